Source: an optimization exercise on an open RTL-to-GDS flow (aim: small area, a short achievable clock period and few clock cycles per item). Production flows keep margins and buffers that such runs may drop.
The RTL was checked by simulation tests, not by an equivalence proof against the original design.
The runs stand in the order in which they began. Some may have run side by side, so a run need not build on the results above it, and the first need not be the original design.
The series may have gaps, and a smaller design here may also do less where the tests do not look.

## design/flow/design.v

```verilog
package dehaze_pkg;
    localparam int CH_W       = 8;
    localparam int Q_W        = 16;
    localparam int WIN_N      = 9;
    localparam int CENTER_IDX = 4;
    localparam int MEAN_MUL   = 57;
    localparam int MEAN_SHIFT = 9;
    localparam int OMEGA_SHIFT = 4;
    localparam int T_MIN = 6554;
    localparam int RECIP_BITS  = 24;
    localparam int RECIP_SHIFT = 8;
    localparam int DIV_CYCLES = 25;
    localparam int FIFO_DEPTH = 4;
    typedef logic [CH_W-1:0] channel_t;
    typedef struct packed {
        channel_t red;
        channel_t green;
        channel_t blue;
    } pixel_t;
    typedef logic [Q_W-1:0] q16_t;
    typedef struct packed {
        pixel_t center;
        pixel_t atm;
        q16_t   trans;
    } haze_rec_t;
endpackage
`timescale 1ns/1ns
module transmission_estimator (
    input  logic      clk,
    input  logic      rst,
    input  logic      in_valid,
    output logic      in_ready,
    input  logic [dehaze_pkg::WIN_N*dehaze_pkg::CH_W*3-1:0] window,
    input  dehaze_pkg::pixel_t    atm,
    input  logic [3*dehaze_pkg::Q_W-1:0] atm_inv,
    output logic      est_valid,
    input  logic      est_ready,
    output dehaze_pkg::haze_rec_t est_rec
);
    logic advance;
    logic     v1;
    dehaze_pkg::channel_t mean1_r;
    dehaze_pkg::channel_t mean1_g;
    dehaze_pkg::channel_t mean1_b;
    dehaze_pkg::pixel_t   center1;
    dehaze_pkg::pixel_t   atm1;
    logic [3*dehaze_pkg::Q_W-1:0] inv1;
    logic     v2;
    dehaze_pkg::channel_t dark2;
    dehaze_pkg::q16_t     sinv2;
    dehaze_pkg::pixel_t   center2;
    dehaze_pkg::pixel_t   atm2;
    logic      v3;
    dehaze_pkg::haze_rec_t rec3;
    logic [dehaze_pkg::CH_W+3:0]     sum_r;
    logic [dehaze_pkg::CH_W+3:0]     sum_g;
    logic [dehaze_pkg::CH_W+3:0]     sum_b;
    dehaze_pkg::channel_t            dark_mean;
    dehaze_pkg::q16_t                dark_inv;
    dehaze_pkg::q16_t                scaled_inv;
    logic [dehaze_pkg::CH_W+dehaze_pkg::Q_W-1:0] prod;
    dehaze_pkg::q16_t                ratio;
    dehaze_pkg::q16_t                t_raw;
    dehaze_pkg::q16_t                t_clamped;
    function automatic dehaze_pkg::channel_t mean_of(input logic [dehaze_pkg::CH_W+3:0] sum);
        logic [dehaze_pkg::CH_W+9:0] scaled;
        scaled = sum * (dehaze_pkg::CH_W+10)'(dehaze_pkg::MEAN_MUL);
        mean_of = scaled[dehaze_pkg::MEAN_SHIFT +: dehaze_pkg::CH_W];
    endfunction
    assign advance  = !v3 || est_ready;
    assign in_ready = advance;
    always_comb begin
        sum_r = '0;
        sum_g = '0;
        sum_b = '0;
        for (int i = 0; i < dehaze_pkg::WIN_N; i++) begin
            sum_r = sum_r + window[i*3*dehaze_pkg::CH_W+2*dehaze_pkg::CH_W +: dehaze_pkg::CH_W];
            sum_g = sum_g + window[i*3*dehaze_pkg::CH_W+dehaze_pkg::CH_W +: dehaze_pkg::CH_W];
            sum_b = sum_b + window[i*3*dehaze_pkg::CH_W +: dehaze_pkg::CH_W];
        end
    end
    always_comb begin
        if (mean1_r <= mean1_g && mean1_r <= mean1_b) begin
            dark_mean = mean1_r;
            dark_inv  = inv1[0*dehaze_pkg::Q_W +: dehaze_pkg::Q_W];
        end else if (mean1_g <= mean1_b) begin
            dark_mean = mean1_g;
            dark_inv  = inv1[1*dehaze_pkg::Q_W +: dehaze_pkg::Q_W];
        end else begin
            dark_mean = mean1_b;
            dark_inv  = inv1[2*dehaze_pkg::Q_W +: dehaze_pkg::Q_W];
        end
    end
    assign scaled_inv = dark_inv - (dark_inv >> dehaze_pkg::OMEGA_SHIFT);
    assign prod      = dark2 * sinv2;
    assign ratio     = (|prod[dehaze_pkg::CH_W+dehaze_pkg::Q_W-1:dehaze_pkg::Q_W]) ? '1 : prod[dehaze_pkg::Q_W-1:0];
    assign t_raw     = {dehaze_pkg::Q_W{1'b1}} - ratio;
    assign t_clamped = (t_raw < (dehaze_pkg::Q_W)'(dehaze_pkg::T_MIN)) ? (dehaze_pkg::Q_W)'(dehaze_pkg::T_MIN) : t_raw;
    always_ff @(posedge clk) begin
        if (rst) begin
            v1 <= 1'b0;
            v2 <= 1'b0;
            v3 <= 1'b0;
        end else if (advance) begin
            v1 <= in_valid;
            v2 <= v1;
            v3 <= v2;
        end
    end
    always_ff @(posedge clk) begin
        if (advance) begin
            mean1_r <= mean_of(sum_r);
            mean1_g <= mean_of(sum_g);
            mean1_b <= mean_of(sum_b);
            center1 <= window[dehaze_pkg::CENTER_IDX*3*dehaze_pkg::CH_W +: 3*dehaze_pkg::CH_W];
            atm1    <= atm;
            inv1    <= atm_inv;
            dark2   <= dark_mean;
            sinv2   <= scaled_inv;
            center2 <= center1;
            atm2    <= atm1;
            rec3.center <= center2;
            rec3.atm    <= atm2;
            rec3.trans  <= t_clamped;
        end
    end
    assign est_valid = v3;
    assign est_rec   = rec3;
endmodule
`timescale 1ns/1ns
module record_fifo #(
    parameter int W     = 2*3*dehaze_pkg::CH_W+dehaze_pkg::Q_W,
    parameter int DEPTH = dehaze_pkg::FIFO_DEPTH
) (
    input  logic clk,
    input  logic rst,
    input  logic in_valid,
    output logic in_ready,
    input  logic [W-1:0] in_data,
    output logic out_valid,
    input  logic out_ready,
    output logic [W-1:0] out_data
);
    logic [W-1:0] mem [DEPTH];
    logic [$clog2(DEPTH)-1:0]   wr_ptr;
    logic [$clog2(DEPTH)-1:0]   rd_ptr;
    logic [$clog2(DEPTH+1)-1:0] count;
    logic                       wr_en;
    logic                       rd_en;
    assign out_valid = count != 0;
    assign in_ready  = (count != DEPTH) || out_ready;
    assign out_data  = mem[rd_ptr];
    assign wr_en = in_valid && in_ready;
    assign rd_en = out_valid && out_ready;
    always_ff @(posedge clk) begin
        if (rst) begin
            wr_ptr <= '0;
            rd_ptr <= '0;
            count  <= '0;
        end else begin
            if (wr_en) begin
                wr_ptr <= (wr_ptr == DEPTH - 1) ? '0 : wr_ptr + 1'b1;
            end
            if (rd_en) begin
                rd_ptr <= (rd_ptr == DEPTH - 1) ? '0 : rd_ptr + 1'b1;
            end
            case ({wr_en, rd_en})
                2'b10:   count <= count + 1'b1;
                2'b01:   count <= count - 1'b1;
                default: count <= count;
            endcase
        end
    end
    always_ff @(posedge clk) begin
        if (wr_en) begin
            mem[wr_ptr] <= in_data;
        end
    end
endmodule
`timescale 1ns/1ns
module scene_recovery (
    input  logic      clk,
    input  logic      rst,
    input  logic      in_valid,
    output logic      in_ready,
    input  dehaze_pkg::haze_rec_t in_rec,
    output logic      out_valid,
    input  logic      out_ready,
    output dehaze_pkg::pixel_t    out_pixel
);
    typedef enum logic [1:0] {
        ST_IDLE,
        ST_DIV,
        ST_HOLD
    } state_t;
    state_t state;
    logic [$clog2(dehaze_pkg::DIV_CYCLES+1)-1:0] cnt_q;
    logic [dehaze_pkg::Q_W-1:0] rem_q;
    dehaze_pkg::q16_t           quo_q;
    dehaze_pkg::q16_t           trans_q;
    dehaze_pkg::pixel_t     atm_q;
    dehaze_pkg::pixel_t     diff_q;
    logic [2:0] below_q;
    logic           div_bit;
    logic [dehaze_pkg::Q_W:0]   rem_sh;
    logic [dehaze_pkg::Q_W:0]   rem_sub;
    logic           ge;
    logic [dehaze_pkg::Q_W-1:0] rem_nx;
    dehaze_pkg::q16_t           quo_nx;
    dehaze_pkg::pixel_t rec_pix;
    function automatic dehaze_pkg::channel_t abs_diff(input dehaze_pkg::channel_t a, input dehaze_pkg::channel_t b);
        abs_diff = (a > b) ? a - b : b - a;
    endfunction
    function automatic dehaze_pkg::channel_t recover_ch(
        input dehaze_pkg::channel_t a,
        input dehaze_pkg::channel_t d,
        input logic     below,
        input dehaze_pkg::q16_t     recip
    );
        logic [dehaze_pkg::CH_W+dehaze_pkg::Q_W-1:0] prod;
        logic [dehaze_pkg::CH_W+dehaze_pkg::Q_W-1:0] off;
        dehaze_pkg::channel_t            mag;
        logic [dehaze_pkg::CH_W:0]       sum;
        dehaze_pkg::channel_t            res;
        prod = d * recip;
        off  = prod >> dehaze_pkg::RECIP_SHIFT;
        mag  = (|off[dehaze_pkg::CH_W+dehaze_pkg::Q_W-1:dehaze_pkg::CH_W]) ? '1 : off[dehaze_pkg::CH_W-1:0];
        sum  = {1'b0, a} + {1'b0, mag};
        if (below) begin
            res = (mag > a) ? '0 : a - mag;
        end else begin
            res = sum[dehaze_pkg::CH_W] ? '1 : sum[dehaze_pkg::CH_W-1:0];
        end
        recover_ch = res;
    endfunction
    assign div_bit = (dehaze_pkg::DIV_CYCLES - 1 - int'(cnt_q)) == dehaze_pkg::RECIP_BITS;
    assign rem_sh  = {rem_q, div_bit};
    assign rem_sub = rem_sh - {1'b0, trans_q};
    assign ge      = rem_sh >= {1'b0, trans_q};
    assign rem_nx  = ge ? rem_sub[dehaze_pkg::Q_W-1:0] : rem_sh[dehaze_pkg::Q_W-1:0];
    assign quo_nx  = {quo_q[dehaze_pkg::Q_W-2:0], ge};
    assign rec_pix.red   = recover_ch(atm_q.red, diff_q.red, below_q[2], quo_q);
    assign rec_pix.green = recover_ch(atm_q.green, diff_q.green, below_q[1], quo_q);
    assign rec_pix.blue  = recover_ch(atm_q.blue, diff_q.blue, below_q[0], quo_q);
    always_ff @(posedge clk) begin
        if (rst) begin
            state <= ST_IDLE;
            cnt_q <= '0;
        end else begin
            case (state)
                ST_IDLE: begin
                    if (in_valid) begin
                        state <= ST_DIV;
                        cnt_q <= '0;
                    end
                end
                ST_DIV: begin
                    if (cnt_q == dehaze_pkg::DIV_CYCLES) begin
                        state <= ST_HOLD;
                    end else begin
                        cnt_q <= cnt_q + 1'b1;
                    end
                end
                ST_HOLD: begin
                    if (out_ready) begin
                        state <= ST_IDLE;
                    end
                end
                default: state <= ST_IDLE;
            endcase
        end
    end
    always_ff @(posedge clk) begin
        if (state == ST_IDLE && in_valid) begin
            trans_q    <= in_rec.trans;
            atm_q      <= in_rec.atm;
            rem_q      <= '0;
            quo_q      <= '0;
            diff_q.red   <= abs_diff(in_rec.center.red, in_rec.atm.red);
            diff_q.green <= abs_diff(in_rec.center.green, in_rec.atm.green);
            diff_q.blue  <= abs_diff(in_rec.center.blue, in_rec.atm.blue);
            below_q[2] <= in_rec.center.red < in_rec.atm.red;
            below_q[1] <= in_rec.center.green < in_rec.atm.green;
            below_q[0] <= in_rec.center.blue < in_rec.atm.blue;
        end else if (state == ST_DIV) begin
            if (cnt_q == dehaze_pkg::DIV_CYCLES) begin
                out_pixel <= rec_pix;
            end else begin
                rem_q <= rem_nx;
                quo_q <= quo_nx;
            end
        end
    end
    assign in_ready  = state == ST_IDLE;
    assign out_valid = state == ST_HOLD;
endmodule
`timescale 1ns/1ns
module dehaze_top (
    input  logic   clk,
    input  logic   rst,
    input  logic   in_valid,
    output logic   in_ready,
    input  logic [dehaze_pkg::WIN_N*3*dehaze_pkg::CH_W-1:0] window,
    input  dehaze_pkg::pixel_t atm,
    input  logic [3*dehaze_pkg::Q_W-1:0] atm_inv,
    output logic   out_valid,
    input  logic   out_ready,
    output dehaze_pkg::pixel_t out_pixel
);
    logic      est_valid;
    logic      est_ready;
    dehaze_pkg::haze_rec_t est_rec;
    logic      buf_valid;
    logic      buf_ready;
    dehaze_pkg::haze_rec_t buf_rec;
    transmission_estimator est0 (
        .clk       (clk),
        .rst       (rst),
        .in_valid  (in_valid),
        .in_ready  (in_ready),
        .window    (window),
        .atm       (atm),
        .atm_inv   (atm_inv),
        .est_valid (est_valid),
        .est_ready (est_ready),
        .est_rec   (est_rec)
    );
    record_fifo #(
        .W     (2*3*dehaze_pkg::CH_W+dehaze_pkg::Q_W),
        .DEPTH (dehaze_pkg::FIFO_DEPTH)
    ) fifo0 (
        .clk       (clk),
        .rst       (rst),
        .in_valid  (est_valid),
        .in_ready  (est_ready),
        .in_data   (est_rec),
        .out_valid (buf_valid),
        .out_ready (buf_ready),
        .out_data  (buf_rec)
    );
    scene_recovery rec0 (
        .clk       (clk),
        .rst       (rst),
        .in_valid  (buf_valid),
        .in_ready  (buf_ready),
        .in_rec    (buf_rec),
        .out_valid (out_valid),
        .out_ready (out_ready),
        .out_pixel (out_pixel)
    );
endmodule
```

## design/flow/run.sh

```bash
#!/bin/bash
# synth_recipe.tcl (not shown) runs the flow's synth.tcl, then flattens the netlist and writes it again
# the make line also repeats each setting of config.mk as NAME=value (left out here)
make -C /OpenROAD-flow-scripts/flow DESIGN_CONFIG=/design/flow/config.mk WORK_HOME=/design/flow/orfs CLKGATE_MAP_FILE= SYNTH_SCRIPT=/design/flow/synth_recipe.tcl finish
```

## design/flow/config.mk

```make
export PLATFORM = sky130hd
export DESIGN_NAME = dehaze_top
export DESIGN_NICKNAME = dehaze_top
export VERILOG_FILES = /design/flow/design.v
export SDC_FILE = /design/flow/constraint.sdc
export NUM_CORES = 4
export LEC_CHECK = 0
export CAP_MARGIN = 20
export CORE_MARGIN = 2
export CORE_UTILIZATION = 40
export SLEW_MARGIN = 20
```

## design/flow/constraint.sdc

```tcl
create_clock -name core_clock -period 10.0 [get_ports {clk}]
set_input_delay 2.0000 -clock core_clock [delete_from_list [all_inputs] [get_ports {clk}]]
set_output_delay 2.0000 -clock core_clock [all_outputs]
set_load 0.01 [all_outputs]
```

==> results.tsv, run 1 <==
stage	metric	value	unit
global_routing	antenna_found_initial	2	
clocking	holdBufCountCts	0	
status	status	complete, no violations	
floorplan	row_count	133	
setup_path	reg2reg_slack	1.47	ns
floorplan	io_pins	318	
detailed_routing	ant_nets	0	
detailed_routing	finalWirelength	110000	um
floorplan	die_h	368	um
logic_synthesis	synth_common_cells	inv_1 (818), edfxtp_1 (603), fa_1 (523)	
logic_synthesis	syn_area	0.0530	sq mm
setup_path	r2r_start	rec0.quo_q[3]	
logic_synthesis	syn_inst	4650	
finish	syn2layout_area_growth	14.4	%
sta	slew-limit-headroom	33.5	%
clocking	cts_resized	0	
logic_synthesis	yosys-top-cells-area	edfxtp_1 (34%), fa_1 (20%), ha_1 (12%), inv_1 (5.8%), and2_1 (4.9%)	
logic_synthesis	seq_area_frac_synth	36.1	%
setup_path	worstRegToRegCells	25	
sta	hold_violations	0	
floorplan	initial_core_util	40.3	%
logic_synthesis	synth-main-ff-cell	edfxtp_1	
clocking	clock_latency	0.66	ns
sta	fin_worst_skew	0.0471	ns
placement	place_congestion	0.855	
sta	finalMaxSlewViolations	0	
global_routing	grt_pass1_wl	184000	um
placement	portBuffers	317	
sta	period_share	91.4	%
clocking	cts.sinks	654	
clocking	numCtsBuffers	73	
detailed_routing	vias	33600	
setup_path	critical_path_class	in2reg	
setup_path	crit_path_max_fanout	3	
floorplan	die_area	0.135	sq mm
setup_path	timing.critical_path.to	est0.mean1_g[7]	
logic_synthesis	syn_nets	5952	
placement	place_hpwl	85500	um
clocking	clk_path_buf_depth	3	
clocking	cts.reportedPaths.clkPinSlew	0.06	ns
min_path	hp-class	reg2reg	
detailed_routing	drc	0	
global_routing	first_global_vias	35600	
logic_synthesis	synthArstFlopShare	0	%
sta	max_freq	109	MHz
setup_path	critPathMaxStageDelay	0.50	ns
sta	setup_violations	0	
setup_path	path_buf_inv	7	
sta	rsz0062_at_grt	false	
setup_path	worst_path_max_delay_cell	fa_1	
floorplan	dieWidth	368	um
global_routing	grt.overflow.total	0	
finish	antenna_cells	0	
finish	multiInputGateArea	0.0303	sq mm
job	drv_cap	0	
setup_path	cp-start-kind	primary input	
global_routing	track_usage	16.6	%
setup_path	critical_path.top_delay_family	adder cells	
floorplan	core_area	0.131	sq mm
detailed_routing	drtIter0Drc	1521	
clocking	post_cts_buffers	0	
logic_synthesis	yosysMostFrequentCell	inv_1	
global_routing	grt_max_degree	78	
logic_synthesis	synth_cell_types	83	
clocking	tritoncts	built	
setup_path	reg2reg_to	rec0.out_pixel[23]	
logic_synthesis	ys_seq_elements	654	
logic_synthesis	postSynthAreaPerCell	11.4	sq um
finish	seq_area	0.0191	sq mm
setup_path	path_depth	31	
setup_path	critPathLaunch	window[8]	
logic_synthesis	yosysWarnings	3	
setup_path	required	10.37	ns
finish	fin_nets	6255	
detailed_routing	first_pass_iters	5	
logic_synthesis	synth_top_cell_by_area	edfxtp_1	
finish	layout-drive-gt1-share	5.37	%
logic_synthesis	synth-edff-count	603	
setup_path	crit_path_end_kind	register	
sta	tightestPinTransition	0.998	ns
logic_synthesis	yosysTopAreaCellShare	34.2	%
sta	period_needed	9.14	ns
detailed_routing	vias_per_cell	4.97	
sta	setup-tns-final	0	ns
finish	fill_cells	12100	
clocking	cts_root_buf	clkbuf_16	
clocking	cts_max_level	3	
setup_path	arrival	9.50	ns
detailed_routing	routedWlPerCell	16.2	um
## how the worst min path moves through the flow
stage                         start             to  depth (start not counted)
floorplan              est0.atm1[0]   est0.atm2[0]                          0
global placement       est0.atm1[0]   est0.atm2[0]                          0
detailed placement     est0.atm2[3]  est0.rec3[19]                          0
CTS                 est0.center2[7]  est0.rec3[47]                          0
global route        est0.center2[7]  est0.rec3[47]                          0
finish              est0.center2[7]  est0.rec3[47]                          0
## per-layer routing
metal | vias up | global-route usage, % | share of wire, %
met4 | 2 | 3.57 | 1.5
met1 | 16800 | 22.0 | 45
met5 | - | 0 | 0.012
met3 | 99 | 2.44 | 3.5
met2 | 500 | 29.0 | 50
li1 | 16200 | - | -
## area by class of cell
cell class	instances	share of cell area, %
multi-input cells	3048	50.0
flip-flops and latches	654	31.6
repair buffers	357	5.73
inverters	819	5.07
well taps	1755	3.62
clock buffers	83	3.08
clock inverters	47	0.898
## cells in the final DEF, fill, tap and decap left out, drive strengths merged, types with 40 or more instances in the layout
master	count
inv	826
edfxtp	603
fa	523
ha	487
and2	411
clkdlybuf4s50	317
nand2	237
a21oi	209
nor2	161
o21ai	99
a21o	95
xnor2	90
xor2	83
clkbuf	83
mux4	64
mux2i	61
dfxtp	51
nor2b	41
o21bai	40
buf	40
## cells by family (layout without fill, tap and decap cells)
family / Yosys count / count (layout) / synth area share [%]
buf+inv: 948 / 1306 / 6.73
compound gates: 676 / 676 / 8.41
flops: 654 / 654 / 36.1
fa+ha+maj: 1011 / 1011 / 31.3
mux: 130 / 130 / 3.98
xor+xnor: 174 / 174 / 2.90
simple gates: 1057 / 1057 / 10.6
## per-stage QoR
stage / area (sq um) / worst slack [ns] / hold slack (ns) / utilization, % / instances
final: 60600 / 0.863 / 0.399 / 46.1 / 6763
after global routing: 60600 / 0.357 / 0.392 / 46.1 / 6763
after CTS: 60600 / 0.880 / 0.392 / 46.1 / 6763
after detailed placement: 58200 / 0.180 / 0.405 / 44.3 / 6633
after global placement: 58200 / 0.287 / 0.401 / 44.3 / 6633
after floorplan: 53000 / 1.25 / 0.400 / - / 4650
## state kept, by name, summed over array words and instances (netlist names), 3 cells and up, named ones only
register / cells
fifo0.count: 3
rec0.atm_q: 24
est0.dark2: 8
est0.mean1_b: 8
rec0.out_pixel: 24
est0.center2: 24
est0.atm1: 24
est0.mean1_r: 8
rec0.trans_q: 16
rec0.diff_q: 24
est0.sinv2: 16
est0.center1: 24
est0.rec3: 64
est0.mean1_g: 8
rec0.below_q: 3
rec0.rem_q: 16
rec0.quo_q: 16
fifo0.mem: 256
est0.inv1: 48
est0.atm2: 24
rec0.cnt_q: 5
Testbench counts, summed over its fixed seeds: cycles 67,232, items 2,400.
Power of run 1 is left out: the tool's default activity adds up to more than one toggle a clock period on the data nets, which glitch-free logic cannot reach.
==> run 2: changes to the inputs <==
==> design/flow/design.v (replaced) <==
package dehaze_pkg;
    localparam int CH_W  = 8;
    localparam int Q_W   = 16;
    localparam int WIN_N = 9;
    localparam int T_MIN = 6554;
    localparam int RATIO_CLAMP = 65535 - T_MIN;
endpackage
`timescale 1ns/1ns
module mean9 (
    input  logic [11:0] sum,
    output logic [7:0]  mean
);
    logic [17:0] scaled;
    assign scaled = {sum, 6'd0} - {3'd0, sum, 3'd0} + {6'd0, sum};
    assign mean   = scaled[16:9];
endmodule
module omega_scale (
    input  logic [15:0] inv,
    output logic [15:0] s
);
    assign s = inv - {4'd0, inv[15:4]};
endmodule
module dark_select (
    input  logic [7:0]  m_r,
    input  logic [7:0]  m_g,
    input  logic [7:0]  m_b,
    input  logic [15:0] s_r,
    input  logic [15:0] s_g,
    input  logic [15:0] s_b,
    output logic [7:0]  m_sel,
    output logic [15:0] s_sel
);
    logic rg, rb, gb;
    assign rg = m_r <= m_g;
    assign rb = m_r <= m_b;
    assign gb = m_g <= m_b;
    always_comb begin
        if (rg && rb) begin
            m_sel = m_r;
            s_sel = s_r;
        end else if (gb) begin
            m_sel = m_g;
            s_sel = s_g;
        end else begin
            m_sel = m_b;
            s_sel = s_b;
        end
    end
endmodule
module trans_calc (
    input  logic [7:0]  m,
    input  logic [15:0] s,
    output logic [15:0] t
);
    logic [23:0] prod;
    assign prod = m * s;
    assign t = (prod >= 24'(dehaze_pkg::RATIO_CLAMP)) ? 16'(dehaze_pkg::T_MIN) : ~prod[15:0];
endmodule
`timescale 1ns/1ns
module record_fifo #(
    parameter int W = 24
) (
    input  logic         clk,
    input  logic         rst,
    input  logic         in_valid,
    output logic         in_ready,
    input  logic [W-1:0] in_data,
    output logic         out_valid,
    input  logic         out_ready,
    output logic [W-1:0] out_data
);
    logic         skid_valid;
    logic [W-1:0] skid_data;
    logic         pop;
    assign in_ready = !skid_valid;
    assign pop      = out_valid && out_ready;
    always_ff @(posedge clk) begin
        if (rst) begin
            out_valid  <= 1'b0;
            skid_valid <= 1'b0;
        end else begin
            if (pop) begin
                out_valid  <= skid_valid || in_valid;
                skid_valid <= 1'b0;
            end else if (!out_valid) begin
                out_valid  <= in_valid;
            end else if (in_valid && !skid_valid) begin
                skid_valid <= 1'b1;
            end
        end
    end
    always_ff @(posedge clk) begin
        if (pop || !out_valid) begin
            out_data <= skid_valid ? skid_data : in_data;
        end
        if (!skid_valid && out_valid && !pop) begin
            skid_data <= in_data;
        end
    end
endmodule
`timescale 1ns/1ns
module recip_step (
    input  logic [15:0] p_in,
    input  logic [15:0] t,
    output logic [15:0] p_out,
    output logic        q
);
    logic [16:0] p2;
    logic [16:0] diff;
    assign p2    = {p_in, 1'b0};
    assign diff  = p2 - {1'b0, t};
    assign q     = !diff[16];
    assign p_out = q ? diff[15:0] : p2[15:0];
endmodule
module recover_ch (
    input  logic [7:0]  a,
    input  logic [7:0]  d,
    input  logic        below,
    input  logic [11:0] r,
    output logic [7:0]  y
);
    logic [19:0] prod;
    logic [7:0]  mag;
    logic [8:0]  sum;
    logic [8:0]  dif;
    assign prod = d * r;
    assign mag  = (|prod[19:16]) ? 8'hff : prod[15:8];
    assign sum  = {1'b0, a} + {1'b0, mag};
    assign dif  = {1'b0, a} - {1'b0, mag};
    always_comb begin
        if (below) y = dif[8] ? 8'h00 : dif[7:0];
        else       y = sum[8] ? 8'hff : sum[7:0];
    end
endmodule
`timescale 1ns/1ns
module dehaze_top (
    input  logic         clk,
    input  logic         rst,
    input  logic         in_valid,
    output logic         in_ready,
    input  logic [215:0] window,
    input  logic [23:0]  atm,
    input  logic [47:0]  atm_inv,
    output logic         out_valid,
    input  logic         out_ready,
    output logic [23:0]  out_pixel
);
    logic adv;
    logic [35:0] sum_c;
    logic [47:0] sinv_c;
    for (genvar c = 0; c < 3; c++) begin : g_sum
        assign sum_c[12*c +: 12] =
              12'(window[24*0 + 16 - 8*c +: 8]) + 12'(window[24*1 + 16 - 8*c +: 8])
            + 12'(window[24*2 + 16 - 8*c +: 8]) + 12'(window[24*3 + 16 - 8*c +: 8])
            + 12'(window[24*4 + 16 - 8*c +: 8]) + 12'(window[24*5 + 16 - 8*c +: 8])
            + 12'(window[24*6 + 16 - 8*c +: 8]) + 12'(window[24*7 + 16 - 8*c +: 8])
            + 12'(window[24*8 + 16 - 8*c +: 8]);
        omega_scale u_os (.inv(atm_inv[16*c +: 16]), .s(sinv_c[16*c +: 16]));
    end
    logic        v1;
    logic [35:0] s1_sum;
    logic [47:0] s1_sinv;
    logic [23:0] s1_ctr;
    logic [23:0] s1_atm;
    logic [23:0] mean_c;
    logic [7:0]  m_sel;
    logic [15:0] s_sel;
    for (genvar c = 0; c < 3; c++) begin : g_mean
        mean9 u_m (.sum(s1_sum[12*c +: 12]), .mean(mean_c[8*c +: 8]));
    end
    dark_select u_sel (
        .m_r(mean_c[7:0]), .m_g(mean_c[15:8]), .m_b(mean_c[23:16]),
        .s_r(s1_sinv[15:0]), .s_g(s1_sinv[31:16]), .s_b(s1_sinv[47:32]),
        .m_sel(m_sel), .s_sel(s_sel)
    );
    logic        v2;
    logic [7:0]  s2_m;
    logic [15:0] s2_s;
    logic [23:0] s2_ctr;
    logic [23:0] s2_atm;
    logic [15:0] trans;
    trans_calc u_tc (.m(s2_m), .s(s2_s), .t(trans));
    logic        v3;
    logic [15:0] s3_t;
    logic [23:0] s3_ctr;
    logic [23:0] s3_atm;
    logic        v4, v5, v6, v7;
    logic [15:0] s4_t, s5_t, s6_t;
    logic [15:0] s4_p, s5_p, s6_p;
    logic [2:0]  s4_q;
    logic [5:0]  s5_q;
    logic [8:0]  s6_q;
    logic [23:0] s4_ctr, s5_ctr, s6_ctr;
    logic [23:0] s4_atm, s5_atm, s6_atm, s7_atm;
    logic [11:0] s7_r;
    logic [23:0] s7_d;
    logic [2:0]  s7_below;
    logic [63:0] dp_in;
    logic [63:0] dt_in;
    logic [63:0] dp_out;
    logic [11:0] dq_out;
    assign dp_in = {s6_p, s5_p, s4_p, 16'd4096};
    assign dt_in = {s6_t, s5_t, s4_t, s3_t};
    for (genvar g = 0; g < 4; g++) begin : g_div
        logic [15:0] pm0, pm1;
        logic q0, q1, q2;
        recip_step u_a (.p_in(dp_in[16*g +: 16]), .t(dt_in[16*g +: 16]), .p_out(pm0), .q(q0));
        recip_step u_b (.p_in(pm0), .t(dt_in[16*g +: 16]), .p_out(pm1), .q(q1));
        recip_step u_c (.p_in(pm1), .t(dt_in[16*g +: 16]), .p_out(dp_out[16*g +: 16]), .q(q2));
        assign dq_out[3*g +: 3] = {q0, q1, q2};
    end
    logic [23:0] cdist;
    logic [2:0]  below;
    always_comb begin
        for (int c = 0; c < 3; c++) begin
            below[c]          = s6_ctr[8*c +: 8] < s6_atm[8*c +: 8];
            cdist[8*c +: 8]    = below[c] ? s6_atm[8*c +: 8] - s6_ctr[8*c +: 8]
                                         : s6_ctr[8*c +: 8] - s6_atm[8*c +: 8];
        end
    end
    logic [23:0] rec_pix;
    for (genvar c = 0; c < 3; c++) begin : g_rec
        recover_ch u_r (
            .a(s7_atm[8*c +: 8]), .d(s7_d[8*c +: 8]), .below(s7_below[c]),
            .r(s7_r), .y(rec_pix[8*c +: 8])
        );
    end
    record_fifo #(.W(24)) u_out (
        .clk       (clk),
        .rst       (rst),
        .in_valid  (v7 && adv),
        .in_ready  (adv),
        .in_data   (rec_pix),
        .out_valid (out_valid),
        .out_ready (out_ready),
        .out_data  (out_pixel)
    );
    assign in_ready = adv;
    always_ff @(posedge clk) begin
        if (rst) begin
            v1 <= 1'b0;
            v2 <= 1'b0;
            v3 <= 1'b0;
            v4 <= 1'b0;
            v5 <= 1'b0;
            v6 <= 1'b0;
            v7 <= 1'b0;
        end else if (adv) begin
            v1 <= in_valid;
            v2 <= v1;
            v3 <= v2;
            v4 <= v3;
            v5 <= v4;
            v6 <= v5;
            v7 <= v6;
        end
    end
    always_ff @(posedge clk) begin
        if (adv) begin
            s1_sum  <= sum_c;
            s1_sinv <= sinv_c;
            s1_ctr  <= window[24*4 +: 24];
            s1_atm  <= atm;
            s2_m    <= m_sel;
            s2_s    <= s_sel;
            s2_ctr  <= s1_ctr;
            s2_atm  <= s1_atm;
            s3_t    <= trans;
            s3_ctr  <= s2_ctr;
            s3_atm  <= s2_atm;
            s4_t    <= s3_t;
            s4_p    <= dp_out[15:0];
            s4_q    <= dq_out[2:0];
            s4_ctr  <= s3_ctr;
            s4_atm  <= s3_atm;
            s5_t    <= s4_t;
            s5_p    <= dp_out[31:16];
            s5_q    <= {s4_q, dq_out[5:3]};
            s5_ctr  <= s4_ctr;
            s5_atm  <= s4_atm;
            s6_t    <= s5_t;
            s6_p    <= dp_out[47:32];
            s6_q    <= {s5_q, dq_out[8:6]};
            s6_ctr  <= s5_ctr;
            s6_atm  <= s5_atm;
            s7_r     <= {s6_q, dq_out[11:9]};
            s7_d     <= cdist;
            s7_below <= below;
            s7_atm   <= s6_atm;
        end
    end
endmodule
--- a/design/flow/config.mk
+++ b/design/flow/config.mk
@@ -7,2 +7,3 @@
 export LEC_CHECK = 0
+export ABC_AREA = 1
 export CAP_MARGIN = 20
==> run 2 against run 1 <==
Still clean on timing, DRC and antenna. Global-route usage is 1.4 points higher. First-iteration DRC count is 52% higher. Setup slack better by 1.2 ns. Critical path type is now reg2reg. Critical endpoint is now u_out.out_data[10].
==> results.tsv, run 2 <==
stage	metric	value	unit	change
sta	hold_violations	0		unchanged
logic_synthesis	synth_top_cell_by_area	edfxtp_1		
logic_synthesis	yosysWarnings	4		+1
global_routing	track_usage	18.1	%	+1.4 points
logic_synthesis	ys_seq_elements	646		-1.2%
sta	setup-tns-final	0	ns	unchanged
clocking	post_cts_buffers	0		unchanged
sta	fin_worst_skew	0.0596	ns	+0.0125 ns
setup_path	crit_path_end_kind	register		
placement	place_hpwl	105000	um	+23%
logic_synthesis	seq_area_frac_synth	34.1	%	-2.0 points
logic_synthesis	synth-main-ff-cell	edfxtp_1		
global_routing	grt_max_degree	200		+160%
sta	finalMaxSlewViolations	0		unchanged
logic_synthesis	syn_area	0.0565	sq mm	+6.7%
finish	layout-drive-gt1-share	2.78	%	-2.6 points
clocking	cts_max_level	3		unchanged
sta	setup_violations	0		unchanged
clocking	numCtsBuffers	76		+4.1%
placement	portBuffers	317		unchanged
detailed_routing	finalWirelength	129000	um	+18%
logic_synthesis	synth_cell_types	64		-23%
sta	tightestPinTransition	1.09	ns	+0.0941 ns
setup_path	required	10.46	ns	+0.09 ns
logic_synthesis	postSynthAreaPerCell	9.13	sq um	-20%
floorplan	die_area	0.144	sq mm	+6.7%
clocking	cts_resized	0		unchanged
finish	largest_reg_flops	48		-81%
clocking	clock_latency	0.70	ns	+0.04 ns
job	drv_cap	0		unchanged
setup_path	critPathMaxStageDelay	0.94	ns	+0.44 ns
clocking	clk_path_buf_depth	3		unchanged
clocking	holdBufCountCts	0		unchanged
sta	max_freq	127	MHz	+16%
detailed_routing	first_pass_iters	5		unchanged
finish	syn2layout_area_growth	13.6	%	
logic_synthesis	syn_inst	6195		+33%
finish	fill_cells	13400		+10%
setup_path	critical_path_class	reg2reg		
detailed_routing	vias_per_cell	4.83		-2.9%
setup_path	crit_top_cell	nand2_1		
finish	largest-register	s1_sinv		
floorplan	die_h	380	um	+3.3%
sta	slew-limit-headroom	27.2	%	-6.3 points
setup_path	crit_path_max_fanout	24		+21
logic_synthesis	yosysMostFrequentCell	nand2_1		
floorplan	dieWidth	380	um	+3.3%
finish	most-common-layout-cells	nand2_1 (1416), inv_1 (1253), edfxtp_1 (637)		
finish	seq_area	0.0193	sq mm	+0.92%
floorplan	io_pins	318		unchanged
logic_synthesis	synth_common_cells	nand2_1 (1416), inv_1 (1253), edfxtp_1 (637)		
logic_synthesis	syn_nets	7524		+26%
global_routing	antenna_found_initial	6		+4
sta	holdWs	0.383	ns	-0.0164 ns
detailed_routing	drc	0		unchanged
sta	period_share	79.0	%	-12 points
clocking	cts.sinks	646		-1.2%
finish	multiInputGateArea	0.0320	sq mm	+5.5%
floorplan	row_count	137		+3.0%
finish	reg_top3	s1_sinv x48, s1_sum x36		
clocking	cts_root_buf	clkbuf_16		
setup_path	arrival	8.35	ns	-1.15 ns
detailed_routing	drtIter0Drc	2316		+52%
global_routing	grt_pass1_wl	212000	um	+16%
setup_path	worst_path_max_delay_cell	edfxtp_1		
global_routing	grt.overflow.total	0		unchanged
global_routing	first_global_vias	41600		+17%
logic_synthesis	synth-edff-count	637		+5.6%
logic_synthesis	yosys-top-cells-area	edfxtp_1 (34%), fa_1 (16%), ha_1 (13%), nand2_1 (9.4%), inv_1 (8.3%)		
floorplan	core_area	0.140	sq mm	+6.4%
logic_synthesis	yosysTopAreaCellShare	33.8	%	-0.35 points
min_path	hp-class	reg2reg		
status	status	complete, no violations		
logic_synthesis	synthArstFlopShare	0	%	unchanged
detailed_routing	ant_nets	0		unchanged
placement	place_congestion	0.886		+3.7%
floorplan	initial_core_util	40.4	%	+0.13 points
detailed_routing	vias	40600		+21%
finish	mostFrequentLayoutCell	nand2_1		
clocking	tritoncts	built		
clocking	cts.reportedPaths.clkPinSlew	0.06	ns	about the same
sta	period_needed	7.90	ns	-1.24 ns
finish	fin_nets	7815		+25%
setup_path	cp-start-kind	register		
sta	rsz0062_at_grt	false		
detailed_routing	routedWlPerCell	15.3	um	-5.5%
-- run 2: cell types whose count changed in the layout (fill, tap and decap cells not counted), sizes merged, moves of 42 or more --
cell,previous run,this run
nand2,237,1424
fa,523,459
inv,826,1268
mux2i,61,9
nor2,161,248
ha,487,578
a21oi,209,388
o21ai,99,270
nand3,33,154
dfxtp,51,9
mux4,64,0
a21o,95,19
xor2,83,212
and2,411,6
-- run 2: cells by family after synthesis --
family | count (synthesis) | share of synthesized area (%)
AND/OR/NAND/NOR | 1937 | 13.8
AO/OA/AOI/OAI | 853 | 8.44
XOR/XNOR | 324 | 5.09
adder cells (fa/ha/maj) | 1037 | 29.0
other | 1 | 0.00663
buffers and inverters | 1388 | 9.30
flip-flops | 646 | 34.1
multiplexers | 9 | 0.159
-- run 2: through the flow --
stage	area, sq um	std cells	utilization (%)	setup slack [ns]
floorplan	56500	6195	-	0.0267
global placement	61700	8284	44.1	2.32
detailed placement	61700	8284	44.1	2.13
CTS	64200	8420	45.9	2.11
global route	64200	8421	45.9	1.30
finish	64300	8422	45.9	2.10
-- run 2: path summary, 6_finish.rpt --
check | from | to | slack [ns] | depth (start not counted)
worst max-delay path | s7_r[2] | u_out.out_data[10] | 2.10 | 33
worst min-delay path | s6_q[8] | s7_r[11] | 0.38 | 0
worst max register to register | s7_r[2] | u_out.out_data[10] | 2.10 | 33
worst min register to register | s6_q[8] | s7_r[11] | 0.38 | 0
-- run 2: layout make-up --
cell class / count / share of cell area [%]
inverter: 1264 / 7.40
clock inverter: 49 / 0.874
antenna: 2 / 0.00779
timing repair buffer: 337 / 5.21
clock buffer: 87 / 3.02
tap: 1876 / 3.65
sequential: 646 / 30.1
multi-input combinational: 4161 / 49.8
-- run 2: critical path, delay by kind of cell (launching register included) --
kind,cells,cell delay (ns)
adder cells (fa/ha/maj),7,2.98
AND/OR/NAND/NOR,16,2.11
AO/OA/AOI/OAI,6,1.25
flip-flops,1,0.94
buffers and inverters,3,0.21
XOR/XNOR,1,0.15
-- run 2: layer usage --
| layer | part of all wire, % | global-route usage, % |
|---|---|---|
| met5 | 0 | 0 |
| met4 | 2.4 | 5.45 |
| met3 | 4.6 | 2.22 |
| met2 | 48 | 31.1 |
| met1 | 45 | 23.8 |
Testbench counts for the RTL of run 2, summed over its fixed seeds: cycles 2,464, items 2,400.
Power of run 2 is left out for the same reason.
==> run 3: changes to the inputs <==
==> design/flow/design.v (replaced) <==
package dehaze_pkg;
    localparam int CH_W  = 8;
    localparam int Q_W   = 16;
    localparam int WIN_N = 9;
    localparam int T_MIN = 6554;
    localparam int RATIO_CLAMP = 65535 - T_MIN;
endpackage
`timescale 1ns/1ns
module csa #(
    parameter int W = 12
) (
    input  logic [W-1:0] a,
    input  logic [W-1:0] b,
    input  logic [W-1:0] c,
    output logic [W-1:0] s,
    output logic [W-1:0] cy
);
    logic [W-1:0] maj;
    assign s   = a ^ b ^ c;
    assign maj = (a & b) | (a & c) | (b & c);
    assign cy  = {maj[W-2:0], 1'b0};
endmodule
module sum9_cs (
    input  logic [71:0] x,
    output logic [11:0] ps,
    output logic [11:0] pc
);
    logic [8:0][11:0] v;
    logic [11:0] a0, a1, b0, b1, c0, c1;
    logic [11:0] d0, d1, e0, e1;
    logic [11:0] f0, f1;
    for (genvar k = 0; k < 9; k++) begin : g_ext
        assign v[k] = {4'd0, x[8*k +: 8]};
    end
    csa u_a (.a(v[0]), .b(v[1]), .c(v[2]), .s(a0), .cy(a1));
    csa u_b (.a(v[3]), .b(v[4]), .c(v[5]), .s(b0), .cy(b1));
    csa u_c (.a(v[6]), .b(v[7]), .c(v[8]), .s(c0), .cy(c1));
    csa u_d (.a(a0), .b(a1), .c(b0), .s(d0), .cy(d1));
    csa u_e (.a(b1), .b(c0), .c(c1), .s(e0), .cy(e1));
    csa u_f (.a(d0), .b(d1), .c(e0), .s(f0), .cy(f1));
    csa u_g (.a(f0), .b(f1), .c(e1), .s(ps), .cy(pc));
endmodule
module mean9 (
    input  logic [11:0] ps,
    input  logic [11:0] pc,
    output logic [7:0]  mean
);
    logic [11:0] sum;
    logic [17:0] scaled;
    assign sum    = ps + pc;
    assign scaled = {sum, 6'd0} - {3'd0, sum, 3'd0} + {6'd0, sum};
    assign mean   = scaled[16:9];
endmodule
module dark_select (
    input  logic [7:0]  m_r,
    input  logic [7:0]  m_g,
    input  logic [7:0]  m_b,
    input  logic [15:0] i_r,
    input  logic [15:0] i_g,
    input  logic [15:0] i_b,
    output logic [7:0]  m_sel,
    output logic [15:0] i_sel
);
    logic rg, rb, gb;
    assign rg = m_r <= m_g;
    assign rb = m_r <= m_b;
    assign gb = m_g <= m_b;
    always_comb begin
        if (rg && rb) begin
            m_sel = m_r;
            i_sel = i_r;
        end else if (gb) begin
            m_sel = m_g;
            i_sel = i_g;
        end else begin
            m_sel = m_b;
            i_sel = i_b;
        end
    end
endmodule
module trans_calc (
    input  logic [7:0]  m,
    input  logic [15:0] s,
    output logic [15:0] t
);
    logic [23:0] prod;
    assign prod = m * s;
    assign t = (prod >= 24'(dehaze_pkg::RATIO_CLAMP)) ? 16'(dehaze_pkg::T_MIN) : ~prod[15:0];
endmodule
`timescale 1ns/1ns
module record_fifo #(
    parameter int W = 24
) (
    input  logic         clk,
    input  logic         rst,
    input  logic         in_valid,
    output logic         in_ready,
    input  logic [W-1:0] in_data,
    output logic         out_valid,
    input  logic         out_ready,
    output logic [W-1:0] out_data
);
    logic         skid_valid;
    logic [W-1:0] skid_data;
    logic         pop;
    assign in_ready = !skid_valid;
    assign pop      = out_valid && out_ready;
    always_ff @(posedge clk) begin
        if (rst) begin
            out_valid  <= 1'b0;
            skid_valid <= 1'b0;
        end else begin
            if (pop) begin
                out_valid  <= skid_valid || in_valid;
                skid_valid <= 1'b0;
            end else if (!out_valid) begin
                out_valid  <= in_valid;
            end else if (in_valid && !skid_valid) begin
                skid_valid <= 1'b1;
            end
        end
    end
    always_ff @(posedge clk) begin
        if (pop || !out_valid) begin
            out_data <= skid_valid ? skid_data : in_data;
        end
        if (!skid_valid && out_valid && !pop) begin
            skid_data <= in_data;
        end
    end
endmodule
`timescale 1ns/1ns
module recip_norm (
    input  logic [15:0] t,
    output logic [15:0] tn,
    output logic [1:0]  k
);
    always_comb begin
        if (t[15]) begin
            k  = 2'd0;
            tn = t;
        end else if (t[14]) begin
            k  = 2'd1;
            tn = {t[14:0], 1'b0};
        end else if (t[13]) begin
            k  = 2'd2;
            tn = {t[13:0], 2'b0};
        end else begin
            k  = 2'd3;
            tn = {t[12:0], 3'b0};
        end
    end
endmodule
module recip_seed (
    input  logic [15:0] tn,
    input  logic [1:0]  k,
    output logic [11:0] rs
);
    logic [19:0] c0;
    logic [6:0]  c1;
    logic [19:0] q;
    always_comb begin
        case (tn[14:10])
            5'd0: begin c0 = 20'd524297; c1 = 7'd124; end
            5'd1: begin c0 = 20'd508415; c1 = 7'd117; end
            5'd2: begin c0 = 20'd493466; c1 = 7'd110; end
            5'd3: begin c0 = 20'd479372; c1 = 7'd104; end
            5'd4: begin c0 = 20'd466061; c1 = 7'd98; end
            5'd5: begin c0 = 20'd453468; c1 = 7'd93; end
            5'd6: begin c0 = 20'd441539; c1 = 7'd88; end
            5'd7: begin c0 = 20'd430221; c1 = 7'd84; end
            5'd8: begin c0 = 20'd419469; c1 = 7'd80; end
            5'd9: begin c0 = 20'd409241; c1 = 7'd76; end
            5'd10: begin c0 = 20'd399500; c1 = 7'd73; end
            5'd11: begin c0 = 20'd390212; c1 = 7'd69; end
            5'd12: begin c0 = 20'd381346; c1 = 7'd66; end
            5'd13: begin c0 = 20'd372875; c1 = 7'd63; end
            5'd14: begin c0 = 20'd364771; c1 = 7'd61; end
            5'd15: begin c0 = 20'd357012; c1 = 7'd58; end
            5'd16: begin c0 = 20'd349577; c1 = 7'd56; end
            5'd17: begin c0 = 20'd342445; c1 = 7'd53; end
            5'd18: begin c0 = 20'd335598; c1 = 7'd51; end
            5'd19: begin c0 = 20'd329020; c1 = 7'd49; end
            5'd20: begin c0 = 20'd322694; c1 = 7'd48; end
            5'd21: begin c0 = 20'd316607; c1 = 7'd46; end
            5'd22: begin c0 = 20'd310746; c1 = 7'd44; end
            5'd23: begin c0 = 20'd305098; c1 = 7'd43; end
            5'd24: begin c0 = 20'd299651; c1 = 7'd41; end
            5'd25: begin c0 = 20'd294396; c1 = 7'd40; end
            5'd26: begin c0 = 20'd289322; c1 = 7'd38; end
            5'd27: begin c0 = 20'd284420; c1 = 7'd37; end
            5'd28: begin c0 = 20'd279681; c1 = 7'd36; end
            5'd29: begin c0 = 20'd275097; c1 = 7'd35; end
            5'd30: begin c0 = 20'd270662; c1 = 7'd34; end
            5'd31: begin c0 = 20'd266367; c1 = 7'd33; end
            default: begin c0 = 20'd0; c1 = 7'd0; end
        endcase
    end
    assign q = c0 - 20'(c1 * tn[9:3]);
    always_comb begin
        case (k)
            2'd0:    rs = 12'(q >> 10);
            2'd1:    rs = 12'(q >> 9);
            2'd2:    rs = 12'(q >> 8);
            default: rs = 12'(q >> 7);
        endcase
    end
endmodule
module recip_fix (
    input  logic [11:0] rs,
    input  logic [15:0] t,
    output logic [11:0] r
);
    logic [16:0] m;
    logic        over;
    assign m    = 17'(rs) * 17'(t);
    assign over = !m[16] && (|m[15:0]);
    assign r    = over ? rs - 12'd1 : rs;
endmodule
module recover_mul (
    input  logic [7:0]  d,
    input  logic [11:0] r,
    output logic [11:0] p
);
    logic [19:0] prod;
    assign prod = d * r;
    assign p    = prod[19:8];
endmodule
module recover_ch (
    input  logic [7:0]  a,
    input  logic [11:0] p,
    input  logic        below,
    output logic [7:0]  y
);
    logic [7:0] mag;
    logic [8:0] sum;
    assign mag = (|p[11:8]) ? 8'hff : p[7:0];
    assign sum = {1'b0, a} + {1'b0, mag ^ {8{below}}} + {8'd0, below};
    always_comb begin
        if (below) y = sum[8] ? sum[7:0] : 8'h00;
        else       y = sum[8] ? 8'hff : sum[7:0];
    end
endmodule
`timescale 1ns/1ns
module dehaze_top (
    input  logic         clk,
    input  logic         rst,
    input  logic         in_valid,
    output logic         in_ready,
    input  logic [215:0] window,
    input  logic [23:0]  atm,
    input  logic [47:0]  atm_inv,
    output logic         out_valid,
    input  logic         out_ready,
    output logic [23:0]  out_pixel
);
    logic adv;
    logic [71:0] chan_r, chan_g, chan_b;
    logic [11:0] ps_r, pc_r, ps_g, pc_g, ps_b, pc_b;
    for (genvar k = 0; k < 9; k++) begin : g_chan
        assign chan_r[8*k +: 8] = window[24*k + 16 +: 8];
        assign chan_g[8*k +: 8] = window[24*k + 8 +: 8];
        assign chan_b[8*k +: 8] = window[24*k +: 8];
    end
    sum9_cs u_sr (.x(chan_r), .ps(ps_r), .pc(pc_r));
    sum9_cs u_sg (.x(chan_g), .ps(ps_g), .pc(pc_g));
    sum9_cs u_sb (.x(chan_b), .ps(ps_b), .pc(pc_b));
    logic [47:0] sinv_c;
    for (genvar c = 0; c < 3; c++) begin : g_sinv
        assign sinv_c[16*c +: 16] = atm_inv[16*c +: 16] - {4'd0, atm_inv[16*c+4 +: 12]};
    end
    logic        v1;
    logic [11:0] s1_ps_r, s1_pc_r, s1_ps_g, s1_pc_g, s1_ps_b, s1_pc_b;
    logic [47:0] s1_sinv;
    logic [23:0] s1_ctr;
    logic [23:0] s1_atm;
    logic [7:0]  mean_r, mean_g, mean_b;
    logic [7:0]  m_sel;
    logic [15:0] i_sel;
    mean9 u_mr (.ps(s1_ps_r), .pc(s1_pc_r), .mean(mean_r));
    mean9 u_mg (.ps(s1_ps_g), .pc(s1_pc_g), .mean(mean_g));
    mean9 u_mb (.ps(s1_ps_b), .pc(s1_pc_b), .mean(mean_b));
    dark_select u_sel (
        .m_r(mean_r), .m_g(mean_g), .m_b(mean_b),
        .i_r(s1_sinv[15:0]), .i_g(s1_sinv[31:16]), .i_b(s1_sinv[47:32]),
        .m_sel(m_sel), .i_sel(i_sel)
    );
    logic        v2;
    logic [7:0]  s2_m;
    logic [15:0] s2_i;
    logic [23:0] s2_ctr;
    logic [23:0] s2_atm;
    logic [15:0] trans;
    trans_calc u_tc (.m(s2_m), .s(s2_i), .t(trans));
    logic        v3;
    logic [15:0] s3_t;
    logic [23:0] s3_ctr;
    logic [23:0] s3_atm;
    logic [15:0] tn;
    logic [1:0]  tk;
    logic [11:0] rseed;
    logic [23:0] cdist;
    logic [2:0]  below;
    recip_norm u_nm (.t(s3_t), .tn(tn), .k(tk));
    recip_seed u_rs (.tn(tn), .k(tk), .rs(rseed));
    for (genvar c = 0; c < 3; c++) begin : g_dist
        assign below[c]       = s3_ctr[8*c +: 8] < s3_atm[8*c +: 8];
        assign cdist[8*c +: 8] = below[c] ? s3_atm[8*c +: 8] - s3_ctr[8*c +: 8]
                                          : s3_ctr[8*c +: 8] - s3_atm[8*c +: 8];
    end
    logic        v4;
    logic [15:0] s4_t;
    logic [11:0] s4_rs;
    logic [23:0] s4_d;
    logic [2:0]  s4_below;
    logic [23:0] s4_atm;
    logic [11:0] recip;
    recip_fix u_rf (.rs(s4_rs), .t(s4_t), .r(recip));
    logic        v5;
    logic [11:0] s5_r;
    logic [23:0] s5_d;
    logic [2:0]  s5_below;
    logic [23:0] s5_atm;
    logic [35:0] offp;
    for (genvar c = 0; c < 3; c++) begin : g_mag
        recover_mul u_mg (.d(s5_d[8*c +: 8]), .r(s5_r), .p(offp[12*c +: 12]));
    end
    logic        v6;
    logic [35:0] s6_p;
    logic [2:0]  s6_below;
    logic [23:0] s6_atm;
    logic [23:0] rec_pix;
    for (genvar c = 0; c < 3; c++) begin : g_rec
        recover_ch u_rc (
            .a(s6_atm[8*c +: 8]), .p(s6_p[12*c +: 12]), .below(s6_below[c]),
            .y(rec_pix[8*c +: 8])
        );
    end
    record_fifo #(.W(24)) u_out (
        .clk       (clk),
        .rst       (rst),
        .in_valid  (v6 && adv),
        .in_ready  (adv),
        .in_data   (rec_pix),
        .out_valid (out_valid),
        .out_ready (out_ready),
        .out_data  (out_pixel)
    );
    assign in_ready = adv;
    always_ff @(posedge clk) begin
        if (rst) begin
            v1 <= 1'b0;
            v2 <= 1'b0;
            v3 <= 1'b0;
            v4 <= 1'b0;
            v5 <= 1'b0;
            v6 <= 1'b0;
        end else if (adv) begin
            v1 <= in_valid;
            v2 <= v1;
            v3 <= v2;
            v4 <= v3;
            v5 <= v4;
            v6 <= v5;
        end
    end
    always_ff @(posedge clk) begin
        if (adv) begin
            s1_ps_r  <= ps_r;
            s1_pc_r  <= pc_r;
            s1_ps_g  <= ps_g;
            s1_pc_g  <= pc_g;
            s1_ps_b  <= ps_b;
            s1_pc_b  <= pc_b;
            s1_sinv  <= sinv_c;
            s1_ctr   <= window[24*4 +: 24];
            s1_atm   <= atm;
            s2_m     <= m_sel;
            s2_i     <= i_sel;
            s2_ctr   <= s1_ctr;
            s2_atm   <= s1_atm;
            s3_t     <= trans;
            s3_ctr   <= s2_ctr;
            s3_atm   <= s2_atm;
            s4_t     <= s3_t;
            s4_rs    <= rseed;
            s4_d     <= cdist;
            s4_below <= below;
            s4_atm   <= s3_atm;
            s5_r     <= recip;
            s5_d     <= s4_d;
            s5_below <= s4_below;
            s5_atm   <= s4_atm;
            s6_p     <= offp;
            s6_below <= s5_below;
            s6_atm   <= s5_atm;
        end
    end
endmodule
--- a/design/flow/config.mk
+++ b/design/flow/config.mk
@@ -7,3 +7,2 @@
 export LEC_CHECK = 0
-export ABC_AREA = 1
 export CAP_MARGIN = 20
==> run 3 against run 2 <==
Still clean. Sequential share of layout area fell by 1.6 points. Final cell count fell by 20%. Hold slack improved by 0.020 ns. Setup slack got worse by 1.1 ns. Non-clock buffer count rose by 20. Global-route usage barely moved. Critical path depth did not move.
==> results.tsv, run 3 <==
stage	metric	value	unit	change
status	status	complete, no violations		
global_routing	grt.overflow.total	0		unchanged
min_path	hp-class	reg2reg		
clocking	cts_resized	0		unchanged
detailed_routing	drtIter0Drc	1572		-32%
job	drv_cap	0		unchanged
logic_synthesis	synth_cell_types	90		+41%
global_routing	grt_pass1_wl	188000	um	-11%
finish	multiInputGateArea	0.0304	sq mm	-4.8%
finish	postLayoutCellArea	0.0578	sq mm	-10%
floorplan	core_area	0.125	sq mm	-10%
floorplan	initial_core_util	40.3	%	-0.16 points
sta	period_needed	9.00	ns	+1.10 ns
logic_synthesis	seq_area_frac_synth	32.5	%	-1.6 points
finish	seq_area	0.0164	sq mm	-15%
setup_path	crit_top_cell	fa_1		
floorplan	die_h	359	um	-5.4%
detailed_routing	vias	33500		-18%
logic_synthesis	yosysMostFrequentCell	inv_1		
global_routing	track_usage	18.1	%	about the same
finish	mostFrequentLayoutCell	inv_1		
finish	largest-register	s1_sinv		
logic_synthesis	synth-main-ff-cell	edfxtp_1		
detailed_routing	ant_nets	0		unchanged
floorplan	io_pins	318		unchanged
global_routing	antenna_found_initial	3		-3
clocking	holdBufCountCts	0		unchanged
logic_synthesis	synth_top_cell_by_area	edfxtp_1		
setup_path	crit_path_max_fanout	23		-4.2%
detailed_routing	finalWirelength	113000	um	-12%
setup_path	path_buf_inv	4		+1
logic_synthesis	synth_common_cells	inv_1 (820), fa_1 (566), edfxtp_1 (542)		
clocking	post_cts_buffers	0		unchanged
logic_synthesis	postSynthAreaPerCell	10.6	sq um	+16%
sta	period_share	90.0	%	+11 points
detailed_routing	drc	0		unchanged
logic_synthesis	syn_area	0.0505	sq mm	-11%
logic_synthesis	yosysWarnings	6		+2
setup_path	critPathMaxStageDelay	0.77	ns	-0.17 ns
placement	place_area	0.0555	sq mm	-10%
clocking	clock_latency	0.65	ns	-0.05 ns
setup_path	required	10.38	ns	-0.08 ns
sta	rsz0062_at_grt	false		
finish	largest_reg_flops	48		unchanged
placement	place_hpwl	90500	um	-14%
logic_synthesis	yosys-top-cells-area	edfxtp_1 (32%), fa_1 (22%), ha_1 (12%), inv_1 (6.1%), nand2_1 (3.7%)		
floorplan	die_area	0.129	sq mm	-11%
finish	syn2layout_area_growth	14.4	%	
setup_path	critical_path_class	reg2reg		
detailed_routing	first_pass_iters	7		+2
clocking	cts.sinks	550		-15%
logic_synthesis	synthArstFlopShare	0	%	unchanged
sta	tightestPinTransition	1.10	ns	+0.00628 ns
sta	setup-tns-final	0	ns	unchanged
finish	most-common-layout-cells	inv_1 (819), fa_1 (566), edfxtp_1 (542)		
floorplan	dieWidth	359	um	-5.4%
finish	layout-drive-gt1-share	4.23	%	+1.4 points
logic_synthesis	synth-edff-count	542		-15%
setup_path	arrival	9.38	ns	+1.03 ns
logic_synthesis	ys_seq_elements	550		-15%
setup_path	cp-start-kind	register		
detailed_routing	vias_per_cell	4.95		+2.5%
sta	max_freq	111	MHz	-12%
sta	fin_worst_skew	0.0362	ns	-0.0233 ns
detailed_routing	routedWlPerCell	16.8	um	+9.2%
clocking	cts_max_level	3		unchanged
clocking	clk_path_buf_depth	3		unchanged
finish	fill_cells	11600		-13%
finish	reg_top3	s1_sinv x48, s6_p x36		
clocking	tritoncts	built		
setup_path	crit_path_end_kind	register		
logic_synthesis	syn_inst	4774		-23%
sta	setup_violations	0		unchanged
finish	fin_nets	6400		-18%
setup_path	critical_path.top_delay_family	adder cells		
placement	place_congestion	0.877		-1.1%
clocking	numCtsBuffers	68		-11%
logic_synthesis	yosysTopAreaCellShare	32.2	%	-1.6 points
setup_path	worst_path_max_delay_cell	edfxtp_1		
clocking	cts.reportedPaths.clkPinSlew	0.06	ns	about the same
clocking	cts_root_buf	clkbuf_16		
sta	slew-limit-headroom	26.7	%	-0.49 points
global_routing	first_global_vias	35600		-14%
sta	finalMaxSlewViolations	0		unchanged
placement	portBuffers	317		unchanged
sta	hold_violations	0		unchanged
floorplan	row_count	130		-5.1%
logic_synthesis	syn_nets	6113		-19%
global_routing	grt_max_degree	78		-61%
-- run 3: cell count changes in the layout (fill, tap and decap cells not counted), moves of 45 or more --
cell and delta:
fa_1 +107, a21oi_1 -222, nand2_1 -913, ha_1 -97
o21a_1 +50, edfxtp_1 -95, xnor2_1 +45, and2_1 +234
xor2_1 -142, o21ai_1 -51, a21o_1 +47, inv_1 -434
o21ai_0 -83, nand3_1 -115
-- run 3: metal layers --
layer  routed length, um  up-vias  GRT usage, %
met5                   0        -             0
met4                2670        0          4.84
met3                3650      134          2.18
met2               55500      554          31.1
met1               51500    16600          24.1
li1                    -    16200             -
-- run 3: worst paths after layout --
path	from	to	slack, ns	cells after the start
hold / removal	s2_ctr[17]	s3_ctr[17]	0.40	0
setup / recovery	s3_t[14]	s4_rs[10]	1.00	33
setup reg to reg	s3_t[14]	s4_rs[10]	1.00	33
hold reg to reg	s2_ctr[17]	s3_ctr[17]	0.40	0
-- run 3: through the flow --
stage	instances	hold WS [ns]	utilization, %	setup WS, ns
4_1_cts	6762	0.404	46.1	1.10
5_1_grt	6763	0.408	46.1	0.451
3_5_place_dp	6641	0.405	44.3	1.13
6_report	6764	0.403	46.1	1.00
2_1_floorplan	4774	0.400	-	1.35
3_3_place_gp	6641	0.400	44.3	1.16
-- run 3: cells by family (layout without fill, tap and decap cells) --
family,Yosys count,after routing,synth area share [%]
other,0,2,0
adder cells (fa/ha/maj),1070,1070,34.8
XOR/XNOR,225,225,3.90
AND/OR/NAND/NOR,1258,1258,11.7
flip-flops,550,550,32.5
multiplexers,67,67,1.39
AO/OA/AOI/OAI,642,642,8.41
buffers and inverters,962,1300,7.21
-- run 3: final cells by class --
type                            instances  share of cell area (%)
Antenna cell                            2                 0.00866
Clock buffer                           74                    2.98
Clock inverter                         47                   0.951
Inverter                              822                    5.35
Multi-Input combinational cell       3262                    52.7
Sequential cell                       550                    28.4
Tap cell                             1650                    3.57
Timing Repair Buffer                  357                    6.01
Testbench counts for the RTL of run 3, summed over its fixed seeds: cycles 2,456, items 2,400.
Power of run 3 is left out for the same reason.
==> run 4: changes to the inputs <==
--- a/design/flow/design.v
+++ b/design/flow/design.v
@@ -132,5 +132,4 @@
 `timescale 1ns/1ns
-module recip_norm (
+module recip_lz (
     input  logic [15:0] t,
-    output logic [15:0] tn,
     output logic [1:0]  k
@@ -138,15 +137,20 @@
     always_comb begin
-        if (t[15]) begin
-            k  = 2'd0;
-            tn = t;
-        end else if (t[14]) begin
-            k  = 2'd1;
-            tn = {t[14:0], 1'b0};
-        end else if (t[13]) begin
-            k  = 2'd2;
-            tn = {t[13:0], 2'b0};
-        end else begin
-            k  = 2'd3;
-            tn = {t[12:0], 3'b0};
-        end
+        if (t[15])      k = 2'd0;
+        else if (t[14]) k = 2'd1;
+        else if (t[13]) k = 2'd2;
+        else            k = 2'd3;
+    end
+endmodule
+module recip_norm (
+    input  logic [15:0] t,
+    input  logic [1:0]  k,
+    output logic [15:0] tn
+);
+    always_comb begin
+        case (k)
+            2'd0:    tn = t;
+            2'd1:    tn = {t[14:0], 1'b0};
+            2'd2:    tn = {t[13:0], 2'b0};
+            default: tn = {t[12:0], 3'b0};
+        endcase
     end
@@ -155,4 +159,3 @@
     input  logic [15:0] tn,
-    input  logic [1:0]  k,
-    output logic [11:0] rs
+    output logic [12:0] qh
 );
@@ -198,9 +201,16 @@
     end
-    assign q = c0 - 20'(c1 * tn[9:3]);
+    assign q  = c0 - 20'(c1 * tn[9:3]);
+    assign qh = q[19:7];
+endmodule
+module recip_shift (
+    input  logic [12:0] qh,
+    input  logic [1:0]  k,
+    output logic [11:0] rs
+);
     always_comb begin
         case (k)
-            2'd0:    rs = 12'(q >> 10);
-            2'd1:    rs = 12'(q >> 9);
-            2'd2:    rs = 12'(q >> 8);
-            default: rs = 12'(q >> 7);
+            2'd0:    rs = 12'(qh >> 3);
+            2'd1:    rs = 12'(qh >> 2);
+            2'd2:    rs = 12'(qh >> 1);
+            default: rs = 12'(qh);
         endcase
@@ -211,9 +221,7 @@
     input  logic [15:0] t,
-    output logic [11:0] r
+    output logic        over
 );
     logic [16:0] m;
-    logic        over;
     assign m    = 17'(rs) * 17'(t);
     assign over = !m[16] && (|m[15:0]);
-    assign r    = over ? rs - 12'd1 : rs;
 endmodule
@@ -221,3 +229,4 @@
     input  logic [7:0]  d,
-    input  logic [11:0] r,
+    input  logic [11:0] rs,
+    input  logic        over,
     output logic [11:0] p
@@ -225,3 +234,3 @@
     logic [19:0] prod;
-    assign prod = d * r;
+    assign prod = 20'(d) * 20'(rs) - (over ? 20'(d) : 20'd0);
     assign p    = prod[19:8];
@@ -293,5 +302,8 @@
     logic [15:0] trans;
+    logic [1:0]  tk;
     trans_calc u_tc (.m(s2_m), .s(s2_i), .t(trans));
+    recip_lz   u_lz (.t(trans), .k(tk));
     logic        v3;
     logic [15:0] s3_t;
+    logic [1:0]  s3_k;
     logic [23:0] s3_ctr;
@@ -299,8 +311,7 @@
     logic [15:0] tn;
-    logic [1:0]  tk;
-    logic [11:0] rseed;
+    logic [12:0] qh;
     logic [23:0] cdist;
     logic [2:0]  below;
-    recip_norm u_nm (.t(s3_t), .tn(tn), .k(tk));
-    recip_seed u_rs (.tn(tn), .k(tk), .rs(rseed));
+    recip_norm u_nm (.t(s3_t), .k(s3_k), .tn(tn));
+    recip_seed u_rs (.tn(tn), .qh(qh));
     for (genvar c = 0; c < 3; c++) begin : g_dist
@@ -312,3 +323,4 @@
     logic [15:0] s4_t;
-    logic [11:0] s4_rs;
+    logic [1:0]  s4_k;
+    logic [12:0] s4_qh;
     logic [23:0] s4_d;
@@ -316,6 +328,9 @@
     logic [23:0] s4_atm;
-    logic [11:0] recip;
-    recip_fix u_rf (.rs(s4_rs), .t(s4_t), .r(recip));
+    logic [11:0] rseed;
+    logic        over;
+    recip_shift u_sh (.qh(s4_qh), .k(s4_k), .rs(rseed));
+    recip_fix   u_rf (.rs(rseed), .t(s4_t), .over(over));
     logic        v5;
-    logic [11:0] s5_r;
+    logic [11:0] s5_rs;
+    logic        s5_over;
     logic [23:0] s5_d;
@@ -325,3 +340,3 @@
     for (genvar c = 0; c < 3; c++) begin : g_mag
-        recover_mul u_mg (.d(s5_d[8*c +: 8]), .r(s5_r), .p(offp[12*c +: 12]));
+        recover_mul u_mg (.d(s5_d[8*c +: 8]), .rs(s5_rs), .over(s5_over), .p(offp[12*c +: 12]));
     end
@@ -382,2 +397,3 @@
             s3_t     <= trans;
+            s3_k     <= tk;
             s3_ctr   <= s2_ctr;
@@ -385,3 +401,4 @@
             s4_t     <= s3_t;
-            s4_rs    <= rseed;
+            s4_k     <= s3_k;
+            s4_qh    <= qh;
             s4_d     <= cdist;
@@ -389,3 +406,4 @@
             s4_atm   <= s3_atm;
-            s5_r     <= recip;
+            s5_rs    <= rseed;
+            s5_over  <= over;
             s5_d     <= s4_d;
--- a/design/flow/config.mk
+++ b/design/flow/config.mk
@@ -7,2 +7,3 @@
 export LEC_CHECK = 0
+export ABC_AREA = 1
 export CAP_MARGIN = 20
@@ -10,2 +11,3 @@
 export CORE_UTILIZATION = 40
+export SETUP_SLACK_MARGIN = 3.5
 export SLEW_MARGIN = 20
==> run 4 against run 3 <==
Critical path type unchanged. Sequential share of layout area shrank 1.3 points. Non-clock buffer count rose by 48. Still clean. Maximum frequency grew 35%. Largest cell class unchanged. Area after synthesis grew 4.3%. Via count up 12%. Final cell count grew 15%. Highest routed layer is now met5. Hold slack gained 0.0068 ns. Core utilization rose by 0.57 points.
==> results.tsv, run 4 <==
stage	metric	value	unit	change
logic_synthesis	syn_area	0.0527	sq mm	+4.3%
floorplan	core_area	0.131	sq mm	+4.6%
setup_path	path_buf_inv	7		+3
sta	slew-limit-headroom	28.9	%	+2.2 points
finish	largest-register	s1_sinv		
sta	rsz0062_at_grt	true		
sta	setup-tns-final	0	ns	unchanged
floorplan	initial_core_util	40.2	%	-0.090 points
sta	max_freq	150	MHz	+35%
setup_path	worst_path_max_delay_cell	fa_1		
floorplan	die_area	0.135	sq mm	+4.3%
global_routing	antenna_found_initial	3		unchanged
clocking	numCtsBuffers	69		+1.5%
logic_synthesis	yosys-top-cells-area	edfxtp_1 (31%), fa_1 (22%), ha_1 (12%), nand2_1 (9.2%), inv_1 (8.5%)		
logic_synthesis	postSynthAreaPerCell	9.33	sq um	-12%
sta	period_share	66.7	%	-23 points
finish	layout-drive-gt1-share	6.10	%	+1.9 points
logic_synthesis	synth-edff-count	548		+1.1%
logic_synthesis	yosysTopAreaCellShare	31.2	%	-1.0 points
setup_path	required	10.40	ns	+0.02 ns
detailed_routing	finalWirelength	120000	um	+5.8%
placement	place_hpwl	94700	um	+4.7%
detailed_routing	drtIter0Drc	2036		+30%
finish	largest_reg_flops	48		unchanged
sta	finalMaxSlewViolations	0		unchanged
logic_synthesis	synth_top_cell_by_area	edfxtp_1		
floorplan	row_count	133		+2.3%
detailed_routing	ant_nets	0		unchanged
finish	syn2layout_area_growth	16.1	%	
placement	place_congestion	0.924		+5.5%
logic_synthesis	yosysWarnings	8		+2
setup_path	crit_path_max_fanout	7		-70%
logic_synthesis	synthArstFlopShare	0	%	unchanged
detailed_routing	vias_per_cell	4.82		-2.7%
global_routing	track_usage	18.0	%	-0.11 points
logic_synthesis	synth_cell_types	65		-28%
finish	fin_nets	7380		+15%
global_routing	grt_pass1_wl	196000	um	+4.3%
global_routing	grt_max_degree	176		+130%
clocking	clk_path_buf_depth	3		unchanged
logic_synthesis	syn_nets	7038		+15%
clocking	cts.reportedPaths.clkPinSlew	0.06	ns	about the same
floorplan	die_h	367	um	+2.1%
detailed_routing	drc	0		unchanged
detailed_routing	first_pass_iters	8		+1
setup_path	crit_path_end_kind	register		
setup_path	critPathMaxStageDelay	0.51	ns	-0.26 ns
clocking	clock_latency	0.65	ns	about the same
logic_synthesis	ys_seq_elements	556		+1.1%
clocking	cts_root_buf	clkbuf_16		
finish	reg_top3	s1_sinv x48, s6_p x36		
logic_synthesis	synth-main-ff-cell	edfxtp_1		
sta	tightestPinTransition	1.07	ns	-0.0313 ns
clocking	tritoncts	built		
finish	mostFrequentLayoutCell	nand2_1		
clocking	holdBufCountCts	0		unchanged
logic_synthesis	seq_area_frac_synth	31.5	%	-1.0 points
clocking	cts_max_level	3		unchanged
detailed_routing	routedWlPerCell	15.4	um	-8.3%
global_routing	first_global_vias	38800		+9.0%
status	status	complete, no violations		
sta	period_needed	6.67	ns	-2.32 ns
logic_synthesis	synth_common_cells	nand2_1 (1292), inv_1 (1197), fa_1 (587)		
setup_path	cp-start-kind	register		
setup_path	arrival	7.07	ns	-2.31 ns
global_routing	grt.overflow.total	0		unchanged
sta	fin_worst_skew	0.0374	ns	+0.00113 ns
placement	portBuffers	317		unchanged
job	drv_cap	0		unchanged
logic_synthesis	syn_inst	5646		+18%
floorplan	io_pins	318		unchanged
sta	hold_violations	0		unchanged
clocking	cts.sinks	556		+1.1%
finish	most-common-layout-cells	nand2_1 (1267), inv_1 (1179), fa_1 (586)		
sta	setup_violations	0		unchanged
min_path	hp-class	reg2reg		
logic_synthesis	yosysMostFrequentCell	nand2_1		
floorplan	dieWidth	367	um	+2.1%
detailed_routing	vias	37600		+12%
setup_path	crit_top_cell	nand2_1		
setup_path	critical_path.top_delay_family	adder cells		
setup_path	critical_path_class	reg2reg		
==> run 4: kinds of logic (layout without fill, tap and decap cells) <==
logic type,count (synthesis),after routing,synth area share (%)
mux,6,6,0.114
other cells,0,4,0
buf+inv,1346,1741,9.70
flops,556,556,31.5
fa+ha+maj,1100,1100,34.5
simple gates,1855,1859,14.5
compound gates,569,569,6.14
xor+xnor,214,214,3.56
==> run 4: repair_timing <==
item	in CTS	in global routing
resized for setup	71	79
gates cloned	3	2
setup buffers	46	20
setup endpoints to repair	35	36
pin swaps	40	53
==> run 4: final timing paths <==
check	from	end	slack [ns]	cells past startpoint
max reg2reg	s3_k[0]	s4_qh[11]	3.33	38
min	s1_ctr[16]	s2_ctr[16]	0.41	0
max	s3_k[0]	s4_qh[11]	3.33	38
min reg2reg	s1_ctr[16]	s2_ctr[16]	0.41	0
==> run 4: area by class of cell <==
type	count	area (sq um)
Multi-Input combinational cell	3748	31600
Timing Repair inverter	1	7.51
Fill cell	12500	70000
Antenna cell	4	10.0
Timing Repair Buffer	405	3870
Clock inverter	45	504
Tap cell	1755	2200
Inverter	1207	4570
Clock buffer	83	1800
Sequential cell	556	16600
==> run 4: metrics by stage <==
stage          cells  util (%)  instance area, sq um  hold WS, ns  worst slack [ns]
2_1_floorplan   5646         -                 52700        0.400              3.51
3_3_place_gp    7601      44.0                 57700        0.401              2.22
3_5_place_dp    7601      44.0                 57700        0.405              2.17
4_1_cts         7778      46.3                 60700        0.414              3.34
5_1_grt         7803      46.6                 61200        0.416              2.91
6_report        7804      46.6                 61200        0.410              3.33
==> run 4: routing by layer <==
| layer | wire, um | up-vias | track usage (%) |
|---|---|---|---|
| met5 | 27 | - | 0 |
| met4 | 2960 | 4 | 5.41 |
| met3 | 4810 | 164 | 2.20 |
| met2 | 59900 | 676 | 31.6 |
| met1 | 52200 | 18300 | 23.1 |
| li1 | - | 18500 | - |
Testbench counts for the RTL of run 4, summed over its fixed seeds: cycles 2,456, items 2,400.
Power of run 4 is left out for the same reason.
==> run 5: changes to the inputs <==
--- a/design/flow/design.v
+++ b/design/flow/design.v
@@ -43,9 +43,6 @@
 module mean9 (
-    input  logic [11:0] ps,
-    input  logic [11:0] pc,
+    input  logic [11:0] sum,
     output logic [7:0]  mean
 );
-    logic [11:0] sum;
     logic [17:0] scaled;
-    assign sum    = ps + pc;
     assign scaled = {sum, 6'd0} - {3'd0, sum, 3'd0} + {6'd0, sum};
@@ -102,20 +99,8 @@
 );
-    logic         skid_valid;
-    logic [W-1:0] skid_data;
-    logic         pop;
-    assign in_ready = !skid_valid;
-    assign pop      = out_valid && out_ready;
+    assign in_ready = !out_valid || out_ready;
     always_ff @(posedge clk) begin
         if (rst) begin
-            out_valid  <= 1'b0;
-            skid_valid <= 1'b0;
-        end else begin
-            if (pop) begin
-                out_valid  <= skid_valid || in_valid;
-                skid_valid <= 1'b0;
-            end else if (!out_valid) begin
-                out_valid  <= in_valid;
-            end else if (in_valid && !skid_valid) begin
-                skid_valid <= 1'b1;
-            end
+            out_valid <= 1'b0;
+        end else if (in_ready) begin
+            out_valid <= in_valid;
         end
@@ -123,7 +108,4 @@
     always_ff @(posedge clk) begin
-        if (pop || !out_valid) begin
-            out_data <= skid_valid ? skid_data : in_data;
-        end
-        if (!skid_valid && out_valid && !pop) begin
-            skid_data <= in_data;
+        if (in_ready) begin
+            out_data <= in_data;
         end
@@ -201,3 +183,3 @@
     end
-    assign q  = c0 - 20'(c1 * tn[9:3]);
+    assign q  = c0 - {13'd0, c1} * {13'd0, tn[9:3]};
     assign qh = q[19:7];
@@ -220,3 +202,3 @@
     input  logic [11:0] rs,
-    input  logic [15:0] t,
+    input  logic [15:0] tn,
     output logic        over
@@ -224,3 +206,3 @@
     logic [16:0] m;
-    assign m    = 17'(rs) * 17'(t);
+    assign m    = {5'd0, rs} * {1'd0, tn};
     assign over = !m[16] && (|m[15:0]);
@@ -268,2 +250,3 @@
     logic [11:0] ps_r, pc_r, ps_g, pc_g, ps_b, pc_b;
+    logic [11:0] sum_r, sum_g, sum_b;
     for (genvar k = 0; k < 9; k++) begin : g_chan
@@ -280,4 +263,7 @@
     end
+    assign sum_r = ps_r + pc_r;
+    assign sum_g = ps_g + pc_g;
+    assign sum_b = ps_b + pc_b;
     logic        v1;
-    logic [11:0] s1_ps_r, s1_pc_r, s1_ps_g, s1_pc_g, s1_ps_b, s1_pc_b;
+    logic [11:0] s1_sum_r, s1_sum_g, s1_sum_b;
     logic [47:0] s1_sinv;
@@ -288,5 +274,5 @@
     logic [15:0] i_sel;
-    mean9 u_mr (.ps(s1_ps_r), .pc(s1_pc_r), .mean(mean_r));
-    mean9 u_mg (.ps(s1_ps_g), .pc(s1_pc_g), .mean(mean_g));
-    mean9 u_mb (.ps(s1_ps_b), .pc(s1_pc_b), .mean(mean_b));
+    mean9 u_mr (.sum(s1_sum_r), .mean(mean_r));
+    mean9 u_mg (.sum(s1_sum_g), .mean(mean_g));
+    mean9 u_mb (.sum(s1_sum_b), .mean(mean_b));
     dark_select u_sel (
@@ -303,6 +289,8 @@
     logic [1:0]  tk;
+    logic [15:0] tn;
     trans_calc u_tc (.m(s2_m), .s(s2_i), .t(trans));
     recip_lz   u_lz (.t(trans), .k(tk));
+    recip_norm u_nm (.t(trans), .k(tk), .tn(tn));
     logic        v3;
-    logic [15:0] s3_t;
+    logic [15:0] s3_tn;
     logic [1:0]  s3_k;
@@ -310,3 +298,2 @@
     logic [23:0] s3_atm;
-    logic [15:0] tn;
     logic [12:0] qh;
@@ -314,4 +301,3 @@
     logic [2:0]  below;
-    recip_norm u_nm (.t(s3_t), .k(s3_k), .tn(tn));
-    recip_seed u_rs (.tn(tn), .qh(qh));
+    recip_seed u_rs (.tn(s3_tn), .qh(qh));
     for (genvar c = 0; c < 3; c++) begin : g_dist
@@ -322,3 +308,3 @@
     logic        v4;
-    logic [15:0] s4_t;
+    logic [15:0] s4_tn;
     logic [1:0]  s4_k;
@@ -331,3 +317,3 @@
     recip_shift u_sh (.qh(s4_qh), .k(s4_k), .rs(rseed));
-    recip_fix   u_rf (.rs(rseed), .t(s4_t), .over(over));
+    recip_fix   u_rf (.rs(rseed), .tn(s4_tn), .over(over));
     logic        v5;
@@ -356,3 +342,3 @@
         .rst       (rst),
-        .in_valid  (v6 && adv),
+        .in_valid  (v6),
         .in_ready  (adv),
@@ -383,8 +369,5 @@
         if (adv) begin
-            s1_ps_r  <= ps_r;
-            s1_pc_r  <= pc_r;
-            s1_ps_g  <= ps_g;
-            s1_pc_g  <= pc_g;
-            s1_ps_b  <= ps_b;
-            s1_pc_b  <= pc_b;
+            s1_sum_r <= sum_r;
+            s1_sum_g <= sum_g;
+            s1_sum_b <= sum_b;
             s1_sinv  <= sinv_c;
@@ -396,3 +379,3 @@
             s2_atm   <= s1_atm;
-            s3_t     <= trans;
+            s3_tn    <= tn;
             s3_k     <= tk;
@@ -400,3 +383,3 @@
             s3_atm   <= s2_atm;
-            s4_t     <= s3_t;
+            s4_tn    <= s3_tn;
             s4_k     <= s3_k;
--- a/design/flow/config.mk
+++ b/design/flow/config.mk
@@ -11,3 +11,3 @@
 export CORE_UTILIZATION = 40
-export SETUP_SLACK_MARGIN = 3.5
+export SETUP_SLACK_MARGIN = 4.5
 export SLEW_MARGIN = 20
==> run 5 against run 4 <==
Setup slack better by 0.54 ns. Die area is 3.6% lower. Count of clock-buffer cells in the layout is 9 lower. Sequential cell count is 19 lower. Maximum frequency is 8.9% higher. Synthesized cell count is 4.4% lower. Area after synthesis is 3.7% lower. Clock skew is 0.014 ns lower. Critical path type unchanged. Highest routed layer unchanged.
==> results.tsv, run 5 <==
stage	metric	value	unit	change
status	status	complete, no violations		
global_routing	first_global_vias	37800		-2.5%
setup_path	crit_top_cell	nand2_1		
logic_synthesis	synth_common_cells	inv_1 (1315), nand2_1 (1136), fa_1 (587)		
logic_synthesis	yosysWarnings	8		unchanged
clocking	cts.sinks	537		-3.4%
logic_synthesis	postSynthAreaPerCell	9.40	sq um	+0.73%
clocking	cts.reportedPaths.clkPinSlew	0.06	ns	about the same
placement	place_area	0.0560	sq mm	-3.0%
detailed_routing	first_pass_iters	6		-2
detailed_routing	vias	36500		-2.8%
setup_path	worst_path_max_delay_cell	fa_1		
detailed_routing	drtIter0Drc	2236		+9.8%
logic_synthesis	syn_area	0.0508	sq mm	-3.7%
clocking	clk_path_buf_depth	3		unchanged
sta	period_needed	6.13	ns	-0.544 ns
sta	finalMaxSlewViolations	0		unchanged
detailed_routing	ant_nets	0		unchanged
min_path	hp-class	reg2reg		
detailed_routing	routedWlPerCell	15.3	um	-0.28%
placement	place_congestion	0.882		-4.6%
sta	period_share	61.3	%	-5.4 points
sta	setup_violations	0		unchanged
finish	mostFrequentLayoutCell	inv_1		
logic_synthesis	syn_nets	6786		-3.6%
clocking	tritoncts	built		
logic_synthesis	synth_top_cell_by_area	edfxtp_1		
detailed_routing	vias_per_cell	4.79		-0.59%
floorplan	row_count	130		-2.3%
setup_path	crit_path_max_fanout	7		unchanged
sta	setup-tns-final	0	ns	unchanged
clocking	holdBufCountCts	0		unchanged
logic_synthesis	synthArstFlopShare	0	%	unchanged
sta	tightestPinTransition	1.04	ns	-0.0243 ns
finish	most-common-layout-cells	inv_1 (1218), nand2_1 (1058), fa_1 (557)		
setup_path	required	10.52	ns	+0.12 ns
job	drv_cap	0		unchanged
logic_synthesis	yosys-top-cells-area	edfxtp_1 (30%), fa_1 (23%), ha_1 (12%), inv_1 (9.7%), nand2_1 (8.4%)		
finish	largest_reg_flops	48		unchanged
sta	fin_worst_skew	0.0233	ns	-0.0140 ns
logic_synthesis	yosysTopAreaCellShare	29.8	%	-1.5 points
finish	fin_nets	7311		-0.93%
floorplan	die_area	0.130	sq mm	-3.6%
sta	hold_violations	0		unchanged
logic_synthesis	synth_cell_types	56		-14%
global_routing	grt.overflow.total	0		unchanged
placement	portBuffers	317		unchanged
finish	seq_area	0.0158	sq mm	-5.0%
logic_synthesis	yosysMostFrequentCell	inv_1		
logic_synthesis	synth-main-ff-cell	edfxtp_1		
clocking	numCtsBuffers	67		-2.9%
setup_path	critical_path_class	reg2reg		
finish	postLayoutCellArea	0.0620	sq mm	+1.4%
finish	syn2layout_area_growth	22.2	%	
logic_synthesis	syn_inst	5400		-4.4%
floorplan	die_h	360	um	-1.8%
setup_path	arrival	6.64	ns	-0.43 ns
finish	reg_top3	s1_sinv x48, s6_p x36		
detailed_routing	drc	0		unchanged
sta	rsz0062_at_grt	true		
placement	place_hpwl	88300	um	-6.8%
floorplan	dieWidth	360	um	-1.8%
finish	layout-drive-gt1-share	13.6	%	+7.5 points
sta	slew-limit-headroom	30.5	%	+1.6 points
sta	max_freq	163	MHz	+8.9%
setup_path	crit_path_end_kind	register		
global_routing	antenna_found_initial	5		+2
finish	multiInputGateArea	0.0313	sq mm	-0.91%
detailed_routing	finalWirelength	117000	um	-2.5%
setup_path	cp-start-kind	register		
finish	fill_cells	11400		-8.6%
logic_synthesis	synth-edff-count	503		-8.2%
floorplan	io_pins	318		unchanged
global_routing	grt_max_degree	86		-51%
sta	holdWs	0.406	ns	-0.00319 ns
global_routing	track_usage	18.0	%	+0.024 points
clocking	cts_max_level	3		unchanged
clocking	clock_latency	0.65	ns	about the same
global_routing	grt_pass1_wl	190000	um	-3.3%
logic_synthesis	seq_area_frac_synth	31.1	%	-0.44 points
floorplan	core_area	0.126	sq mm	-4.1%
setup_path	critPathMaxStageDelay	0.58	ns	+0.07 ns
floorplan	initial_core_util	40.4	%	+0.19 points
clocking	cts_root_buf	clkbuf_16		
finish	largest-register	s1_sinv		
logic_synthesis	ys_seq_elements	537		-3.4%
[run 5: cell types whose count changed in the layout (fill, tap and decap cells not counted), sizes merged, moves of 14 or more]
cell,delta
clkdlybuf4s50,-121
a31oi,-16
dlygate4sd2,+14
dlymetal6s2s,+98
edfxtp,-45
nor3,-22
nand2,-139
buf,+162
inv,+130
nor2,-77
dfxtp,+26
xor2,+15
nand3,-44
[run 5: layout make-up]
type                            count  area share, %
Antenna cell                        1        0.00404
Clock buffer                       74           2.76
Clock inverter                     50          0.827
Inverter                         1330           8.18
Multi-Input combinational cell   3419           50.5
Sequential cell                   537           25.5
Tap cell                         1650           3.33
Timing Repair Buffer              566           8.91
Timing Repair inverter              4         0.0585
[run 5: what timing repair did]
action,in CTS,in global routing
setup buffers,145,78
pin swaps,104,218
cloned,11,4
setup endpoints to repair,86,95
resized for setup,242,380
[run 5: final timing paths]
| check | from | end | slack, ns | cells after the start |
|---|---|---|---|---|
| setup / recovery | s2_m[3] | u_rs.c0[6] | 3.87 | 36 |
| hold / removal | s1_ctr[2] | s2_ctr[2] | 0.41 | 0 |
| setup reg to reg | s2_m[3] | u_rs.c0[6] | 3.87 | 36 |
| hold reg to reg | s1_ctr[2] | s2_ctr[2] | 0.41 | 0 |
[run 5: layer usage]
layer / vias up / GRT usage [%] / share of wire, %
met3: 206 / 2.74 / 4.8
met4: 4 / 5.50 / 2.6
met1: 17700 / 22.8 / 43
met5: - / 0 / 0.024
met2: 867 / 31.6 / 50
li1: 17800 / - / -
[run 5: worst max-delay path, delay by kind of cell, from the launching register on]
kind	cells	cell delay [ns]
flops	1	0.46
simple gates	24	2.20
fa+ha+maj	6	2.69
buf+inv	6	0.63
[run 5: cells by family after synthesis]
| family | synth area share [%] |
|---|---|
| compound gates | 5.95 |
| simple gates | 12.2 |
| xor+xnor | 4.11 |
| flops | 31.1 |
| mux | 0.177 |
| buf+inv | 10.9 |
| fa+ha+maj | 35.6 |
| other cells | 0.00739 |
[run 5: metrics by stage]
stage	instances	utilization, %	setup WS (ns)
finish	7631	49.3	3.87
global route	7631	49.3	3.61
CTS	7548	47.9	4.09
detailed placement	7268	44.5	2.94
global placement	7268	44.5	3.08
floorplan	5400	-	4.41
Testbench counts for the RTL of run 5, summed over its fixed seeds: cycles 2,456, items 2,400.
Power of run 5 is left out for the same reason.
==> run 6: changes to the inputs <==
--- a/design/flow/config.mk
+++ b/design/flow/config.mk
@@ -10,3 +10,3 @@
 export CORE_MARGIN = 2
-export CORE_UTILIZATION = 40
+export CORE_UTILIZATION = 55
 export SETUP_SLACK_MARGIN = 4.5
==> run 6 against run 5 <==
Wire length shrank 1.1%. Via count grew 1.7%. Maximum frequency grew 1.7%. Non-clock buffer count up 46. Register-to-register slack gained 0.10 ns. Final cell count fell by 5.6%. Count of clock-buffer cells in the layout fell by 8. Die area is 27% lower. Global-route usage up 6.6 points. Critical path depth is the same. First-iteration DRC count increased by 8.4%. Hold slack lost 0.0043 ns.
==> results.tsv, run 6 <==
stage	metric	value	unit	change
sta	rsz0062_at_grt	true		
sta	finalMaxSlewViolations	0		unchanged
setup_path	crit_path_max_fanout	10		+3
setup_path	crit_path_end_kind	register		
clocking	clock_latency	0.68	ns	+0.03 ns
setup_path	worst_path_max_delay_cell	fa_1		
global_routing	grt.overflow.total	0		unchanged
finish	largest_reg_flops	48		unchanged
logic_synthesis	seq_area_frac_synth	31.1	%	unchanged
sta	max_freq	166	MHz	+1.7%
floorplan	core_area	0.0915	sq mm	-27%
detailed_routing	routedWlPerCell	16.1	um	+4.8%
logic_synthesis	yosysWarnings	8		unchanged
logic_synthesis	syn_inst	5400		unchanged
finish	syn2layout_area_growth	22.0	%	
setup_path	reg2reg_slack	3.97	ns	+0.10 ns
logic_synthesis	postSynthAreaPerCell	9.40	sq um	unchanged
sta	setup-tns-final	0	ns	unchanged
sta	fin_worst_skew	0.0237	ns	+0.000357 ns
clocking	tritoncts	built		
logic_synthesis	synth_common_cells	inv_1 (1315), nand2_1 (1136), fa_1 (587)		
logic_synthesis	yosysMostFrequentCell	inv_1		
global_routing	antenna_found_initial	10		+5
sta	tightestPinTransition	1.03	ns	-0.0115 ns
setup_path	required	10.56	ns	+0.04 ns
global_routing	first_global_vias	37900		+0.090%
detailed_routing	finalWirelength	116000	um	-1.1%
finish	final_cells	7203		-5.6%
sta	period_share	60.3	%	-1.0 points
setup_path	cp-start-kind	register		
floorplan	die_h	308	um	-15%
finish	largest-register	s1_sinv		
logic_synthesis	syn_nets	6786		unchanged
global_routing	grt_max_degree	189		+120%
floorplan	dieWidth	308	um	-15%
floorplan	io_pins	318		unchanged
detailed_routing	drtIter0Drc	2424		+8.4%
clocking	cts.reportedPaths.clkPinSlew	0.07	ns	about the same
sta	period_needed	6.03	ns	-0.102 ns
logic_synthesis	synth-edff-count	503		unchanged
min_path	hp-class	reg2reg		
finish	layout-drive-gt1-share	15.0	%	+1.4 points
detailed_routing	vias_per_cell	5.16		+7.8%
global_routing	track_usage	24.6	%	+6.6 points
sta	worst_slack	3.97	ns	+0.102 ns
sta	setup_violations	0		unchanged
clocking	cts_root_buf	clkbuf_16		
global_routing	grt_pass1_wl	186000	um	-2.1%
detailed_routing	drc	0		unchanged
finish	mostFrequentLayoutCell	inv_1		
logic_synthesis	synth-main-ff-cell	edfxtp_1		
placement	place_hpwl	85800	um	-2.8%
setup_path	critPathMaxStageDelay	0.54	ns	-0.04 ns
clocking	cts_max_level	2		-1
clocking	cts.sinks	537		unchanged
finish	most-common-layout-cells	inv_1 (1211), nand2_1 (1027), fa_1 (560)		
logic_synthesis	synth_top_cell_by_area	edfxtp_1		
clocking	clk_path_buf_depth	3		unchanged
finish	fin_nets	7350		+0.53%
placement	dp.cells	6797		-6.5%
logic_synthesis	yosys-top-cells-area	edfxtp_1 (30%), fa_1 (23%), ha_1 (12%), inv_1 (9.7%), nand2_1 (8.4%)		
detailed_routing	ant_nets	0		unchanged
clocking	numCtsBuffers	60		-10%
finish	post-route-util	67.6	%	+18 points
status	status	complete, no violations		
placement	place_ws	3.00	ns	+0.0611 ns
finish	reg_top3	s1_sinv x48, s6_p x36		
placement	portBuffers	317		unchanged
floorplan	row_count	111		-15%
logic_synthesis	syn_area	0.0508	sq mm	unchanged
logic_synthesis	synthArstFlopShare	0	%	unchanged
job	drv_cap	0		unchanged
logic_synthesis	ys_seq_elements	537		unchanged
placement	place_congestion	0.924		+4.7%
floorplan	initial_core_util	55.5	%	+15 points
floorplan	die_area	0.0947	sq mm	-27%
logic_synthesis	yosysTopAreaCellShare	29.8	%	unchanged
setup_path	arrival	6.59	ns	-0.05 ns
sta	slew-limit-headroom	31.2	%	+0.76 points
setup_path	crit_top_cell	nand2_1		
detailed_routing	vias	37200		+1.7%
setup_path	critical_path_class	reg2reg		
detailed_routing	first_pass_iters	6		unchanged
logic_synthesis	synth_cell_types	56		unchanged
sta	hold_violations	0		unchanged
## run 6: cell count changes in the layout (fill, tap and decap cells not counted), sizes merged, moves of 7 or more
cell,before,now
dlygate4sd2,14,6
dlymetal6s2s,98,79
clkinv,24,31
clkbuf,80,68
clkdlybuf4s50,196,230
buf,250,295
## run 6: logic make-up after synthesis
kind of cell	after synthesis	share of synthesized area, %
XOR/XNOR	238	4.11
flip-flops	537	31.1
multiplexers	9	0.177
buffers and inverters	1453	10.9
adder cells (fa/ha/maj)	1094	35.6
AO/OA/AOI/OAI	537	5.95
AND/OR/NAND/NOR	1531	12.2
other	1	0.00739
## run 6: repair_timing
item / 4_1_cts / 5_1_grt
hold buffers: 0 / 0
pin swaps: 173 / 219
gates resized for setup: 315 / 344
setup buffers: 195 / 82
setup endpoints to repair: 90 / 92
cloned: 10 / 4
## run 6: final cells by class
| class | count | area [sq um] |
|---|---|---|
| sequential | 537 | 15800 |
| timing repair inverter | 5 | 52.6 |
| clock inverter | 48 | 549 |
| clock buffer | 66 | 1520 |
| tap | 1186 | 1480 |
| multi-input combinational | 3418 | 31500 |
| fill | 7271 | 29600 |
| antenna | 1 | 2.50 |
| timing repair buffer | 612 | 5960 |
| inverter | 1330 | 5080 |
## run 6: per-layer routing
layer	vias up	global-route usage [%]	share of wire [%]
met5	-	0	0.010
met4	2	7.66	3.4
met3	271	3.45	5.5
met2	1059	43.6	50
met1	18000	31.0	41
li1	17900	-	-
## run 6: per-stage QoR
stage / hold slack, ns / cell area, sq um
2_1_floorplan: 0.400 / 51200
3_3_place_gp: 0.400 / 55400
3_5_place_dp: 0.405 / 55400
4_1_cts: 0.405 / 60300
5_1_grt: 0.404 / 61900
6_report: 0.402 / 61900
## run 6: path summary, 6_finish.rpt
| check | start | end | cells after the start |
|---|---|---|---|
| worst max-delay path | s2_m[3] | u_rs.c1[0] | 36 |
| worst min-delay path | s4_atm[5] | s5_atm[5] | 0 |
| worst max register to register | s2_m[3] | u_rs.c1[0] | 36 |
| worst min register to register | s4_atm[5] | s5_atm[5] | 0 |
## run 6: worst max-delay path: cells and delay by family (launching register included)
kind,cells,cell delay [ns]
AOI/OAI and AO/OA,2,0.36
adders and majority gates,5,2.22
buffers and inverters,10,1.03
DFF,1,0.46
and+or+nand+nor,19,1.85
Power of run 6 is left out for the same reason.
==> run 7: changes to the inputs <==
--- a/design/flow/config.mk
+++ b/design/flow/config.mk
@@ -10,4 +10,4 @@
 export CORE_MARGIN = 2
-export CORE_UTILIZATION = 55
-export SETUP_SLACK_MARGIN = 4.5
+export CORE_UTILIZATION = 40
+export SETUP_SLACK_MARGIN = 5
 export SLEW_MARGIN = 20
==> run 7 against run 6 <==
Clock skew up 0.035 ns. Setup slack worse by 0.14 ns. Final cell count up 7.6%. Core utilization decreased by 17 points. Synthesized cell count unchanged. Maximum frequency fell by 2.2%. Wire length up 6.4%. Die area rose by 37%. Critical path type unchanged. Highest routed layer unchanged.
==> results.tsv, run 7 <==
stage	metric	value	unit	change
logic_synthesis	synth_cell_types	56		unchanged
setup_path	critical_path.top_delay_family	adder cells		
logic_synthesis	yosys-top-cells-area	edfxtp_1 (30%), fa_1 (23%), ha_1 (12%), inv_1 (9.7%), nand2_1 (8.4%)		
sta	holdWs	0.393	ns	-0.00892 ns
logic_synthesis	synth_common_cells	inv_1 (1315), nand2_1 (1136), fa_1 (587)		
sta	finalMaxSlewViolations	0		unchanged
global_routing	grt_max_degree	183		-3.2%
logic_synthesis	synth-simple-area-share	12.2	%	unchanged
floorplan	dieWidth	360	um	+17%
finish	most-common-layout-cells	inv_1 (1164), nand2_1 (1018), fa_1 (537)		
status	status	complete, no violations		
sta	fin_worst_skew	0.0592	ns	+0.0355 ns
clocking	cts_max_level	2		unchanged
sta	period_share	61.6	%	+1.4 points
logic_synthesis	yosysTopAreaCellShare	29.8	%	unchanged
sta	worst_slack	3.84	ns	-0.137 ns
min_path	hp-class	reg2reg		
logic_synthesis	seq_area_frac_synth	31.1	%	unchanged
logic_synthesis	syn_area	0.0508	sq mm	unchanged
global_routing	grt_pass1_wl	197000	um	+5.8%
sta	setup-tns-final	0	ns	unchanged
clocking	numCtsBuffers	61		+1.7%
logic_synthesis	synth_mux_area_share	0.177	%	unchanged
finish	largest-register	s1_sinv		
setup_path	cp-start-kind	register		
clocking	clk_path_buf_depth	3		unchanged
placement	portBuffers	317		unchanged
clocking	clock_latency	0.69	ns	about the same
detailed_routing	ant_nets	0		unchanged
setup_path	critical_path_class	reg2reg		
global_routing	grt.overflow.total	0		unchanged
logic_synthesis	synth_compound_area_share	5.95	%	unchanged
logic_synthesis	syn_inst	5400		unchanged
sta	slew-limit-headroom	33.9	%	+2.7 points
detailed_routing	vias_per_cell	4.85		-6.0%
logic_synthesis	ys_seq_elements	537		unchanged
setup_path	crit_top_cell	nand2_1		
placement	place_hpwl	88800	um	+3.5%
global_routing	antenna_found_initial	11		+1
finish	fill_cells	11300		+55%
job	drv_cap	0		unchanged
clocking	cts_root_buf	clkbuf_16		
logic_synthesis	synthAdderAreaFrac	35.6	%	unchanged
floorplan	initial_core_util	40.4	%	-15 points
detailed_routing	drtIter0Drc	2225		-8.2%
setup_path	required	10.57	ns	about the same
sta	setup_violations	0		unchanged
placement	place_ws	2.99	ns	-0.0101 ns
finish	largest_reg_flops	48		unchanged
logic_synthesis	yosysWarnings	8		unchanged
finish	layout-drive-gt1-share	19.6	%	+4.6 points
finish	multiInputGateArea	0.0322	sq mm	+2.4%
finish	syn2layout_area_growth	25.9	%	
detailed_routing	vias	37600		+1.2%
floorplan	die_h	360	um	+17%
setup_path	critPathMaxStageDelay	0.54	ns	about the same
floorplan	core_area	0.126	sq mm	+37%
logic_synthesis	synth-edff-count	503		unchanged
setup_path	crit_path_end_kind	register		
global_routing	track_usage	18.6	%	-5.9 points
logic_synthesis	synth-main-ff-cell	edfxtp_1		
detailed_routing	first_pass_iters	6		unchanged
logic_synthesis	synthArstFlopShare	0	%	unchanged
logic_synthesis	synth_xor_area_share	4.11	%	unchanged
sta	max_freq	162	MHz	-2.2%
floorplan	row_count	130		+17%
sta	rsz0062_at_grt	true		
detailed_routing	routedWlPerCell	15.9	um	-1.1%
finish	reg_top3	s1_sinv x48, s6_p x36		
finish	seq_area	0.0158	sq mm	unchanged
sta	hold_violations	0		unchanged
logic_synthesis	synth_comb_area_leader	adder cells		
setup_path	crit_path_max_fanout	6		-4
global_routing	first_global_vias	38900		+2.8%
finish	fin_nets	7430		+1.1%
logic_synthesis	synth_top_cell_by_area	edfxtp_1		
floorplan	die_area	0.130	sq mm	+37%
floorplan	io_pins	318		unchanged
finish	mostFrequentLayoutCell	inv_1		
clocking	cts.reportedPaths.clkPinSlew	0.07	ns	about the same
logic_synthesis	postSynthAreaPerCell	9.40	sq um	unchanged
setup_path	worst_path_max_delay_cell	fa_1		
clocking	cts.sinks	537		unchanged
placement	place_congestion	0.881		-4.6%
detailed_routing	drc	0		unchanged
logic_synthesis	syn_nets	6786		unchanged
detailed_routing	finalWirelength	123000	um	+6.4%
logic_synthesis	yosysMostFrequentCell	inv_1		
setup_path	arrival	6.74	ns	+0.15 ns
clocking	tritoncts	built		
sta	period_needed	6.16	ns	+0.137 ns
sta	tightestPinTransition	0.991	ns	-0.0404 ns
setup_path	path_buf_inv	8		-2
run 7: cell counts after synthesis:
No cell type changed its count.
run 7: worst paths after layout:
kind | startpoint | end | slack (ns) | cells after the start
max | s2_m[4] | u_rs.c1[2] | 3.84 | 37
min | s2_atm[0] | s3_atm[0] | 0.39 | 0
max reg2reg | s2_m[4] | u_rs.c1[2] | 3.84 | 37
min reg2reg | s2_atm[0] | s3_atm[0] | 0.39 | 0
run 7: timing repair:
item | CTS | global route
setup buffers | 224 | 113
setup endpoints to repair | 321 | 190
gates cloned | 14 | 13
hold buffers | 0 | 0
gates resized for setup | 701 | 494
pin swaps | 278 | 301
run 7: cell families (layout without fill, tap and decap cells):
kind of cell / Yosys count / count (layout)
other: 1 / 4
AND/OR/NAND/NOR: 1531 / 1539
adder cells (fa/ha/maj): 1094 / 1094
AO/OA/AOI/OAI: 537 / 538
multiplexers: 9 / 9
XOR/XNOR: 238 / 238
flip-flops: 537 / 537
buffers and inverters: 1453 / 2139
run 7: stage by stage:
step	std cells	area, sq um	utilization (%)
2_1_floorplan	5400	51300	-
3_3_place_gp	7267	56100	44.6
3_5_place_dp	7267	56100	44.6
4_1_cts	7619	61500	48.9
5_1_grt	7748	63900	50.8
6_report	7748	63900	50.8
run 7: layer usage:
metal / wire length, um / global-route usage, % / up-vias / part of all wire (%)
li1: - / - / 18000 / -
met1: 51600 / 23.8 / 18200 / 42
met2: 61600 / 32.7 / 1038 / 50
met3: 5740 / 2.30 / 295 / 4.7
met4: 4110 / 6.17 / 4 / 3.3
met5: 27 / 0 / - / 0.022
run 7: layout make-up:
type / instances / area share (%)
inverters: 1330 / 8.06
well taps: 1650 / 3.23
repair buffers: 688 / 10.1
clock inverters: 43 / 0.856
diodes: 3 / 0.0117
flip-flops and latches: 537 / 24.7
clock buffers: 71 / 2.45
multi-input cells: 3419 / 50.4
repair inverters: 7 / 0.108
Power of run 7 is left out for the same reason.
==> run 8: changes to the inputs <==
--- a/design/flow/config.mk
+++ b/design/flow/config.mk
@@ -10,4 +10,4 @@
 export CORE_MARGIN = 2
-export CORE_UTILIZATION = 40
-export SETUP_SLACK_MARGIN = 5
+export CORE_UTILIZATION = 55
+export SETUP_SLACK_MARGIN = 4.0
 export SLEW_MARGIN = 20
==> run 8 against run 7 <==
Count of clock-buffer cells in the layout up 1. Wire length down 8.1%. Synthesized cell count unchanged. Setup slack worse by 0.059 ns. Global-route usage up 5.4 points. Die area down 27%. Core utilization up 15 points. Critical endpoint is now u_rs.c1[0]. Highest routed layer is now met4.
==> results.tsv, run 8 <==
stage	metric	value	unit	change
status	status	complete, no violations		
logic_synthesis	syn_nets	6786		unchanged
clocking	cts.sinks	537		unchanged
logic_synthesis	synth_common_cells	inv_1 (1315), nand2_1 (1136), fa_1 (587)		
logic_synthesis	yosysTopAreaCellShare	29.8	%	unchanged
detailed_routing	vias	36300		-3.4%
job	drv_cap	0		unchanged
logic_synthesis	syn_area	0.0508	sq mm	unchanged
logic_synthesis	synth_cell_types	56		unchanged
placement	place_congestion	0.893		+1.3%
finish	most-common-layout-cells	inv_1 (1289), nand2_1 (1054), fa_1 (582)		
global_routing	grt_max_degree	186		+1.6%
sta	setup-tns-final	0	ns	unchanged
finish	fill_cells	7578		-33%
clocking	clock_latency	0.68	ns	about the same
detailed_routing	vias_per_cell	5.13		+5.8%
logic_synthesis	synth_mux_area_share	0.177	%	unchanged
logic_synthesis	synth-edff-count	503		unchanged
setup_path	crit_path_end_kind	register		
sta	finalMaxSlewViolations	0		unchanged
setup_path	arrival	6.83	ns	+0.09 ns
sta	tightestPinTransition	1.09	ns	+0.103 ns
finish	largest_reg_flops	48		unchanged
clocking	clk_path_buf_depth	3		unchanged
logic_synthesis	seq_area_frac_synth	31.1	%	unchanged
setup_path	cp-start-kind	register		
detailed_routing	first_pass_iters	8		+2
logic_synthesis	yosys-top-cells-area	edfxtp_1 (30%), fa_1 (23%), ha_1 (12%), inv_1 (9.7%), nand2_1 (8.4%)		
setup_path	crit_top_cell	nand2_1		
logic_synthesis	synth_xor_area_share	4.11	%	unchanged
sta	slew-limit-headroom	27.1	%	-6.8 points
clocking	cts.reportedPaths.clkPinSlew	0.06	ns	about the same
logic_synthesis	postSynthAreaPerCell	9.40	sq um	unchanged
setup_path	worst_path_max_delay_cell	fa_1		
clocking	cts_root_buf	clkbuf_16		
global_routing	track_usage	24.0	%	+5.4 points
sta	setup_violations	0		unchanged
global_routing	grt_pass1_wl	183000	um	-7.1%
sta	period_share	62.2	%	+0.59 points
logic_synthesis	synth_compound_area_share	5.95	%	unchanged
floorplan	core_area	0.0915	sq mm	-27%
finish	fin_nets	7224		-2.8%
logic_synthesis	syn_inst	5400		unchanged
logic_synthesis	synth-main-ff-cell	edfxtp_1		
logic_synthesis	synth_comb_area_leader	adder cells		
floorplan	io_pins	318		unchanged
clocking	holdBufCountCts	0		unchanged
sta	period_needed	6.22	ns	+0.0593 ns
detailed_routing	ant_nets	0		unchanged
floorplan	initial_core_util	55.5	%	+15 points
global_routing	grt.overflow.total	0		unchanged
detailed_routing	drtIter0Drc	2157		-3.1%
sta	max_freq	161	MHz	-0.95%
finish	mostFrequentLayoutCell	inv_1		
finish	largest-register	s1_sinv		
setup_path	critical_path_class	reg2reg		
logic_synthesis	ys_seq_elements	537		unchanged
logic_synthesis	synth-simple-area-share	12.2	%	unchanged
logic_synthesis	synth_top_cell_by_area	edfxtp_1		
floorplan	dieWidth	308	um	-15%
detailed_routing	routedWlPerCell	16.0	um	+0.65%
floorplan	die_area	0.0947	sq mm	-27%
min_path	hp-class	reg2reg		
finish	layout-drive-gt1-share	9.90	%	-9.7 points
logic_synthesis	synthArstFlopShare	0	%	unchanged
logic_synthesis	synthAdderAreaFrac	35.6	%	unchanged
clocking	tritoncts	built		
detailed_routing	finalWirelength	113000	um	-8.1%
placement	place_hpwl	86200	um	-3.0%
logic_synthesis	yosysWarnings	8		unchanged
global_routing	first_global_vias	37100		-4.8%
setup_path	crit_path_max_fanout	6		unchanged
sta	hold_violations	0		unchanged
floorplan	die_h	308	um	-15%
setup_path	critPathMaxStageDelay	0.51	ns	-0.03 ns
finish	reg_top3	s1_sinv x48, s6_p x36		
clocking	cts_max_level	2		unchanged
sta	fin_worst_skew	0.0285	ns	-0.0307 ns
global_routing	antenna_found_initial	3		-8
detailed_routing	drc	0		unchanged
clocking	numCtsBuffers	61		unchanged
finish	syn2layout_area_growth	18.2	%	
floorplan	row_count	111		-15%
setup_path	required	10.61	ns	+0.04 ns
sta	rsz0062_at_grt	true		
placement	portBuffers	317		unchanged
logic_synthesis	yosysMostFrequentCell	inv_1		
==> run 8: cell count changes in the layout (fill, tap and decap cells not counted), moves of 48 or more <==
cell / before / now
clkdlybuf4s50_1: 150 / 316
buf_4: 278 / 136
inv_1: 1164 / 1289
inv_2: 139 / 26
dlygate4sd2_1: 61 / 0
buf_6: 75 / 27
==> run 8: layer usage <==
layer,vias to the layer above,part of all wire [%],GRT usage [%]
li1,17600,-,-
met4,0,3.2,7.03
met1,17600,42,31.3
met5,-,0,0
met3,237,4.3,2.49
met2,903,50,42.4
==> run 8: worst max-delay path: cells and delay by family (launching register included) <==
family,cells,cell delay [ns]
AOI/OAI and AO/OA,1,0.09
adders and majority gates,6,2.52
buffers and inverters,9,0.91
DFF,1,0.42
and+or+nand+nor,20,2.21
==> run 8: cell families (layout without fill, tap and decap cells) <==
kind of cell	count (synthesis)	in the layout
compound gates	537	537
xor+xnor	238	238
fa+ha+maj	1094	1094
buf+inv	1453	1935
flops	537	537
mux	9	9
other cells	1	3
simple gates	1531	1539
==> run 8: area by class of cell <==
class	count	area (sq um)	share of cell area [%]
Antenna cell	2	5.00	0.00834
Multi-Input combinational cell	3418	30900	51.5
Tap cell	1186	1480	2.47
Sequential cell	537	15800	26.3
Timing Repair Buffer	488	4660	7.77
Inverter	1330	5090	8.48
Timing Repair inverter	2	37.5	0.0626
Clock buffer	72	1580	2.63
Clock inverter	43	468	0.780
==> run 8: per-stage QoR <==
step	setup slack, ns	utilization, %	instances	area (sq um)	hold slack, ns
after floorplan	4.04	-	5400	50800	0.400
after CTS	4.00	63.6	6988	58200	0.398
after global placement	2.97	60.2	6798	55100	0.400
after detailed placement	2.83	60.2	6798	55100	0.405
final	3.78	65.5	7078	60000	0.408
after global routing	3.53	65.5	7078	60000	0.403
==> run 8: worst paths after layout <==
| kind | start | to | slack (ns) | depth (start not counted) |
|---|---|---|---|---|
| worst min register to register | s3_tn[0] | s4_tn[0] | 0.41 | 0 |
| worst max-delay path | s2_m[4] | u_rs.c1[0] | 3.78 | 36 |
| worst min-delay path | s3_tn[0] | s4_tn[0] | 0.41 | 0 |
| worst max register to register | s2_m[4] | u_rs.c1[0] | 3.78 | 36 |
==> run 8: timing repair <==
item,in CTS,in global routing
gates cloned,2,8
resized for setup,111,292
pin swaps,25,127
setup buffers,73,80
setup endpoints to repair,35,70
Power of run 8 is left out for the same reason.
==> run 9: changes to the inputs <==
--- a/design/flow/config.mk
+++ b/design/flow/config.mk
@@ -10,4 +10,4 @@
 export CORE_MARGIN = 2
-export CORE_UTILIZATION = 55
-export SETUP_SLACK_MARGIN = 4.0
+export CORE_UTILIZATION = 65
+export SETUP_SLACK_MARGIN = 4.5
 export SLEW_MARGIN = 20
==> run 9 against run 8 <==
Setup slack worse by 0.11 ns. Sequential cell count did not move. Area after synthesis stayed put. Sequential share of layout area decreased by 0.95 points. Critical path type unchanged.
==> results.tsv, run 9 <==
stage	metric	value	unit	change
setup_path	arrival	6.85	ns	+0.02 ns
sta	setup_violations	0		unchanged
setup_path	crit_path_max_fanout	7		+1
clocking	clock_latency	0.65	ns	-0.03 ns
logic_synthesis	synthArstFlopShare	0	%	unchanged
logic_synthesis	synth_cell_types	56		unchanged
logic_synthesis	yosys-top-cells-area	edfxtp_1 (30%), fa_1 (23%), ha_1 (12%), inv_1 (9.7%), nand2_1 (8.4%)		
setup_path	crit_path_end_kind	register		
logic_synthesis	yosysMostFrequentCell	inv_1		
setup_path	r2r_start	s2_m[2]		
floorplan	io_pins	318		unchanged
sta	tightestPinTransition	1.01	ns	-0.0863 ns
clocking	cts_root_buf	clkbuf_16		
detailed_routing	finalWirelength	122000	um	+8.3%
placement	place_hpwl	86400	um	+0.26%
clocking	clk_path_buf_depth	3		unchanged
sta	worst_slack	3.67	ns	-0.108 ns
finish	syn2layout_area_growth	22.6	%	
detailed_routing	drc	0		unchanged
setup_path	path_buf_inv	7		-2
finish	largest_reg_flops	48		unchanged
logic_synthesis	syn_inst	5400		unchanged
logic_synthesis	yosysTopAreaCellShare	29.8	%	unchanged
sta	period_needed	6.33	ns	+0.108 ns
global_routing	track_usage	29.1	%	+5.1 points
floorplan	core_area	0.0773	sq mm	-15%
finish	postLayoutCellArea	0.0622	sq mm	+3.7%
logic_synthesis	synth-edff-count	503		unchanged
finish	reg_top3	s1_sinv x48, s6_p x36		
sta	period_share	63.3	%	+1.1 points
detailed_routing	vias	38400		+5.8%
detailed_routing	first_pass_iters	7		-1
logic_synthesis	synth-main-ff-cell	edfxtp_1		
floorplan	initial_core_util	65.6	%	+10 points
logic_synthesis	synth-simple-area-share	12.2	%	unchanged
setup_path	critical_path.top_delay_family	adder cells		
logic_synthesis	synth_common_cells	inv_1 (1315), nand2_1 (1136), fa_1 (587)		
setup_path	cp-start-kind	register		
clocking	tritoncts	built		
logic_synthesis	postSynthAreaPerCell	9.40	sq um	unchanged
detailed_routing	drtIter0Drc	2631		+22%
global_routing	grt.overflow.total	0		unchanged
min_path	min_to	s5_d[14]		
clocking	cts.sinks	537		unchanged
global_routing	grt_max_degree	85		-54%
logic_synthesis	ys_seq_elements	537		unchanged
setup_path	critical_path_class	reg2reg		
finish	layout-drive-gt1-share	16.1	%	+6.2 points
finish	largest-register	s1_sinv		
job	drv_cap	0		unchanged
clocking	holdBufCountCts	0		unchanged
detailed_routing	ant_nets	0		unchanged
logic_synthesis	synth_compound_area_share	5.95	%	unchanged
finish	fill_cells	4886		-36%
logic_synthesis	yosysWarnings	8		unchanged
placement	place_ws	3.08	ns	+0.253 ns
sta	max_freq	158	MHz	-1.7%
placement	place_area	0.0552	sq mm	+0.24%
logic_synthesis	synthAdderAreaFrac	35.6	%	unchanged
floorplan	die_h	283	um	-7.9%
global_routing	grt_pass1_wl	190000	um	+3.9%
logic_synthesis	synth_mux_area_share	0.177	%	unchanged
setup_path	reg2reg_slack	3.67	ns	-0.11 ns
sta	hold_violations	0		unchanged
min_path	holdPathStages	0		unchanged
global_routing	first_global_vias	39400		+6.2%
status	status	complete, no violations		
min_path	hp-class	reg2reg		
logic_synthesis	syn_area	0.0508	sq mm	unchanged
logic_synthesis	synth_comb_area_leader	adder cells		
min_path	min_from	s4_d[14]		
floorplan	die_area	0.0803	sq mm	-15%
floorplan	row_count	102		-8.1%
sta	slew-limit-headroom	32.8	%	+5.8 points
logic_synthesis	synth_top_cell_by_area	edfxtp_1		
placement	place_congestion	0.938		+5.0%
logic_synthesis	seq_area_frac_synth	31.1	%	unchanged
placement	portBuffers	317		unchanged
sta	fin_worst_skew	0.0238	ns	-0.00471 ns
finish	fin_nets	7378		+2.1%
detailed_routing	vias_per_cell	5.43		+5.8%
logic_synthesis	synth_xor_area_share	4.11	%	unchanged
finish	post-route-util	80.5	%	+15 points
setup_path	critPathMaxStageDelay	0.52	ns	about the same
floorplan	dieWidth	283	um	-7.9%
setup_path	reg2reg_to	u_rs.c1[2]		
finish	most-common-layout-cells	inv_1 (1200), nand2_1 (1012), fa_1 (550)		
logic_synthesis	syn_nets	6786		unchanged
sta	rsz0062_at_grt	true		
sta	setup-tns-final	0	ns	unchanged
setup_path	worst_path_max_delay_cell	fa_1		
setup_path	crit_top_cell	nand2_1		
setup_path	path_depth	36		unchanged
sta	finalMaxSlewViolations	0		unchanged
setup_path	worstRegToRegCells	36		unchanged
global_routing	antenna_found_initial	5		+2
clocking	cts_max_level	2		unchanged
finish	mostFrequentLayoutCell	inv_1		
setup_path	required	10.52	ns	-0.09 ns
detailed_routing	routedWlPerCell	17.3	um	+8.2%
clocking	numCtsBuffers	60		-1.6%
clocking	cts.reportedPaths.clkPinSlew	0.06	ns	about the same
## run 9: cell count changes in the layout (fill, tap and decap cells not counted), sizes merged, moves of 3 or more
cell,before,now
dlymetal6s2s,1,94
clkinv,27,21
dlygate4sd2,0,21
clkinvlp,11,8
bufinv,6,9
clkdlybuf4s15,0,5
buf,171,327
clkdlybuf4s50,316,186
inv,1331,1336
clkbuf,72,80
## run 9: logic make-up (layout without fill, tap and decap cells)
family / after synthesis / after routing
xor gates and xnor gates: 238 / 238
muxes: 9 / 9
and+or+nand+nor: 1531 / 1537
DFF: 537 / 537
adders and majority gates: 1094 / 1094
buffers and inverters: 1453 / 2087
other: 1 / 2
AOI/OAI and AO/OA: 537 / 537
## run 9: per-stage QoR
step / hold slack (ns) / std cells
floorplan: 0.400 / 5400
global placement: 0.400 / 6655
detailed placement: 0.405 / 6655
CTS: 0.414 / 6952
global route: 0.420 / 7080
finish: 0.409 / 7081
## run 9: metal layers
metal | GRT usage [%] | vias to the layer above | wire, um
met1 | 36.2 | 18700 | 46800
li1 | - | 17900 | -
met3 | 3.01 | 398 | 6900
met2 | 53.4 | 1394 | 63900
met4 | 9.27 | 2 | 4860
met5 | 0 | - | 12
## run 9: repair_timing
item	CTS	global route
resized for setup	322	473
setup endpoints to repair	91	92
gates cloned	6	6
setup buffers	181	122
pin swaps	185	315
## run 9: cell type report
type,count,area (sq um),area share [%]
Multi-Input combinational cell,3416,31700,50.9
Sequential cell,537,15800,25.4
Timing Repair Buffer,644,6250,10.0
Inverter,1330,5100,8.20
Clock buffer,69,1560,2.50
Tap cell,1040,1300,2.09
Clock inverter,41,522,0.838
Timing Repair inverter,3,25.0,0.0402
Antenna cell,1,2.50,0.00402
## run 9: how the worst max path moves through the flow
stage,from,endpoint,slack (ns)
6_report,s2_m[2],u_rs.c1[2],3.67
5_1_grt,s2_m[5],u_rs.c1[2],3.46
4_1_cts,s2_m[5],u_rs.c1[2],4.11
3_5_place_dp,s2_m[2],u_rs.c0[2],3.08
3_3_place_gp,s2_m[2],u_rs.c0[5],3.15
2_1_floorplan,s2_m[5],u_rs.c1[0],4.41
Power of run 9 is left out for the same reason.
==> run 10: changes to the inputs <==
--- a/design/flow/design.v
+++ b/design/flow/design.v
@@ -80,7 +80,29 @@
     input  logic [15:0] s,
-    output logic [15:0] t
+    output logic [15:0] tn,
+    output logic [1:0]  k
 );
-    logic [23:0] prod;
-    assign prod = m * s;
-    assign t = (prod >= 24'(dehaze_pkg::RATIO_CLAMP)) ? 16'(dehaze_pkg::T_MIN) : ~prod[15:0];
+    logic [18:0] low;
+    logic [7:0]  hi_bit;
+    logic        clamp;
+    logic [15:0] t_raw;
+    logic [15:0] tn_raw;
+    logic [1:0]  k_raw;
+    assign low = ({19{m[0]}} & {3'd0, s})
+               + ({19{m[1]}} & {3'd0, s[14:0], 1'd0})
+               + ({19{m[2]}} & {3'd0, s[13:0], 2'd0})
+               + ({19{m[3]}} & {3'd0, s[12:0], 3'd0})
+               + ({19{m[4]}} & {3'd0, s[11:0], 4'd0})
+               + ({19{m[5]}} & {3'd0, s[10:0], 5'd0})
+               + ({19{m[6]}} & {3'd0, s[9:0], 6'd0})
+               + ({19{m[7]}} & {3'd0, s[8:0], 7'd0});
+    assign hi_bit[0] = 1'b0;
+    for (genvar i = 1; i < 8; i++) begin : g_hi
+        assign hi_bit[i] = m[i] && (|s[15:16-i]);
+    end
+    assign clamp = (|hi_bit) || (low >= 19'(dehaze_pkg::RATIO_CLAMP));
+    assign t_raw = ~low[15:0];
+    recip_lz   u_lz (.t(t_raw), .k(k_raw));
+    recip_norm u_nm (.t(t_raw), .k(k_raw), .tn(tn_raw));
+    assign tn = clamp ? 16'(dehaze_pkg::T_MIN * 8) : tn_raw;
+    assign k  = clamp ? 2'd3 : k_raw;
 endmodule
@@ -88,3 +110,4 @@
 module record_fifo #(
-    parameter int W = 24
+    parameter int W     = 24,
+    parameter int DEPTH = 7
 ) (
@@ -92,4 +115,5 @@
     input  logic         rst,
+    input  logic         take,
+    output logic         can_take,
     input  logic         in_valid,
-    output logic         in_ready,
     input  logic [W-1:0] in_data,
@@ -99,8 +123,35 @@
 );
-    assign in_ready = !out_valid || out_ready;
+    logic [W-1:0] mem [DEPTH];
+    logic [$clog2(DEPTH)-1:0]   wr_ptr;
+    logic [$clog2(DEPTH)-1:0]   rd_ptr;
+    logic [$clog2(DEPTH+1)-1:0] count;
+    logic [$clog2(DEPTH+1)-1:0] owed;
+    logic                       pop;
+    assign pop       = out_valid && out_ready;
+    assign can_take  = (owed != DEPTH) || pop;
+    assign out_valid = count != 0;
+    assign out_data  = mem[rd_ptr];
     always_ff @(posedge clk) begin
         if (rst) begin
-            out_valid <= 1'b0;
-        end else if (in_ready) begin
-            out_valid <= in_valid;
+            wr_ptr <= '0;
+            rd_ptr <= '0;
+            count  <= '0;
+            owed   <= '0;
+        end else begin
+            if (in_valid) begin
+                wr_ptr <= (wr_ptr == DEPTH - 1) ? '0 : wr_ptr + 1'b1;
+            end
+            if (pop) begin
+                rd_ptr <= (rd_ptr == DEPTH - 1) ? '0 : rd_ptr + 1'b1;
+            end
+            case ({in_valid, pop})
+                2'b10:   count <= count + 1'b1;
+                2'b01:   count <= count - 1'b1;
+                default: count <= count;
+            endcase
+            case ({take, pop})
+                2'b10:   owed <= owed + 1'b1;
+                2'b01:   owed <= owed - 1'b1;
+                default: owed <= owed;
+            endcase
         end
@@ -108,4 +159,4 @@
     always_ff @(posedge clk) begin
-        if (in_ready) begin
-            out_data <= in_data;
+        if (in_valid) begin
+            mem[wr_ptr] <= in_data;
         end
@@ -247,3 +298,3 @@
 );
-    logic adv;
+    logic take;
     logic [71:0] chan_r, chan_g, chan_b;
@@ -287,8 +338,5 @@
     logic [23:0] s2_atm;
-    logic [15:0] trans;
     logic [1:0]  tk;
     logic [15:0] tn;
-    trans_calc u_tc (.m(s2_m), .s(s2_i), .t(trans));
-    recip_lz   u_lz (.t(trans), .k(tk));
-    recip_norm u_nm (.t(trans), .k(tk), .tn(tn));
+    trans_calc u_tc (.m(s2_m), .s(s2_i), .tn(tn), .k(tk));
     logic        v3;
@@ -301,3 +349,5 @@
     logic [2:0]  below;
-    recip_seed u_rs (.tn(s3_tn), .qh(qh));
+    logic [11:0] rseed;
+    recip_seed  u_rs (.tn(s3_tn), .qh(qh));
+    recip_shift u_sh (.qh(qh), .k(s3_k), .rs(rseed));
     for (genvar c = 0; c < 3; c++) begin : g_dist
@@ -309,4 +359,3 @@
     logic [15:0] s4_tn;
-    logic [1:0]  s4_k;
-    logic [12:0] s4_qh;
+    logic [11:0] s4_rs;
     logic [23:0] s4_d;
@@ -314,6 +363,4 @@
     logic [23:0] s4_atm;
-    logic [11:0] rseed;
     logic        over;
-    recip_shift u_sh (.qh(s4_qh), .k(s4_k), .rs(rseed));
-    recip_fix   u_rf (.rs(rseed), .tn(s4_tn), .over(over));
+    recip_fix   u_rf (.rs(s4_rs), .tn(s4_tn), .over(over));
     logic        v5;
@@ -339,7 +386,8 @@
     end
-    record_fifo #(.W(24)) u_out (
+    record_fifo #(.W(24), .DEPTH(7)) u_out (
         .clk       (clk),
         .rst       (rst),
+        .take      (take),
+        .can_take  (in_ready),
         .in_valid  (v6),
-        .in_ready  (adv),
         .in_data   (rec_pix),
@@ -349,3 +397,3 @@
     );
-    assign in_ready = adv;
+    assign take = in_valid && in_ready;
     always_ff @(posedge clk) begin
@@ -358,4 +406,4 @@
             v6 <= 1'b0;
-        end else if (adv) begin
-            v1 <= in_valid;
+        end else begin
+            v1 <= take;
             v2 <= v1;
@@ -368,3 +416,3 @@
     always_ff @(posedge clk) begin
-        if (adv) begin
+        begin
             s1_sum_r <= sum_r;
@@ -384,4 +432,3 @@
             s4_tn    <= s3_tn;
-            s4_k     <= s3_k;
-            s4_qh    <= qh;
+            s4_rs    <= rseed;
             s4_d     <= cdist;
@@ -389,3 +436,3 @@
             s4_atm   <= s3_atm;
-            s5_rs    <= rseed;
+            s5_rs    <= s4_rs;
             s5_over  <= over;
--- a/design/flow/config.mk
+++ b/design/flow/config.mk
@@ -10,3 +10,3 @@
 export CORE_MARGIN = 2
-export CORE_UTILIZATION = 65
+export CORE_UTILIZATION = 55
 export SETUP_SLACK_MARGIN = 4.5
==> run 10 against run 9 <==
Wire length down 4.2%. Non-clock buffer count down 225. Final cell count up 6.2%. Global-route usage is 4.6 points lower. Sequential share of layout area is 0.51 points higher. Hold slack got worse by 0.094 ns. Maximum frequency is 15% higher. Setup slack gained 0.82 ns. Via count decreased by 1.4%. First-iteration DRC count down 22%. Core utilization fell by 16 points. Register-to-register slack improved by 0.82 ns.
==> results.tsv, run 10 <==
stage	metric	value	unit	change
status	status	complete, no violations		
global_routing	grt_pass1_wl	194000	um	+2.1%
finish	most-common-layout-cells	inv_1 (1175), nand2_1 (1175), fa_1 (558)		
floorplan	dieWidth	311	um	+9.7%
logic_synthesis	seq_area_frac_synth	30.0	%	-1.1 points
finish	final_cells	7519		+6.2%
global_routing	grt.overflow.total	0		unchanged
logic_synthesis	synth_cell_types	62		+11%
detailed_routing	ant_nets	0		unchanged
detailed_routing	drc	0		unchanged
clocking	cts.sinks	692		+29%
setup_path	cp-start-kind	register		
clocking	cts_root_buf	clkbuf_16		
logic_synthesis	yosysWarnings	8		unchanged
sta	setup-tns-final	0	ns	unchanged
clocking	holdBufCountCts	0		unchanged
logic_synthesis	synth-main-ff-cell	dfxtp_1		
clocking	clock_latency	0.66	ns	about the same
global_routing	antenna_found_initial	1		-4
min_path	min_from	s3_tn[15]		
sta	hold_violations	0		unchanged
placement	dp.cells	7290		+9.5%
floorplan	io_pins	318		unchanged
detailed_routing	first_pass_iters	6		-1
logic_synthesis	postSynthAreaPerCell	8.85	sq um	-5.9%
floorplan	row_count	112		+9.8%
detailed_routing	drtIter0Drc	2052		-22%
setup_path	crit_top_cell	nand2_1		
detailed_routing	finalWirelength	117000	um	-4.2%
detailed_routing	vias_per_cell	5.04		-7.2%
global_routing	track_usage	24.5	%	-4.6 points
clocking	cts.reportedPaths.clkPinSlew	0.07	ns	about the same
global_routing	grt_max_degree	74		-13%
global_routing	met1_usage	32.3	%	-3.9 points
setup_path	arrival	5.99	ns	-0.86 ns
job	drv_cap	0		unchanged
detailed_routing	routedWlPerCell	15.6	um	-9.8%
logic_synthesis	ys_seq_elements	692		+29%
placement	portBuffers	317		unchanged
placement	place_congestion	0.891		-5.0%
logic_synthesis	syn_area	0.0518	sq mm	+2.1%
clocking	tritoncts	built		
setup_path	worst_path_max_delay_cell	fa_1		
floorplan	die_area	0.0967	sq mm	+20%
logic_synthesis	yosysTopAreaCellShare	22.2	%	-7.5 points
floorplan	initial_core_util	55.5	%	-10 points
setup_path	crit_path_max_fanout	7		unchanged
finish	layout-drive-gt1-share	9.19	%	-6.9 points
sta	period_share	55.1	%	-8.2 points
logic_synthesis	syn_inst	5857		+8.5%
logic_synthesis	syn_nets	7209		+6.2%
floorplan	core_area	0.0933	sq mm	+21%
logic_synthesis	yosys-top-cells-area	fa_1 (22%), dfxtp_1 (20%), ha_1 (12%), edfxtp_1 (9.7%), inv_1 (8.9%)		
logic_synthesis	yosysMostFrequentCell	inv_1		
finish	postLayoutCellArea	0.0605	sq mm	-2.7%
detailed_routing	vias	37900		-1.4%
floorplan	die_h	311	um	+9.7%
sta	period_needed	5.51	ns	-0.823 ns
sta	setup_violations	0		unchanged
setup_path	critPathLaunch	u_rs.c1[2]		
global_routing	gr-usage-met2	42.6	%	-11 points
setup_path	critPathMaxStageDelay	0.54	ns	+0.02 ns
clocking	cts_max_level	3		+1
setup_path	critical_path.top_delay_family	adder cells		
sta	fin_worst_skew	0.0198	ns	-0.00396 ns
clocking	numCtsBuffers	78		+30%
finish	largest_reg_flops	168		+250%
clocking	clk_path_buf_depth	3		unchanged
logic_synthesis	synthArstFlopShare	0	%	unchanged
logic_synthesis	synth-edff-count	168		-67%
placement	place_area	0.0562	sq mm	+1.7%
setup_path	critical_path_class	reg2reg		
setup_path	path_buf_inv	4		-3
finish	reg_top3	u_out.mem x168, s1_sinv x48, s6_p x36		
setup_path	r2r_start	u_rs.c1[2]		
sta	max_freq	182	MHz	+15%
placement	place_hpwl	90300	um	+4.6%
sta	tightestPinTransition	0.980	ns	-0.0273 ns
finish	largest-register	u_out.mem		
logic_synthesis	synth_top_cell_by_area	fa_1		
finish	syn2layout_area_growth	16.8	%	
global_routing	first_global_vias	38800		-1.5%
logic_synthesis	synth_common_cells	inv_1 (1226), nand2_1 (1218), fa_1 (575)		
setup_path	required	10.49	ns	-0.03 ns
min_path	hp-class	reg2reg		
sta	rsz0062_at_grt	true		
sta	finalMaxSlewViolations	0		unchanged
global_routing	busiest_layer	met2		
global_routing	met3_usage	2.73	%	-0.28 points
sta	slew-limit-headroom	34.7	%	+1.8 points
finish	antenna_cells	0		-1
finish	fin_nets	7554		+2.4%
setup_path	crit_path_end_kind	register		
==> run 10: final cells by class <==
type	instances	area (sq um)
fill	8123	32800
multi-input combinational	3764	31800
sequential	692	15700
inverter	1245	4710
timing repair buffer	419	4120
clock buffer	98	2160
tap	1254	1570
clock inverter	45	478
timing repair inverter	2	10.0
==> run 10: logic make-up after synthesis <==
family / synth area share, %
AOI/OAI and AO/OA: 7.46
muxes: 0.135
DFF: 30.0
adders and majority gates: 33.9
xor gates and xnor gates: 3.87
other: 0.00724
and+or+nand+nor: 14.3
buffers and inverters: 10.3
==> run 10: worst paths after layout <==
path / to / slack (ns) / cells past startpoint
worst max-delay path: s4_rs[9] / 4.49 / 29
worst min-delay path: s4_tn[15] / 0.31 / 0
worst max register to register: s4_rs[9] / 4.49 / 29
worst min register to register: s4_tn[15] / 0.31 / 0
==> run 10: layer usage <==
layer	wire (um)	up-vias
met3	4880	181
li1	-	18800
met1	52000	18100
met5	0	-
met2	57500	815
met4	3070	0
==> run 10: per-stage QoR <==
step,util [%],hold slack (ns),setup WS (ns)
final,64.9,0.315,4.49
after global routing,64.9,0.323,4.10
after CTS,63.5,0.318,4.43
after detailed placement,60.2,0.312,3.77
after global placement,60.2,0.310,3.82
after floorplan,-,0.310,4.50
==> run 10: what timing repair did <==
action | CTS | global route
pin swaps | 32 | 158
gates resized for setup | 91 | 274
setup endpoints to repair | 40 | 77
cloned | 1 | 4
setup buffers | 30 | 50
Testbench counts for the RTL of run 10, summed over its fixed seeds: cycles 2,456, items 2,400.
Power of run 10 is left out for the same reason.
==> run 11: changes to the inputs <==
--- a/design/flow/config.mk
+++ b/design/flow/config.mk
@@ -10,4 +10,4 @@
 export CORE_MARGIN = 2
-export CORE_UTILIZATION = 55
-export SETUP_SLACK_MARGIN = 4.5
+export CORE_UTILIZATION = 50
+export SETUP_SLACK_MARGIN = 4.0
 export SLEW_MARGIN = 20
==> run 11 against run 10 <==
Global-route usage is 2.5 points lower. Synthesized cell count stayed put. Largest cell class unchanged. Register-to-register slack worse by 0.21 ns. Still clean on timing, DRC and antenna. Critical path type is now in2reg.
==> results.tsv, run 11 <==
stage	metric	value	unit	change
logic_synthesis	synth_common_cells	inv_1 (1226), nand2_1 (1218), fa_1 (575)		
detailed_routing	drtIter0Drc	1956		-4.7%
logic_synthesis	synth_cell_types	62		unchanged
finish	post-route-util	57.5	%	-7.4 points
logic_synthesis	syn_inst	5857		unchanged
clocking	cts.sinks	692		unchanged
setup_path	critical_path_class	in2reg		
clocking	clock_latency	0.66	ns	about the same
global_routing	first_global_vias	38800		+0.15%
clocking	cts_root_buf	clkbuf_16		
logic_synthesis	syn_area	0.0518	sq mm	unchanged
logic_synthesis	seq_area_frac_synth	30.0	%	unchanged
sta	period_needed	5.75	ns	+0.240 ns
placement	portBuffers	317		unchanged
logic_synthesis	yosysMostFrequentCell	inv_1		
logic_synthesis	yosysWarnings	8		unchanged
min_path	holdPathStages	0		unchanged
finish	layout-drive-gt1-share	5.42	%	-3.8 points
logic_synthesis	postSynthAreaPerCell	8.85	sq um	unchanged
sta	hold_violations	0		unchanged
logic_synthesis	synthAdderAreaFrac	33.9	%	unchanged
setup_path	cp-start-kind	primary input		
status	status	complete, no violations		
logic_synthesis	synth_xor_area_share	3.87	%	unchanged
sta	setup-tns-final	0	ns	unchanged
logic_synthesis	synth-main-ff-cell	dfxtp_1		
global_routing	grt.overflow.total	0		unchanged
detailed_routing	vias	37400		-1.3%
detailed_routing	finalWirelength	114000	um	-2.8%
sta	slew-limit-headroom	29.8	%	-4.9 points
finish	most-common-layout-cells	inv_1 (1219), nand2_1 (1214), fa_1 (574)		
min_path	hp-class	reg2reg		
finish	fill_cells	9323		+15%
clocking	cts_max_level	3		unchanged
setup_path	crit_path_end_kind	register		
finish	final_cells	7580		+0.81%
sta	finalMaxSlewViolations	0		unchanged
sta	setup_violations	0		unchanged
finish	fin_nets	7489		-0.86%
floorplan	row_count	118		+5.4%
detailed_routing	drc	0		unchanged
global_routing	grt_max_degree	74		unchanged
finish	largest_reg_flops	168		unchanged
setup_path	worst_path_max_delay_cell	fa_1		
logic_synthesis	synth_mux_area_share	0.135	%	unchanged
finish	syn2layout_area_growth	14.5	%	
clocking	holdBufCountCts	0		unchanged
logic_synthesis	synth_top_cell_by_area	fa_1		
detailed_routing	routedWlPerCell	15.0	um	-3.6%
clocking	numCtsBuffers	79		+1.3%
floorplan	dieWidth	326	um	+4.8%
setup_path	arrival	6.33	ns	+0.34 ns
sta	max_freq	174	MHz	-4.2%
logic_synthesis	synth-edff-count	168		unchanged
clocking	cts.reportedPaths.clkPinSlew	0.06	ns	about the same
placement	dp.cells	7412		+1.7%
floorplan	initial_core_util	50.2	%	-5.3 points
clocking	clk_path_buf_depth	3		unchanged
global_routing	track_usage	22.0	%	-2.5 points
setup_path	critPathMaxStageDelay	0.53	ns	about the same
sta	fin_worst_skew	0.0321	ns	+0.0123 ns
logic_synthesis	synthArstFlopShare	0	%	unchanged
logic_synthesis	syn_nets	7209		unchanged
setup_path	path_cells	clkdlybuf4s50_1, inv_1, fa_1, inv_1, fa_1, inv_1, fa_1, inv_1, fa_1, ha_1, inv_1, fa_1, o21ai_0, a21oi_1, inv_1, a21oi_1, inv_1, a21oi_1, o21ai_0, xor2_1		
setup_path	required	10.58	ns	+0.09 ns
clocking	tritoncts	built		
setup_path	crit_path_max_fanout	2		-5
sta	tightestPinTransition	1.05	ns	+0.0716 ns
logic_synthesis	synth_comb_area_leader	adder cells		
floorplan	die_h	326	um	+4.8%
placement	place_hpwl	90300	um	about the same
floorplan	io_pins	318		unchanged
finish	postLayoutCellArea	0.0593	sq mm	-2.0%
finish	mostFrequentLayoutCell	inv_1		
placement	place_area	0.0562	sq mm	+0.15%
floorplan	die_area	0.106	sq mm	+9.9%
logic_synthesis	ys_seq_elements	692		unchanged
floorplan	core_area	0.103	sq mm	+11%
finish	reg_top3	u_out.mem x168, s1_sinv x48, s6_p x36		
finish	largest-register	u_out.mem		
setup_path	path_buf_inv	8		+4
finish	antenna_cells	0		unchanged
logic_synthesis	yosys-top-cells-area	fa_1 (22%), dfxtp_1 (20%), ha_1 (12%), edfxtp_1 (9.7%), inv_1 (8.9%)		
global_routing	antenna_found_initial	2		+1
setup_path	worstRegToRegCells	25		-14%
setup_path	crit_top_cell	inv_1		
sta	rsz0062_at_grt	true		
global_routing	grt_pass1_wl	191000	um	-1.4%
logic_synthesis	synth_compound_area_share	7.46	%	unchanged
detailed_routing	ant_nets	0		unchanged
logic_synthesis	synth-simple-area-share	14.3	%	unchanged
setup_path	critical_path.top_delay_family	adder cells		
job	drv_cap	0		unchanged
setup_path	path_depth	20		-31%
logic_synthesis	yosysTopAreaCellShare	22.2	%	unchanged
sta	period_share	57.5	%	+2.4 points
detailed_routing	vias_per_cell	4.93		-2.1%
detailed_routing	first_pass_iters	6		unchanged
placement	place_congestion	0.893		+0.19%
[run 11: cells by family after synthesis]
kind of cell | Yosys count
AND/OR/NAND/NOR | 1775
buffers and inverters | 1404
adder cells (fa/ha/maj) | 1060
flip-flops | 692
AO/OA/AOI/OAI | 689
XOR/XNOR | 229
multiplexers | 7
other | 1
[run 11: through the flow]
step                worst slack [ns]  hold slack (ns)
finish                          4.25            0.310
global route                    3.93            0.315
CTS                             4.05            0.313
detailed placement              3.55            0.312
global placement                3.55            0.310
floorplan                       4.25            0.310
[run 11: worst paths after layout]
check / startpoint / end / slack, ns
worst max-delay path: window[98] / s1_sum_b[10] / 4.25
worst min-delay path: s4_d[0] / s5_d[0] / 0.31
worst max register to register: s2_i[9] / u_rs.c1[3] / 4.28
worst min register to register: s4_d[0] / s5_d[0] / 0.31
[run 11: repair_timing]
item	CTS	global route
gates resized for setup	7	68
hold endpoints to repair	0	0
setup buffers	0	23
pin swaps	0	26
setup endpoints to repair	23	36
cloned	0	1
[run 11: routing by layer]
metal / global-route usage [%] / wire, um
met2: 38.6 / 56100
met4: 7.19 / 3310
met5: 0 / 0
met3: 2.80 / 4610
met1: 28.2 / 50000
[run 11: area by class of cell]
type / count / area [sq um] / area share, %
Sequential cell: 692 / 15600 / 26.3
Multi-Input combinational cell: 3762 / 31100 / 52.4
Inverter: 1245 / 4680 / 7.89
Clock buffer: 96 / 2190 / 3.70
Tap cell: 1380 / 1730 / 2.91
Timing Repair Buffer: 357 / 3480 / 5.86
Clock inverter: 48 / 539 / 0.909
Power of run 11 is left out for the same reason.
==> run 12: changes to the inputs <==
--- a/design/flow/design.v
+++ b/design/flow/design.v
@@ -260,11 +260,19 @@
 endmodule
-module recover_mul (
+module recover_mag (
     input  logic [7:0]  d,
-    input  logic [11:0] rs,
-    input  logic        over,
-    output logic [11:0] p
+    input  logic [11:0] r,
+    output logic [7:0]  mag
 );
-    logic [19:0] prod;
-    assign prod = 20'(d) * 20'(rs) - (over ? 20'(d) : 20'd0);
-    assign p    = prod[19:8];
+    logic [18:0] low;
+    logic        hi;
+    assign low = ({19{d[0]}} & {7'd0, r})
+               + ({19{d[1]}} & {6'd0, r, 1'd0})
+               + ({19{d[2]}} & {5'd0, r, 2'd0})
+               + ({19{d[3]}} & {4'd0, r, 3'd0})
+               + ({19{d[4]}} & {3'd0, r, 4'd0})
+               + ({19{d[5]}} & {3'd0, r[10:0], 5'd0})
+               + ({19{d[6]}} & {3'd0, r[9:0], 6'd0})
+               + ({19{d[7]}} & {3'd0, r[8:0], 7'd0});
+    assign hi  = (d[5] && r[11]) || (d[6] && (|r[11:10])) || (d[7] && (|r[11:9]));
+    assign mag = (hi || (|low[18:16])) ? 8'hff : low[15:8];
 endmodule
@@ -272,3 +280,3 @@
     input  logic [7:0]  a,
-    input  logic [11:0] p,
+    input  logic [7:0]  mag,
     input  logic        below,
@@ -276,5 +284,3 @@
 );
-    logic [7:0] mag;
     logic [8:0] sum;
-    assign mag = (|p[11:8]) ? 8'hff : p[7:0];
     assign sum = {1'b0, a} + {1'b0, mag ^ {8{below}}} + {8'd0, below};
@@ -364,6 +370,9 @@
     logic        over;
+    logic [11:0] rs_less;
+    logic [11:0] recip;
     recip_fix   u_rf (.rs(s4_rs), .tn(s4_tn), .over(over));
+    assign rs_less = s4_rs - 12'd1;
+    assign recip   = over ? rs_less : s4_rs;
     logic        v5;
-    logic [11:0] s5_rs;
-    logic        s5_over;
+    logic [11:0] s5_r;
     logic [23:0] s5_d;
@@ -371,8 +380,8 @@
     logic [23:0] s5_atm;
-    logic [35:0] offp;
+    logic [23:0] mag;
     for (genvar c = 0; c < 3; c++) begin : g_mag
-        recover_mul u_mg (.d(s5_d[8*c +: 8]), .rs(s5_rs), .over(s5_over), .p(offp[12*c +: 12]));
+        recover_mag u_mg (.d(s5_d[8*c +: 8]), .r(s5_r), .mag(mag[8*c +: 8]));
     end
     logic        v6;
-    logic [35:0] s6_p;
+    logic [23:0] s6_mag;
     logic [2:0]  s6_below;
@@ -382,3 +391,3 @@
         recover_ch u_rc (
-            .a(s6_atm[8*c +: 8]), .p(s6_p[12*c +: 12]), .below(s6_below[c]),
+            .a(s6_atm[8*c +: 8]), .mag(s6_mag[8*c +: 8]), .below(s6_below[c]),
             .y(rec_pix[8*c +: 8])
@@ -436,4 +445,3 @@
             s4_atm   <= s3_atm;
-            s5_rs    <= s4_rs;
-            s5_over  <= over;
+            s5_r     <= recip;
             s5_d     <= s4_d;
@@ -441,3 +449,3 @@
             s5_atm   <= s4_atm;
-            s6_p     <= offp;
+            s6_mag   <= mag;
             s6_below <= s5_below;
--- a/design/flow/config.mk
+++ b/design/flow/config.mk
@@ -10,4 +10,4 @@
 export CORE_MARGIN = 2
-export CORE_UTILIZATION = 50
-export SETUP_SLACK_MARGIN = 4.0
+export CORE_UTILIZATION = 55
+export SETUP_SLACK_MARGIN = 4.5
 export SLEW_MARGIN = 20
==> run 12 against run 11 <==
Still clean on timing, DRC and antenna. Count of clock-buffer cells in the layout down 6. Register-to-register slack better by 0.12 ns. Maximum frequency up 2.6%. Critical path type is now reg2reg.
==> results.tsv, run 12 <==
stage	metric	value	unit	change
sta	finalMaxSlewViolations	0		unchanged
logic_synthesis	synth-simple-area-share	14.4	%	+0.12 points
detailed_routing	routedWlPerCell	15.8	um	+4.9%
sta	period_share	56.0	%	-1.5 points
job	drv_cap	0		unchanged
detailed_routing	wl_met3	5640	um	+22%
sta	fin_worst_skew	0.0256	ns	-0.00652 ns
sta	setup_violations	0		unchanged
setup_path	crit_top_cell	nand2_2		
global_routing	grt.overflow.total	0		unchanged
setup_path	worst_path_max_delay_cell	fa_1		
logic_synthesis	yosysWarnings	8		unchanged
detailed_routing	vias_per_cell	5.09		+3.2%
logic_synthesis	syn_nets	6947		-3.6%
logic_synthesis	yosysMostFrequentCell	nand2_1		
finish	layout-drive-gt1-share	10.3	%	+4.8 points
floorplan	die_area	0.0932	sq mm	-12%
clocking	holdBufCountCts	0		unchanged
clocking	cts.reportedPaths.clkPinSlew	0.07	ns	about the same
finish	reg_top3	u_out.mem x168, s1_sinv x48		
logic_synthesis	synthAdderAreaFrac	32.5	%	-1.4 points
detailed_routing	maxUsedRoutingLayer	met4		
clocking	tritoncts	built		
logic_synthesis	synth_mux_area_share	0.200	%	+0.065 points
global_routing	antenna_found_initial	2		unchanged
sta	max_freq	179	MHz	+2.6%
setup_path	crit_path_max_fanout	4		+2
logic_synthesis	seq_area_frac_synth	30.6	%	+0.62 points
sta	tightestPinTransition	1.10	ns	+0.0451 ns
logic_synthesis	synth_top_cell_by_area	fa_1		
finish	antenna_cells	0		unchanged
setup_path	crit_path_end_kind	register		
global_routing	track_usage	24.7	%	+2.6 points
finish	postLayoutCellArea	0.0589	sq mm	-0.72%
logic_synthesis	yosys-top-cells-area	fa_1 (22%), dfxtp_1 (20%), ha_1 (10%), edfxtp_1 (10%), nand2_1 (9.2%)		
logic_synthesis	yosysTopAreaCellShare	22.3	%	+0.13 points
global_routing	grt_max_degree	74		unchanged
sta	hold_violations	0		unchanged
logic_synthesis	synth_xor_area_share	4.15	%	+0.28 points
detailed_routing	first_pass_iters	6		unchanged
setup_path	required	10.48	ns	-0.10 ns
placement	place_area	0.0540	sq mm	-3.9%
detailed_routing	vias	37100		-0.85%
placement	place_congestion	0.929		+4.0%
clocking	cts_max_level	3		unchanged
global_routing	grt_pass1_wl	187000	um	-1.9%
floorplan	die_h	305	um	-6.3%
setup_path	cp-start-kind	register		
clocking	cts_root_buf	clkbuf_16		
setup_path	critical_path_class	reg2reg		
floorplan	row_count	110		-6.8%
finish	fill_cells	7538		-19%
logic_synthesis	synth-main-ff-cell	dfxtp_1		
finish	largest-register	u_out.mem		
clocking	clk_path_buf_depth	3		unchanged
detailed_routing	drtIter0Drc	2450		+25%
logic_synthesis	syn_inst	5693		-2.8%
logic_synthesis	postSynthAreaPerCell	8.77	sq um	-0.90%
detailed_routing	met2_length	56400	um	+0.49%
finish	final_cells	7282		-3.9%
logic_synthesis	synth_comb_area_leader	adder cells		
logic_synthesis	synth-edff-count	168		unchanged
detailed_routing	drc	0		unchanged
global_routing	first_global_vias	37700		-2.9%
finish	fin_nets	7308		-2.4%
floorplan	core_area	0.0900	sq mm	-13%
detailed_routing	finalWirelength	115000	um	+0.79%
setup_path	critPathMaxStageDelay	0.52	ns	about the same
logic_synthesis	synth_common_cells	nand2_1 (1220), inv_1 (1197), fa_1 (557)		
finish	most-common-layout-cells	nand2_1 (1176), inv_1 (1122), fa_1 (538)		
detailed_routing	wl_met1	50100	um	+0.16%
clocking	clock_latency	0.63	ns	-0.03 ns
placement	place_hpwl	86100	um	-4.7%
status	status	complete, no violations		
clocking	numCtsBuffers	72		-8.9%
finish	syn2layout_area_growth	18.0	%	
setup_path	arrival	6.08	ns	-0.25 ns
logic_synthesis	synth_compound_area_share	7.61	%	+0.15 points
placement	dp.cells	7029		-5.2%
finish	largest_reg_flops	168		unchanged
sta	period_needed	5.60	ns	-0.147 ns
floorplan	initial_core_util	55.5	%	+5.2 points
logic_synthesis	synthArstFlopShare	0	%	unchanged
finish	mostFrequentLayoutCell	nand2_1		
detailed_routing	ant_nets	0		unchanged
floorplan	io_pins	318		unchanged
sta	rsz0062_at_grt	true		
floorplan	dieWidth	305	um	-6.3%
logic_synthesis	synth_cell_types	61		-1.6%
clocking	cts.sinks	679		-1.9%
logic_synthesis	syn_area	0.0499	sq mm	-3.7%
placement	portBuffers	317		unchanged
min_path	hp-class	reg2reg		
sta	slew-limit-headroom	26.8	%	-3.0 points
logic_synthesis	ys_seq_elements	679		-1.9%
sta	setup-tns-final	0	ns	unchanged
finish	post-route-util	65.4	%	+7.9 points
## run 12: cell types whose count changed after synthesis, sizes merged, moves of 18 or more
cell / delta
inv: -42
o21ai: -18
nand3: +29
ha: -80
fa: -18
nor2: -34
## run 12: final timing paths
check                 start   endpoint  slack, ns  depth (start not counted)
hold reg to reg   s5_atm[7]  s6_atm[7]       0.30                          0
hold / removal    s5_atm[7]  s6_atm[7]       0.30                          0
setup reg to reg   s3_tn[4]   s4_rs[8]       4.40                         34
setup / recovery   s3_tn[4]   s4_rs[8]       4.40                         34
## run 12: layer usage
| layer | vias to the layer above | GRT usage, % |
|---|---|---|
| met3 | 185 | 3.49 |
| li1 | 18300 | - |
| met2 | 920 | 43.0 |
| met4 | 0 | 6.76 |
| met1 | 17700 | 32.2 |
| met5 | - | 0 |
## run 12: final cells by class
class | count | area, sq um | share of cell area [%]
multi-input combinational | 3640 | 30600 | 52.0
clock inverter | 36 | 429 | 0.729
timing repair inverter | 2 | 12.5 | 0.0212
tap | 1176 | 1470 | 2.50
timing repair buffer | 454 | 4460 | 7.57
clock buffer | 90 | 1950 | 3.31
sequential | 679 | 15400 | 26.1
inverter | 1205 | 4540 | 7.71
## run 12: logic make-up after synthesis
logic type / after synthesis
AND/OR/NAND/NOR: 1751
XOR/XNOR: 235
other: 1
buffers and inverters: 1377
AO/OA/AOI/OAI: 678
multiplexers: 10
adder cells (fa/ha/maj): 962
flip-flops: 679
## run 12: repair_timing
action                                 in CTS  in global routing
resized for setup                         149                331
setup buffers                              48                 74
setup endpoints to repair                  61                110
endpoints found under the hold margin       0                  0
pin swaps                                  51                208
gates cloned                                3                  2
## run 12: worst max-delay path: cells and delay by family, from the launching register on
family	cells	cell delay [ns]
compound gates	5	0.51
xor+xnor	2	0.45
fa+ha+maj	6	2.56
buf+inv	9	0.60
flops	1	0.36
simple gates	12	0.98
## run 12: through the flow
stage,setup slack [ns],hold slack [ns]
final,4.40,0.305
after CTS,4.34,0.297
after global routing,4.10,0.314
after floorplan,4.46,0.310
after detailed placement,3.56,0.312
after global placement,3.69,0.309
Testbench counts for the RTL of run 12, summed over its fixed seeds: cycles 2,456, items 2,400.
Power of run 12 is left out for the same reason.
==> run 13: changes to the inputs <==
--- a/design/flow/design.v
+++ b/design/flow/design.v
@@ -111,3 +111,3 @@
     parameter int W     = 24,
-    parameter int DEPTH = 7
+    parameter int DEPTH = 8
 ) (
@@ -123,26 +123,32 @@
 );
-    logic [W-1:0] mem [DEPTH];
-    logic [$clog2(DEPTH)-1:0]   wr_ptr;
-    logic [$clog2(DEPTH)-1:0]   rd_ptr;
-    logic [$clog2(DEPTH+1)-1:0] count;
+    localparam int MEM_N = DEPTH - 1;
+    logic [W-1:0] mem [MEM_N];
+    logic [$clog2(MEM_N)-1:0]   wr_ptr;
+    logic [$clog2(MEM_N)-1:0]   rd_ptr;
+    logic [$clog2(MEM_N+1)-1:0] count;
     logic [$clog2(DEPTH+1)-1:0] owed;
     logic                       pop;
+    logic                       head_free;
+    logic                       from_mem;
+    logic                       to_mem;
+    assign can_take  = owed != DEPTH;
     assign pop       = out_valid && out_ready;
-    assign can_take  = (owed != DEPTH) || pop;
-    assign out_valid = count != 0;
-    assign out_data  = mem[rd_ptr];
+    assign head_free = !out_valid || pop;
+    assign from_mem  = head_free && (count != 0);
+    assign to_mem    = in_valid && !(head_free && (count == 0));
     always_ff @(posedge clk) begin
         if (rst) begin
-            wr_ptr <= '0;
-            rd_ptr <= '0;
-            count  <= '0;
-            owed   <= '0;
+            wr_ptr    <= '0;
+            rd_ptr    <= '0;
+            count     <= '0;
+            owed      <= '0;
+            out_valid <= 1'b0;
         end else begin
-            if (in_valid) begin
-                wr_ptr <= (wr_ptr == DEPTH - 1) ? '0 : wr_ptr + 1'b1;
+            if (to_mem) begin
+                wr_ptr <= (wr_ptr == MEM_N - 1) ? '0 : wr_ptr + 1'b1;
             end
-            if (pop) begin
-                rd_ptr <= (rd_ptr == DEPTH - 1) ? '0 : rd_ptr + 1'b1;
+            if (from_mem) begin
+                rd_ptr <= (rd_ptr == MEM_N - 1) ? '0 : rd_ptr + 1'b1;
             end
-            case ({in_valid, pop})
+            case ({to_mem, from_mem})
                 2'b10:   count <= count + 1'b1;
@@ -156,2 +162,5 @@
             endcase
+            if (head_free) begin
+                out_valid <= (count != 0) || in_valid;
+            end
         end
@@ -159,5 +168,8 @@
     always_ff @(posedge clk) begin
-        if (in_valid) begin
+        if (to_mem) begin
             mem[wr_ptr] <= in_data;
         end
+        if (head_free) begin
+            out_data <= (count != 0) ? mem[rd_ptr] : in_data;
+        end
     end
@@ -395,3 +407,3 @@
     end
-    record_fifo #(.W(24), .DEPTH(7)) u_out (
+    record_fifo #(.W(24), .DEPTH(8)) u_out (
         .clk       (clk),
==> run 13 against run 12 <==
Non-clock buffer count fell by 12. Final cell count grew 3.0%. Highest routed layer is now met5. Hold slack better by 0.0013 ns. Count of clock-buffer cells in the layout rose by 2.
==> results.tsv, run 13 <==
stage	metric	value	unit	change
status	status	complete, no violations		
logic_synthesis	synth_top_cell_by_area	fa_1		
logic_synthesis	syn_inst	5855		+2.8%
sta	fin_worst_skew	0.0411	ns	+0.0155 ns
detailed_routing	routedWlPerCell	15.6	um	-1.3%
global_routing	antenna_found_initial	4		+2
setup_path	cp-start-kind	register		
floorplan	core_area	0.0919	sq mm	+2.1%
detailed_routing	drtIter0Drc	2041		-17%
sta	rsz0062_at_grt	true		
sta	setup-tns-final	0	ns	unchanged
finish	fill_cells	7896		+4.7%
clocking	cts_root_buf	clkbuf_16		
logic_synthesis	yosysMostFrequentCell	nand2_1		
setup_path	r2r_start	s3_tn[4]		
job	drv_cap	0		unchanged
logic_synthesis	syn_area	0.0512	sq mm	+2.5%
global_routing	grt.overflow.total	0		unchanged
logic_synthesis	syn_nets	7112		+2.4%
floorplan	die_area	0.0955	sq mm	+2.5%
floorplan	dieWidth	309	um	+1.2%
global_routing	grt_max_degree	74		unchanged
sta	slew-limit-headroom	25.4	%	-1.4 points
detailed_routing	finalWirelength	117000	um	+1.7%
global_routing	track_usage	24.7	%	+0.070 points
setup_path	crit_path_end_kind	register		
logic_synthesis	postSynthAreaPerCell	8.74	sq um	-0.30%
detailed_routing	vias_per_cell	5.06		-0.70%
setup_path	required	10.54	ns	+0.06 ns
floorplan	die_h	309	um	+1.2%
logic_synthesis	yosysWarnings	8		unchanged
finish	reg_top3	u_out.mem x168, s1_sinv x48		
detailed_routing	first_pass_iters	6		unchanged
sta	finalMaxSlewViolations	0		unchanged
global_routing	first_global_vias	38500		+2.0%
sta	tightestPinTransition	1.11	ns	+0.0105 ns
min_path	hp-class	reg2reg		
clocking	cts.sinks	705		+3.8%
finish	largest_reg_flops	168		unchanged
setup_path	critPathLaunch	s3_tn[4]		
detailed_routing	vias	37900		+2.3%
detailed_routing	ant_nets	0		unchanged
clocking	clock_latency	0.67	ns	+0.04 ns
sta	hold_violations	0		unchanged
clocking	cts.reportedPaths.clkPinSlew	0.06	ns	about the same
finish	mostFrequentLayoutCell	nand2_1		
min_path	min_from	s2_ctr[22]		
setup_path	worst_path_max_delay_cell	fa_1		
placement	place_hpwl	87600	um	+1.8%
placement	place_congestion	0.901		-2.9%
logic_synthesis	synth-edff-count	192		+14%
logic_synthesis	seq_area_frac_synth	31.3	%	+0.73 points
logic_synthesis	yosysTopAreaCellShare	21.8	%	-0.55 points
setup_path	critical_path_class	reg2reg		
sta	max_freq	178	MHz	about the same
setup_path	arrival	6.15	ns	+0.07 ns
finish	largest-register	u_out.mem		
finish	most-common-layout-cells	nand2_1 (1314), inv_1 (1169), fa_1 (539)		
floorplan	row_count	111		+0.91%
placement	portBuffers	317		unchanged
finish	fin_nets	7454		+2.0%
logic_synthesis	yosys-top-cells-area	fa_1 (22%), dfxtp_1 (20%), edfxtp_1 (11%), ha_1 (10%), nand2_1 (9.8%)		
floorplan	initial_core_util	55.7	%	+0.21 points
setup_path	crit_path_max_fanout	6		+2
setup_path	critical_path.top_delay_family	adder cells		
finish	layout-drive-gt1-share	8.87	%	-1.4 points
floorplan	io_pins	318		unchanged
detailed_routing	drc	0		unchanged
sta	period_needed	5.60	ns	+0.00309 ns
clocking	cts_max_level	3		unchanged
global_routing	grt_pass1_wl	190000	um	+1.6%
clocking	numCtsBuffers	75		+4.2%
setup_path	critPathMaxStageDelay	0.55	ns	+0.03 ns
finish	syn2layout_area_growth	17.0	%	
clocking	clk_path_buf_depth	3		unchanged
sta	setup_violations	0		unchanged
logic_synthesis	synthArstFlopShare	0	%	unchanged
logic_synthesis	ys_seq_elements	705		+3.8%
sta	period_share	56.0	%	about the same
setup_path	path_buf_inv	8		-1
logic_synthesis	synth-main-ff-cell	dfxtp_1		
logic_synthesis	synth_cell_types	61		unchanged
logic_synthesis	synth_common_cells	nand2_1 (1336), inv_1 (1229), fa_1 (557)		
clocking	tritoncts	built		
-- run 13: cell count changes after synthesis, moves of 9 or more --
cell / change
nand2_1: +116
inv_1: +32
nand3_1: +30
edfxtp_1: +24
nor2_1: -23
o21ai_0: -21
xor2_1: -19
xnor2_1: +14
or2_2: -9
-- run 13: worst paths after layout --
| path | slack (ns) | endpoint | depth (start not counted) |
|---|---|---|---|
| max | 4.40 | s4_rs[8] | 32 |
| min | 0.31 | s3_ctr[22] | 0 |
| max reg2reg | 4.40 | s4_rs[8] | 32 |
| min reg2reg | 0.31 | s3_ctr[22] | 0 |
-- run 13: layout make-up --
| class | count | area (sq um) | area share [%] |
|---|---|---|---|
| clock inverter | 45 | 503 | 0.840 |
| clock buffer | 92 | 2020 | 3.37 |
| multi-input combinational | 3734 | 30700 | 51.2 |
| tap | 1243 | 1560 | 2.60 |
| antenna | 2 | 5.00 | 0.00836 |
| sequential | 705 | 16200 | 27.0 |
| inverter | 1239 | 4670 | 7.80 |
| timing repair buffer | 442 | 4310 | 7.19 |
-- run 13: kinds of logic after synthesis --
family	synth area share, %
and+or+nand+nor	15.1
buffers and inverters	10.5
adders and majority gates	31.8
DFF	31.3
AOI/OAI and AO/OA	7.10
xor gates and xnor gates	3.90
muxes	0.332
other	0.00733
-- run 13: layer usage --
metal	global-route usage (%)	vias up	share of wire, %
li1	-	18800	-
met1	32.1	18100	43
met2	43.6	872	49
met3	3.49	176	4.7
met4	5.87	2	2.3
met5	0	-	0.011
-- run 13: per-stage QoR --
| stage | utilization, % | setup WS (ns) | cell area, sq um | cells | hold slack [ns] |
|---|---|---|---|---|---|
| after detailed placement | 60.3 | 3.38 | 55500 | 7258 | 0.312 |
| after global routing | 65.1 | 4.01 | 59900 | 7500 | 0.320 |
| after CTS | 63.8 | 4.48 | 58600 | 7440 | 0.308 |
| final | 65.1 | 4.40 | 59900 | 7502 | 0.306 |
| after floorplan | - | 4.49 | 51300 | 5855 | 0.310 |
| after global placement | 60.3 | 3.53 | 55400 | 7256 | 0.310 |
-- run 13: what timing repair did --
action	CTS	global route
hold endpoints to repair	0	0
hold buffers	0	0
setup endpoints to repair	58	71
gates resized for setup	120	264
cloned	2	0
setup buffers	43	59
pin swaps	38	114
Testbench counts for the RTL of run 13, summed over its fixed seeds: cycles 2,456, items 2,400.
Power of run 13 is left out for the same reason.
==> run 14: changes to the inputs <==
--- a/design/flow/design.v
+++ b/design/flow/design.v
@@ -206,44 +206,76 @@
 );
-    logic [19:0] c0;
+    logic [18:0] c0;
     logic [6:0]  c1;
-    logic [19:0] q;
+    logic [18:0] q;
     always_comb begin
-        case (tn[14:10])
-            5'd0: begin c0 = 20'd524297; c1 = 7'd124; end
-            5'd1: begin c0 = 20'd508415; c1 = 7'd117; end
-            5'd2: begin c0 = 20'd493466; c1 = 7'd110; end
-            5'd3: begin c0 = 20'd479372; c1 = 7'd104; end
-            5'd4: begin c0 = 20'd466061; c1 = 7'd98; end
-            5'd5: begin c0 = 20'd453468; c1 = 7'd93; end
-            5'd6: begin c0 = 20'd441539; c1 = 7'd88; end
-            5'd7: begin c0 = 20'd430221; c1 = 7'd84; end
-            5'd8: begin c0 = 20'd419469; c1 = 7'd80; end
-            5'd9: begin c0 = 20'd409241; c1 = 7'd76; end
-            5'd10: begin c0 = 20'd399500; c1 = 7'd73; end
-            5'd11: begin c0 = 20'd390212; c1 = 7'd69; end
-            5'd12: begin c0 = 20'd381346; c1 = 7'd66; end
-            5'd13: begin c0 = 20'd372875; c1 = 7'd63; end
-            5'd14: begin c0 = 20'd364771; c1 = 7'd61; end
-            5'd15: begin c0 = 20'd357012; c1 = 7'd58; end
-            5'd16: begin c0 = 20'd349577; c1 = 7'd56; end
-            5'd17: begin c0 = 20'd342445; c1 = 7'd53; end
-            5'd18: begin c0 = 20'd335598; c1 = 7'd51; end
-            5'd19: begin c0 = 20'd329020; c1 = 7'd49; end
-            5'd20: begin c0 = 20'd322694; c1 = 7'd48; end
-            5'd21: begin c0 = 20'd316607; c1 = 7'd46; end
-            5'd22: begin c0 = 20'd310746; c1 = 7'd44; end
-            5'd23: begin c0 = 20'd305098; c1 = 7'd43; end
-            5'd24: begin c0 = 20'd299651; c1 = 7'd41; end
-            5'd25: begin c0 = 20'd294396; c1 = 7'd40; end
-            5'd26: begin c0 = 20'd289322; c1 = 7'd38; end
-            5'd27: begin c0 = 20'd284420; c1 = 7'd37; end
-            5'd28: begin c0 = 20'd279681; c1 = 7'd36; end
-            5'd29: begin c0 = 20'd275097; c1 = 7'd35; end
-            5'd30: begin c0 = 20'd270662; c1 = 7'd34; end
-            5'd31: begin c0 = 20'd266367; c1 = 7'd33; end
-            default: begin c0 = 20'd0; c1 = 7'd0; end
+        case (tn[14:9])
+            6'd0: begin c0 = 19'd262168; c1 = 7'd126; end
+            6'd1: begin c0 = 19'd258135; c1 = 7'd122; end
+            6'd2: begin c0 = 19'd254225; c1 = 7'd119; end
+            6'd3: begin c0 = 19'd250431; c1 = 7'd115; end
+            6'd4: begin c0 = 19'd246749; c1 = 7'd112; end
+            6'd5: begin c0 = 19'd243173; c1 = 7'd109; end
+            6'd6: begin c0 = 19'd239700; c1 = 7'd105; end
+            6'd7: begin c0 = 19'd236325; c1 = 7'd103; end
+            6'd8: begin c0 = 19'd233043; c1 = 7'd100; end
+            6'd9: begin c0 = 19'd229851; c1 = 7'd97; end
+            6'd10: begin c0 = 19'd226746; c1 = 7'd94; end
+            6'd11: begin c0 = 19'd223723; c1 = 7'd92; end
+            6'd12: begin c0 = 19'd220780; c1 = 7'd90; end
+            6'd13: begin c0 = 19'd217913; c1 = 7'd87; end
+            6'd14: begin c0 = 19'd215120; c1 = 7'd85; end
+            6'd15: begin c0 = 19'd212397; c1 = 7'd83; end
+            6'd16: begin c0 = 19'd209743; c1 = 7'd81; end
+            6'd17: begin c0 = 19'd207154; c1 = 7'd79; end
+            6'd18: begin c0 = 19'd204628; c1 = 7'd77; end
+            6'd19: begin c0 = 19'd202163; c1 = 7'd75; end
+            6'd20: begin c0 = 19'd199757; c1 = 7'd73; end
+            6'd21: begin c0 = 19'd197407; c1 = 7'd72; end
+            6'd22: begin c0 = 19'd195112; c1 = 7'd70; end
+            6'd23: begin c0 = 19'd192870; c1 = 7'd68; end
+            6'd24: begin c0 = 19'd190679; c1 = 7'd67; end
+            6'd25: begin c0 = 19'd188537; c1 = 7'd65; end
+            6'd26: begin c0 = 19'd186442; c1 = 7'd64; end
+            6'd27: begin c0 = 19'd184394; c1 = 7'd63; end
+            6'd28: begin c0 = 19'd182390; c1 = 7'd61; end
+            6'd29: begin c0 = 19'd180429; c1 = 7'd60; end
+            6'd30: begin c0 = 19'd178510; c1 = 7'd59; end
+            6'd31: begin c0 = 19'd176631; c1 = 7'd57; end
+            6'd32: begin c0 = 19'd174792; c1 = 7'd56; end
+            6'd33: begin c0 = 19'd172990; c1 = 7'd55; end
+            6'd34: begin c0 = 19'd171225; c1 = 7'd54; end
+            6'd35: begin c0 = 19'd169496; c1 = 7'd53; end
+            6'd36: begin c0 = 19'd167802; c1 = 7'd52; end
+            6'd37: begin c0 = 19'd166141; c1 = 7'd51; end
+            6'd38: begin c0 = 19'd164512; c1 = 7'd50; end
+            6'd39: begin c0 = 19'd162915; c1 = 7'd49; end
+            6'd40: begin c0 = 19'd161349; c1 = 7'd48; end
+            6'd41: begin c0 = 19'd159813; c1 = 7'd47; end
+            6'd42: begin c0 = 19'd158305; c1 = 7'd46; end
+            6'd43: begin c0 = 19'd156826; c1 = 7'd45; end
+            6'd44: begin c0 = 19'd155374; c1 = 7'd45; end
+            6'd45: begin c0 = 19'd153949; c1 = 7'd44; end
+            6'd46: begin c0 = 19'd152550; c1 = 7'd43; end
+            6'd47: begin c0 = 19'd151176; c1 = 7'd42; end
+            6'd48: begin c0 = 19'd149827; c1 = 7'd41; end
+            6'd49: begin c0 = 19'd148501; c1 = 7'd41; end
+            6'd50: begin c0 = 19'd147199; c1 = 7'd40; end
+            6'd51: begin c0 = 19'd145919; c1 = 7'd39; end
+            6'd52: begin c0 = 19'd144661; c1 = 7'd39; end
+            6'd53: begin c0 = 19'd143425; c1 = 7'd38; end
+            6'd54: begin c0 = 19'd142210; c1 = 7'd37; end
+            6'd55: begin c0 = 19'd141015; c1 = 7'd37; end
+            6'd56: begin c0 = 19'd139840; c1 = 7'd36; end
+            6'd57: begin c0 = 19'd138685; c1 = 7'd36; end
+            6'd58: begin c0 = 19'd137549; c1 = 7'd35; end
+            6'd59: begin c0 = 19'd136431; c1 = 7'd34; end
+            6'd60: begin c0 = 19'd135331; c1 = 7'd34; end
+            6'd61: begin c0 = 19'd134248; c1 = 7'd33; end
+            6'd62: begin c0 = 19'd133183; c1 = 7'd33; end
+            6'd63: begin c0 = 19'd132135; c1 = 7'd32; end
+            default: begin c0 = 19'd0; c1 = 7'd0; end
         endcase
     end
-    assign q  = c0 - {13'd0, c1} * {13'd0, tn[9:3]};
-    assign qh = q[19:7];
+    assign q  = c0 - {12'd0, c1} * {14'd0, tn[8:4]};
+    assign qh = q[18:6];
 endmodule
==> run 14 against run 13 <==
Hold slack better by 0.013 ns. Clock skew is 0.0036 ns lower. Sequential cell count is 1 lower. Core utilization is 0.58 points higher. First-iteration DRC count is 31% higher. Largest cell class unchanged. Count of clock-buffer cells in the layout is 9 higher. Area after synthesis is 0.63% lower.
==> results.tsv, run 14 <==
stage	metric	value	unit	change
setup_path	arrival	6.01	ns	-0.14 ns
finish	mostFrequentLayoutCell	nand2_1		
finish	antenna_cells	0		-2
setup_path	crit_path_end_kind	register		
global_routing	grt_max_degree	74		unchanged
setup_path	cp-start-kind	register		
sta	slew-limit-headroom	26.4	%	+0.97 points
sta	max_freq	185	MHz	+3.7%
setup_path	required	10.60	ns	+0.06 ns
logic_synthesis	postSynthAreaPerCell	8.79	sq um	+0.59%
global_routing	grt_pass1_wl	200000	um	+5.1%
detailed_routing	finalWirelength	124000	um	+5.9%
setup_path	reg2reg_slack	4.60	ns	+0.20 ns
logic_synthesis	synth-main-ff-cell	dfxtp_1		
sta	worst_slack	4.60	ns	+0.200 ns
finish	final_cells	7425		-1.0%
sta	hold_violations	0		unchanged
finish	most-common-layout-cells	nand2_1 (1151), inv_1 (1147), fa_1 (531)		
logic_synthesis	synth-edff-count	192		unchanged
placement	portBuffers	317		unchanged
logic_synthesis	yosys-top-cells-area	fa_1 (22%), dfxtp_1 (20%), edfxtp_1 (11%), ha_1 (9.8%), nand2_1 (8.9%)		
logic_synthesis	synth_common_cells	nand2_1 (1201), inv_1 (1195), fa_1 (549)		
min_path	min_to	s3_ctr[9]		
setup_path	critical_path_class	reg2reg		
finish	reg_top3	u_out.mem x168, s1_sinv x48		
setup_path	worstRegToRegCells	29		-9.4%
finish	multiInputGateArea	0.0308	sq mm	+0.31%
min_path	hp-class	reg2reg		
floorplan	initial_core_util	55.5	%	-0.18 points
min_path	min_from	s2_ctr[9]		
logic_synthesis	ys_seq_elements	704		-0.14%
sta	rsz0062_at_grt	true		
status	status	complete, no violations		
finish	seq_area	0.0162	sq mm	-0.12%
setup_path	worst_path_max_delay_cell	fa_1		
clocking	numCtsBuffers	77		+2.7%
global_routing	track_usage	26.4	%	+1.6 points
logic_synthesis	synth_xor_area_share	3.91	%	+0.0074 points
floorplan	dieWidth	308	um	-0.31%
global_routing	first_global_vias	38900		+1.2%
logic_synthesis	syn_nets	7025		-1.2%
clocking	cts.reportedPaths.clkPinSlew	0.06	ns	about the same
logic_synthesis	synth-simple-area-share	14.8	%	-0.25 points
global_routing	grt.overflow.total	0		unchanged
logic_synthesis	synth_compound_area_share	7.77	%	+0.67 points
setup_path	reg2reg_to	u_rs.c0[4]		
finish	fill_cells	7672		-2.8%
sta	setup-tns-final	0	ns	unchanged
detailed_routing	vias_per_cell	5.23		+3.5%
clocking	clk_path_buf_depth	3		unchanged
detailed_routing	first_pass_iters	6		unchanged
logic_synthesis	yosysTopAreaCellShare	21.6	%	-0.18 points
logic_synthesis	synth_mux_area_share	0.219	%	-0.11 points
logic_synthesis	synth_top_cell_by_area	fa_1		
placement	place_hpwl	92400	um	+5.5%
sta	setup_violations	0		unchanged
detailed_routing	ant_nets	0		unchanged
sta	period_needed	5.40	ns	-0.200 ns
detailed_routing	drtIter0Drc	2669		+31%
finish	largest_reg_flops	168		unchanged
clocking	cts.sinks	704		-0.14%
sta	finalMaxSlewViolations	0		unchanged
floorplan	io_pins	318		unchanged
setup_path	critPathMaxStageDelay	0.51	ns	-0.04 ns
finish	layout-drive-gt1-share	10.2	%	+1.3 points
logic_synthesis	syn_area	0.0509	sq mm	-0.63%
clocking	cts_max_level	3		unchanged
setup_path	crit_path_max_fanout	6		unchanged
finish	fin_nets	7421		-0.44%
floorplan	die_h	308	um	-0.31%
finish	syn2layout_area_growth	18.4	%	
placement	place_congestion	0.938		+4.0%
sta	tightestPinTransition	1.09	ns	-0.0143 ns
finish	largest-register	u_out.mem		
clocking	holdBufCountCts	0		unchanged
setup_path	r2r_start	s2_m[1]		
logic_synthesis	yosysMostFrequentCell	nand2_1		
clocking	tritoncts	built		
detailed_routing	routedWlPerCell	16.7	um	+7.0%
logic_synthesis	synthArstFlopShare	0	%	unchanged
sta	fin_worst_skew	0.0375	ns	-0.00364 ns
global_routing	antenna_found_initial	1		-3
placement	dp.cells	7142		-1.6%
job	drv_cap	0		unchanged
sta	period_share	54.0	%	-2.0 points
floorplan	die_area	0.0949	sq mm	-0.62%
logic_synthesis	yosysWarnings	8		unchanged
logic_synthesis	synth_cell_types	61		unchanged
min_path	holdPathStages	0		unchanged
detailed_routing	vias	38900		+2.5%
placement	place_ws	3.17	ns	-0.205 ns
logic_synthesis	seq_area_frac_synth	31.5	%	+0.16 points
logic_synthesis	synth_comb_area_leader	adder cells		
floorplan	row_count	111		unchanged
logic_synthesis	syn_inst	5784		-1.2%
logic_synthesis	synthAdderAreaFrac	31.4	%	-0.31 points
detailed_routing	drc	0		unchanged
floorplan	core_area	0.0917	sq mm	-0.30%
sta	holdWs	0.319	ns	+0.0132 ns
clocking	cts_root_buf	clkbuf_16		
clocking	clock_latency	0.66	ns	about the same
## run 14: cell count changes after synthesis, moves of 10 or more
cell      previous run  this run
xnor2_1             87        77
inv_1             1229      1195
a21oi_1            301       287
o21ai_1              8        24
nor3_1              26        13
o211ai_1            17        36
nand2_1           1336      1201
or2_2                4        17
o21ai_0            183       205
nor2_1             198       238
## run 14: stage by stage
step / area (sq um) / util, %
2_1_floorplan: 50900 / -
3_3_place_gp: 55100 / 60.1
3_5_place_dp: 55100 / 60.1
4_1_cts: 58300 / 63.7
5_1_grt: 60200 / 65.7
6_report: 60200 / 65.7
## run 14: kinds of logic after synthesis
group                    after synthesis
multiplexers                          11
XOR/XNOR                             227
AO/OA/AOI/OAI                        703
buffers and inverters               1383
AND/OR/NAND/NOR                     1806
adder cells (fa/ha/maj)              949
flip-flops                           704
other                                  1
## run 14: how the worst max path moves through the flow
| stage | startpoint | endpoint | slack (ns) | cells past startpoint |
|---|---|---|---|---|
| after floorplan | window[85] | s1_sum_g[10] | 4.49 | 18 |
| after global placement | s4_rs[3] | s5_r[2] | 3.26 | 22 |
| after detailed placement | s4_rs[3] | s5_r[5] | 3.17 | 22 |
| after CTS | s4_tn[5] | s5_r[1] | 4.50 | 22 |
| after global routing | s2_m[1] | u_rs.c0[4] | 4.45 | 29 |
| final | s2_m[1] | u_rs.c0[4] | 4.60 | 29 |
## run 14: repair_timing
item,4_1_cts,5_1_grt
endpoints found under the setup margin,67,87
gates resized for setup,113,313
cloned,2,8
pin swaps,26,153
setup buffers,39,95
## run 14: area by class of cell
cell class                      count  area share, %
Clock buffer                      101           3.62
Tap cell                         1186           2.46
Timing Repair inverter              2         0.0312
Sequential cell                   704           26.8
Timing Repair Buffer              482           7.71
Inverter                         1210           7.63
Multi-Input combinational cell   3703           51.0
Clock inverter                     37          0.683
## run 14: layer usage
layer,vias to the layer above,track usage (%),part of all wire [%]
met5,-,0,0
met4,0,8.11,3.0
met3,257,4.01,5.9
met2,1182,45.1,49
met1,18700,34.4,42
li1,18800,-,-
## run 14: critical path, delay by kind of cell, from the launching register on
kind                       cells  cell delay (ns)
AOI/OAI and AO/OA              1             0.23
adders and majority gates      6             2.40
buffers and inverters          9             0.91
DFF                            1             0.36
and+or+nand+nor               13             1.44
Testbench counts for the RTL of run 14, summed over its fixed seeds: cycles 2,456, items 2,400.
Power of run 14 is left out for the same reason.
==> run 15: changes to the inputs <==
--- a/design/flow/design.v
+++ b/design/flow/design.v
@@ -111,3 +111,3 @@
     parameter int W     = 24,
-    parameter int DEPTH = 8
+    parameter int DEPTH = 7
 ) (
@@ -123,32 +123,26 @@
 );
-    localparam int MEM_N = DEPTH - 1;
-    logic [W-1:0] mem [MEM_N];
-    logic [$clog2(MEM_N)-1:0]   wr_ptr;
-    logic [$clog2(MEM_N)-1:0]   rd_ptr;
-    logic [$clog2(MEM_N+1)-1:0] count;
+    logic [W-1:0] mem [DEPTH];
+    logic [$clog2(DEPTH)-1:0]   wr_ptr;
+    logic [$clog2(DEPTH)-1:0]   rd_ptr;
+    logic [$clog2(DEPTH+1)-1:0] count;
     logic [$clog2(DEPTH+1)-1:0] owed;
     logic                       pop;
-    logic                       head_free;
-    logic                       from_mem;
-    logic                       to_mem;
-    assign can_take  = owed != DEPTH;
     assign pop       = out_valid && out_ready;
-    assign head_free = !out_valid || pop;
-    assign from_mem  = head_free && (count != 0);
-    assign to_mem    = in_valid && !(head_free && (count == 0));
+    assign can_take  = (owed != DEPTH) || pop;
+    assign out_valid = count != 0;
+    assign out_data  = mem[rd_ptr];
     always_ff @(posedge clk) begin
         if (rst) begin
-            wr_ptr    <= '0;
-            rd_ptr    <= '0;
-            count     <= '0;
-            owed      <= '0;
-            out_valid <= 1'b0;
+            wr_ptr <= '0;
+            rd_ptr <= '0;
+            count  <= '0;
+            owed   <= '0;
         end else begin
-            if (to_mem) begin
-                wr_ptr <= (wr_ptr == MEM_N - 1) ? '0 : wr_ptr + 1'b1;
+            if (in_valid) begin
+                wr_ptr <= (wr_ptr == DEPTH - 1) ? '0 : wr_ptr + 1'b1;
             end
-            if (from_mem) begin
-                rd_ptr <= (rd_ptr == MEM_N - 1) ? '0 : rd_ptr + 1'b1;
+            if (pop) begin
+                rd_ptr <= (rd_ptr == DEPTH - 1) ? '0 : rd_ptr + 1'b1;
             end
-            case ({to_mem, from_mem})
+            case ({in_valid, pop})
                 2'b10:   count <= count + 1'b1;
@@ -162,5 +156,2 @@
             endcase
-            if (head_free) begin
-                out_valid <= (count != 0) || in_valid;
-            end
         end
@@ -168,8 +159,5 @@
     always_ff @(posedge clk) begin
-        if (to_mem) begin
+        if (in_valid) begin
             mem[wr_ptr] <= in_data;
         end
-        if (head_free) begin
-            out_data <= (count != 0) ? mem[rd_ptr] : in_data;
-        end
     end
@@ -439,3 +427,3 @@
     end
-    record_fifo #(.W(24), .DEPTH(8)) u_out (
+    record_fifo #(.W(24), .DEPTH(7)) u_out (
         .clk       (clk),
==> run 15 against run 14 <==
Critical endpoint is now u_rs.c1[3]. Via count shrank 3.7%. Core utilization grew 0.91 points. Global-route usage shrank 1.2 points. Setup slack lost 0.23 ns.
==> results.tsv, run 15 <==
stage	metric	value	unit	change
logic_synthesis	syn_inst	5637		-2.5%
finish	reg_top3	u_out.mem x168, s1_sinv x48		
finish	layout-drive-gt1-share	13.0	%	+2.8 points
setup_path	path_buf_inv	9		unchanged
clocking	numCtsBuffers	73		-5.2%
setup_path	arrival	6.15	ns	+0.14 ns
setup_path	critical_path_class	reg2reg		
finish	largest-register	u_out.mem		
logic_synthesis	yosysTopAreaCellShare	22.2	%	+0.55 points
detailed_routing	vias_per_cell	5.13		-2.1%
finish	fill_cells	7400		-3.5%
logic_synthesis	syn_area	0.0496	sq mm	-2.5%
detailed_routing	vias	37400		-3.7%
detailed_routing	routedWlPerCell	16.2	um	-2.7%
detailed_routing	drc	0		unchanged
floorplan	dieWidth	304	um	-1.2%
floorplan	initial_core_util	55.3	%	-0.22 points
sta	finalMaxSlewViolations	0		unchanged
logic_synthesis	synth_xor_area_share	3.85	%	-0.062 points
floorplan	row_count	110		-0.90%
logic_synthesis	synth_mux_area_share	0.247	%	+0.028 points
setup_path	required	10.52	ns	-0.08 ns
global_routing	grt.overflow.total	0		unchanged
setup_path	crit_path_max_fanout	5		-1
floorplan	core_area	0.0897	sq mm	-2.1%
logic_synthesis	yosysMostFrequentCell	nand2_1		
finish	syn2layout_area_growth	20.5	%	
finish	mostFrequentLayoutCell	nand2_1		
clocking	tritoncts	built		
placement	place_congestion	0.961		+2.5%
logic_synthesis	synth-main-ff-cell	dfxtp_1		
setup_path	crit_path_end_kind	register		
clocking	cts_root_buf	clkbuf_16		
logic_synthesis	synth-simple-area-share	14.8	%	-0.051 points
logic_synthesis	synth_common_cells	nand2_1 (1196), inv_1 (1173), fa_1 (549)		
setup_path	worst_path_max_delay_cell	fa_1		
global_routing	track_usage	25.2	%	-1.2 points
clocking	clock_latency	0.65	ns	about the same
logic_synthesis	synth_compound_area_share	7.77	%	about the same
sta	period_share	56.3	%	+2.3 points
finish	antenna_cells	0		unchanged
sta	hold_violations	0		unchanged
logic_synthesis	ys_seq_elements	678		-3.7%
logic_synthesis	syn_nets	6875		-2.1%
clocking	cts.sinks	678		-3.7%
logic_synthesis	synthArstFlopShare	0	%	unchanged
detailed_routing	first_pass_iters	11		+5
global_routing	first_global_vias	37400		-4.0%
logic_synthesis	postSynthAreaPerCell	8.80	sq um	about the same
logic_synthesis	yosys-top-cells-area	fa_1 (22%), dfxtp_1 (21%), edfxtp_1 (10%), ha_1 (10%), nand2_1 (9.1%)		
logic_synthesis	synth_comb_area_leader	adder cells		
logic_synthesis	seq_area_frac_synth	30.8	%	-0.73 points
global_routing	grt_pass1_wl	189000	um	-5.6%
sta	rsz0062_at_grt	true		
min_path	hp-class	reg2reg		
detailed_routing	finalWirelength	118000	um	-4.3%
sta	max_freq	178	MHz	-4.0%
floorplan	io_pins	318		unchanged
sta	tightestPinTransition	1.13	ns	+0.0356 ns
status	status	complete, no violations		
finish	largest_reg_flops	168		unchanged
global_routing	grt_max_degree	75		+1.4%
logic_synthesis	yosysWarnings	8		unchanged
sta	fin_worst_skew	0.0285	ns	-0.00901 ns
finish	fin_nets	7310		-1.5%
clocking	clk_path_buf_depth	3		unchanged
clocking	cts.reportedPaths.clkPinSlew	0.06	ns	about the same
global_routing	antenna_found_initial	2		+1
placement	place_hpwl	85000	um	-8.1%
clocking	cts_max_level	3		unchanged
logic_synthesis	synth-edff-count	168		-13%
setup_path	critPathMaxStageDelay	0.53	ns	+0.02 ns
sta	setup-tns-final	0	ns	unchanged
logic_synthesis	synth_top_cell_by_area	fa_1		
floorplan	die_area	0.0926	sq mm	-2.5%
sta	setup_violations	0		unchanged
finish	most-common-layout-cells	nand2_1 (1124), inv_1 (1094), fa_1 (528)		
setup_path	cp-start-kind	register		
logic_synthesis	synth_cell_types	66		+8.2%
logic_synthesis	synthAdderAreaFrac	32.2	%	+0.73 points
detailed_routing	drtIter0Drc	2306		-14%
floorplan	die_h	304	um	-1.2%
placement	portBuffers	317		unchanged
sta	slew-limit-headroom	24.0	%	-2.4 points
detailed_routing	ant_nets	0		unchanged
setup_path	critical_path.top_delay_family	adder cells		
job	drv_cap	0		unchanged
sta	period_needed	5.63	ns	+0.227 ns
-- run 15: changes by cell type after synthesis, moves of 7 or more --
| cell | previous run | this run |
|---|---|---|
| a21oi_1 | 287 | 311 |
| a31oi_1 | 35 | 23 |
| clkbuf_1 | 136 | 122 |
| edfxtp_1 | 192 | 168 |
| inv_1 | 1195 | 1173 |
| nand3_1 | 221 | 184 |
| nand4_1 | 57 | 46 |
| nor2_1 | 238 | 210 |
| o211ai_1 | 36 | 12 |
| o21ai_1 | 24 | 13 |
| or2_2 | 17 | 10 |
-- run 15: final cells by class --
| class | instances | area (sq um) | area share, % |
|---|---|---|---|
| clock inverters | 39 | 502 | 0.839 |
| repair inverters | 3 | 22.5 | 0.0377 |
| clock buffers | 92 | 1990 | 3.33 |
| inverters | 1185 | 4500 | 7.53 |
| well taps | 1176 | 1470 | 2.46 |
| flip-flops and latches | 678 | 15400 | 25.7 |
| multi-input cells | 3617 | 30800 | 51.5 |
| repair buffers | 514 | 5130 | 8.58 |
-- run 15: metrics by stage --
step	std cells	utilization (%)	cell area [sq um]	setup slack (ns)	hold slack, ns
finish	7304	66.6	59800	4.37	0.310
global route	7304	66.6	59800	4.20	0.313
CTS	7171	63.6	57100	4.40	0.310
detailed placement	6983	59.9	53700	3.36	0.312
global placement	6983	59.9	53700	3.48	0.310
floorplan	5637	-	49600	4.46	0.310
-- run 15: path summary, 6_finish.rpt --
kind / start / to / slack, ns / cells past startpoint
min: s4_atm[9] / s5_atm[9] / 0.31 / 0
max: s2_m[3] / u_rs.c1[3] / 4.37 / 30
min reg2reg: s4_atm[9] / s5_atm[9] / 0.31 / 0
max reg2reg: s2_m[3] / u_rs.c1[3] / 4.37 / 30
-- run 15: logic make-up (layout without fill, tap and decap cells) --
kind of cell,count (synthesis),count (layout)
muxes,12,12
AOI/OAI and AO/OA,692,692
buffers and inverters,1350,1833
and+or+nand+nor,1741,1749
adders and majority gates,946,946
xor gates and xnor gates,217,217
other,1,1
DFF,678,678
-- run 15: worst reg2reg max path, delay by kind of cell (launching register included) --
| kind | cells | cell delay, ns |
|---|---|---|
| adder cells (fa/ha/maj) | 6 | 2.75 |
| AND/OR/NAND/NOR | 15 | 1.47 |
| buffers and inverters | 9 | 0.94 |
| flip-flops | 1 | 0.37 |
-- run 15: timing repair --
item / 4_1_cts / 5_1_grt
pin swaps: 36 / 228
hold buffers: 0 / 0
resized for setup: 133 / 487
cloned: 9 / 4
endpoints found under the setup margin: 86 / 104
setup buffers: 48 / 129
-- run 15: layer usage --
layer | GRT usage, % | vias to the layer above | wire [um]
met4 | 6.08 | 2 | 2930
met1 | 33.1 | 17800 | 50900
li1 | - | 18300 | -
met2 | 43.6 | 1029 | 57700
met5 | 0 | - | 13
met3 | 3.99 | 267 | 6850
Testbench counts for the RTL of run 15, summed over its fixed seeds: cycles 2,456, items 2,400.
Power of run 15 is left out for the same reason.
==> run 16: changes to the inputs <==
==> design/flow/design.v: back to that of run 14 <==
--- a/design/flow/config.mk
+++ b/design/flow/config.mk
@@ -11,3 +11,3 @@
 export CORE_UTILIZATION = 55
-export SETUP_SLACK_MARGIN = 4.5
+export SETUP_SLACK_MARGIN = 5.0
 export SLEW_MARGIN = 20
==> run 16 against run 15 <==
Still clean on timing, DRC and antenna. Wire length is 6.8% higher. Sequential cell count up 26. Core utilization is 1.1 points higher. First-iteration DRC count increased by 17%. Area after synthesis is 2.6% higher. Synthesized cell count is 2.6% higher. Setup slack improved by 0.26 ns. Sequential share of layout area is 0.34 points higher. Largest cell class unchanged. Highest routed layer is now met4.
==> results.tsv, run 16 <==
stage	metric	value	unit	change
detailed_routing	maxUsedRoutingLayer	met4		
floorplan	dieWidth	308	um	+1.3%
global_routing	first_global_vias	40300		+7.9%
floorplan	initial_core_util	55.5	%	+0.22 points
global_routing	grt_pass1_wl	203000	um	+7.8%
sta	period_share	53.8	%	-2.6 points
logic_synthesis	synth_comb_area_leader	adder cells		
sta	rsz0062_at_grt	true		
logic_synthesis	yosysTopAreaCellShare	21.6	%	-0.55 points
setup_path	crit_path_end_kind	register		
logic_synthesis	synth_cell_types	61		-7.6%
setup_path	arrival	5.91	ns	-0.24 ns
placement	place_congestion	0.937		-2.5%
placement	portBuffers	317		unchanged
job	drv_cap	0		unchanged
sta	setup-tns-final	0	ns	unchanged
logic_synthesis	synth_common_cells	nand2_1 (1201), inv_1 (1195), fa_1 (549)		
logic_synthesis	synth_compound_area_share	7.77	%	about the same
global_routing	grt_max_degree	74		-1.3%
clocking	tritoncts	built		
detailed_routing	drc	0		unchanged
clocking	cts.reportedPaths.clkPinSlew	0.06	ns	about the same
logic_synthesis	synthAdderAreaFrac	31.4	%	-0.73 points
sta	slew-limit-headroom	25.8	%	+1.8 points
floorplan	die_area	0.0949	sq mm	+2.5%
clocking	cts_root_buf	clkbuf_16		
global_routing	track_usage	26.8	%	+1.6 points
finish	layout-drive-gt1-share	16.1	%	+3.1 points
finish	reg_top3	u_out.mem x168, s1_sinv x48		
sta	tightestPinTransition	1.10	ns	-0.0268 ns
setup_path	worst_path_max_delay_cell	fa_1		
finish	mostFrequentLayoutCell	nand2_1		
clocking	cts.sinks	704		+3.8%
clocking	cts_max_level	3		unchanged
global_routing	antenna_found_initial	3		+1
placement	place_hpwl	90400	um	+6.4%
setup_path	critical_path_class	reg2reg		
logic_synthesis	syn_area	0.0509	sq mm	+2.6%
setup_path	crit_path_max_fanout	7		+2
status	status	complete, no violations		
logic_synthesis	synth-main-ff-cell	dfxtp_1		
logic_synthesis	seq_area_frac_synth	31.5	%	+0.73 points
finish	fin_nets	7516		+2.8%
sta	setup_violations	0		unchanged
min_path	hp-class	reg2reg		
floorplan	die_h	308	um	+1.3%
finish	largest-register	u_out.mem		
floorplan	core_area	0.0917	sq mm	+2.1%
logic_synthesis	yosys-top-cells-area	fa_1 (22%), dfxtp_1 (20%), edfxtp_1 (11%), ha_1 (9.8%), nand2_1 (8.9%)		
setup_path	critPathMaxStageDelay	0.56	ns	+0.03 ns
logic_synthesis	synthArstFlopShare	0	%	unchanged
logic_synthesis	syn_nets	7025		+2.2%
floorplan	row_count	111		+0.91%
detailed_routing	met2_length	60700	um	+5.2%
logic_synthesis	postSynthAreaPerCell	8.79	sq um	about the same
clocking	holdBufCountCts	0		unchanged
detailed_routing	vias_per_cell	5.20		+1.4%
sta	period_needed	5.38	ns	-0.256 ns
detailed_routing	drtIter0Drc	2707		+17%
setup_path	cp-start-kind	register		
logic_synthesis	synth_mux_area_share	0.219	%	-0.028 points
clocking	clk_path_buf_depth	3		unchanged
finish	most-common-layout-cells	nand2_1 (1100), inv_1 (1085), fa_1 (505)		
setup_path	required	10.54	ns	+0.02 ns
clocking	clock_latency	0.67	ns	+0.02 ns
detailed_routing	ant_nets	0		unchanged
logic_synthesis	syn_inst	5784		+2.6%
finish	syn2layout_area_growth	22.0	%	
detailed_routing	wl_met1	53800	um	+5.6%
logic_synthesis	yosysMostFrequentCell	nand2_1		
logic_synthesis	synth-edff-count	192		+14%
floorplan	io_pins	318		unchanged
setup_path	crit_top_cell	fa_1		
detailed_routing	wl_met3	8130	um	+19%
logic_synthesis	ys_seq_elements	704		+3.8%
detailed_routing	vias	39100		+4.5%
logic_synthesis	yosysWarnings	8		unchanged
logic_synthesis	synth-simple-area-share	14.8	%	+0.051 points
detailed_routing	first_pass_iters	6		-5
logic_synthesis	synth_top_cell_by_area	fa_1		
sta	hold_violations	0		unchanged
sta	max_freq	186	MHz	+4.8%
detailed_routing	routedWlPerCell	16.8	um	+3.6%
sta	finalMaxSlewViolations	0		unchanged
detailed_routing	finalWirelength	126000	um	+6.8%
global_routing	grt.overflow.total	0		unchanged
finish	largest_reg_flops	168		unchanged
logic_synthesis	synth_xor_area_share	3.91	%	+0.062 points
clocking	numCtsBuffers	77		+5.5%
sta	fin_worst_skew	0.0433	ns	+0.0148 ns
==> run 16: cell types whose count changed after synthesis, moves of 22 or more <==
cell      before   now
a21oi_1      311   287
nand3_1      184   221
edfxtp_1     168   192
nor2_1       210   238
o211ai_1      12    36
inv_1       1173  1195
==> run 16: final timing paths <==
kind              depth (start not counted)  slack, ns          to     from
hold / removal                            0       0.32     s5_d[7]  s4_d[7]
setup reg to reg                         28       4.62  u_rs.c1[1]  s2_m[0]
setup / recovery                         28       4.62  u_rs.c1[1]  s2_m[0]
hold reg to reg                           0       0.32     s5_d[7]  s4_d[7]
==> run 16: logic make-up after synthesis <==
| kind of cell | Yosys count |
|---|---|
| compound gates | 703 |
| xor+xnor | 227 |
| fa+ha+maj | 949 |
| buf+inv | 1383 |
| flops | 704 |
| mux | 11 |
| other cells | 1 |
| simple gates | 1806 |
==> run 16: metal layers <==
metal	vias to the layer above	GRT usage, %
met1	18700	34.7
met4	0	8.47
met3	278	4.32
met5	-	0
li1	19000	-
met2	1186	45.9
==> run 16: layout make-up <==
class	count	area, sq um
Timing Repair Buffer	570	5160
Multi-Input combinational cell	3709	31700
Antenna cell	1	2.50
Inverter	1210	4620
Clock buffer	87	2010
Clock inverter	56	841
Fill cell	7503	29600
Tap cell	1186	1480
Timing Repair inverter	3	23.8
Sequential cell	704	16200
==> run 16: timing repair <==
item	in CTS	in global routing
resized for setup	613	299
pin swaps	241	187
cloned	13	5
setup buffers	155	67
endpoints found under the setup margin	118	114
==> run 16: critical path, delay by kind of cell, from the launching register on <==
family | cells | cell delay [ns]
compound gates | 2 | 0.38
fa+ha+maj | 5 | 2.24
buf+inv | 11 | 1.08
flops | 1 | 0.38
simple gates | 10 | 1.15
==> run 16: per-stage QoR <==
step	instances	area [sq um]	utilization [%]	setup WS [ns]	hold WS, ns
after floorplan	5784	51600	-	4.51	0.310
after global placement	7142	55500	60.6	3.53	0.310
after detailed placement	7142	55500	60.6	3.46	0.312
after CTS	7453	60700	66.2	4.78	0.313
after global routing	7525	62100	67.7	4.42	0.325
final	7526	62100	67.7	4.62	0.318
Testbench counts for the RTL of run 16, summed over its fixed seeds: cycles 2,456, items 2,400.
Power of run 16 is left out for the same reason.
==> run 17: changes to the inputs <==
--- a/design/flow/design.v
+++ b/design/flow/design.v
@@ -43,6 +43,9 @@
 module mean9 (
-    input  logic [11:0] sum,
+    input  logic [11:0] ps,
+    input  logic [11:0] pc,
     output logic [7:0]  mean
 );
+    logic [11:0] sum;
     logic [17:0] scaled;
+    assign sum    = ps + pc;
     assign scaled = {sum, 6'd0} - {3'd0, sum, 3'd0} + {6'd0, sum};
@@ -351,3 +354,2 @@
     logic [11:0] ps_r, pc_r, ps_g, pc_g, ps_b, pc_b;
-    logic [11:0] sum_r, sum_g, sum_b;
     for (genvar k = 0; k < 9; k++) begin : g_chan
@@ -364,7 +366,4 @@
     end
-    assign sum_r = ps_r + pc_r;
-    assign sum_g = ps_g + pc_g;
-    assign sum_b = ps_b + pc_b;
     logic        v1;
-    logic [11:0] s1_sum_r, s1_sum_g, s1_sum_b;
+    logic [11:0] s1_ps_r, s1_pc_r, s1_ps_g, s1_pc_g, s1_ps_b, s1_pc_b;
     logic [47:0] s1_sinv;
@@ -375,5 +374,5 @@
     logic [15:0] i_sel;
-    mean9 u_mr (.sum(s1_sum_r), .mean(mean_r));
-    mean9 u_mg (.sum(s1_sum_g), .mean(mean_g));
-    mean9 u_mb (.sum(s1_sum_b), .mean(mean_b));
+    mean9 u_mr (.ps(s1_ps_r), .pc(s1_pc_r), .mean(mean_r));
+    mean9 u_mg (.ps(s1_ps_g), .pc(s1_pc_g), .mean(mean_g));
+    mean9 u_mb (.ps(s1_ps_b), .pc(s1_pc_b), .mean(mean_b));
     dark_select u_sel (
@@ -470,5 +469,8 @@
         begin
-            s1_sum_r <= sum_r;
-            s1_sum_g <= sum_g;
-            s1_sum_b <= sum_b;
+            s1_ps_r  <= ps_r;
+            s1_pc_r  <= pc_r;
+            s1_ps_g  <= ps_g;
+            s1_pc_g  <= pc_g;
+            s1_ps_b  <= ps_b;
+            s1_pc_b  <= pc_b;
             s1_sinv  <= sinv_c;
--- a/design/flow/config.mk
+++ b/design/flow/config.mk
@@ -11,3 +11,3 @@
 export CORE_UTILIZATION = 55
-export SETUP_SLACK_MARGIN = 5.0
+export SETUP_SLACK_MARGIN = 4.5
 export SLEW_MARGIN = 20
==> run 17 against run 16 <==
Still clean. Register-to-register slack lost 0.17 ns. Final cell count grew 0.15%. Maximum frequency shrank 3.1%. Cell area shrank 0.61%. Die area grew 0.93%.
==> results.tsv, run 17 <==
stage	metric	value	unit	change
detailed_routing	vias_per_cell	5.18		-0.29%
detailed_routing	met2_length	63600	um	+4.8%
logic_synthesis	yosys-top-cells-area	fa_1 (21%), dfxtp_1 (21%), edfxtp_1 (11%), ha_1 (9.8%), nand2_1 (9.1%)		
logic_synthesis	yosysTopAreaCellShare	21.4	%	-0.20 points
global_routing	first_global_vias	39200		-2.7%
finish	largest-register	u_out.mem		
global_routing	antenna_found_initial	4		+1
detailed_routing	vias	39100		-0.14%
finish	reg_top3	u_out.mem x168, s1_sinv x48		
finish	post-route-util	66.4	%	-1.3 points
clocking	holdBufCountCts	0		unchanged
floorplan	core_area	0.0929	sq mm	+1.4%
detailed_routing	first_pass_iters	9		+3
finish	fill_cells	7737		+3.1%
global_routing	grt_pass1_wl	205000	um	+0.56%
logic_synthesis	postSynthAreaPerCell	8.88	sq um	+1.0%
floorplan	die_h	310	um	+0.46%
finish	fin_nets	7463		-0.71%
detailed_routing	wl_met3	7460	um	-8.2%
sta	rsz0062_at_grt	true		
detailed_routing	finalWirelength	129000	um	+2.2%
placement	place_congestion	0.954		+1.8%
finish	syn2layout_area_growth	20.1	%	
min_path	hp-class	reg2reg		
floorplan	die_area	0.0958	sq mm	+0.93%
finish	layout-drive-gt1-share	11.8	%	-4.3 points
sta	setup-tns-final	0	ns	unchanged
clocking	cts.reportedPaths.clkPinSlew	0.06	ns	about the same
logic_synthesis	ys_seq_elements	725		+3.0%
setup_path	arrival	6.07	ns	+0.16 ns
setup_path	critical_path_class	reg2reg		
sta	hold_violations	0		unchanged
logic_synthesis	yosysMostFrequentCell	nand2_1		
logic_synthesis	synth-edff-count	192		unchanged
setup_path	crit_path_end_kind	register		
finish	largest_reg_flops	168		unchanged
detailed_routing	routedWlPerCell	17.1	um	+2.0%
sta	period_needed	5.55	ns	+0.173 ns
placement	place_ws	3.14	ns	-0.319 ns
logic_synthesis	yosysWarnings	8		unchanged
logic_synthesis	synth_cell_types	68		+11%
finish	antenna_cells	0		-1
finish	multiInputGateArea	0.0316	sq mm	-0.54%
detailed_routing	drtIter0Drc	2936		+8.5%
clocking	clk_path_buf_depth	3		unchanged
logic_synthesis	syn_area	0.0514	sq mm	+0.94%
global_routing	grt.overflow.total	0		unchanged
floorplan	row_count	112		+0.90%
global_routing	grt_max_degree	74		unchanged
logic_synthesis	syn_nets	7023		-0.028%
detailed_routing	ant_nets	0		unchanged
sta	finalMaxSlewViolations	0		unchanged
floorplan	io_pins	318		unchanged
sta	period_share	55.5	%	+1.7 points
clocking	cts_root_buf	clkbuf_16		
sta	max_freq	180	MHz	-3.1%
detailed_routing	drc	0		unchanged
logic_synthesis	synth_top_cell_by_area	fa_1		
sta	slew-limit-headroom	32.6	%	+6.8 points
global_routing	track_usage	26.9	%	+0.13 points
floorplan	initial_core_util	55.3	%	-0.23 points
finish	most-common-layout-cells	nand2_1 (1199), inv_1 (1077), fa_1 (536)		
finish	seq_area	0.0165	sq mm	+2.3%
setup_path	required	10.53	ns	about the same
clocking	clock_latency	0.68	ns	about the same
placement	portBuffers	317		unchanged
job	drv_cap	0		unchanged
sta	tightestPinTransition	1.01	ns	-0.0955 ns
clocking	tritoncts	built		
sta	fin_worst_skew	0.0678	ns	+0.0244 ns
status	status	complete, no violations		
floorplan	dieWidth	310	um	+0.46%
logic_synthesis	syn_inst	5780		-0.069%
logic_synthesis	synth_common_cells	nand2_1 (1250), inv_1 (1103), fa_1 (549)		
sta	worst_slack	4.45	ns	-0.173 ns
setup_path	cp-start-kind	register		
detailed_routing	maxUsedRoutingLayer	met5		
placement	dp.cells	7215		+1.0%
logic_synthesis	seq_area_frac_synth	32.0	%	+0.52 points
clocking	cts_max_level	3		unchanged
logic_synthesis	synth-main-ff-cell	dfxtp_1		
sta	setup_violations	0		unchanged
setup_path	crit_path_max_fanout	7		unchanged
clocking	numCtsBuffers	78		+1.3%
detailed_routing	wl_met1	54600	um	+1.6%
logic_synthesis	synthArstFlopShare	0	%	unchanged
finish	mostFrequentLayoutCell	nand2_1		
placement	place_hpwl	95100	um	+5.3%
clocking	cts.sinks	725		+3.0%
finish	final_cells	7537		+0.15%
## run 17: per-layer routing
layer,vias to the layer above,GRT usage (%)
met1,18700,35.4
met2,1230,46.6
met5,-,0
met4,2,7.55
li1,18900,-
met3,243,3.57
## run 17: stage by stage
stage	cell area, sq um	hold slack (ns)
3_5_place_dp	55700	0.312
4_1_cts	59500	0.310
3_3_place_gp	55700	0.310
5_1_grt	61700	0.309
2_1_floorplan	51400	0.310
6_report	61700	0.304
## run 17: worst paths after layout
path / cells after the start / to / startpoint / slack (ns)
hold reg to reg: 0 / s2_ctr[18] / s1_ctr[18] / 0.30
setup reg to reg: 27 / u_rs.c1[2] / s2_m[5] / 4.45
hold / removal: 0 / s2_ctr[18] / s1_ctr[18] / 0.30
setup / recovery: 27 / u_rs.c1[2] / s2_m[5] / 4.45
## run 17: what timing repair did
| item | 4_1_cts | 5_1_grt |
|---|---|---|
| cloned | 12 | 4 |
| gates resized for setup | 146 | 342 |
| endpoints found under the setup margin | 68 | 78 |
| pin swaps | 32 | 160 |
| setup buffers | 48 | 114 |
## run 17: layout make-up
type / count / share of cell area [%]
multi-input combinational: 3778 / 51.2
sequential: 725 / 26.8
timing repair buffer: 516 / 7.90
inverter: 1114 / 6.83
clock buffer: 97 / 3.41
tap: 1254 / 2.54
clock inverter: 46 / 1.22
timing repair inverter: 7 / 0.0811
## run 17: critical path: stages, from the launching register on
cell and delay (ns):
dfxtp_4 0.37, buf_6 0.15, nand2_2 0.06, inv_2 0.04
fa_1 0.53, inv_1 0.05, fa_1 0.51, fa_2 0.45
fa_1 0.53, inv_2 0.05, ha_4 0.30, nand2_4 0.07
nor2_4 0.14, nand3_2 0.10, nand4_1 0.21, nand2_4 0.15
nand2_4 0.12, nor2_8 0.06, a21oi_4 0.26, nand3_4 0.18
ha_4 0.34, clkinvlp_4 0.19, nand2_4 0.17, nand2_2 0.08
o21ai_1 0.12, nand4_1 0.11, nand2_1 0.09, inv_1 0.04
## run 17: kinds of logic (layout without fill, tap and decap cells)
group                      Yosys count  count (layout)  synth area share, %
and+or+nand+nor                   1902            1911                 15.7
AOI/OAI and AO/OA                  687             687                 7.60
xor gates and xnor gates           217             217                 3.70
muxes                               11              11                0.214
buffers and inverters             1286            1780                 9.58
other                                1               1              0.00730
adders and majority gates          951             951                 31.2
DFF                                725             725                 32.0
Testbench counts for the RTL of run 17, summed over its fixed seeds: cycles 2,456, items 2,400.
Power of run 17 is left out for the same reason.
==> run 18: changes to the inputs <==
--- a/design/flow/design.v
+++ b/design/flow/design.v
@@ -43,9 +43,6 @@
 module mean9 (
-    input  logic [11:0] ps,
-    input  logic [11:0] pc,
+    input  logic [11:0] sum,
     output logic [7:0]  mean
 );
-    logic [11:0] sum;
     logic [17:0] scaled;
-    assign sum    = ps + pc;
     assign scaled = {sum, 6'd0} - {3'd0, sum, 3'd0} + {6'd0, sum};
@@ -354,2 +351,3 @@
     logic [11:0] ps_r, pc_r, ps_g, pc_g, ps_b, pc_b;
+    logic [11:0] sum_r, sum_g, sum_b;
     for (genvar k = 0; k < 9; k++) begin : g_chan
@@ -366,4 +364,7 @@
     end
+    assign sum_r = ps_r + pc_r;
+    assign sum_g = ps_g + pc_g;
+    assign sum_b = ps_b + pc_b;
     logic        v1;
-    logic [11:0] s1_ps_r, s1_pc_r, s1_ps_g, s1_pc_g, s1_ps_b, s1_pc_b;
+    logic [11:0] s1_sum_r, s1_sum_g, s1_sum_b;
     logic [47:0] s1_sinv;
@@ -374,5 +375,5 @@
     logic [15:0] i_sel;
-    mean9 u_mr (.ps(s1_ps_r), .pc(s1_pc_r), .mean(mean_r));
-    mean9 u_mg (.ps(s1_ps_g), .pc(s1_pc_g), .mean(mean_g));
-    mean9 u_mb (.ps(s1_ps_b), .pc(s1_pc_b), .mean(mean_b));
+    mean9 u_mr (.sum(s1_sum_r), .mean(mean_r));
+    mean9 u_mg (.sum(s1_sum_g), .mean(mean_g));
+    mean9 u_mb (.sum(s1_sum_b), .mean(mean_b));
     dark_select u_sel (
@@ -469,8 +470,5 @@
         begin
-            s1_ps_r  <= ps_r;
-            s1_pc_r  <= pc_r;
-            s1_ps_g  <= ps_g;
-            s1_pc_g  <= pc_g;
-            s1_ps_b  <= ps_b;
-            s1_pc_b  <= pc_b;
+            s1_sum_r <= sum_r;
+            s1_sum_g <= sum_g;
+            s1_sum_b <= sum_b;
             s1_sinv  <= sinv_c;
--- a/design/flow/config.mk
+++ b/design/flow/config.mk
@@ -10,3 +10,3 @@
 export CORE_MARGIN = 2
-export CORE_UTILIZATION = 55
+export CORE_UTILIZATION = 48
 export SETUP_SLACK_MARGIN = 4.5
==> run 18 against run 17 <==
Hold slack gained 0.013 ns. Maximum frequency grew 0.89%. Core utilization shrank 8.4 points. Cell area shrank 1.1%. Wire length shrank 1.3%. Highest routed layer unchanged. Sequential share of layout area shrank 0.38 points. Clock skew shrank 0.027 ns. Count of clock-buffer cells in the layout grew 8. Still clean. Via count shrank 0.82%. Setup slack gained 0.049 ns. Global-route usage shrank 3.5 points. Sequential cell count shrank 21.
==> results.tsv, run 18 <==
stage	metric	value	unit	change
setup_path	worstRegToRegCells	28		+3.7%
sta	fin_worst_skew	0.0404	ns	-0.0274 ns
sta	finalMaxSlewViolations	0		unchanged
placement	place_congestion	0.944		-1.0%
global_routing	antenna_found_initial	2		-2
setup_path	critical_path_class	reg2reg		
sta	setup_violations	0		unchanged
logic_synthesis	yosysTopAreaCellShare	21.6	%	+0.20 points
floorplan	core_area	0.105	sq mm	+13%
finish	reg_top3	u_out.mem x168, s1_sinv x48		
floorplan	io_pins	318		unchanged
detailed_routing	wl_met1	54500	um	-0.27%
clocking	clk_path_buf_depth	3		unchanged
floorplan	dieWidth	330	um	+6.5%
job	drv_cap	0		unchanged
sta	hold_violations	0		unchanged
min_path	min_from	s4_d[14]		
finish	postLayoutCellArea	0.0610	sq mm	-1.1%
logic_synthesis	yosysMostFrequentCell	nand2_1		
clocking	clock_latency	0.66	ns	-0.02 ns
floorplan	die_area	0.109	sq mm	+13%
clocking	numCtsBuffers	77		-1.3%
sta	tightestPinTransition	1.16	ns	+0.155 ns
finish	most-common-layout-cells	nand2_1 (1135), inv_1 (1119), fa_1 (530)		
logic_synthesis	syn_area	0.0509	sq mm	-0.94%
logic_synthesis	synth_common_cells	nand2_1 (1201), inv_1 (1195), fa_1 (549)		
detailed_routing	ant_nets	0		unchanged
logic_synthesis	postSynthAreaPerCell	8.79	sq um	-1.0%
logic_synthesis	syn_nets	7025		+0.028%
logic_synthesis	yosys-top-cells-area	fa_1 (22%), dfxtp_1 (20%), edfxtp_1 (11%), ha_1 (9.8%), nand2_1 (8.9%)		
sta	max_freq	182	MHz	+0.89%
placement	place_hpwl	94000	um	-1.2%
finish	syn2layout_area_growth	19.9	%	
placement	place_ws	3.18	ns	+0.0425 ns
detailed_routing	routedWlPerCell	16.7	um	-2.9%
logic_synthesis	synth-edff-count	192		unchanged
detailed_routing	wl_met3	7970	um	+6.9%
setup_path	arrival	6.04	ns	-0.03 ns
detailed_routing	drtIter0Drc	2401		-18%
detailed_routing	met2_length	61600	um	-3.2%
finish	largest-register	u_out.mem		
finish	largest_reg_flops	168		unchanged
sta	period_needed	5.50	ns	-0.0491 ns
clocking	cts.sinks	704		-2.9%
clocking	cts.reportedPaths.clkPinSlew	0.06	ns	about the same
global_routing	grt_pass1_wl	202000	um	-1.1%
detailed_routing	finalWirelength	128000	um	-1.3%
global_routing	grt_max_degree	72		-2.7%
sta	period_share	55.0	%	-0.49 points
setup_path	required	10.54	ns	about the same
setup_path	critPathMaxStageDelay	0.55	ns	+0.02 ns
clocking	tritoncts	built		
detailed_routing	maxUsedRoutingLayer	met5		
logic_synthesis	synthArstFlopShare	0	%	unchanged
sta	rsz0062_at_grt	true		
min_path	min_to	s5_d[14]		
setup_path	reg2reg_slack	4.50	ns	+0.05 ns
setup_path	crit_path_end_kind	register		
logic_synthesis	ys_seq_elements	704		-2.9%
status	status	complete, no violations		
finish	fin_nets	7447		-0.21%
clocking	cts_root_buf	clkbuf_16		
detailed_routing	vias_per_cell	5.06		-2.4%
logic_synthesis	synth-main-ff-cell	dfxtp_1		
logic_synthesis	syn_inst	5784		+0.069%
sta	holdWs	0.317	ns	+0.0134 ns
min_path	holdPathStages	0		unchanged
logic_synthesis	yosysWarnings	8		unchanged
setup_path	crit_path_max_fanout	8		+1
setup_path	worst_path_max_delay_cell	fa_1		
detailed_routing	vias	38800		-0.82%
clocking	cts_max_level	3		unchanged
detailed_routing	drc	0		unchanged
setup_path	path_buf_inv	7		+1
placement	place_area	0.0554	sq mm	-0.58%
logic_synthesis	synth_top_cell_by_area	fa_1		
floorplan	row_count	119		+6.3%
min_path	hp-class	reg2reg		
global_routing	grt.overflow.total	0		unchanged
logic_synthesis	seq_area_frac_synth	31.5	%	-0.52 points
setup_path	cp-start-kind	register		
sta	slew-limit-headroom	21.8	%	-11 points
finish	mostFrequentLayoutCell	nand2_1		
detailed_routing	first_pass_iters	6		-3
sta	worst_slack	4.50	ns	+0.0491 ns
placement	portBuffers	317		unchanged
sta	setup-tns-final	0	ns	unchanged
logic_synthesis	synth_cell_types	61		-10%
global_routing	track_usage	23.4	%	-3.5 points
setup_path	r2r_start	s2_m[4]		
finish	layout-drive-gt1-share	11.6	%	-0.21 points
floorplan	die_h	330	um	+6.5%
setup_path	reg2reg_to	u_rs.c0[3]		
setup_path	critical_path.top_delay_family	adder cells		
floorplan	initial_core_util	48.3	%	-6.9 points
global_routing	first_global_vias	39200		-0.11%
run 18: changes by cell type after synthesis, moves of 8 or more:
cell,change
dfxtp_1,-21
inv_1,+92
nand2_1,-49
nand2_2,-12
nand4_1,+8
nor2_1,-25
o211ai_1,+8
o21ai_1,+13
o22ai_1,+8
xor2_1,+13
run 18: how the worst max path moves through the flow:
stage / from / end / slack [ns] / cells past startpoint
floorplan: window[85] / s1_sum_g[10] / 4.49 / 18
global placement: s4_rs[3] / s5_r[1] / 3.26 / 22
detailed placement: s4_rs[3] / s5_r[2] / 3.18 / 22
CTS: s2_m[5] / u_rs.c0[1] / 4.46 / 29
global route: s2_m[2] / u_rs.c0[1] / 4.32 / 31
finish: s2_m[4] / u_rs.c0[3] / 4.50 / 28
run 18: logic make-up after synthesis:
family,after synthesis,synth area share (%)
xor+xnor,227,3.91
buf+inv,1383,10.4
fa+ha+maj,949,31.4
flops,704,31.5
compound gates,703,7.77
simple gates,1806,14.8
other cells,1,0.00737
mux,11,0.219
run 18: what timing repair did:
| action | CTS | global route |
|---|---|---|
| pin swaps | 29 | 201 |
| setup buffers | 53 | 108 |
| hold buffers | 0 | 0 |
| setup endpoints to repair | 47 | 81 |
| gates resized for setup | 123 | 388 |
| cloned | 5 | 5 |
run 18: metal layers:
| metal | GRT usage (%) | vias up |
|---|---|---|
| li1 | - | 18800 |
| met1 | 30.5 | 18500 |
| met2 | 40.2 | 1201 |
| met3 | 3.69 | 221 |
| met4 | 6.84 | 2 |
| met5 | 0 | - |
run 18: area by class of cell:
class	count	area (sq um)
flip-flops and latches	704	16100
fillers	9364	44300
inverters	1210	4590
clock inverters	38	483
multi-input cells	3704	30900
diodes	1	2.50
repair buffers	507	4910
clock buffers	105	2220
repair inverters	2	16.3
well taps	1391	1740
run 18: through the flow:
step | util, % | cells
2_1_floorplan | - | 5784
3_3_place_gp | 52.6 | 7346
3_5_place_dp | 52.6 | 7346
4_1_cts | 56.0 | 7547
5_1_grt | 57.9 | 7662
6_report | 57.9 | 7662
Testbench counts for the RTL of run 18, summed over its fixed seeds: cycles 2,456, items 2,400.
Power of run 18 is left out for the same reason.
==> run 19: changes to the inputs <==
--- a/design/flow/config.mk
+++ b/design/flow/config.mk
@@ -10,4 +10,4 @@
 export CORE_MARGIN = 2
-export CORE_UTILIZATION = 48
-export SETUP_SLACK_MARGIN = 4.5
+export CORE_UTILIZATION = 55
+export SETUP_SLACK_MARGIN = 4.3
 export SLEW_MARGIN = 20
==> run 19 against run 18 <==
Still clean. Area after synthesis unchanged. Non-clock buffer count down 74. Sequential share of layout area up 0.72 points. Hold slack better by 0.0041 ns. First-iteration DRC count up 4.5%. Largest cell class unchanged.
==> results.tsv, run 19 <==
stage	metric	value	unit	change
finish	antenna_cells	0		-1
logic_synthesis	yosysMostFrequentCell	nand2_1		
detailed_routing	drc	0		unchanged
sta	finalMaxSlewViolations	0		unchanged
global_routing	first_global_vias	39100		-0.32%
logic_synthesis	syn_area	0.0509	sq mm	unchanged
global_routing	grt_pass1_wl	199000	um	-1.6%
clocking	tritoncts	built		
floorplan	die_h	308	um	-6.5%
finish	largest_reg_flops	168		unchanged
finish	largest-register	u_out.mem		
logic_synthesis	syn_inst	5784		unchanged
logic_synthesis	yosysTopAreaCellShare	21.6	%	unchanged
sta	period_needed	5.57	ns	+0.0699 ns
detailed_routing	first_pass_iters	6		unchanged
detailed_routing	vias_per_cell	5.19		+2.5%
min_path	holdPathStages	0		unchanged
clocking	cts.sinks	704		unchanged
job	drv_cap	0		unchanged
finish	reg_top3	u_out.mem x168, s1_sinv x48		
logic_synthesis	synth_mux_area_share	0.219	%	unchanged
sta	slew-limit-headroom	26.2	%	+4.4 points
sta	hold_violations	0		unchanged
sta	rsz0062_at_grt	true		
detailed_routing	vias	38300		-1.3%
detailed_routing	drtIter0Drc	2508		+4.5%
setup_path	required	10.55	ns	about the same
sta	period_share	55.7	%	+0.70 points
setup_path	reg2reg_slack	4.43	ns	-0.07 ns
logic_synthesis	postSynthAreaPerCell	8.79	sq um	unchanged
clocking	holdBufCountCts	0		unchanged
finish	mostFrequentLayoutCell	inv_1		
finish	most-common-layout-cells	inv_1 (1189), nand2_1 (1182), fa_1 (545)		
placement	place_hpwl	92100	um	-2.0%
logic_synthesis	synth_xor_area_share	3.91	%	unchanged
status	status	complete, no violations		
setup_path	path_buf_inv	8		+1
sta	setup_violations	0		unchanged
placement	place_congestion	0.964		+2.2%
setup_path	critPathMaxStageDelay	0.53	ns	-0.02 ns
setup_path	cp-start-kind	register		
setup_path	critical_path_class	reg2reg		
logic_synthesis	seq_area_frac_synth	31.5	%	unchanged
setup_path	reg2reg_to	u_rs.c1[3]		
sta	fin_worst_skew	0.0323	ns	-0.00805 ns
setup_path	worst_path_max_delay_cell	fa_1		
global_routing	grt.overflow.total	0		unchanged
floorplan	core_area	0.0917	sq mm	-13%
sta	max_freq	180	MHz	-1.3%
clocking	cts_max_level	3		unchanged
setup_path	arrival	6.12	ns	+0.08 ns
floorplan	io_pins	318		unchanged
setup_path	crit_top_cell	nand2_1		
logic_synthesis	yosysWarnings	8		unchanged
finish	fin_nets	7369		-1.0%
clocking	clk_path_buf_depth	3		unchanged
logic_synthesis	yosys-top-cells-area	fa_1 (22%), dfxtp_1 (20%), edfxtp_1 (11%), ha_1 (9.8%), nand2_1 (8.9%)		
global_routing	grt_max_degree	74		+2.8%
floorplan	initial_core_util	55.5	%	+7.2 points
logic_synthesis	synthArstFlopShare	0	%	unchanged
setup_path	crit_path_end_kind	register		
sta	setup-tns-final	0	ns	unchanged
logic_synthesis	synth_common_cells	nand2_1 (1201), inv_1 (1195), fa_1 (549)		
detailed_routing	finalWirelength	122000	um	-4.4%
logic_synthesis	ys_seq_elements	704		unchanged
finish	layout-drive-gt1-share	7.45	%	-4.2 points
min_path	hp-class	reg2reg		
logic_synthesis	syn_nets	7025		unchanged
setup_path	critical_path.top_delay_family	adder cells		
setup_path	critPathLaunch	s2_m[5]		
detailed_routing	ant_nets	0		unchanged
detailed_routing	routedWlPerCell	16.5	um	-0.71%
logic_synthesis	synth_cell_types	61		unchanged
logic_synthesis	synth_top_cell_by_area	fa_1		
placement	portBuffers	317		unchanged
logic_synthesis	synth-edff-count	192		unchanged
clocking	cts_root_buf	clkbuf_16		
setup_path	crit_path_max_fanout	9		+1
clocking	cts.reportedPaths.clkPinSlew	0.06	ns	about the same
clocking	clock_latency	0.65	ns	about the same
finish	fill_cells	7765		-17%
finish	syn2layout_area_growth	16.7	%	
finish	post-route-util	64.8	%	+6.8 points
floorplan	die_area	0.0949	sq mm	-13%
global_routing	track_usage	26.1	%	+2.7 points
min_path	min_to	s2_ctr[16]		
logic_synthesis	synth_compound_area_share	7.77	%	unchanged
sta	tightestPinTransition	1.10	ns	-0.0651 ns
logic_synthesis	synth-simple-area-share	14.8	%	unchanged
logic_synthesis	synth_comb_area_leader	adder cells		
setup_path	worstRegToRegCells	28		unchanged
min_path	min_from	s1_ctr[16]		
clocking	numCtsBuffers	77		unchanged
logic_synthesis	synthAdderAreaFrac	31.4	%	unchanged
setup_path	r2r_start	s2_m[5]		
global_routing	antenna_found_initial	3		+1
logic_synthesis	synth-main-ff-cell	dfxtp_1		
floorplan	row_count	111		-6.7%
floorplan	dieWidth	308	um	-6.5%
-- run 19: cell counts after synthesis --
No cell type changed its count.
-- run 19: worst max path at each step --
stage	end	cells past startpoint
after floorplan	s1_sum_g[10]	19
after global placement	s5_r[7]	22
after detailed placement	s5_r[0]	22
after CTS	s5_r[0]	22
after global routing	u_rs.c0[2]	31
final	u_rs.c1[3]	28
-- run 19: routing by layer --
metal  vias to the layer above  part of all wire, %  global-route usage (%)
li1                      18600                    -                       -
met1                     18300                   43                    34.9
met2                      1082                   48                    44.4
met3                       228                  5.5                    3.40
met4                         2                  2.9                    8.11
met5                         -                0.011                       0
-- run 19: worst reg2reg max path, delay by kind of cell, from the launching register on --
| kind | cells | cell delay (ns) |
|---|---|---|
| fa+ha+maj | 5 | 2.30 |
| simple gates | 13 | 1.83 |
| buf+inv | 8 | 0.70 |
| flops | 1 | 0.38 |
| compound gates | 2 | 0.31 |
-- run 19: repair_timing --
action | CTS | global route
cloned | 2 | 3
pin swaps | 10 | 61
setup buffers | 24 | 61
setup endpoints to repair | 40 | 50
resized for setup | 66 | 166
hold endpoints to repair | 0 | 0
-- run 19: per-stage QoR --
step	std cells	area (sq um)	hold WS (ns)	setup WS [ns]
6_report	7377	59400	0.321	4.43
5_1_grt	7377	59400	0.326	4.23
4_1_cts	7313	58200	0.321	4.29
3_5_place_dp	7145	55100	0.312	3.09
3_3_place_gp	7145	55100	0.310	3.27
2_1_floorplan	5784	50900	0.310	4.32
-- run 19: cells by family (layout without fill, tap and decap cells) --
logic type | after synthesis | after routing
simple gates | 1806 | 1810
buf+inv | 1383 | 1786
fa+ha+maj | 949 | 949
flops | 704 | 704
compound gates | 703 | 703
xor+xnor | 227 | 227
mux | 11 | 11
other cells | 1 | 1
-- run 19: area by class of cell --
| cell class | instances | area (sq um) | area share, % |
|---|---|---|---|
| inverter | 1210 | 4560 | 7.69 |
| timing repair buffer | 433 | 4160 | 7.00 |
| timing repair inverter | 1 | 8.76 | 0.0148 |
| multi-input combinational | 3701 | 30300 | 51.0 |
| tap | 1186 | 1480 | 2.50 |
| clock inverter | 38 | 573 | 0.965 |
| sequential | 704 | 16100 | 27.2 |
| clock buffer | 104 | 2180 | 3.67 |
Power of run 19 is left out for the same reason.

afterwards: timing with drivers on the ports:
The results above use ideal ports. As a check the final layouts listed here were re-extracted and re-timed, cells and wires unchanged.
Step 1 sets driving cells, clkbuf_16 on the clock port and buf_2 on the other inputs (assumed; they add their load-dependent delay and slew).
Step 2 moves the port delays by t, midway between the first and last clock arrival at a register: inputs arrive t later, outputs are due t later. That takes back most of the time a late clock gives input paths.
a / b / c = ideal / step 1 / step 2; a / b = the first two.
| run | t, ns | setup slack, ns | hold WS [ns] | latest minus earliest clock arrival (ns) | worst slew at a driven data input, ns |
|---|---|---|---|---|---|
| run 1 | 0.706 | 0.863 / 0.908 / 0.203 | 0.399 / 0.399 / 0.399 | 0.049 / 0.049 | 0.09 |
| run 2 | 0.740 | 2.104 / 2.104 / 2.104 | 0.383 / 0.383 / 0.383 | 0.063 / 0.063 | 0.18 |
| run 3 | 0.708 | 1.002 / 1.002 / 1.002 | 0.403 / 0.403 / 0.403 | 0.044 / 0.044 | 0.10 |
| run 4 | 0.707 | 3.327 / 3.327 / 3.327 | 0.410 / 0.410 / 0.410 | 0.040 / 0.040 | 0.11 |
| run 5 | 0.704 | 3.871 / 3.871 / 3.871 | 0.406 / 0.406 / 0.406 | 0.028 / 0.027 | 0.08 |
| run 6 | 0.736 | 3.973 / 3.973 / 3.877 | 0.402 / 0.402 / 0.402 | 0.025 / 0.025 | 0.10 |
| run 7 | 0.732 | 3.836 / 3.836 / 3.836 | 0.393 / 0.393 / 0.393 | 0.071 / 0.071 | 0.11 |
| run 8 | 0.730 | 3.777 / 3.777 / 3.461 | 0.408 / 0.408 / 0.408 | 0.030 / 0.030 | 0.10 |
| run 9 | 0.710 | 3.669 / 3.669 / 3.669 | 0.409 / 0.409 / 0.409 | 0.025 / 0.024 | 0.08 |
| run 10 | 0.718 | 4.492 / 4.458 / 3.944 | 0.315 / 0.315 / 0.315 | 0.027 / 0.026 | 0.08 |
| run 11 | 0.721 | 4.252 / 4.281 / 3.585 | 0.310 / 0.310 / 0.310 | 0.035 / 0.034 | 0.07 |
| run 12 | 0.689 | 4.399 / 4.399 / 3.915 | 0.305 / 0.305 / 0.305 | 0.028 / 0.028 | 0.07 |
| run 13 | 0.722 | 4.395 / 4.395 / 3.933 | 0.306 / 0.306 / 0.306 | 0.043 / 0.043 | 0.09 |
| run 14 | 0.714 | 4.596 / 4.596 / 3.929 | 0.319 / 0.319 / 0.319 | 0.037 / 0.037 | 0.08 |
| run 15 | 0.716 | 4.369 / 4.369 / 3.913 | 0.310 / 0.310 / 0.310 | 0.050 / 0.051 | 0.08 |
| run 16 | 0.719 | 4.625 / 4.625 / 4.148 | 0.318 / 0.318 / 0.318 | 0.048 / 0.048 | 0.10 |
| run 17 | 0.721 | 4.452 / 4.452 / 4.452 | 0.304 / 0.304 / 0.304 | 0.068 / 0.068 | 0.07 |
| run 18 | 0.708 | 4.501 / 4.501 / 3.926 | 0.317 / 0.317 / 0.317 | 0.042 / 0.041 | 0.08 |
| run 19 | 0.709 | 4.431 / 4.431 / 3.796 | 0.321 / 0.321 / 0.321 | 0.040 / 0.040 | 0.08 |
After both steps every run listed still meets setup and hold.
